This is an optimization exercise on Yosys and OpenROAD, whose aim is small area, not a production implementation.
At most, simulation tests tie the RTL to the original design; equivalence was not proved.
Order is by start time. A run may have started before the one above it ended, and the first run may already hold edits.
The series may have gaps, and a smaller design here may also do less where the tests do not look.
Only the layout flow was run in runs 1 to 7, 9, 10 and 20; the RTL was not checked for function there.
Power is estimated from default activity; no workload was simulated.

`flow/config.mk`:
```
export PLATFORM = sky130hd
export DESIGN_NAME = trap_unit
export DESIGN_NICKNAME = trap_unit
export VERILOG_FILES = /design/flow/design.v
export SDC_FILE = /design/flow/constraint.sdc
export NUM_CORES = 4
export LEC_CHECK = 0
export CAP_MARGIN = 20
export CORE_MARGIN = 2
export CORE_UTILIZATION = 40
export SLEW_MARGIN = 20
```
`flow/constraint.sdc`:
```
create_clock -name core_clock -period 5.5 [get_ports {clk}]
set_input_delay 1.1000 -clock core_clock [delete_from_list [all_inputs] [get_ports {clk}]]
set_output_delay 1.1000 -clock core_clock [all_outputs]
set_load 0.01 [all_outputs]
```
`flow/design.v`:
```
`default_nettype none
package trap_pkg;
  localparam int xlen = 32;
  localparam logic [11:0] csr_mstatus_addr = 12'h300;
  localparam logic [11:0] csr_mie_addr     = 12'h304;
  localparam logic [11:0] csr_mtvec_addr   = 12'h305;
  localparam logic [11:0] csr_mepc_addr    = 12'h341;
  localparam logic [11:0] csr_mcause_addr  = 12'h342;
  localparam logic [11:0] csr_mtval_addr   = 12'h343;
  localparam logic [11:0] csr_mip_addr     = 12'h344;
  localparam logic [11:0] csr_mtimecmp_lo_addr = 12'h7c0;
  localparam logic [11:0] csr_mtimecmp_hi_addr = 12'h7c1;
  localparam logic [11:0] csr_irq_mask_addr    = 12'h7c2;
  localparam logic [11:0] csr_mtime_lo_addr    = 12'h7c4;
  localparam logic [11:0] csr_mtime_hi_addr    = 12'h7c5;
  localparam logic [30:0] cause_timer = 31'd7;
  localparam int          ext_irq_lines   = 8;
  localparam int unsigned ext_irq_base_id = 16;
  typedef struct packed {
    logic [23:0] rsvd_hi;
    logic        mpie;
    logic [2:0]  rsvd_mid;
    logic        mie;
    logic [2:0]  rsvd_lo;
  } mstatus_t;
  typedef struct packed {
    logic [19:0] rsvd_hi;
    logic        meie;
    logic [2:0]  rsvd_mid;
    logic        mtie;
    logic [6:0]  rsvd_lo;
  } mie_t;
  typedef struct packed {
    logic [19:0] rsvd_hi;
    logic        meip;
    logic [2:0]  rsvd_mid;
    logic        mtip;
    logic [6:0]  rsvd_lo;
  } mip_t;
  typedef struct packed {
    logic       occurred;
    logic [3:0] cause;
  } exc_cause_t;
  typedef struct packed {
    logic            valid;
    logic            write;
    logic [11:0]     addr;
    logic [xlen-1:0] wdata;
  } csr_req_t;
  typedef struct packed {
    logic            trap;
    logic [xlen-1:0] mepc;
    logic [xlen-1:0] mcause;
    logic [xlen-1:0] mtval;
  } trap_info_t;
endpackage
`default_nettype wire
`default_nettype none
module trap_unit (
  input  logic                               clk,
  input  logic                               reset,
  input  logic                               stall_n,
  input  logic                               hold_flag,
  input  logic                               exception_if,
  input  logic [3:0]                         cause_if,
  input  logic                               exception_id,
  input  logic [3:0]                         cause_id,
  input  logic [trap_pkg::xlen-1:0]          pc_id_ex,
  input  logic                               jump_en,
  input  logic [trap_pkg::xlen-1:0]          jump_addr,
  input  logic                               csr_valid,
  input  logic                               csr_write,
  input  logic [11:0]                        csr_addr,
  input  logic [trap_pkg::xlen-1:0]          csr_wdata,
  input  logic                               mret,
  input  logic [trap_pkg::ext_irq_lines-1:0] irq_lines,
  output logic [trap_pkg::xlen-1:0]          csr_rdata,
  output logic                               trap_taken,
  output logic [trap_pkg::xlen-1:0]          trap_target,
  output logic                               any_interrupt
);
  logic sel_mstatus, sel_mie, sel_mtvec, sel_mepc, sel_mcause, sel_mtval, sel_mip;
  logic sel_cmp_lo, sel_cmp_hi, sel_mask, sel_time_lo, sel_time_hi;
  logic csr_wr;
  assign sel_mstatus = csr_addr == trap_pkg::csr_mstatus_addr;
  assign sel_mie     = csr_addr == trap_pkg::csr_mie_addr;
  assign sel_mtvec   = csr_addr == trap_pkg::csr_mtvec_addr;
  assign sel_mepc    = csr_addr == trap_pkg::csr_mepc_addr;
  assign sel_mcause  = csr_addr == trap_pkg::csr_mcause_addr;
  assign sel_mtval   = csr_addr == trap_pkg::csr_mtval_addr;
  assign sel_mip     = csr_addr == trap_pkg::csr_mip_addr;
  assign sel_cmp_lo  = csr_addr == trap_pkg::csr_mtimecmp_lo_addr;
  assign sel_cmp_hi  = csr_addr == trap_pkg::csr_mtimecmp_hi_addr;
  assign sel_mask    = csr_addr == trap_pkg::csr_irq_mask_addr;
  assign sel_time_lo = csr_addr == trap_pkg::csr_mtime_lo_addr;
  assign sel_time_hi = csr_addr == trap_pkg::csr_mtime_hi_addr;
  assign csr_wr      = csr_valid && csr_write;
  logic       exc_if_occ, exc_ex_occ;
  logic [3:0] exc_if_cause, exc_ex_cause;
  always_ff @(posedge clk) begin
    if (reset || hold_flag) begin
      exc_if_occ <= 1'b0;
      exc_ex_occ <= 1'b0;
    end else if (stall_n) begin
      exc_if_occ <= exception_if;
      exc_ex_occ <= exception_id || exc_if_occ;
    end
  end
  always_ff @(posedge clk) begin
    if (stall_n) begin
      exc_if_cause <= cause_if;
      exc_ex_cause <= exception_id ? cause_id : exc_if_cause;
    end
  end
  logic [7:0] irq_mask;
  logic [7:0] pending;
  logic       meip;
  logic [2:0] ext_line;
  always_ff @(posedge clk) begin
    if (reset) begin
      irq_mask <= '0;
    end else if (csr_wr && sel_mask) begin
      irq_mask <= csr_wdata[7:0];
    end
  end
  assign pending = irq_lines & irq_mask;
  assign meip    = |pending;
  always_comb begin
    ext_line = 3'd0;
    for (int i = 7; i >= 0; i--) begin
      if (pending[i]) ext_line = 3'(i);
    end
  end
  logic [63:0] mtime;
  logic [63:0] mtimecmp;
  logic        mtip;
  always_ff @(posedge clk) begin
    if (reset) begin
      mtime <= '0;
    end else if (csr_wr && sel_time_lo) begin
      mtime[31:0] <= csr_wdata;
    end else if (csr_wr && sel_time_hi) begin
      mtime[63:32] <= csr_wdata;
    end else begin
      mtime <= mtime + 64'd1;
    end
  end
  always_ff @(posedge clk) begin
    if (reset) begin
      mtimecmp <= '1;
    end else if (csr_wr) begin
      if (sel_cmp_lo) mtimecmp[31:0]  <= csr_wdata;
      if (sel_cmp_hi) mtimecmp[63:32] <= csr_wdata;
    end
  end
  always_ff @(posedge clk) begin
    if (reset) begin
      mtip <= 1'b0;
    end else begin
      mtip <= mtime >= mtimecmp;
    end
  end
  logic mstatus_mie, mstatus_mpie;
  logic mie_meie, mie_mtie;
  logic ext_req, timer_req;
  logic ready_interrupt;
  logic int_ext;
  logic [2:0] int_line;
  assign ext_req       = mie_meie && meip;
  assign timer_req     = mie_mtie && mtip;
  assign any_interrupt = ext_req || timer_req;
  always_ff @(posedge clk) begin
    if (reset || ready_interrupt || !stall_n) begin
      ready_interrupt <= 1'b0;
    end else begin
      ready_interrupt <= any_interrupt && mstatus_mie && !exc_ex_occ;
    end
  end
  always_ff @(posedge clk) begin
    int_ext  <= ext_req;
    int_line <= ext_req ? ext_line : 3'd7;
  end
  logic [1:0]  jmp_pending;
  logic [31:0] last_jump_addr;
  always_ff @(posedge clk) begin
    if (reset) begin
      jmp_pending <= 2'b00;
    end else if (stall_n) begin
      jmp_pending <= jump_en ? 2'b11 : {jmp_pending[0], 1'b0};
    end
  end
  always_ff @(posedge clk) begin
    if (stall_n && jump_en) begin
      last_jump_addr <= jump_addr;
    end
  end
  logic       int_taken;
  logic [4:0] trap_code;
  assign int_taken  = ready_interrupt && !exc_ex_occ;
  assign trap_taken = ready_interrupt || exc_ex_occ;
  assign trap_code  = int_taken ? {int_ext, 1'b0, int_line} : {1'b0, exc_ex_cause};
  logic [31:0] mtvec;
  logic [31:0] mepc;
  logic [31:0] mcause;
  logic [31:0] mtval;
  always_ff @(posedge clk) begin
    if (reset) begin
      mstatus_mie  <= 1'b0;
      mstatus_mpie <= 1'b0;
    end else if (trap_taken) begin
      mstatus_mpie <= mstatus_mie;
      mstatus_mie  <= 1'b0;
    end else if (mret) begin
      mstatus_mie  <= mstatus_mpie;
      mstatus_mpie <= 1'b1;
    end else if (csr_wr && sel_mstatus) begin
      mstatus_mie  <= csr_wdata[3];
      mstatus_mpie <= csr_wdata[7];
    end
  end
  always_ff @(posedge clk) begin
    if (reset) begin
      mie_meie <= 1'b0;
      mie_mtie <= 1'b0;
    end else if (csr_wr && sel_mie) begin
      mie_meie <= csr_wdata[11];
      mie_mtie <= csr_wdata[7];
    end
  end
  always_ff @(posedge clk) begin
    if (reset) begin
      mtvec <= '0;
    end else if (csr_wr && sel_mtvec) begin
      mtvec <= csr_wdata;
    end
  end
  always_ff @(posedge clk) begin
    if (reset) begin
      mepc <= '0;
    end else if (trap_taken) begin
      mepc <= jmp_pending[1] ? last_jump_addr : pc_id_ex;
    end else if (csr_wr && sel_mepc) begin
      mepc <= {csr_wdata[31:2], 2'b00};
    end
  end
  always_ff @(posedge clk) begin
    if (trap_taken) begin
      mcause <= {int_taken, 26'd0, trap_code};
      mtval  <= '0;
    end else if (csr_wr) begin
      if (sel_mcause) mcause <= csr_wdata;
      if (sel_mtval)  mtval  <= csr_wdata;
    end
  end
  logic vec_int;
  assign vec_int = int_taken && mtvec[1:0] == 2'b01;
  assign trap_target = {mtvec[31:2] + (vec_int ? {25'd0, trap_code} : 30'd0), 2'b00};
  assign csr_rdata = {32{csr_valid}} & (
      ({32{sel_mstatus}} & {24'd0, mstatus_mpie, 3'd0, mstatus_mie, 3'd0}) |
      ({32{sel_mie}}     & {20'd0, mie_meie, 3'd0, mie_mtie, 7'd0}) |
      ({32{sel_mtvec}}   & mtvec) |
      ({32{sel_mepc}}    & mepc) |
      ({32{sel_mcause}}  & mcause) |
      ({32{sel_mtval}}   & mtval) |
      ({32{sel_mip}}     & {20'd0, meip, 3'd0, mtip, 7'd0}) |
      ({32{sel_cmp_lo}}  & mtimecmp[31:0]) |
      ({32{sel_cmp_hi}}  & mtimecmp[63:32]) |
      ({32{sel_mask}}    & {24'd0, irq_mask}) |
      ({32{sel_time_lo}} & mtime[31:0]) |
      ({32{sel_time_hi}} & mtime[63:32]));
endmodule
`default_nettype wire
```
`flow/run.sh`:
```
#!/bin/bash
# synth_recipe.tcl (not shown) runs the flow's synth.tcl, then flattens the netlist and writes it again
# the make line also repeats each setting of config.mk as NAME=value (left out here)
make -C /OpenROAD-flow-scripts/flow DESIGN_CONFIG=/design/flow/config.mk WORK_HOME=/design/flow/orfs CLKGATE_MAP_FILE= SYNTH_SCRIPT=/design/flow/synth_recipe.tcl finish
```
==> impl_metrics.json, run 1 <==
{
  "drc": 0,
  "numCtsBuffers": 39,
  "clock_skew_ns": 0.0117,
  "syn_area_um2": 18000,
  "synth_flop_cell": "dfxtp_1",
  "wl_um": 71100,
  "layout_commonest_cell": "nand2_1",
  "clock_path_buffers": 3,
  "path_clk_slew_ns": 0.06,
  "pre_cts_slack_ns": 0.330,
  "vdd_drop_max_mv": 0.270,
  "tns_ns": 0,
  "crit_path_end": "csr_rdata[15]",
  "worstRegToRegCells": 7,
  "crit_chain": "clkdlybuf4s50_1, buf_4, nor4_2, buf_4, and2_0, buf_4, nand2_1, a31oi_1, clkdlybuf4s50_1",
  "yosys_warnings": 1,
  "grt_pass1_vias": 16700,
  "finalSetupViolations": 0,
  "dr_total_vias": 17700,
  "dr.pass1.iters": 9,
  "start_kind": "input port",
  "ff2ff_setup_slack_ns": 2.42,
  "initialDrtViolationCount": 1890,
  "final_cell_mix": "342 x nand2_1, 270 x dfxtp_1, 213 x a21oi_1",
  "antenna_found_initial": 3,
  "crit_top_cell": "buf_4",
  "root_buffer": "clkbuf_16",
  "rsz0062_at_grt": "false",
  "io_buffers": 197,
  "grt.overflow.total": 0,
  "report.final.hold_viol_count": 0,
  "avgRoutedWirePerCell_um": 24.5,
  "crit_fanout": 16,
  "status": "no timing/DRC/antenna violations",
  "place_area_um2": 20400,
  "end_kind": "output port",
  "cts_setup_buffers": 0,
  "grt_max_degree": 78,
  "cap_violations": 0,
  "diodes": 0,
  "io_pins": 200,
  "via_per_inst": 6.10,
  "avgSynthCellArea_um2": 8.28,
  "setup.worst_path.start": "csr_addr[0]",
  "grt_pass1_wl_um": 106000,
  "setup_ws_ns": 0.272,
  "drive_gt1_frac": 0.0801,
  "tightestPinTransition_ns": 1.02,
  "r2r-start": "mtime[1]$_SDFFE_PP0P_",
  "clk_latency_ns": 0.57,
  "leakage_nw": 8.18,
  "synth_enable_flop_cells": 46,
  "postSynthRegisterBits": 318,
  "cp.buffers_inverters": 5,
  "core_area_um2": 44200,
  "area_delta_synth_final_pct": 20.6,
  "slowest_delay_ns": 0.64,
  "p_per_area_nw_per_um2": 249,
  "dieHeight_um": 216,
  "cts_tree": "done",
  "finalMaxSlewViolations": 0,
  "synth_cell_types": 85,
  "dieArea_um2": 46600,
  "criticalPathCategory": "in -> out",
  "hpwl_um": 52300,
  "critical_path_required_ns": 4.40,
  "ys_async_sr_fraction": 0,
  "finalNonFillerCells": 2901,
  "grt_util_all_layers": 0.298,
  "clock_sinks": 318,
  "start_util": 0.406,
  "fin_area_um2": 21700,
  "cts-htree-levels": 2,
  "syn_inst": 2168,
  "arrival_ns": 4.13,
  "hold_buffers": 0,
  "place_inst": 2832,
  "hold_path.class": "reg -> reg",
  "ys_seq_area_frac": 0.380,
  "rows": 77,
  "slowest_stage": "clkdlybuf4s50_1",
  "timing.rr.end": "mtime[48]$_SDFFE_PP0N_",
  "place_congestion": 0.944,
  "antenna_left": 0,
  "crit_cells": 9,
  "clock.fmax_mhz": 191,
  "crit_family": "buffers and inverters",
  "die_w_um": 216,
  "min_period_ns": 5.23,
  "slew-limit-headroom": 0.316,
  "hold_path_startpoint": "mcause[27]$_SDFFE_PN0P_",
  "nNetsFinal": 2486,
  "timing.hold.ws_ns": 0.455,
  "post-route-period-util": 0.951
}
[registers in the layout (all words and copies together), names as in the netlist, 2 cells and up]
name and flops:
mtimecmp 64, exc_ex_cause 4, mtime 64, int_line 3, jmp_pending 2, irq_mask 8, last_jump_addr 32, mcause 32
mepc 32, exc_if_cause 4, mtvec 32, mtval 32
[worst register-to-register path, stage by stage (launching register included)]
cell     delay [ns]
dfxtp_1        0.52
ha_1           0.25
nand3_1        0.22
nor4_4         0.64
and4_1         0.52
nand3_1        0.25
or4_1          0.47
a31oi_1        0.16
[what timing repair did]
item / in CTS / in global routing
resized for setup: 1 / 2
setup endpoints to repair: 1 / 5
hold endpoints to repair: 0 / 0
[cells by family after synthesis]
kind of cell,synth area share
xor+xnor,0.0220
compound gates,0.229
flops,0.380
other cells,0.000209
fa+ha+maj,0.0499
simple gates,0.209
mux,0.0438
buf+inv,0.0666
[power breakdown]
part / internal, mW / switching (mW)
clock network: 1.51 / 1.10
registers: 2.40 / 0.0344
logic: 0.151 / 0.207
total: 4.06 / 1.34
[cell type report]
cell class / count / area (um2)
clock buffers: 52 / 1140
clock inverters: 17 / 146
fillers: 4178 / 22600
inverters: 87 / 329
multi-input cells: 1579 / 10100
flip-flops and latches: 318 / 6830
well taps: 592 / 741
repair buffers: 256 / 2420
[worst min-delay path by stage]
stage	slack [ns]	cells past startpoint	endpoint
CTS	0.46	2	mtval[18]$_SDFFE_PN0P_
global route	0.47	2	mtval[12]$_SDFFE_PN0P_
global placement	0.44	2	mtval[24]$_SDFFE_PN0P_
finish	0.45	2	mcause[27]$_SDFFE_PN0P_
floorplan	0.39	1	int_line[1]$_SDFF_PN1_
detailed placement	0.45	2	mtval[18]$_SDFFE_PN0P_
[through the flow]
step                utilization  total power, mW
global route              0.490             5.54
CTS                       0.489             5.42
global placement          0.460             2.83
finish                    0.490             5.40
detailed placement        0.460             2.83
floorplan                     -             2.64
[layer usage]
| layer | routed length [um] | track usage |
|---|---|---|
| met1 | 31700 | 0.425 |
| met2 | 30000 | 0.437 |
| met5 | 26 | 0 |
| met4 | 2590 | 0.115 |
| met3 | 6830 | 0.0633 |
[cells in the mapped netlist (6+ instances only)]
cell type / n / share of area
inv_1: 85 / 0.018
nor3b_1: 6 / 0.0025
a2111oi_0: 7 / 0.0034
a21o_1: 21 / 0.0088
a222oi_1: 24 / 0.013
a22o_1: 23 / 0.011
and4_1: 13 / 0.0063
nor3_2: 6 / 0.0033
nand4_1: 37 / 0.013
and2_1: 15 / 0.0052
xnor2_1: 33 / 0.016
a31oi_1: 42 / 0.015
mux2_2: 11 / 0.0069
ha_1: 70 / 0.049
or3_1: 9 / 0.0031
o21a_1: 9 / 0.0038
a221oi_1: 15 / 0.0073
or4_1: 9 / 0.0038
nand3_1: 47 / 0.013
a21oi_1: 213 / 0.059
nand2_1: 343 / 0.072
nor2_1: 160 / 0.033
dfxtp_1: 272 / 0.30
nor4_1: 13 / 0.0045
xor2_1: 12 / 0.0059
o211ai_1: 73 / 0.031
nor3_1: 28 / 0.0078
and3_1: 21 / 0.0073
buf_1: 9 / 0.0019
buf_2: 32 / 0.0089
mux2i_1: 64 / 0.036
buf_4: 12 / 0.0050
edfxtp_1: 46 / 0.077
o21ai_0: 43 / 0.012
nand4b_1: 10 / 0.0049
a22oi_1: 61 / 0.026
a211oi_1: 56 / 0.023
clkbuf_1: 124 / 0.026
==> run 2, diff against run 1 <==
==> flow/flow/run.sh (new file) <==
#!/bin/bash
# Own flow: the standard layout, with the port buffers made from the smallest buffer
# cell and a clock tree without dummy loads. Every tool's output is logged in this folder.
set -euo pipefail
export BUFFER_PORTS_ARGS="-buffer_cell sky130_fd_sc_hd__buf_1"
export CTS_ARGS="-sink_clustering_enable -repair_clock_nets -dont_use_dummy_load"
bash standard.sh "BUFFER_PORTS_ARGS=$BUFFER_PORTS_ARGS" "CTS_ARGS=$CTS_ARGS" finish > standard_flow.log 2>&1
==> flow/standard.sh (new file) <==
#!/bin/bash
# synth_recipe.tcl (not shown) runs the flow's synth.tcl, then flattens the netlist and writes it again
# the make line also repeats each setting of config.mk as NAME=value (left out here)
make -C /OpenROAD-flow-scripts/flow DESIGN_CONFIG=/design/flow/config.mk WORK_HOME=/design/flow/orfs CLKGATE_MAP_FILE= SYNTH_SCRIPT=/design/flow/synth_recipe.tcl "${@:-finish}"
removed: flow/run.sh
==> run 2 against run 1 <==
Effect of this change:
- still clean
- area after synthesis unchanged
- global-route usage down 0.73 points
- cell count down 1.1%
- register-to-register slack better by 0.08 ns
- clock skew up 0.022 ns
- sequential share of layout area up 2.5 points
- via count down 0.19%
- combinational power down 18%
- fmax up 1.4%
- power down 9.6%
- clock-buffer cell count down 14
- critical path type is now reg -> out
- critical endpoint is now trap_target[30]
- largest cell class unchanged
==> impl_metrics.json, run 2 <==
{
  "status": "no timing/DRC/antenna violations",
  "setup_ws_ns": 0.346,
  "yosys_warnings": 1,
  "die_w_um": 216,
  "hpwl_um": 51300,
  "synth_cell_types": 85,
  "wl_um": 69300,
  "antenna_found_initial": 3,
  "drive_gt1_frac": 0.0681,
  "nNetsFinal": 2483,
  "place_inst": 2830,
  "report.final.hold_viol_count": 0,
  "seq_power_share": 0.498,
  "timing.hold.ws_ns": 0.455,
  "cap_violations": 0,
  "finalNonFillerCells": 2868,
  "intPower_mw": 3.70,
  "combinationalPowerShare": 0.060,
  "wl_met2_um": 29500,
  "synth_top_area_frac": 0.303,
  "slew-limit-headroom": 0.260,
  "final_cell_mix": "343 x nand2_1, 271 x dfxtp_1, 213 x a21oi_1",
  "dieArea_um2": 46600,
  "syn_inst": 2168,
  "grt_util_all_layers": 0.291,
  "avgRoutedWirePerCell_um": 24.2,
  "ys_seq_area_frac": 0.380,
  "timing.rr.end": "mtime[60]$_SDFFE_PP0N_",
  "io_pins": 200,
  "dieHeight_um": 216,
  "grt.overflow.total": 0,
  "criticalPathCategory": "reg -> out",
  "diodes": 0,
  "synth_enable_flop_cells": 46,
  "syn_area_um2": 18000,
  "rows": 77,
  "ys_async_sr_fraction": 0,
  "place_congestion": 0.978,
  "start_kind": "flip-flop",
  "avgSynthCellArea_um2": 8.28,
  "layout_commonest_cell": "nand2_1",
  "core_area_um2": 44200,
  "rsz0062_at_grt": "false",
  "drc": 0,
  "end_kind": "output port",
  "start_util": 0.406,
  "dr_total_vias": 17700,
  "arrival_ns": 4.05,
  "p_per_area_nw_per_um2": 243,
  "postSynthRegisterBits": 318,
  "dr.pass1.iters": 8,
  "yosys-top-cells-count": "343 x nand2_1, 272 x dfxtp_1, 213 x a21oi_1, 160 x nor2_1, 124 x clkbuf_1",
  "synthMostInstantiatedCell": "nand2_1",
  "cts-htree-levels": 2,
  "numCtsBuffers": 38,
  "p_clk_frac": 0.442,
  "ys_top_cells_by_area": "dfxtp_1 30%, edfxtp_1 7.7%, nand2_1 7.2%, a21oi_1 5.9%, ha_1 4.9%",
  "p_sw_frac": 0.243,
  "wl_met1_um": 29700,
  "hold_path.class": "reg -> reg",
  "hold_path_end": "mtval[3]$_SDFFE_PN0P_",
  "tightestPinTransition_ns": 1.11,
  "initialDrtViolationCount": 2112,
  "root_buffer": "clkbuf_16",
  "r2r-start": "mtime[1]$_SDFFE_PP0P_",
  "n_fill_cell": 4348,
  "finalMaxSlewViolations": 0,
  "clock_sinks": 318,
  "grt_max_degree": 76,
  "hold_depth": 2,
  "hold_path_startpoint": "mtval[3]$_SDFFE_PN0P_",
  "tns_ns": 0,
  "post-route-util": 0.454,
  "wl_met3_um": 7310,
  "clock_skew_ns": 0.0333,
  "hold_buffers": 0,
  "p_switching_mw": 1.19,
  "clock_path_buffers": 3,
  "pre_cts_slack_ns": 0.590,
  "grt_pass1_vias": 16300,
  "ff2ff_setup_slack_ns": 2.50,
  "reg_top3": "mtime x64, mtimecmp x64",
  "finalSetupViolations": 0,
  "via_per_inst": 6.16,
  "path_clk_slew_ns": 0.04,
  "dr.max_layer_used": "met5",
  "cts_tree": "done",
  "synth_flop_cell": "dfxtp_1",
  "min_period_ns": 5.15,
  "critical_path_required_ns": 4.40,
  "antenna_left": 0,
  "clock.fmax_mhz": 194,
  "worstRegToRegCells": 7,
  "io_buffers": 197,
  "post-route-period-util": 0.937,
  "vdd_drop_max_mv": 0.229,
  "area_delta_synth_final_pct": 11.8,
  "yosysTopAreaCell": "dfxtp_1",
  "leakage_nw": 7.50,
  "clk_latency_ns": 0.56,
  "crit_fanout": 11,
  "grt_pass1_wl_um": 103000
}
[run 2: cells by family after synthesis]
group,Yosys count,share of synthesized area
xor gates and xnor gates,45,0.0220
DFF,318,0.380
and+or+nand+nor,765,0.209
adders and majority gates,71,0.0499
muxes,76,0.0438
AOI/OAI and AO/OA,619,0.229
other,1,0.000209
buffers and inverters,273,0.0666
[run 2: timing repair]
item | CTS | global route
endpoints found under the hold margin | 0 | 0
resized for setup | 0 | 1
endpoints found under the setup margin | 0 | 6
setup buffers | 0 | 0
[run 2: worst max-delay path by stage]
stage	from	endpoint	slack, ns	depth (start not counted)
after floorplan	ready_interrupt$_SDFF_PP0_	trap_target[30]	1.36	12
after global placement	csr_addr[6]	csr_rdata[8]	0.62	9
after detailed placement	csr_addr[6]	csr_rdata[17]	0.59	9
after CTS	ready_interrupt$_SDFF_PP0_	trap_target[30]	0.20	13
after global routing	ready_interrupt$_SDFF_PP0_	trap_target[30]	0.05	13
final	ready_interrupt$_SDFF_PP0_	trap_target[30]	0.35	13
[run 2: power groups by stage]
stage,clock (mW),combinational [mW],sequential [mW]
6_report,2.16,0.295,2.43
5_1_grt,2.27,0.316,2.43
3_5_place_dp,0,0.288,2.48
2_1_floorplan,0,0.177,2.46
3_3_place_gp,0,0.286,2.48
4_1_cts,2.18,0.289,2.43
[run 2: critical path, stage by stage, from the launching register on]
cell and delay, ns:
dfxtp_1 0.55, nor4bb_2 0.53, and2_1 0.19, ha_1 0.17, inv_1 0.06, fa_1 0.39
nor2b_1 0.13, o21a_1 0.14, o21ai_0 0.27, a211oi_1 0.37, buf_4 0.20, nand4_1 0.12
xnor2_1 0.18, buf_1 0.20
[run 2: final cells by class]
type                       count  area (um2)  share of cell area
tap                          592         741              0.0369
multi-input combinational   1579       10000               0.500
clock buffer                  38         951              0.0474
sequential                   318        6830               0.340
timing repair buffer         254        1180              0.0590
inverter                      87         329              0.0164
[run 2: through the flow]
step	power (mW)	cell area (um2)
floorplan	2.64	18000
global placement	2.77	19100
detailed placement	2.77	19100
CTS	4.90	20100
global route	5.02	20100
finish	4.88	20100
[run 2: per-layer routing]
layer  global-route usage  vias up
met4                0.115        6
met1                0.414     8397
met3               0.0537      163
li1                     -     8106
met5                    0        -
met2                0.431      993
==> run 3, diff against run 2 <==
==> flow/flow/run.sh (replaced) <==
#!/bin/bash
# Own flow: the standard layout, with the port buffers made from the smallest buffer
# cell and a lighter clock tree without dummy loads. Each tool logs to this folder.
set -euo pipefail
export BUFFER_PORTS_ARGS="-buffer_cell sky130_fd_sc_hd__buf_1"
export CTS_ARGS="-sink_clustering_enable -repair_clock_nets -dont_use_dummy_load -buf_list sky130_fd_sc_hd__clkbuf_4 -sink_clustering_size 20"
bash standard.sh "BUFFER_PORTS_ARGS=$BUFFER_PORTS_ARGS" "CTS_ARGS=$CTS_ARGS" finish > standard_flow.log 2>&1
==> run 3 against run 2 <==
Effect of this change:
- power down 11%
- utilization shrank 0.62 points
- synthesized cell count unchanged
- sequential cell count unchanged
- setup slack got worse by 0.00090 ns
- clock power down 24%
- sequential power hardly changed
- clock skew rose by 0.053 ns
- critical endpoint unchanged
- largest power group unchanged
==> impl_metrics.json, run 3 <==
{
  "status": "no timing/DRC/antenna violations",
  "wl_met1_um": 30200,
  "layout_commonest_cell": "nand2_1",
  "n_fill_cell": 4431,
  "synth_top_area_frac": 0.303,
  "crit_fanout": 12,
  "finalMaxSlewViolations": 0,
  "vdd_drop_max_mv": 0.188,
  "start_util": 0.406,
  "yosys-top-cells-count": "343 x nand2_1, 272 x dfxtp_1, 213 x a21oi_1, 160 x nor2_1, 124 x clkbuf_1",
  "r2r-start": "mtime[1]$_SDFFE_PP0P_",
  "tightestPinTransition_ns": 1.10,
  "start_kind": "flip-flop",
  "reg_top3": "mtime x64, mtimecmp x64",
  "post-route-util": 0.448,
  "register_area_um2": 6830,
  "antenna_left": 0,
  "synthMostInstantiatedCell": "nand2_1",
  "dieArea_um2": 46600,
  "avgSynthCellArea_um2": 8.28,
  "io_pins": 200,
  "avgRoutedWirePerCell_um": 23.8,
  "cts-htree-levels": 3,
  "grt.overflow.total": 0,
  "setup.worst_path.start": "exc_ex_occ$_SDFFE_PP0P_",
  "tns_ns": 0,
  "syn_inst": 2168,
  "drc": 0,
  "hold_path_startpoint": "mie_meie$_SDFFE_PP0P_",
  "slew-limit-headroom": 0.266,
  "hpwl_um": 51300,
  "rsz0062_at_grt": "false",
  "yosys_warnings": 1,
  "finalSetupViolations": 0,
  "worstRegToRegCells": 7,
  "antenna_found_initial": 5,
  "syn_area_um2": 18000,
  "dr.max_layer_used": "met5",
  "ys_seq_area_frac": 0.380,
  "grt_pass1_wl_um": 104000,
  "min_period_ns": 5.16,
  "drive_gt1_frac": 0.0886,
  "hold_path_end": "int_line[1]$_SDFF_PN1_",
  "hold_depth": 1,
  "yosysTopAreaCell": "dfxtp_1",
  "postSynthRegisterBits": 318,
  "cap_violations": 0,
  "via_per_inst": 6.12,
  "numCtsBuffers": 88,
  "criticalPathCategory": "reg -> out",
  "clk_latency_ns": 0.80,
  "nNetsFinal": 2533,
  "dieHeight_um": 216,
  "end_kind": "output port",
  "die_w_um": 216,
  "clock.fmax_mhz": 194,
  "ff2ff_setup_slack_ns": 2.51,
  "grt_pass1_vias": 16800,
  "cts_tree": "done",
  "root_buffer": "clkbuf_4",
  "multiInputGateArea_um2": 10000,
  "wl_met2_um": 29800,
  "power.total_mw": 4.36,
  "synth_cell_types": 85,
  "synth_enable_flop_cells": 46,
  "dr.pass1.iters": 6,
  "area_delta_synth_final_pct": 10.3,
  "dr_total_vias": 17900,
  "rows": 77,
  "clock_sinks": 318,
  "post-route-period-util": 0.937,
  "grt_max_degree": 76,
  "ys_async_sr_fraction": 0,
  "p_per_area_nw_per_um2": 220,
  "critical_path_required_ns": 4.40,
  "arrival_ns": 4.06,
  "timing.rr.end": "mtime[60]$_SDFFE_PP0N_",
  "hold_path.class": "reg -> reg",
  "report.final.hold_viol_count": 0,
  "synth_flop_cell": "dfxtp_1",
  "clock_skew_ns": 0.0862,
  "ys_top_cells_by_area": "dfxtp_1 30%, edfxtp_1 7.7%, nand2_1 7.2%, a21oi_1 5.9%, ha_1 4.9%",
  "initialDrtViolationCount": 2052,
  "core_area_um2": 44200,
  "place_congestion": 0.978,
  "clock_path_buffers": 3,
  "wl_met3_um": 7020,
  "grt_util_all_layers": 0.292,
  "io_buffers": 197,
  "wl_um": 69600,
  "path_clk_slew_ns": 0.06,
  "final_cell_mix": "343 x nand2_1, 270 x dfxtp_1, 213 x a21oi_1",
  "leakage_nw": 7.44
}
==> run 3: cell count changes in the layout (fill, tap and decap cells not counted), sizes merged <==
| cell | change |
|---|---|
| clkbuf | +50 |
| diode | +2 |
==> run 3: critical path, stage by stage, from the launching register on <==
cell      delay (ns)
dfxtp_1         0.46
nor4bb_4        0.41
and2_1          0.18
ha_1            0.17
inv_1           0.06
fa_1            0.39
nor2b_1         0.12
o21a_1          0.14
o21ai_0         0.27
a211oi_1        0.37
buf_4           0.20
nand4_1         0.12
xnor2_1         0.17
buf_1           0.20
==> run 3: per-stage QoR <==
stage               std cells  hold slack (ns)  cell area [um2]  worst slack (ns)
finish                   2920            0.436            19800             0.345
CTS                      2918            0.388            19800            0.0413
global placement         2830            0.442            19100             0.615
floorplan                2170            0.392            18000              1.36
detailed placement       2830            0.448            19100             0.590
global route             2920            0.412            19800            0.0806
==> run 3: cells by family (layout without fill, tap and decap cells) <==
| family | count (synthesis) | count (layout) | synth area share |
|---|---|---|---|
| xor+xnor | 45 | 45 | 0.0220 |
| other cells | 1 | 5 | 0.000209 |
| compound gates | 619 | 619 | 0.229 |
| flops | 318 | 318 | 0.380 |
| mux | 76 | 76 | 0.0438 |
| fa+ha+maj | 71 | 71 | 0.0499 |
| simple gates | 765 | 765 | 0.209 |
| buf+inv | 273 | 429 | 0.0666 |
==> run 3: area by class of cell <==
class / instances / share of cell area
antenna: 2 / 0.000253
clock buffer: 88 / 0.0334
inverter: 87 / 0.0166
multi-input combinational: 1579 / 0.508
sequential: 318 / 0.345
tap: 592 / 0.0374
timing repair buffer: 254 / 0.0598
==> run 3: how the worst max path moves through the flow <==
stage,end,depth (start not counted)
after floorplan,trap_target[30],12
after global placement,csr_rdata[8],9
after global routing,trap_target[30],13
after detailed placement,csr_rdata[17],9
after CTS,trap_target[30],13
final,trap_target[30],13
==> run 3: where the power goes <==
part           internal, mW  switching, mW
clock network         0.721          0.915
logic                0.0890          0.207
registers              2.40         0.0348
==> run 3: timing repair <==
item / CTS / global route
endpoints found under the setup margin: 3 / 9
setup buffers: 0 / 0
hold buffers: 0 / 0
resized for setup: 1 / 2
==> run 3: routing by layer <==
| metal | up-vias | GRT usage |
|---|---|---|
| met4 | 6 | 0.134 |
| met1 | 8521 | 0.410 |
| li1 | 8212 | - |
| met5 | - | 0 |
| met2 | 965 | 0.429 |
| met3 | 163 | 0.0620 |
==> run 4, diff against run 3 <==
==> flow/flow/run.sh (replaced) <==
#!/bin/bash
# Own flow: the standard layout, with the port buffers made from the smallest buffer
# cell and a lighter clock tree without dummy loads. Each tool logs to this folder.
set -euo pipefail
export BUFFER_PORTS_ARGS="-buffer_cell sky130_fd_sc_hd__buf_1"
export CTS_ARGS="-sink_clustering_enable -repair_clock_nets -dont_use_dummy_load -buf_list sky130_fd_sc_hd__clkbuf_8 -sink_clustering_size 30"
bash standard.sh "BUFFER_PORTS_ARGS=$BUFFER_PORTS_ARGS" "CTS_ARGS=$CTS_ARGS" finish > standard_flow.log 2>&1
==> run 4 against run 3 <==
Effect of this change:
- clock power grew 9%
- power is 3.3% higher
- sequential share of layout area down 0.14 points
- critical path depth is the same
- sequential power about the same
- setup slack worse by 0.0061 ns
- first-iteration DRC count fell by 3.0%
- non-clock buffer count unchanged
- critical path type unchanged
- global-route usage is 0.11 points lower
- fmax fell by 0.12%
- hold slack improved by 0.020 ns
==> impl_metrics.json, run 4 <==
{
  "status": "no timing/DRC/antenna violations",
  "clock_sinks": 318,
  "criticalPathCategory": "reg -> out",
  "wl_um": 69600,
  "yosysTopAreaCell": "dfxtp_1",
  "die_w_um": 216,
  "p_switching_mw": 1.16,
  "via_per_inst": 6.14,
  "use_met3": 0.0585,
  "layout_commonest_cell": "nand2_1",
  "fin_area_um2": 19900,
  "synth_enable_flop_cells": 46,
  "post-route-util": 0.449,
  "p_per_area_nw_per_um2": 227,
  "timing.hold.ws_ns": 0.456,
  "rsz0062_at_grt": "false",
  "area_delta_synth_final_pct": 10.7,
  "end_kind": "output port",
  "start_util": 0.406,
  "ys_seq_area_frac": 0.380,
  "pre_cts_slack_ns": 0.590,
  "root_buffer": "clkbuf_8",
  "synth_top_area_frac": 0.303,
  "met1_usage": 0.413,
  "power.total_mw": 4.51,
  "syn_area_um2": 18000,
  "synth_cell_types": 85,
  "place_area_um2": 19100,
  "final_cell_mix": "343 x nand2_1, 271 x dfxtp_1, 213 x a21oi_1",
  "ys_top_cells_by_area": "dfxtp_1 30%, edfxtp_1 7.7%, nand2_1 7.2%, a21oi_1 5.9%, ha_1 4.9%",
  "cts_tree": "done",
  "leakage_nw": 7.42,
  "slew-limit-headroom": 0.264,
  "finalNonFillerCells": 2885,
  "intPower_mw": 3.35,
  "numCtsBuffers": 54,
  "dr_total_vias": 17700,
  "hold_path.class": "reg -> reg",
  "dr.pass1.iters": 9,
  "cts_setup_buffers": 0,
  "grt_pass1_wl_um": 104000,
  "dieHeight_um": 216,
  "yosys-top-cells-count": "343 x nand2_1, 272 x dfxtp_1, 213 x a21oi_1, 160 x nor2_1, 124 x clkbuf_1",
  "critical_path_required_ns": 4.40,
  "combinationalPowerShare": 0.066,
  "p_clk_frac": 0.395,
  "ys_async_sr_fraction": 0,
  "antenna_left": 0,
  "clock.fmax_mhz": 194,
  "p_sw_frac": 0.258,
  "nNetsFinal": 2499,
  "busiest_layer": "met2",
  "cap_violations": 0,
  "reg_top3": "mtime x64, mtimecmp x64",
  "clock_skew_ns": 0.0549,
  "arrival_ns": 4.06,
  "setup_ws_ns": 0.339,
  "finalSetupViolations": 0,
  "vdd_drop_max_mv": 0.176,
  "hpwl_um": 51300,
  "dieArea_um2": 46600,
  "finalMaxSlewViolations": 0,
  "report.final.hold_viol_count": 0,
  "grt.overflow.total": 0,
  "grtUsageMet2": 0.429,
  "cts-htree-levels": 2,
  "tns_ns": 0,
  "grt_max_degree": 76,
  "drive_gt1_frac": 0.0746,
  "grt_pass1_vias": 16500,
  "seq_power_share": 0.540,
  "min_period_ns": 5.16,
  "crit_fanout": 11,
  "clk_latency_ns": 0.66,
  "io_pins": 200,
  "avgSynthCellArea_um2": 8.28,
  "place_inst": 2830,
  "antenna_found_initial": 4,
  "syn_inst": 2168,
  "io_buffers": 197,
  "clock_path_buffers": 3,
  "avgRoutedWirePerCell_um": 24.1,
  "path_clk_slew_ns": 0.06,
  "synthMostInstantiatedCell": "nand2_1",
  "drc": 0,
  "postSynthRegisterBits": 318,
  "place_congestion": 0.978,
  "yosys_warnings": 1,
  "synth_flop_cell": "dfxtp_1",
  "core_area_um2": 44200,
  "start_kind": "flip-flop",
  "tightestPinTransition_ns": 1.10,
  "initialDrtViolationCount": 1991,
  "post-route-period-util": 0.938,
  "grt_util_all_layers": 0.291,
  "rows": 77
}
[run 4: cell counts after synthesis]
Identical to the previous run, type by type.
[run 4: power by group through the flow]
stage                     Clock, mW  Sequential (mW)  Combinational (mW)
after floorplan                   0             2.46               0.177
after global placement            0             2.48               0.286
after detailed placement          0             2.48               0.288
after CTS                      1.81             2.43               0.290
after global routing           1.90             2.43               0.316
final                          1.78             2.43               0.296
[run 4: path summary, 6_finish.rpt]
check,start,endpoint,slack [ns],cells past startpoint
worst max-delay path,ready_interrupt$_SDFF_PP0_,trap_target[30],0.34,13
worst min-delay path,mtval[20]$_SDFFE_PN0P_,mtval[20]$_SDFFE_PN0P_,0.46,2
worst max register to register,mtime[1]$_SDFFE_PP0P_,mtime[60]$_SDFFE_PP0N_,2.51,7
worst min register to register,mtval[20]$_SDFFE_PN0P_,mtval[20]$_SDFFE_PN0P_,0.46,2
[run 4: cell type report]
type	count	area (um2)
Fill cell	4395	24300
Multi-Input combinational cell	1579	10000
Sequential cell	318	6830
Timing Repair Buffer	254	1180
Clock buffer	54	743
Tap cell	592	741
Inverter	87	329
Antenna cell	1	2.50
[run 4: per-layer routing]
| metal | part of all wire | up-vias |
|---|---|---|
| met5 | 0.00060 | - |
| met4 | 0.040 | 6 |
| met3 | 0.10 | 166 |
| met2 | 0.42 | 932 |
| met1 | 0.43 | 8467 |
| li1 | - | 8133 |
[run 4: cell families after synthesis]
logic type,synth area share
simple gates,0.209
compound gates,0.229
flops,0.380
buf+inv,0.0666
mux,0.0438
fa+ha+maj,0.0499
xor+xnor,0.0220
other cells,0.000209
[run 4: timing repair]
action / CTS / global route
setup endpoints to repair: 0 / 13
hold buffers: 0 / 0
gates resized for setup: 0 / 2
endpoints found under the hold margin: 0 / 0
[run 4: critical path, stage by stage (launching register included)]
cell and delay, ns:
dfxtp_1 0.55, nor4bb_4 0.44, and2_1 0.17, ha_1 0.17, inv_1 0.06, fa_1 0.39
nor2b_1 0.13, o21a_1 0.14, o21ai_0 0.28, a211oi_1 0.38, buf_4 0.20, nand4_1 0.12
xnor2_1 0.18, buf_1 0.20
==> run 5, diff against run 4 <==
==> flow/flow/run.sh (replaced) <==
#!/bin/bash
# Own flow: the standard layout (standard.sh) with
#  - port buffers made from the smallest buffer cell (buf_1),
#  - a clock tree without dummy loads,
#  - (if flow/area.abc exists) an area-oriented ABC mapping script in the synthesis.
# Each tool's output is logged in this folder (standard_flow.log, and ORFS's own logs under orfs/logs).
set -euo pipefail
W=$(pwd)
export OWN_WORK=$W
export OWN_ABC_SCRIPT=$W/flow/area.abc
export BUFFER_PORTS_ARGS="-buffer_cell sky130_fd_sc_hd__buf_1"
export CTS_ARGS="-sink_clustering_enable -repair_clock_nets -dont_use_dummy_load "
bash standard.sh "SYNTH_SCRIPT=$W/flow/synth_wrap.tcl" "BUFFER_PORTS_ARGS=$BUFFER_PORTS_ARGS" "CTS_ARGS=$CTS_ARGS"  finish > standard_flow.log 2>&1
==> flow/flow/area.abc (new file) <==
strash
&get -n
&st
&dch
&nf -R 1000
&put
topo
stime -c
==> flow/flow/synth_wrap.tcl (new file) <==
# The standard flow's synthesis script with Yosys's abc call given the area-oriented ABC script in
# flow/area.abc; every other step (registers included) is the standard synthesis's.
proc abc {args} {
  set i [lsearch -exact $args -script]
  if {$i >= 0} { lset args [expr {$i + 1}] $::env(OWN_ABC_SCRIPT) }
  yosys abc {*}$args
}
source $::env(OWN_WORK)/synth_recipe.tcl
==> run 5 against run 4 <==
Effect of this change:
- still clean on timing, DRC and antenna
- critical endpoint is now trap_target[31]
- clock-buffer cell count decreased by 16
- highest routed layer unchanged
- clock skew decreased by 0.024 ns
- hold slack got worse by 0.0090 ns
- clock power increased by 21%
- global-route usage increased by 0.50 points
- first-iteration DRC count decreased by 0.70%
- die area decreased by 8.9%
- critical path type unchanged
==> impl_metrics.json, run 5 <==
{
  "tns_ns": 0,
  "place_area_um2": 18100,
  "vdd_drop_max_mv": 0.228,
  "hpwl_um": 45000,
  "syn_area_um2": 16300,
  "ys_top_cells_by_area": "dfxtp_1 33%, nor2_1 9.1%, edfxtp_1 8.5%, a21oi_1 5.8%, ha_1 5.4%",
  "cts_tree": "done",
  "start_kind": "flip-flop",
  "initialDrtViolationCount": 1977,
  "grt_max_degree": 128,
  "arrival_ns": 4.12,
  "clock.fmax_mhz": 192,
  "met1_usage": 0.422,
  "cts-htree-levels": 2,
  "yosys-top-cells-count": "394 x nor2_1, 272 x dfxtp_1, 189 x a21oi_1, 174 x nand2_1, 171 x o21ai_0",
  "p_clk_frac": 0.446,
  "postSynthRegisterBits": 318,
  "diodes": 0,
  "clock_skew_ns": 0.0309,
  "io_buffers": 197,
  "busiest_layer": "met2",
  "root_buffer": "clkbuf_16",
  "yosys_warnings": 1,
  "timing.hold.ws_ns": 0.447,
  "dieArea_um2": 42500,
  "status": "no timing/DRC/antenna violations",
  "finalMaxSlewViolations": 0,
  "r2r-start": "mtime[0]$_SDFFE_PP0P_",
  "antenna_left": 0,
  "clock_sinks": 318,
  "tightestPinTransition_ns": 1.16,
  "post-route-period-util": 0.948,
  "yosysTopAreaCell": "dfxtp_1",
  "slew-limit-headroom": 0.223,
  "avgRoutedWirePerCell_um": 22.6,
  "fin_area_um2": 19100,
  "rows": 74,
  "power.total_mw": 4.85,
  "place_congestion": 0.956,
  "min_period_ns": 5.22,
  "syn_inst": 2009,
  "ys_seq_area_frac": 0.418,
  "synth_top_area_frac": 0.333,
  "start_util": 0.403,
  "grt_util_all_layers": 0.296,
  "clock_path_buffers": 3,
  "setup_ws_ns": 0.284,
  "synth_enable_flop_cells": 46,
  "hold_path_startpoint": "mie_meie$_SDFFE_PP0P_",
  "setup.worst_path.start": "exc_ex_occ$_SDFFE_PP0P_",
  "report.final.hold_viol_count": 0,
  "leakage_nw": 6.99,
  "drc": 0,
  "synth_cell_types": 47,
  "io_pins": 200,
  "antenna_found_initial": 2,
  "dr.pass1.iters": 8,
  "core_area_um2": 40600,
  "post-route-util": 0.471,
  "via_per_inst": 6.01,
  "end_kind": "output port",
  "intPower_mw": 3.69,
  "use_met3": 0.0501,
  "drive_gt1_frac": 0.0438,
  "dieHeight_um": 206,
  "seq_power_share": 0.499,
  "crit_fanout": 8,
  "place_inst": 2778,
  "finalNonFillerCells": 2816,
  "reg_top3": "mtime x64, mtimecmp x64",
  "rsz0062_at_grt": "false",
  "criticalPathCategory": "reg -> out",
  "n_fill_cell": 4059,
  "grt.overflow.total": 0,
  "synthMostInstantiatedCell": "nor2_1",
  "area_delta_synth_final_pct": 16.9,
  "combinationalPowerShare": 0.055,
  "critical_path_required_ns": 4.40,
  "grtUsageMet2": 0.453,
  "path_clk_slew_ns": 0.05,
  "clk_latency_ns": 0.55,
  "finalSetupViolations": 0,
  "p_sw_frac": 0.239,
  "p_switching_mw": 1.16,
  "grt_pass1_wl_um": 95500,
  "synth_flop_cell": "dfxtp_1",
  "cap_violations": 0,
  "wl_um": 63500,
  "layout_commonest_cell": "nor2_1",
  "p_per_area_nw_per_um2": 254,
  "nNetsFinal": 2491,
  "die_w_um": 206,
  "grt_pass1_vias": 15600,
  "pre_cts_slack_ns": 0.728,
  "final_cell_mix": "387 x nor2_1, 271 x dfxtp_1, 196 x buf_1",
  "hold_path.class": "reg -> reg",
  "ys_async_sr_fraction": 0,
  "hold_buffers": 0,
  "dr_total_vias": 16900,
  "avgSynthCellArea_um2": 8.13,
  "numCtsBuffers": 38
}
run 5: cell type report:
type,count,area [um2],share of cell area
Clock buffer,38,951,0.0498
Sequential cell,318,6830,0.358
Timing Repair Buffer,237,1070,0.0560
Multi-Input combinational cell,1612,9280,0.486
Inverter,79,297,0.0155
Tap cell,532,666,0.0349
run 5: repair_timing:
item                                    in CTS  in global routing
endpoints found under the setup margin       0                  3
gates resized for setup                      0                  5
setup buffers                                0                  0
run 5: routing by layer:
| metal | wire length (um) | up-vias | part of all wire |
|---|---|---|---|
| met1 | 27600 | 8064 | 0.43 |
| li1 | - | 7957 | - |
| met5 | 7 | - | 0.00011 |
| met4 | 1890 | 2 | 0.030 |
| met2 | 28000 | 799 | 0.44 |
| met3 | 5980 | 108 | 0.094 |
run 5: worst paths after layout:
kind	end	slack (ns)	cells after the start
setup / recovery	trap_target[31]	0.28	15
hold / removal	int_line[2]$_SDFF_PN1_	0.45	1
setup reg to reg	mtime[60]$_SDFFE_PP0N_	1.29	14
hold reg to reg	int_line[2]$_SDFF_PN1_	0.45	1
run 5: cell families (layout without fill, tap and decap cells):
| group | count (synthesis) | count (layout) | share of synthesized area |
|---|---|---|---|
| multiplexers | 36 | 36 | 0.0224 |
| flip-flops | 318 | 318 | 0.418 |
| AO/OA/AOI/OAI | 573 | 573 | 0.216 |
| XOR/XNOR | 81 | 81 | 0.0434 |
| adder cells (fa/ha/maj) | 71 | 71 | 0.0548 |
| other | 1 | 3 | 0.000230 |
| AND/OR/NAND/NOR | 848 | 848 | 0.226 |
| buffers and inverters | 81 | 354 | 0.0191 |
run 5: power groups by stage:
stage               Sequential (mW)  Combinational [mW]  Clock [mW]
floorplan                      2.47               0.107           0
detailed placement             2.47               0.261           0
CTS                            2.42               0.262        2.19
global route                   2.42               0.289        2.28
global placement               2.47               0.257           0
finish                         2.42               0.266        2.16
run 5: worst max-delay path: stages, from the launching register on:
cell and delay [ns]:
dfxtp_1 0.41, nor2b_1 0.08, buf_4 0.17, and3_1 0.17, ha_1 0.34, nand3_1 0.10, nand2_1 0.10, a21o_1 0.12
a21o_1 0.14, and3_1 0.21, nand3_1 0.23, nor4_1 0.72, nand3_1 0.26, nor2_1 0.18, xor2_1 0.16, buf_1 0.18
==> run 6, diff against run 5 <==
--- a/flow/design.v
+++ b/flow/design.v
@@ -136,12 +136,24 @@
   logic        mtip;
-  always_ff @(posedge clk) begin
-    if (reset) begin
-      mtime <= '0;
-    end else if (csr_wr && sel_time_lo) begin
-      mtime[31:0] <= csr_wdata;
-    end else if (csr_wr && sel_time_hi) begin
-      mtime[63:32] <= csr_wdata;
-    end else begin
-      mtime <= mtime + 64'd1;
-    end
+  logic        inc_en;
+  logic [8:0]  blk_carry;
+  logic [64:0] carry;
+  logic [63:0] mtime_inc;
+  logic        time_ge;
+  assign inc_en = !(csr_wr && (sel_time_lo || sel_time_hi));
+  always_comb begin
+    blk_carry[0] = inc_en;
+    for (int k = 0; k < 8; k++) blk_carry[k+1] = blk_carry[k] & (&mtime[8*k +: 8]);
+    for (int k = 0; k < 8; k++) begin
+      carry[8*k] = blk_carry[k];
+      for (int j = 0; j < 8; j++) begin
+        mtime_inc[8*k+j] = mtime[8*k+j] ^ carry[8*k+j];
+        carry[8*k+j+1]   = mtime[8*k+j] & carry[8*k+j];
+      end
+    end
+  end
+  logic [31:0] wdata_rst0;
+  assign wdata_rst0 = reset ? 32'd0 : csr_wdata;
+  always_ff @(posedge clk) begin
+    mtime[31:0]  <= (reset || (csr_wr && sel_time_lo)) ? wdata_rst0 : mtime_inc[31:0];
+    mtime[63:32] <= (reset || (csr_wr && sel_time_hi)) ? wdata_rst0 : mtime_inc[63:32];
   end
@@ -155,2 +167,15 @@
   end
+  always_comb begin
+    logic g, e;
+    time_ge = 1'b1;
+    for (int k = 0; k < 8; k++) begin
+      g = 1'b0;
+      e = 1'b1;
+      for (int j = 0; j < 8; j++) begin
+        g = (mtime[8*k+j] & ~mtimecmp[8*k+j]) | (~(mtime[8*k+j] ^ mtimecmp[8*k+j]) & g);
+        e = e & ~(mtime[8*k+j] ^ mtimecmp[8*k+j]);
+      end
+      time_ge = g | (e & time_ge);
+    end
+  end
   always_ff @(posedge clk) begin
@@ -159,3 +184,3 @@
     end else begin
-      mtip <= mtime >= mtimecmp;
+      mtip <= time_ge;
     end
@@ -254,5 +279,22 @@
   end
-  logic vec_int;
+  logic       vec_int;
+  logic [4:0] vec_add;
+  logic [5:0] low_sum;
+  logic [5:0] grp_go;
+  logic [24:0] hi_pre;
   assign vec_int = int_taken && mtvec[1:0] == 2'b01;
-  assign trap_target = {mtvec[31:2] + (vec_int ? {25'd0, trap_code} : 30'd0), 2'b00};
+  assign vec_add = vec_int ? trap_code : 5'd0;
+  assign low_sum = {1'b0, mtvec[6:2]} + {1'b0, vec_add};
+  always_comb begin
+    for (int k = 0; k < 5; k++) begin
+      hi_pre[5*k] = 1'b1;
+      for (int j = 1; j < 5; j++) hi_pre[5*k+j] = hi_pre[5*k+j-1] & mtvec[7+5*k+j-1];
+    end
+    grp_go[0] = low_sum[5];
+    for (int k = 0; k < 5; k++) grp_go[k+1] = grp_go[k] & hi_pre[5*k+4] & mtvec[7+5*k+4];
+    for (int k = 0; k < 5; k++)
+      for (int j = 0; j < 5; j++)
+        trap_target[7+5*k+j] = mtvec[7+5*k+j] ^ (grp_go[k] & hi_pre[5*k+j]);
+  end
+  assign trap_target[6:0] = {low_sum[4:0], 2'b00};
   assign csr_rdata = {32{csr_valid}} & (
--- a/flow/flow/run.sh
+++ b/flow/flow/run.sh
@@ -11,3 +11,3 @@
 export BUFFER_PORTS_ARGS="-buffer_cell sky130_fd_sc_hd__buf_1"
-export CTS_ARGS="-sink_clustering_enable -repair_clock_nets -dont_use_dummy_load "
+export CTS_ARGS="-sink_clustering_enable -repair_clock_nets -dont_use_dummy_load -buf_list sky130_fd_sc_hd__clkbuf_8 -sink_clustering_size 12 -sink_buffer_max_cap_derate 1.0 -sink_clustering_max_diameter 100"
 bash standard.sh "SYNTH_SCRIPT=$W/flow/synth_wrap.tcl" "BUFFER_PORTS_ARGS=$BUFFER_PORTS_ARGS" "CTS_ARGS=$CTS_ARGS"  finish > standard_flow.log 2>&1
==> run 6 against run 5 <==
Effect of this change:
- the layout now fails its checks (setup timing)
- wire length fell by 16%
- via count down 15%
- die area shrank 6.4%
==> impl_metrics.json, run 6 <==
{
  "r2r-start": "mtimecmp[0]$_SDFFE_PP1P_",
  "crit_fanout": 3,
  "so_faults": "setup timing",
  "die_w_um": 199,
  "yosys_warnings": 2,
  "start_util": 0.405,
  "vdd_drop_max_mv": 0.167,
  "tightestPinTransition_ns": 1.06,
  "power.total_mw": 3.95,
  "leakage_nw": 7.14,
  "avgRoutedWirePerCell_um": 21.1,
  "end_kind": "output port",
  "worstRegToRegCells": 29,
  "place_area_um2": 17300,
  "path_clk_slew_ns": 0.09,
  "start_kind": "flip-flop",
  "area_delta_synth_final_pct": 18.2,
  "post-route-util": 0.479,
  "antenna_left": 0,
  "ys_async_sr_fraction": 0,
  "clock_skew_ns": 0.0309,
  "dr.pass1.iters": 6,
  "finalSetupViolations": 8,
  "grt_pass1_vias": 14000,
  "report.final.hold_viol_count": 0,
  "place_congestion": 0.898,
  "drive_gt1_frac": 0.0820,
  "pre_cts_slack_ns": -0.394,
  "clock_path_buffers": 3,
  "p_per_area_nw_per_um2": 219,
  "synthMostInstantiatedCell": "dfxtp_1",
  "place_inst": 2485,
  "grt_pass1_wl_um": 80900,
  "rows": 71,
  "critical_path_required_ns": 4.40,
  "layout_commonest_cell": "dfxtp_1",
  "finalNonFillerCells": 2524,
  "finalMaxSlewViolations": 0,
  "io_pins": 200,
  "crit_chain": "nor2b_4, and3_4, ha_4, a21oi_2, nand2_2, a21o_1, a21o_1, and3_4, and3_4, ha_4, and3_4, and3_4, ha_4, and3_4, and3_4, ha_4, and3_4, and3_4, ha_4, buf_4, ha_4, xor2_1, buf_2",
  "synth_cell_types": 41,
  "setup.worst_path.start": "ready_interrupt$_SDFF_PP0_",
  "cp.buffers_inverters": 2,
  "status": "finished with violations",
  "arrival_ns": 4.82,
  "via_per_inst": 5.73,
  "root_buffer": "clkbuf_8",
  "ys_seq_area_frac": 0.447,
  "clock_sinks": 318,
  "syn_area_um2": 15300,
  "hold_buffers": 0,
  "antenna_found_initial": 0,
  "syn_inst": 1714,
  "final_cell_mix": "269 x dfxtp_1, 226 x nor2_1, 186 x buf_1",
  "yosysTopAreaCell": "dfxtp_1",
  "post-route-period-util": 1.08,
  "drc": 0,
  "criticalPathCategory": "reg -> out",
  "ff2ff_setup_slack_ns": 0.50,
  "clock.fmax_mhz": 169,
  "crit_path_end": "trap_target[28]",
  "yosys-top-cells-count": "272 x dfxtp_1, 233 x nor2_1, 185 x o21ai_0, 155 x nand2_1, 138 x a21oi_1",
  "dr_total_vias": 14500,
  "clk_latency_ns": 0.64,
  "initialDrtViolationCount": 1142,
  "io_buffers": 197,
  "cts_tree": "done",
  "dieArea_um2": 39800,
  "synth_top_area_frac": 0.357,
  "min_period_ns": 5.92,
  "grt.overflow.total": 0,
  "avgSynthCellArea_um2": 8.91,
  "grt_max_degree": 157,
  "slew-limit-headroom": 0.291,
  "ys_top_cells_by_area": "dfxtp_1 36%, ha_1 11%, edfxtp_1 9.0%, o21ai_0 6.1%, nor2_1 5.7%",
  "dieHeight_um": 199,
  "slowest_stage": "dfxtp_2",
  "reg_top3": "mtime x64, mtimecmp x64",
  "fin_area_um2": 18000,
  "synth_flop_cell": "dfxtp_1",
  "wl_um": 53200,
  "nNetsFinal": 2284,
  "hpwl_um": 35800,
  "setup_ws_ns": -0.415,
  "crit_top_cell": "and3_4",
  "hold_path.class": "reg -> reg",
  "slowest_delay_ns": 0.34,
  "core_area_um2": 37700,
  "timing.rr.end": "mtip$_SDFF_PP0_",
  "crit_cells": 23,
  "cts-htree-levels": 1,
  "cap_violations": 0,
  "rsz0062_at_grt": "true",
  "diodes": 0,
  "synth_enable_flop_cells": 46,
  "postSynthRegisterBits": 318,
  "numCtsBuffers": 30,
  "crit_family": "simple AND/OR/NAND/NOR gates",
  "grt_util_all_layers": 0.265
}
## run 6: power by group
group | switching, mW | leakage (nW) | internal, mW
Combinational | 0.171 | 4.29 | 0.0794
Clock | 0.800 | 0.216 | 0.484
Sequential | 0.0193 | 2.63 | 2.40
## run 6: repair_timing
item / 4_1_cts / 5_1_grt
endpoints found under the setup margin: 11 / 11
setup buffers: 3 / 5
pin swaps: 8 / 3
gates resized for setup: 49 / 20
## run 6: layer usage
layer,part of all wire,up-vias,GRT usage
met5,0,-,0
met4,0.021,0,0.0700
met3,0.066,76,0.0361
met2,0.46,523,0.435
met1,0.45,6926,0.366
li1,-,6928,-
## run 6: through the flow
stage | setup TNS, ns | hold slack [ns]
after CTS | -2.25 | 0.480
after detailed placement | -1.78 | 0.461
after global placement | -1.45 | 0.462
final | -1.97 | 0.480
after global routing | -3.62 | 0.484
after floorplan | 0 | 0.380
## run 6: cell type report
| cell class | count | area [um2] |
|---|---|---|
| fill | 3770 | 19600 |
| clock buffer | 30 | 413 |
| tap | 511 | 639 |
| multi-input combinational | 1313 | 8420 |
| timing repair buffer | 269 | 1430 |
| inverter | 83 | 317 |
| sequential | 318 | 6830 |
## run 6: worst min path at each step
| stage | endpoint | cells past startpoint | slack (ns) | startpoint |
|---|---|---|---|---|
| finish | int_line[2]$_SDFF_PN1_ | 1 | 0.48 | mie_meie$_SDFFE_PP0P_ |
| global route | int_line[2]$_SDFF_PN1_ | 1 | 0.48 | mie_meie$_SDFFE_PP0P_ |
| CTS | int_line[2]$_SDFF_PN1_ | 1 | 0.48 | mie_meie$_SDFFE_PP0P_ |
| detailed placement | int_line[2]$_SDFF_PN1_ | 1 | 0.46 | mie_meie$_SDFFE_PP0P_ |
| global placement | exc_if_occ$_SDFFE_PP0P_ | 2 | 0.46 | exc_if_occ$_SDFFE_PP0P_ |
| floorplan | int_line[2]$_SDFF_PN1_ | 1 | 0.38 | mie_meie$_SDFFE_PP0P_ |
## run 6: cell families after synthesis
family / after synthesis / synth area share
AND/OR/NAND/NOR: 576 / 0.168
AO/OA/AOI/OAI: 568 / 0.233
flip-flops: 318 / 0.447
adder cells (fa/ha/maj): 135 / 0.111
buffers and inverters: 85 / 0.0214
XOR/XNOR: 22 / 0.0126
multiplexers: 9 / 0.00623
other: 1 / 0.000246
==> run 7, diff against run 6 <==
--- a/flow/design.v
+++ b/flow/design.v
@@ -279,7 +279,8 @@
   end
-  logic       vec_int;
-  logic [4:0] vec_add;
-  logic [5:0] low_sum;
-  logic [5:0] grp_go;
+  logic        vec_int;
+  logic [4:0]  vec_add;
+  logic [5:0]  low_sum;
+  logic [5:0]  grp_ones;
   logic [24:0] hi_pre;
+  logic [24:0] hi_flip;
   assign vec_int = int_taken && mtvec[1:0] == 2'b01;
@@ -292,9 +293,9 @@
     end
-    grp_go[0] = low_sum[5];
-    for (int k = 0; k < 5; k++) grp_go[k+1] = grp_go[k] & hi_pre[5*k+4] & mtvec[7+5*k+4];
+    grp_ones[0] = 1'b1;
+    for (int k = 0; k < 5; k++) grp_ones[k+1] = grp_ones[k] & hi_pre[5*k+4] & mtvec[7+5*k+4];
     for (int k = 0; k < 5; k++)
       for (int j = 0; j < 5; j++)
-        trap_target[7+5*k+j] = mtvec[7+5*k+j] ^ (grp_go[k] & hi_pre[5*k+j]);
+        hi_flip[5*k+j] = grp_ones[k] & hi_pre[5*k+j];
   end
-  assign trap_target[6:0] = {low_sum[4:0], 2'b00};
+  assign trap_target = {mtvec[31:7] ^ ({25{low_sum[5]}} & hi_flip), low_sum[4:0], 2'b00};
   assign csr_rdata = {32{csr_valid}} & (
==> run 7 against run 6 <==
Effect of this change:
- now clean on timing, DRC and antenna
- first-iteration DRC count grew 2.5%
- register-to-register slack gained 0.48 ns
- global-route usage grew 0.48 points
- fmax rose by 12%
- sequential share of layout area up 0.89 points
- utilization fell by 0.98 points
- critical endpoint is now trap_target[31]
- largest cell class unchanged
==> impl_metrics.json, run 7 <==
{
  "r2r-start": "mtimecmp[2]$_SDFFE_PP1P_",
  "yosysTopAreaCell": "dfxtp_1",
  "drc": 0,
  "hold_path_startpoint": "mie_meie$_SDFFE_PP0P_",
  "ys_async_sr_fraction": 0,
  "worstRegToRegCells": 21,
  "diodes": 0,
  "grt_max_degree": 85,
  "hold_path.class": "reg -> reg",
  "slew-limit-headroom": 0.337,
  "dr_total_vias": 14400,
  "cap_violations": 0,
  "core_area_um2": 37600,
  "syn_inst": 1728,
  "synth_compound_area_frac": 0.228,
  "slowest_delay_ns": 0.34,
  "yosys.area_share.xor_xnor": 0.0161,
  "dr.pass1.iters": 8,
  "dieHeight_um": 199,
  "drive_gt1_frac": 0.0594,
  "crit_chain": "nor2b_4, and3_4, ha_4, nand3_1, nand2_2, a21o_1, a21o_1, and3_4, nand3_4, nor2_4, nand3_4, nor2_4, nand3_4, inv_2, and3_4, and3_4, and4_4, and2_4, nand3_1, xnor2_1, buf_2",
  "numCtsBuffers": 30,
  "finalSetupViolations": 0,
  "wl_um": 53700,
  "vdd_drop_max_mv": 0.162,
  "place_area_um2": 17100,
  "avgRoutedWirePerCell_um": 21.3,
  "finalMaxSlewViolations": 0,
  "min_period_ns": 5.30,
  "reg_top3": "mtime x64, mtimecmp x64",
  "rows": 71,
  "hold_buffers": 0,
  "slowest_stage": "dfxtp_2",
  "clock_path_buffers": 3,
  "synthSimpleGateAreaFrac": 0.176,
  "via_per_inst": 5.73,
  "start_kind": "flip-flop",
  "arrival_ns": 4.20,
  "area_delta_synth_final_pct": 15.6,
  "die_w_um": 199,
  "ff2ff_setup_slack_ns": 0.98,
  "grt.overflow.total": 0,
  "path_clk_slew_ns": 0.09,
  "synth_flop_cell": "dfxtp_1",
  "muxShareOfSynthArea": 0.00558,
  "synthMostInstantiatedCell": "dfxtp_1",
  "hold_depth": 1,
  "antenna_found_initial": 0,
  "clock_sinks": 318,
  "cts_tree": "done",
  "critical_path_required_ns": 4.40,
  "clk_latency_ns": 0.61,
  "timing.rr.end": "mtip$_SDFF_PP0_",
  "yosys_warnings": 1,
  "crit_top_cell": "and3_4",
  "synthAdderAreaFrac": 0.105,
  "initialDrtViolationCount": 1171,
  "grt_pass1_wl_um": 82300,
  "post-route-period-util": 0.963,
  "clock.fmax_mhz": 189,
  "start_util": 0.406,
  "synth_top_area_frac": 0.357,
  "clock_skew_ns": 0.0429,
  "final_cell_mix": "267 x dfxtp_1, 229 x nor2_1, 195 x buf_1",
  "hpwl_um": 36800,
  "fin_area_um2": 17600,
  "ys_top_cells_by_area": "dfxtp_1 36%, ha_1 10%, edfxtp_1 9.1%, o21ai_0 6.0%, nor2_1 5.8%",
  "postSynthRegisterBits": 318,
  "ys_seq_area_frac": 0.447,
  "grt_util_all_layers": 0.270,
  "io_buffers": 197,
  "report.final.hold_viol_count": 0,
  "syn_area_um2": 15300,
  "yosys-top-cells-count": "272 x dfxtp_1, 237 x nor2_1, 183 x o21ai_0, 171 x nand2_1, 149 x a21oi_1",
  "leakage_nw": 6.88,
  "nNetsFinal": 2267,
  "crit_fanout": 4,
  "cts-htree-levels": 1,
  "place_congestion": 0.910,
  "p_per_area_nw_per_um2": 233,
  "root_buffer": "clkbuf_8",
  "layout_commonest_cell": "dfxtp_1",
  "power.total_mw": 4.11,
  "status": "no timing/DRC/antenna violations",
  "antenna_left": 0,
  "tightestPinTransition_ns": 0.994,
  "synth_cell_types": 43,
  "hold_path_end": "int_line[2]$_SDFF_PN1_",
  "end_kind": "output port",
  "criticalPathCategory": "reg -> out",
  "avgSynthCellArea_um2": 8.83,
  "io_pins": 200,
  "grt_pass1_vias": 14200,
  "timing.hold.ws_ns": 0.465,
  "synth_comb_area_leader": "compound AO/OA/AOI/OAI gates",
  "dieArea_um2": 39700,
  "synth_enable_flop_cells": 46
}
[run 7: through the flow]
stage	instances	worst slack, ns	utilization	TNS (ns)
floorplan	1730	0.127	-	0
global placement	2481	0.135	0.454	0
detailed placement	2481	-0.00294	0.454	-0.00294
CTS	2513	0.00902	0.467	0
global route	2515	-0.000184	0.469	-0.000184
finish	2515	0.202	0.469	0
[run 7: cells by family after synthesis]
kind of cell / count (synthesis)
xor gates and xnor gates: 28
and+or+nand+nor: 606
adders and majority gates: 127
buffers and inverters: 85
other: 1
muxes: 8
DFF: 318
AOI/OAI and AO/OA: 555
[run 7: repair_timing]
item	in CTS	in global routing
pin swaps	4	4
endpoints found under the setup margin	6	4
setup buffers	2	2
resized for setup	17	18
[run 7: layout make-up]
type / count / area [um2]
Timing Repair Buffer: 246 / 1150
Inverter: 83 / 312
Multi-Input combinational cell: 1327 / 8290
Fill cell: 3699 / 19900
Sequential cell: 318 / 6830
Tap cell: 511 / 639
Clock buffer: 30 / 413
[run 7: worst max-delay path by stage]
stage,from,end,slack [ns],depth (start not counted)
6_report,mtvec[0]$_SDFFE_PP0P_,trap_target[31],0.20,21
5_1_grt,ready_interrupt$_SDFF_PP0_,trap_target[31],-0.0002,21
4_1_cts,mtvec[0]$_SDFFE_PP0P_,trap_target[31],0.009,21
3_5_place_dp,ready_interrupt$_SDFF_PP0_,trap_target[31],-0.003,21
3_3_place_gp,ready_interrupt$_SDFF_PP0_,trap_target[31],0.14,21
2_1_floorplan,csr_addr[5],mtime[63]$_DFF_P_,0.13,23
[run 7: where the power goes]
part | leakage [nW] | switching [mW] | internal [mW]
Combinational | 4.02 | 0.218 | 0.113
Clock | 0.216 | 0.792 | 0.484
Sequential | 2.65 | 0.0708 | 2.43
Total | 6.88 | 1.08 | 3.03
[run 7: layer usage]
| metal | vias to the layer above | track usage | routed length, um |
|---|---|---|---|
| li1 | 6929 | - | - |
| met1 | 6872 | 0.366 | 23800 |
| met3 | 90 | 0.0338 | 3370 |
| met4 | 0 | 0.0799 | 1480 |
| met5 | - | 0 | 0 |
| met2 | 519 | 0.450 | 25000 |
[run 7: critical path: cells and delay by family, from the launching register on]
kind            cells  cell delay, ns
compound gates      2            0.34
xor+xnor            1            0.15
fa+ha+maj           1            0.27
buf+inv             2            0.22
flops               1            0.34
simple gates       15            2.25
==> run 8, diff against run 7 <==
--- a/flow/design.v
+++ b/flow/design.v
@@ -153,7 +153,9 @@
   end
-  logic [31:0] wdata_rst0;
-  assign wdata_rst0 = reset ? 32'd0 : csr_wdata;
   always_ff @(posedge clk) begin
-    mtime[31:0]  <= (reset || (csr_wr && sel_time_lo)) ? wdata_rst0 : mtime_inc[31:0];
-    mtime[63:32] <= (reset || (csr_wr && sel_time_hi)) ? wdata_rst0 : mtime_inc[63:32];
+    if (reset) begin
+      mtime <= '0;
+    end else begin
+      mtime[31:0]  <= (csr_wr && sel_time_lo) ? csr_wdata : mtime_inc[31:0];
+      mtime[63:32] <= (csr_wr && sel_time_hi) ? csr_wdata : mtime_inc[63:32];
+    end
   end
@@ -279,23 +281,5 @@
   end
-  logic        vec_int;
-  logic [4:0]  vec_add;
-  logic [5:0]  low_sum;
-  logic [5:0]  grp_ones;
-  logic [24:0] hi_pre;
-  logic [24:0] hi_flip;
+  logic vec_int;
   assign vec_int = int_taken && mtvec[1:0] == 2'b01;
-  assign vec_add = vec_int ? trap_code : 5'd0;
-  assign low_sum = {1'b0, mtvec[6:2]} + {1'b0, vec_add};
-  always_comb begin
-    for (int k = 0; k < 5; k++) begin
-      hi_pre[5*k] = 1'b1;
-      for (int j = 1; j < 5; j++) hi_pre[5*k+j] = hi_pre[5*k+j-1] & mtvec[7+5*k+j-1];
-    end
-    grp_ones[0] = 1'b1;
-    for (int k = 0; k < 5; k++) grp_ones[k+1] = grp_ones[k] & hi_pre[5*k+4] & mtvec[7+5*k+4];
-    for (int k = 0; k < 5; k++)
-      for (int j = 0; j < 5; j++)
-        hi_flip[5*k+j] = grp_ones[k] & hi_pre[5*k+j];
-  end
-  assign trap_target = {mtvec[31:7] ^ ({25{low_sum[5]}} & hi_flip), low_sum[4:0], 2'b00};
+  assign trap_target = {mtvec[31:2] + (vec_int ? {25'd0, trap_code} : 30'd0), 2'b00};
   assign csr_rdata = {32{csr_valid}} & (
--- a/flow/config.mk
+++ b/flow/config.mk
@@ -9,3 +9,3 @@
 export CORE_MARGIN = 2
-export CORE_UTILIZATION = 40
+export CORE_UTILIZATION = 45
 export SLEW_MARGIN = 20
==> run 8 against run 7 <==
Effect of this change:
- sequential cell count unchanged
- hold slack better by 0.013 ns
- critical path depth shrank 3
- highest routed layer unchanged
==> impl_metrics.json, run 8 <==
{
  "status": "no timing/DRC/antenna violations",
  "hold_path_startpoint": "mepc[1]$_SDFFE_PP0P_",
  "yosys_warnings": 1,
  "min_period_ns": 5.36,
  "dieHeight_um": 189,
  "synth_enable_flop_cells": 46,
  "antenna_found_initial": 1,
  "timing.rr.end": "mtip$_SDFF_PP0_",
  "p_sw_frac": 0.251,
  "leakage_nw": 6.97,
  "intPower_mw": 2.95,
  "ys_top_cells_by_area": "dfxtp_1 35%, ha_1 10%, edfxtp_1 9.0%, nor2_1 8.7%, a21oi_1 4.3%",
  "antenna_left": 0,
  "p_per_area_nw_per_um2": 222,
  "n_fill_cell": 3262,
  "final_cell_mix": "347 x nor2_1, 267 x dfxtp_1, 195 x buf_1",
  "crit_fanout": 2,
  "rows": 67,
  "finalMaxSlewViolations": 0,
  "ys_async_sr_fraction": 0,
  "report.final.hold_viol_count": 0,
  "p_switching_mw": 0.988,
  "core_area_um2": 33600,
  "clk_latency_ns": 0.63,
  "clock_sinks": 318,
  "clock.fmax_mhz": 187,
  "p_clk_frac": 0.327,
  "seq_power_share": 0.614,
  "reg_top3": "mtime x64, mtimecmp x64",
  "critical_path_required_ns": 4.40,
  "wl_um": 56100,
  "hpwl_um": 36400,
  "cap_violations": 0,
  "tightestPinTransition_ns": 1.09,
  "initialDrtViolationCount": 1439,
  "grt_pass1_vias": 14400,
  "place_area_um2": 17100,
  "post-route-util": 0.527,
  "dr_total_vias": 15000,
  "avgRoutedWirePerCell_um": 22.5,
  "numCtsBuffers": 30,
  "hold_buffers": 0,
  "synth_cell_types": 45,
  "grt.overflow.total": 0,
  "grt_max_degree": 80,
  "via_per_inst": 6.03,
  "cts-htree-levels": 1,
  "post-route-period-util": 0.974,
  "r2r-start": "mtimecmp[2]$_SDFFE_PP1P_",
  "combinationalPowerShare": 0.059,
  "grt_pass1_wl_um": 85100,
  "tns_ns": 0,
  "hold_path_end": "mepc[1]$_SDFFE_PP0P_",
  "arrival_ns": 4.26,
  "yosys-top-cells-count": "356 x nor2_1, 272 x dfxtp_1, 133 x a21oi_1, 125 x ha_1, 119 x o21ai_0",
  "yosysTopAreaCell": "dfxtp_1",
  "drc": 0,
  "io_pins": 200,
  "ff2ff_setup_slack_ns": 0.37,
  "cts_tree": "done",
  "rsz0062_at_grt": "true",
  "dieArea_um2": 35600,
  "hold_path.class": "reg -> reg",
  "place_congestion": 0.885,
  "root_buffer": "clkbuf_8",
  "finalSetupViolations": 0,
  "layout_commonest_cell": "nor2_1",
  "criticalPathCategory": "reg -> out",
  "clock_path_buffers": 3,
  "die_w_um": 189,
  "vdd_drop_max_mv": 0.157,
  "start_kind": "flip-flop",
  "postSynthRegisterBits": 318,
  "synthMostInstantiatedCell": "nor2_1",
  "synth_flop_cell": "dfxtp_1",
  "area_delta_synth_final_pct": 15.2,
  "hold_depth": 2,
  "worstRegToRegCells": 26,
  "avgSynthCellArea_um2": 8.73,
  "slew-limit-headroom": 0.272,
  "io_buffers": 197,
  "clock_skew_ns": 0.0313,
  "syn_area_um2": 15400,
  "end_kind": "output port",
  "ys_seq_area_frac": 0.444,
  "path_clk_slew_ns": 0.09,
  "drive_gt1_frac": 0.0607,
  "nNetsFinal": 2305,
  "dr.pass1.iters": 6,
  "fin_area_um2": 17700,
  "start_util": 0.457,
  "grt_util_all_layers": 0.307,
  "timing.hold.ws_ns": 0.478,
  "synth_top_area_frac": 0.354,
  "syn_inst": 1760
}
-- run 8: worst max-delay path, cell delays in order (launching register included) --
cell and delay [ns]:
dfxtp_2 0.34, nor2b_4 0.17, and3_4 0.21, ha_4 0.13
clkinv_2 0.06, fa_2 0.38, o21ai_2 0.13, buf_4 0.13
a21oi_1 0.08, nor2b_1 0.15, and3_4 0.23, nand3_4 0.09
or2_1 0.25, or4_4 0.58, nor2_4 0.15, nand3_2 0.10
nor2_4 0.12, xor2_1 0.19, buf_2 0.16
-- run 8: power groups by stage --
| stage | registers [mW] | clock network, mW | logic [mW] |
|---|---|---|---|
| CTS | 2.42 | 1.31 | 0.229 |
| detailed placement | 2.47 | 0 | 0.228 |
| global placement | 2.47 | 0 | 0.225 |
| floorplan | 2.47 | 0 | 0.0904 |
| global route | 2.42 | 1.40 | 0.254 |
| finish | 2.42 | 1.29 | 0.231 |
-- run 8: final cells by class --
cell class,instances,area [um2],area share
multi-input cells,1360,8390,0.474
inverters,82,309,0.0175
diodes,1,2.50,0.000141
clock buffers,30,413,0.0233
well taps,448,561,0.0317
flip-flops and latches,318,6830,0.386
repair buffers,253,1200,0.0679
-- run 8: repair_timing --
action,CTS,global route
setup endpoints to repair,6,5
setup buffers,11,2
gates resized for setup,22,13
pin swaps,6,6
-- run 8: cells by family (layout without fill, tap and decap cells) --
logic type | Yosys count | after routing | share of synthesized area
buffers and inverters | 84 | 365 | 0.0210
XOR/XNOR | 36 | 36 | 0.0205
adder cells (fa/ha/maj) | 126 | 126 | 0.103
AO/OA/AOI/OAI | 484 | 484 | 0.205
flip-flops | 318 | 318 | 0.444
other | 1 | 4 | 0.000244
multiplexers | 8 | 8 | 0.00554
AND/OR/NAND/NOR | 703 | 703 | 0.200
-- run 8: how the worst max path moves through the flow --
stage | startpoint | endpoint | slack [ns] | cells after the start
floorplan | csr_addr[5] | mtime[63]$_SDFF_PP0_ | 0.23 | 22
global placement | mtimecmp[2]$_SDFFE_PP1P_ | mtip$_SDFF_PP0_ | 0.13 | 26
detailed placement | mtimecmp[2]$_SDFFE_PP1P_ | mtip$_SDFF_PP0_ | 0.10 | 26
CTS | mtvec[1]$_SDFFE_PP0P_ | trap_target[30] | 0.003 | 18
global route | ready_interrupt$_SDFF_PP0_ | trap_target[31] | -0.04 | 18
finish | mtvec[0]$_SDFFE_PP0P_ | trap_target[30] | 0.14 | 18
-- run 8: per-layer routing --
layer / vias to the layer above / part of all wire / global-route usage
met3: 82 / 0.087 / 0.0440
met1: 7140 / 0.44 / 0.440
met4: 0 / 0.021 / 0.0757
met5: - / 0 / 0
li1: 7053 / - / -
met2: 749 / 0.45 / 0.488
-- run 8: through the flow --
stage / power (mW) / std cells / setup slack [ns]
CTS: 3.95 / 2489 / 0.00257
detailed placement: 2.70 / 2448 / 0.104
global placement: 2.69 / 2448 / 0.135
floorplan: 2.56 / 1762 / 0.229
finish: 3.94 / 2492 / 0.145
global route: 4.07 / 2492 / -0.0444
==> run 9, diff against run 8 <==
--- a/flow/design.v
+++ b/flow/design.v
@@ -153,9 +153,7 @@
   end
+  logic [31:0] wdata_rst0;
+  assign wdata_rst0 = reset ? 32'd0 : csr_wdata;
   always_ff @(posedge clk) begin
-    if (reset) begin
-      mtime <= '0;
-    end else begin
-      mtime[31:0]  <= (csr_wr && sel_time_lo) ? csr_wdata : mtime_inc[31:0];
-      mtime[63:32] <= (csr_wr && sel_time_hi) ? csr_wdata : mtime_inc[63:32];
-    end
+    mtime[31:0]  <= (reset || (csr_wr && sel_time_lo)) ? wdata_rst0 : mtime_inc[31:0];
+    mtime[63:32] <= (reset || (csr_wr && sel_time_hi)) ? wdata_rst0 : mtime_inc[63:32];
   end
@@ -170,12 +168,12 @@
   always_comb begin
-    logic g, e;
+    logic ge_blk, gt_blk;
     time_ge = 1'b1;
     for (int k = 0; k < 8; k++) begin
-      g = 1'b0;
-      e = 1'b1;
+      ge_blk = 1'b1;
+      gt_blk = 1'b0;
       for (int j = 0; j < 8; j++) begin
-        g = (mtime[8*k+j] & ~mtimecmp[8*k+j]) | (~(mtime[8*k+j] ^ mtimecmp[8*k+j]) & g);
-        e = e & ~(mtime[8*k+j] ^ mtimecmp[8*k+j]);
+        ge_blk = (mtime[8*k+j] & ~mtimecmp[8*k+j]) | (mtime[8*k+j] & ge_blk) | (~mtimecmp[8*k+j] & ge_blk);
+        gt_blk = (mtime[8*k+j] & ~mtimecmp[8*k+j]) | (mtime[8*k+j] & gt_blk) | (~mtimecmp[8*k+j] & gt_blk);
       end
-      time_ge = g | (e & time_ge);
+      time_ge = time_ge ? ge_blk : gt_blk;
     end
@@ -281,5 +279,23 @@
   end
-  logic vec_int;
+  logic        vec_int;
+  logic [4:0]  vec_add;
+  logic [5:0]  low_sum;
+  logic [5:0]  grp_ones;
+  logic [24:0] hi_pre;
+  logic [24:0] hi_flip;
   assign vec_int = int_taken && mtvec[1:0] == 2'b01;
-  assign trap_target = {mtvec[31:2] + (vec_int ? {25'd0, trap_code} : 30'd0), 2'b00};
+  assign vec_add = vec_int ? trap_code : 5'd0;
+  assign low_sum = {1'b0, mtvec[6:2]} + {1'b0, vec_add};
+  always_comb begin
+    for (int k = 0; k < 5; k++) begin
+      hi_pre[5*k] = 1'b1;
+      for (int j = 1; j < 5; j++) hi_pre[5*k+j] = hi_pre[5*k+j-1] & mtvec[7+5*k+j-1];
+    end
+    grp_ones[0] = 1'b1;
+    for (int k = 0; k < 5; k++) grp_ones[k+1] = grp_ones[k] & hi_pre[5*k+4] & mtvec[7+5*k+4];
+    for (int k = 0; k < 5; k++)
+      for (int j = 0; j < 5; j++)
+        hi_flip[5*k+j] = grp_ones[k] & hi_pre[5*k+j];
+  end
+  assign trap_target = {mtvec[31:7] ^ ({25{low_sum[5]}} & hi_flip), low_sum[4:0], 2'b00};
   assign csr_rdata = {32{csr_valid}} & (
--- a/flow/flow/run.sh
+++ b/flow/flow/run.sh
@@ -11,3 +11,3 @@
 export BUFFER_PORTS_ARGS="-buffer_cell sky130_fd_sc_hd__buf_1"
-export CTS_ARGS="-sink_clustering_enable -repair_clock_nets -dont_use_dummy_load -buf_list sky130_fd_sc_hd__clkbuf_8 -sink_clustering_size 12 -sink_buffer_max_cap_derate 1.0 -sink_clustering_max_diameter 100"
+export CTS_ARGS="-sink_clustering_enable -repair_clock_nets -dont_use_dummy_load -buf_list sky130_fd_sc_hd__clkbuf_8 -sink_clustering_size 14 -sink_buffer_max_cap_derate 1.0 -sink_clustering_max_diameter 100"
 bash standard.sh "SYNTH_SCRIPT=$W/flow/synth_wrap.tcl" "BUFFER_PORTS_ARGS=$BUFFER_PORTS_ARGS" "CTS_ARGS=$CTS_ARGS"  finish > standard_flow.log 2>&1
--- a/flow/config.mk
+++ b/flow/config.mk
@@ -9,3 +9,3 @@
 export CORE_MARGIN = 2
-export CORE_UTILIZATION = 45
+export CORE_UTILIZATION = 40
 export SLEW_MARGIN = 20
==> run 9 against run 8 <==
Effect of this change:
- now fails the layout checks on setup timing
- hold slack worse by 0.0071 ns
- power is 1.4% lower
- largest cell class unchanged
- fmax is 3.4% lower
- first-iteration DRC count is 6.3% lower
- cell area is 0.33% lower
- register-to-register slack worse by 0.07 ns
- die area is 11% higher
- sequential power hardly changed
- wire length is 0.70% lower
- global-route usage is 2.8 points lower
==> impl_metrics.json, run 9 <==
{
  "timing.rr.end": "mtip$_SDFF_PP0_",
  "hold_path.class": "reg -> reg",
  "postSynthRegisterBits": 318,
  "io_pins": 200,
  "report.final.hold_viol_count": 0,
  "via_per_inst": 5.76,
  "start_util": 0.405,
  "p_per_area_nw_per_um2": 220,
  "start_kind": "flip-flop",
  "p_clk_frac": 0.312,
  "synth_compound_area_frac": 0.205,
  "avgRoutedWirePerCell_um": 22.0,
  "antenna_found_initial": 0,
  "yosys_warnings": 1,
  "synth_enable_flop_cells": 46,
  "fin_area_um2": 17600,
  "wl_um": 55700,
  "nNetsFinal": 2215,
  "cts-htree-levels": 1,
  "clock_skew_ns": 0.0694,
  "ff2ff_setup_slack_ns": 0.30,
  "setup_ws_ns": -0.0444,
  "arrival_ns": 4.44,
  "reg_top3": "mtime x64, mtimecmp x64",
  "rsz0062_at_grt": "true",
  "clk_latency_ns": 0.64,
  "syn_area_um2": 15200,
  "grt.overflow.total": 0,
  "path_clk_slew_ns": 0.10,
  "end_kind": "output port",
  "ys_async_sr_fraction": 0,
  "synthSimpleGateAreaFrac": 0.187,
  "clock.fmax_mhz": 180,
  "min_period_ns": 5.54,
  "grt_util_all_layers": 0.279,
  "post-route-period-util": 1.01,
  "multiInputGateArea_um2": 8310,
  "finalMaxSlewViolations": 0,
  "initialDrtViolationCount": 1348,
  "drive_gt1_frac": 0.0675,
  "leakage_nw": 6.61,
  "n_fill_cell": 3726,
  "avgSynthCellArea_um2": 8.75,
  "synthAdderAreaFrac": 0.104,
  "hold_depth": 2,
  "grt_pass1_vias": 14100,
  "so_faults": "setup timing",
  "register_area_um2": 6830,
  "synth_cell_types": 43,
  "crit_fanout": 5,
  "finalNonFillerCells": 2527,
  "intPower_mw": 2.90,
  "numCtsBuffers": 26,
  "combinationalPowerShare": 0.066,
  "timing.hold.ws_ns": 0.470,
  "io_buffers": 197,
  "p_sw_frac": 0.253,
  "hpwl_um": 36600,
  "rows": 71,
  "synth_flop_cell": "dfxtp_1",
  "critical_path_required_ns": 4.40,
  "root_buffer": "clkbuf_8",
  "dr.pass1.iters": 5,
  "status": "finished with violations",
  "r2r-start": "mtime[0]$_DFF_P_",
  "core_area_um2": 37600,
  "hold_buffers": 0,
  "yosysTopAreaCell": "dfxtp_1",
  "worstRegToRegCells": 18,
  "drc": 0,
  "layout_commonest_cell": "dfxtp_1",
  "place_area_um2": 17000,
  "tightestPinTransition_ns": 1.05,
  "synthMostInstantiatedCell": "dfxtp_1",
  "hold_path_end": "mepc[1]$_SDFFE_PP0P_",
  "grt_max_degree": 136,
  "die_w_um": 199,
  "yosys.area_share.xor_xnor": 0.0161,
  "dieArea_um2": 39600,
  "grt_pass1_wl_um": 83700,
  "ys_seq_area_frac": 0.449,
  "hold_path_startpoint": "mepc[1]$_SDFFE_PP0P_",
  "diodes": 0,
  "clock_path_buffers": 3,
  "dieHeight_um": 199,
  "syn_inst": 1738,
  "place_inst": 2490,
  "cts_tree": "done",
  "area_delta_synth_final_pct": 16.1,
  "synth_comb_area_leader": "compound AO/OA/AOI/OAI gates",
  "antenna_left": 0,
  "vdd_drop_max_mv": 0.169,
  "cap_violations": 0,
  "place_congestion": 0.869,
  "yosys-top-cells-count": "272 x dfxtp_1, 253 x nor2_1, 199 x nand2_1, 170 x o21ai_0, 113 x a21oi_1",
  "power.total_mw": 3.88,
  "seq_power_share": 0.623,
  "criticalPathCategory": "reg -> out",
  "finalSetupViolations": 2,
  "muxShareOfSynthArea": 0.0195,
  "p_switching_mw": 0.982,
  "ys_top_cells_by_area": "dfxtp_1 36%, edfxtp_1 9.1%, nor2_1 6.2%, o21ai_0 5.6%, maj3_1 5.1%",
  "clock_sinks": 318,
  "slew-limit-headroom": 0.298,
  "dr_total_vias": 14600,
  "synth_top_area_frac": 0.358,
  "final_cell_mix": "267 x dfxtp_1, 245 x nor2_1, 196 x nand2_1"
}
## run 9: cell types whose count changed in the layout (fill, tap and decap cells not counted), sizes merged, moves of 21 or more
| cell | previous run | this run |
|---|---|---|
| a222oi | 34 | 7 |
| o21ai | 119 | 170 |
| nor2 | 356 | 253 |
| maj3 | 0 | 78 |
| nand2b | 28 | 55 |
| nand2 | 112 | 199 |
| nor3 | 109 | 61 |
| ha | 125 | 62 |
| a22oi | 51 | 72 |
## run 9: cells by family after synthesis
| kind of cell | Yosys count |
|---|---|
| other | 1 |
| adder cells (fa/ha/maj) | 141 |
| flip-flops | 318 |
| AO/OA/AOI/OAI | 498 |
| XOR/XNOR | 28 |
| AND/OR/NAND/NOR | 648 |
| buffers and inverters | 75 |
| multiplexers | 29 |
## run 9: area by class of cell
type / instances / share of cell area
well taps: 511 / 0.0362
flip-flops and latches: 318 / 0.387
inverters: 73 / 0.0155
multi-input cells: 1347 / 0.471
clock buffers: 26 / 0.0203
repair buffers: 252 / 0.0699
## run 9: worst max-delay path, cell delays in order, from the launching register on
cell and delay, ns:
dfxtp_2 0.33, nor2b_4 0.14, and3_4 0.18, ha_4 0.27
nand3_2 0.08, nand2_2 0.07, a21o_1 0.10, a21o_1 0.18
and3_4 0.21, and2_4 0.14, and3_4 0.20, and4_4 0.24
and3_4 0.18, and3_4 0.20, nand3_4 0.09, nor2_4 0.11
and2_4 0.15, and3_4 0.20, and4_4 0.23, and2_4 0.17
nand2_2 0.06, xnor2_1 0.16, buf_2 0.16
## run 9: layer usage
metal | GRT usage | up-vias | share of wire
met2 | 0.463 | 595 | 0.46
met3 | 0.0356 | 89 | 0.072
met4 | 0.0904 | 0 | 0.030
li1 | - | 6876 | -
met5 | 0 | - | 0
met1 | 0.376 | 7006 | 0.44
## run 9: stage by stage
step / util / TNS [ns] / setup WS, ns
CTS: 0.467 / -0.0563 / -0.0473
finish: 0.470 / -0.0694 / -0.0444
detailed placement: 0.453 / 0 / 0.00347
global route: 0.470 / -0.680 / -0.217
global placement: 0.453 / 0 / 0.0605
floorplan: - / 0 / 0.0134
## run 9: repair_timing
item,4_1_cts,5_1_grt
resized for setup,32,20
cloned,0,0
endpoints found under the setup margin,10,8
setup buffers,7,4
hold endpoints to repair,0,0
pin swaps,7,10
## run 9: worst max-delay path by stage
stage	from	to
finish	ready_interrupt$_SDFF_PP0_	trap_target[30]
global route	ready_interrupt$_SDFF_PP0_	trap_target[30]
CTS	ready_interrupt$_SDFF_PP0_	trap_target[31]
detailed placement	mtime[0]$_DFF_P_	mtip$_SDFF_PP0_
global placement	ready_interrupt$_SDFF_PP0_	trap_target[31]
floorplan	exc_ex_occ$_SDFFE_PP0P_	mepc[31]$_SDFFE_PP0P_
## run 9: power groups by stage
| stage | logic, mW | registers (mW) | clock network (mW) |
|---|---|---|---|
| 3_5_place_dp | 0.253 | 2.47 | 0 |
| 4_1_cts | 0.254 | 2.42 | 1.24 |
| 3_3_place_gp | 0.249 | 2.47 | 0 |
| 5_1_grt | 0.279 | 2.42 | 1.32 |
| 2_1_floorplan | 0.108 | 2.47 | 0 |
| 6_report | 0.255 | 2.42 | 1.21 |
==> run 10, diff against run 9 <==
--- a/flow/config.mk
+++ b/flow/config.mk
@@ -7,5 +7,5 @@
 export LEC_CHECK = 0
-export CAP_MARGIN = 20
+export CAP_MARGIN = 5
 export CORE_MARGIN = 2
 export CORE_UTILIZATION = 40
-export SLEW_MARGIN = 20
+export SLEW_MARGIN = 5
==> run 10 against run 9 <==
Effect of this change:
- still fails the layout checks on setup timing
- die area stayed put
- cell area is 0.33% higher
- critical path depth stayed put
- utilization is 0.15 points higher
- via count is 0.45% higher
- largest power group unchanged
==> impl_metrics.json, run 10 <==
{
  "cts_tree": "done",
  "end_kind": "output port",
  "hpwl_um": 36500,
  "postSynthRegisterBits": 318,
  "crit_cells": 22,
  "core_area_um2": 37600,
  "finalNonFillerCells": 2533,
  "slowest_delay_ns": 0.33,
  "pre_cts_slack_ns": -0.0269,
  "busiest_layer": "met2",
  "path_clk_slew_ns": 0.10,
  "diodes": 0,
  "numCtsBuffers": 26,
  "dieArea_um2": 39600,
  "clock_sinks": 318,
  "ys_seq_area_frac": 0.449,
  "crit_chain": "nor2b_4, and3_4, ha_4, nand3_2, nand2_2, a21o_1, a21o_1, and3_4, and2_4, and3_4, and4_4, and3_4, and3_4, nand3_4, nor2_4, and2_4, and3_4, and4_4, and2_4, nand3_4, xnor2_2, buf_2",
  "arrival_ns": 4.47,
  "ys_top_cells_by_area": "dfxtp_1 36%, edfxtp_1 9.1%, nor2_1 6.2%, o21ai_0 5.6%, maj3_1 5.1%",
  "layout_commonest_cell": "dfxtp_1",
  "place_inst": 2488,
  "final_cell_mix": "266 x dfxtp_1, 244 x nor2_1, 197 x nand2_1",
  "yosys-top-cells-count": "272 x dfxtp_1, 253 x nor2_1, 199 x nand2_1, 170 x o21ai_0, 113 x a21oi_1",
  "crit_top_cell": "and3_4",
  "io_buffers": 197,
  "grt.overflow.total": 0,
  "setup_ws_ns": -0.0690,
  "criticalPathCategory": "reg -> out",
  "io_pins": 200,
  "dieHeight_um": 199,
  "dr_total_vias": 14600,
  "synthMostInstantiatedCell": "dfxtp_1",
  "drive_gt1_frac": 0.0717,
  "avgSynthCellArea_um2": 8.75,
  "grtUsageMet2": 0.455,
  "report.final.hold_viol_count": 0,
  "clock_path_buffers": 3,
  "cts-htree-levels": 1,
  "power.total_mw": 3.88,
  "avgRoutedWirePerCell_um": 22.0,
  "rsz0062_at_grt": "true",
  "grt_pass1_vias": 14000,
  "vdd_drop_max_mv": 0.157,
  "rows": 71,
  "hold_path.class": "reg -> reg",
  "status": "finished with violations",
  "syn_area_um2": 15200,
  "dr.pass1.iters": 5,
  "grt_util_all_layers": 0.278,
  "start_util": 0.405,
  "area_delta_synth_final_pct": 16.4,
  "root_buffer": "clkbuf_8",
  "clk_latency_ns": 0.62,
  "critical_path_required_ns": 4.40,
  "drc": 0,
  "setup.worst_path.start": "ready_interrupt$_SDFF_PP0_",
  "nNetsFinal": 2221,
  "grt_pass1_wl_um": 83500,
  "finalSetupViolations": 4,
  "leakage_nw": 6.65,
  "ys_async_sr_fraction": 0,
  "synth_cell_types": 43,
  "yosysTopAreaCell": "dfxtp_1",
  "cp.buffers_inverters": 1,
  "antenna_left": 0,
  "crit_family": "simple AND/OR/NAND/NOR gates",
  "start_kind": "flip-flop",
  "synth_top_area_frac": 0.358,
  "wl_um": 55800,
  "initialDrtViolationCount": 1452,
  "grt_max_degree": 136,
  "synth_enable_flop_cells": 46,
  "slew-limit-headroom": 0.244,
  "yosys_warnings": 1,
  "worstRegToRegCells": 18,
  "so_faults": "setup timing",
  "slowest_stage": "dfxtp_2",
  "crit_path_end": "trap_target[31]",
  "via_per_inst": 5.78,
  "finalMaxSlewViolations": 0,
  "clock.fmax_mhz": 180,
  "post-route-period-util": 1.01,
  "die_w_um": 199,
  "tightestPinTransition_ns": 1.13,
  "met1_usage": 0.378,
  "p_per_area_nw_per_um2": 219,
  "crit_fanout": 5,
  "place_congestion": 0.869,
  "synth_flop_cell": "dfxtp_1",
  "use_met3": 0.0344,
  "timing.rr.end": "mtip$_SDFF_PP0_",
  "antenna_found_initial": 0,
  "min_period_ns": 5.57,
  "cap_violations": 0,
  "ff2ff_setup_slack_ns": 0.17,
  "clock_skew_ns": 0.0201,
  "hold_buffers": 0,
  "reg_top3": "mtime x64, mtimecmp x64",
  "syn_inst": 1738,
  "r2r-start": "mtime[0]$_DFF_P_"
}
-- run 10: changes by cell type in the layout (fill, tap and decap cells not counted), sizes merged --
cell	change
buf	+6
-- run 10: power breakdown --
group          internal, mW  switching (mW)  total (mW)
sequential             2.40          0.0205        2.42
combinational        0.0784           0.176       0.255
clock                 0.422           0.789        1.21
-- run 10: cells by family after synthesis --
| group | Yosys count | synth area share |
|---|---|---|
| xor+xnor | 28 | 0.0161 |
| buf+inv | 75 | 0.0190 |
| simple gates | 648 | 0.187 |
| compound gates | 498 | 0.205 |
| mux | 29 | 0.0195 |
| other cells | 1 | 0.000247 |
| flops | 318 | 0.449 |
| fa+ha+maj | 141 | 0.104 |
-- run 10: what timing repair did --
action                     4_1_cts  5_1_grt
resized for setup               34       23
setup buffers                   14        6
setup endpoints to repair       11        9
pin swaps                        8       13
-- run 10: cell type report --
cell class	count	area, um2
well taps	511	639
fillers	3712	19900
repair buffers	258	1270
inverters	73	274
multi-input cells	1347	8330
flip-flops and latches	318	6830
clock buffers	26	358
-- run 10: layer usage --
layer | up-vias | wire [um]
met3 | 108 | 4060
li1 | 6892 | -
met2 | 620 | 25500
met5 | - | 0
met1 | 7012 | 24500
met4 | 0 | 1730
-- run 10: stage by stage --
| step | cell area (um2) | hold slack (ns) | setup TNS (ns) | utilization |
|---|---|---|---|---|
| floorplan | 15200 | 0.380 | 0 | - |
| global placement | 17000 | 0.445 | 0 | 0.453 |
| detailed placement | 17000 | 0.444 | -0.0487 | 0.453 |
| CTS | 17600 | 0.462 | -0.0963 | 0.468 |
| global route | 17700 | 0.493 | -1.13 | 0.471 |
| finish | 17700 | 0.464 | -0.187 | 0.471 |
-- run 10: how the worst min path moves through the flow --
stage / cells past startpoint / slack (ns) / end / start
floorplan: 1 / 0.38 / int_line[2]$_SDFF_PN1_ / mie_meie$_SDFFE_PP0P_
global placement: 2 / 0.45 / mtimecmp[0]$_SDFFE_PP1P_ / mtimecmp[0]$_SDFFE_PP1P_
detailed placement: 1 / 0.44 / int_line[2]$_SDFF_PN1_ / mie_meie$_SDFFE_PP0P_
CTS: 2 / 0.46 / mtimecmp[0]$_SDFFE_PP1P_ / mtimecmp[0]$_SDFFE_PP1P_
global route: 2 / 0.49 / mtimecmp[53]$_SDFFE_PP1P_ / mtimecmp[53]$_SDFFE_PP1P_
finish: 1 / 0.46 / int_line[2]$_SDFF_PN1_ / mie_meie$_SDFFE_PP0P_
-- run 10: worst register-to-register path, cell delays in order (launching register included) --
cell,delay (ns)
dfxtp_2,0.35
nand2b_1,0.14
maj3_1,0.36
maj3_2,0.33
maj3_2,0.32
maj3_1,0.37
maj3_1,0.37
maj3_1,0.36
maj3_2,0.35
mux2i_2,0.22
mux2i_1,0.26
mux2i_1,0.25
mux2_1,0.35
a222oi_1,0.29
o2bb2ai_1,0.13
mux2i_1,0.23
mux2i_1,0.28
nor2_1,0.06
a311oi_1,0.23
==> run 11, diff against run 10 <==
--- a/flow/design.v
+++ b/flow/design.v
@@ -300,15 +300,29 @@
   assign trap_target = {mtvec[31:7] ^ ({25{low_sum[5]}} & hi_flip), low_sum[4:0], 2'b00};
-  assign csr_rdata = {32{csr_valid}} & (
-      ({32{sel_mstatus}} & {24'd0, mstatus_mpie, 3'd0, mstatus_mie, 3'd0}) |
-      ({32{sel_mie}}     & {20'd0, mie_meie, 3'd0, mie_mtie, 7'd0}) |
-      ({32{sel_mtvec}}   & mtvec) |
-      ({32{sel_mepc}}    & mepc) |
-      ({32{sel_mcause}}  & mcause) |
-      ({32{sel_mtval}}   & mtval) |
-      ({32{sel_mip}}     & {20'd0, meip, 3'd0, mtip, 7'd0}) |
-      ({32{sel_cmp_lo}}  & mtimecmp[31:0]) |
-      ({32{sel_cmp_hi}}  & mtimecmp[63:32]) |
-      ({32{sel_mask}}    & {24'd0, irq_mask}) |
-      ({32{sel_time_lo}} & mtime[31:0]) |
-      ({32{sel_time_hi}} & mtime[63:32]));
+  logic rd_mstatus, rd_mie, rd_mtvec, rd_mepc, rd_mcause, rd_mtval, rd_mip;
+  logic rd_cmp_lo, rd_cmp_hi, rd_mask, rd_time_lo, rd_time_hi;
+  assign rd_mstatus = csr_valid && sel_mstatus;
+  assign rd_mie     = csr_valid && sel_mie;
+  assign rd_mtvec   = csr_valid && sel_mtvec;
+  assign rd_mepc    = csr_valid && sel_mepc;
+  assign rd_mcause  = csr_valid && sel_mcause;
+  assign rd_mtval   = csr_valid && sel_mtval;
+  assign rd_mip     = csr_valid && sel_mip;
+  assign rd_cmp_lo  = csr_valid && sel_cmp_lo;
+  assign rd_cmp_hi  = csr_valid && sel_cmp_hi;
+  assign rd_mask    = csr_valid && sel_mask;
+  assign rd_time_lo = csr_valid && sel_time_lo;
+  assign rd_time_hi = csr_valid && sel_time_hi;
+  assign csr_rdata =
+      ({32{rd_mstatus}} & {24'd0, mstatus_mpie, 3'd0, mstatus_mie, 3'd0}) |
+      ({32{rd_mie}}     & {20'd0, mie_meie, 3'd0, mie_mtie, 7'd0}) |
+      ({32{rd_mtvec}}   & mtvec) |
+      ({32{rd_mepc}}    & mepc) |
+      ({32{rd_mcause}}  & mcause) |
+      ({32{rd_mtval}}   & mtval) |
+      ({32{rd_mip}}     & {20'd0, meip, 3'd0, mtip, 7'd0}) |
+      ({32{rd_cmp_lo}}  & mtimecmp[31:0]) |
+      ({32{rd_cmp_hi}}  & mtimecmp[63:32]) |
+      ({32{rd_mask}}    & {24'd0, irq_mask}) |
+      ({32{rd_time_lo}} & mtime[31:0]) |
+      ({32{rd_time_hi}} & mtime[63:32]);
 endmodule
--- a/flow/flow/run.sh
+++ b/flow/flow/run.sh
@@ -11,3 +11,3 @@
 export BUFFER_PORTS_ARGS="-buffer_cell sky130_fd_sc_hd__buf_1"
-export CTS_ARGS="-sink_clustering_enable -repair_clock_nets -dont_use_dummy_load -buf_list sky130_fd_sc_hd__clkbuf_8 -sink_clustering_size 14 -sink_buffer_max_cap_derate 1.0 -sink_clustering_max_diameter 100"
+export CTS_ARGS="-sink_clustering_enable -repair_clock_nets -dont_use_dummy_load -buf_list sky130_fd_sc_hd__clkbuf_8 -sink_clustering_size 16 -sink_buffer_max_cap_derate 1.0 -sink_clustering_max_diameter 100"
 bash standard.sh "SYNTH_SCRIPT=$W/flow/synth_wrap.tcl" "BUFFER_PORTS_ARGS=$BUFFER_PORTS_ARGS" "CTS_ARGS=$CTS_ARGS"  finish > standard_flow.log 2>&1
==> flow/flow/area.abc (replaced) <==
strash
&get -n
&st
&dch
&nf
&put
topo
stime -c
--- a/flow/config.mk
+++ b/flow/config.mk
@@ -7,5 +7,5 @@
 export LEC_CHECK = 0
-export CAP_MARGIN = 5
+export CAP_MARGIN = 20
 export CORE_MARGIN = 2
 export CORE_UTILIZATION = 40
-export SLEW_MARGIN = 5
+export SLEW_MARGIN = 20
==> run 11 against run 10 <==
Effect of this change:
- now clean on timing, DRC and antenna
- via count fell by 0.48%
- die area hardly changed
- sequential share of layout area is 0.64 points higher
- global-route usage is 0.37 points lower
- synthesized cell count is 1.7% higher
- cell count rose by 0.39%
- clock power is 5% lower
- critical path depth fell by 4
- clock-buffer cell count is 3 lower
- setup slack improved by 0.29 ns
- first-iteration DRC count shrank 9.3%
- wire length shrank 2.8%
- critical endpoint is now trap_target[29]
- largest cell class unchanged
==> impl_metrics.json, run 11 <==
{
  "clock_skew_ns": 0.0286,
  "postSynthRegisterBits": 318,
  "crit_fanout": 4,
  "clock.fmax_mhz": 189,
  "hold_buffers": 0,
  "leakage_nw": 6.61,
  "synthMostInstantiatedCell": "dfxtp_1",
  "seq_power_share": 0.634,
  "report.final.hold_viol_count": 0,
  "synth_flop_cell": "dfxtp_1",
  "place_area_um2": 17000,
  "via_per_inst": 5.73,
  "crit_family": "simple AND/OR/NAND/NOR gates",
  "combinationalPowerShare": 0.070,
  "ys_async_sr_fraction": 0,
  "io_pins": 200,
  "dr_total_vias": 14600,
  "drc": 0,
  "pre_cts_slack_ns": -0.0352,
  "dr.pass1.iters": 8,
  "numCtsBuffers": 23,
  "initialDrtViolationCount": 1317,
  "cts-htree-levels": 1,
  "rsz0062_at_grt": "false",
  "tightestPinTransition_ns": 1.11,
  "intPower_mw": 2.88,
  "die_w_um": 199,
  "reg_top3": "mtime x64, mtimecmp x64",
  "clock_sinks": 318,
  "cap_violations": 0,
  "critical_path_required_ns": 4.40,
  "start_util": 0.405,
  "dieHeight_um": 199,
  "nNetsFinal": 2231,
  "syn_inst": 1768,
  "grt_pass1_wl_um": 83000,
  "area_delta_synth_final_pct": 14.5,
  "muxShareOfSynthArea": 0.00889,
  "diodes": 0,
  "synth_comb_area_leader": "simple AND/OR/NAND/NOR gates",
  "place_inst": 2514,
  "grt_util_all_layers": 0.274,
  "end_kind": "output port",
  "yosys-top-cells-count": "272 x dfxtp_1, 236 x nor2_1, 229 x nand2_1, 172 x a21oi_1, 154 x o21ai_0",
  "slew-limit-headroom": 0.259,
  "cts_tree": "done",
  "finalMaxSlewViolations": 0,
  "finalNonFillerCells": 2543,
  "yosysTopAreaCell": "dfxtp_1",
  "avgSynthCellArea_um2": 8.60,
  "clk_latency_ns": 0.60,
  "synth_enable_flop_cells": 46,
  "p_switching_mw": 1.00,
  "p_sw_frac": 0.259,
  "synthSimpleGateAreaFrac": 0.210,
  "hpwl_um": 36800,
  "vdd_drop_max_mv": 0.176,
  "finalSetupViolations": 0,
  "hold_path.class": "reg -> reg",
  "path_clk_slew_ns": 0.11,
  "grt_max_degree": 151,
  "grt.overflow.total": 0,
  "place_congestion": 0.879,
  "io_buffers": 197,
  "wl_um": 54300,
  "final_cell_mix": "269 x dfxtp_1, 229 x nand2_1, 228 x nor2_1",
  "layout_commonest_cell": "dfxtp_1",
  "avgRoutedWirePerCell_um": 21.3,
  "yosys_warnings": 1,
  "status": "no timing/DRC/antenna violations",
  "clock_path_buffers": 3,
  "p_per_area_nw_per_um2": 223,
  "fin_area_um2": 17400,
  "start_kind": "flip-flop",
  "cp.buffers_inverters": 3,
  "synth_cell_types": 49,
  "syn_area_um2": 15200,
  "post-route-period-util": 0.960,
  "grt_pass1_vias": 14200,
  "slowest_delay_ns": 0.34,
  "arrival_ns": 4.18,
  "crit_chain": "nor2b_2, and3_1, ha_4, nand4_1, o211ai_1, buf_4, and4_4, and4_4, and4_4, nand3_1, nor2_2, and2_4, and3_4, nand3_4, nor2_4, buf_4, xor2_1, buf_1",
  "synth_compound_area_frac": 0.200,
  "dieArea_um2": 39600,
  "ys_top_cells_by_area": "dfxtp_1 36%, edfxtp_1 9.1%, nor2_1 5.8%, a21oi_1 5.7%, nand2_1 5.7%",
  "yosys.area_share.xor_xnor": 0.0161,
  "antenna_found_initial": 1,
  "min_period_ns": 5.28,
  "p_clk_frac": 0.296,
  "setup_ws_ns": 0.218,
  "ys_seq_area_frac": 0.449,
  "rows": 71,
  "synthAdderAreaFrac": 0.0978,
  "tns_ns": 0,
  "synth_top_area_frac": 0.358,
  "antenna_left": 0,
  "crit_top_cell": "and4_4",
  "root_buffer": "clkbuf_8",
  "drive_gt1_frac": 0.0492,
  "core_area_um2": 37600,
  "criticalPathCategory": "reg -> out",
  "slowest_stage": "dfxtp_1"
}
-- run 11: changes by cell type in the layout (fill, tap and decap cells not counted), sizes merged, moves of 12 or more --
cell	change
a21oi	+59
a221oi	-23
a222oi	+24
a22o	-22
a311oi	-12
buf	-16
mux2i	-15
nand2	+30
nand2b	+23
nand4	+34
nor2	-17
nor3	-17
o211ai	+15
o21ai	-16
-- run 11: final cells by class --
cell class	instances	area [um2]
inverters	65	244
flip-flops and latches	318	6830
repair buffers	241	1100
multi-input cells	1385	8280
fillers	3774	20200
well taps	511	639
clock buffers	23	317
-- run 11: worst paths after layout --
check                         from  slack [ns]                    end  depth (start not counted)
max reg2reg      mtime[32]$_DFF_P_        0.85        mtip$_SDFF_PP0_                         13
min reg2reg  mepc[25]$_SDFFE_PP0P_        0.46  mepc[25]$_SDFFE_PP0P_                          2
max          mtvec[0]$_SDFFE_PP0P_        0.22        trap_target[29]                         18
min          mepc[25]$_SDFFE_PP0P_        0.46  mepc[25]$_SDFFE_PP0P_                          2
-- run 11: cell families after synthesis --
kind of cell	Yosys count
mux	13
simple gates	706
flops	318
fa+ha+maj	132
compound gates	503
buf+inv	67
other cells	1
xor+xnor	28
-- run 11: routing by layer --
metal	wire (um)	track usage	vias to the layer above
li1	-	-	6958
met5	0	0	-
met3	3550	0.0319	84
met4	1390	0.0760	0
met1	23700	0.370	6991
met2	25600	0.463	529
-- run 11: tightest hold or removal path: stages (launching register included) --
cell and delay (ns):
dfxtp_1 0.32, nand2_1 0.05, a21oi_1 0.05
-- run 11: power by group through the flow --
stage | logic, mW | registers [mW] | clock network [mW]
3_3_place_gp | 0.264 | 2.51 | 0
6_report | 0.272 | 2.46 | 1.15
2_1_floorplan | 0.126 | 2.50 | 0
3_5_place_dp | 0.271 | 2.51 | 0
4_1_cts | 0.272 | 2.46 | 1.18
5_1_grt | 0.305 | 2.47 | 1.25
-- run 11: what timing repair did --
| item | in CTS | in global routing |
|---|---|---|
| pin swaps | 2 | 3 |
| resized for setup | 14 | 10 |
| setup endpoints to repair | 6 | 4 |
| setup buffers | 2 | 4 |
-- run 11: through the flow --
step,util,hold WS (ns),total power [mW]
detailed placement,0.451,0.445,2.78
finish,0.463,0.457,3.88
floorplan,-,0.380,2.62
global route,0.463,0.475,4.03
CTS,0.461,0.460,3.91
global placement,0.451,0.438,2.77
==> run 12, diff against run 11 <==
--- a/flow/flow/run.sh
+++ b/flow/flow/run.sh
@@ -11,3 +11,3 @@
 export BUFFER_PORTS_ARGS="-buffer_cell sky130_fd_sc_hd__buf_1"
-export CTS_ARGS="-sink_clustering_enable -repair_clock_nets -dont_use_dummy_load -buf_list sky130_fd_sc_hd__clkbuf_8 -sink_clustering_size 16 -sink_buffer_max_cap_derate 1.0 -sink_clustering_max_diameter 100"
+export CTS_ARGS="-sink_clustering_enable -repair_clock_nets -dont_use_dummy_load -buf_list sky130_fd_sc_hd__clkbuf_8 -sink_clustering_size 14 -sink_buffer_max_cap_derate 1.0 -sink_clustering_max_diameter 100"
 bash standard.sh "SYNTH_SCRIPT=$W/flow/synth_wrap.tcl" "BUFFER_PORTS_ARGS=$BUFFER_PORTS_ARGS" "CTS_ARGS=$CTS_ARGS"  finish > standard_flow.log 2>&1
==> run 12 against run 11 <==
Effect of this change:
- sequential share of layout area fell by 0.098 points
- sequential power hardly changed
- clock skew down 0.0011 ns
==> impl_metrics.json, run 12 <==
{
  "cap_violations": 0,
  "grt_pass1_wl_um": 82700,
  "root_buffer": "clkbuf_8",
  "reg_top3": "mtime x64, mtimecmp x64",
  "grt_pass1_vias": 14100,
  "multiInputGateArea_um2": 8280,
  "leakage_nw": 6.63,
  "end_kind": "output port",
  "antenna_left": 0,
  "area_delta_synth_final_pct": 14.8,
  "timing.hold.ws_ns": 0.456,
  "synth_flop_cell": "dfxtp_1",
  "numCtsBuffers": 26,
  "core_area_um2": 37600,
  "path_clk_slew_ns": 0.09,
  "via_per_inst": 5.73,
  "start_util": 0.405,
  "arrival_ns": 4.18,
  "postSynthRegisterBits": 318,
  "synth_cell_types": 49,
  "antenna_found_initial": 0,
  "syn_inst": 1768,
  "clock_path_buffers": 3,
  "drc": 0,
  "place_congestion": 0.879,
  "wl_met1_um": 23700,
  "hpwl_um": 36800,
  "yosys_warnings": 1,
  "min_period_ns": 5.28,
  "grt.overflow.total": 0,
  "ys_top_cells_by_area": "dfxtp_1 36%, edfxtp_1 9.1%, nor2_1 5.8%, a21oi_1 5.7%, nand2_1 5.7%",
  "crit_path_end": "trap_target[29]",
  "setup_ws_ns": 0.225,
  "cts-htree-levels": 1,
  "die_w_um": 199,
  "r2r-start": "mtime[32]$_DFF_P_",
  "avgSynthCellArea_um2": 8.60,
  "clk_latency_ns": 0.59,
  "post-route-period-util": 0.959,
  "worstRegToRegCells": 13,
  "io_pins": 200,
  "fin_area_um2": 17500,
  "rsz0062_at_grt": "false",
  "grt_util_all_layers": 0.273,
  "ys_seq_area_frac": 0.449,
  "ff2ff_setup_slack_ns": 0.82,
  "drive_gt1_frac": 0.0506,
  "dr.max_layer_used": "met4",
  "timing.rr.end": "mtip$_SDFF_PP0_",
  "initialDrtViolationCount": 1320,
  "wl_met3_um": 3600,
  "finalSetupViolations": 0,
  "dr.pass1.iters": 6,
  "ys_async_sr_fraction": 0,
  "power.total_mw": 3.94,
  "n_fill_cell": 3776,
  "yosys-top-cells-count": "272 x dfxtp_1, 236 x nor2_1, 229 x nand2_1, 172 x a21oi_1, 154 x o21ai_0",
  "dr_total_vias": 14600,
  "io_buffers": 197,
  "slew-limit-headroom": 0.267,
  "clock_skew_ns": 0.0274,
  "cts_tree": "done",
  "finalMaxSlewViolations": 0,
  "tightestPinTransition_ns": 1.10,
  "yosysTopAreaCell": "dfxtp_1",
  "pre_cts_slack_ns": -0.0352,
  "register_area_um2": 6830,
  "nNetsFinal": 2234,
  "synth_enable_flop_cells": 46,
  "setup.worst_path.start": "mtvec[0]$_SDFFE_PP0P_",
  "crit_fanout": 4,
  "clock_sinks": 318,
  "vdd_drop_max_mv": 0.196,
  "synthMostInstantiatedCell": "dfxtp_1",
  "report.final.hold_viol_count": 0,
  "layout_commonest_cell": "dfxtp_1",
  "syn_area_um2": 15200,
  "tns_ns": 0,
  "grt_max_degree": 151,
  "final_cell_mix": "269 x dfxtp_1, 229 x nand2_1, 228 x nor2_1",
  "rows": 71,
  "criticalPathCategory": "reg -> out",
  "wl_um": 54300,
  "critical_path_required_ns": 4.40,
  "synth_top_area_frac": 0.358,
  "clock.fmax_mhz": 190,
  "p_per_area_nw_per_um2": 226,
  "wl_met2_um": 25500,
  "place_area_um2": 17000,
  "dieHeight_um": 199,
  "avgRoutedWirePerCell_um": 21.3,
  "hold_path.class": "reg -> reg",
  "start_kind": "flip-flop",
  "dieArea_um2": 39600,
  "status": "no timing/DRC/antenna violations"
}
-- run 12: cell counts after synthesis --
No cell type changed its count.
-- run 12: worst max-delay path, cell delays in order (launching register included) --
cell and delay, ns:
dfxtp_1 0.33, nor2b_2 0.17, and3_1 0.21, ha_4 0.30
nand4_1 0.11, o211ai_1 0.21, buf_4 0.17, and4_4 0.24
and4_4 0.26, and4_4 0.26, nand3_1 0.13, nor2_2 0.16
and2_4 0.16, and3_4 0.21, nand3_4 0.11, nor2_4 0.14
buf_4 0.12, xor2_1 0.15, buf_1 0.16
-- run 12: kinds of logic after synthesis --
| kind of cell | count (synthesis) | share of synthesized area |
|---|---|---|
| AOI/OAI and AO/OA | 503 | 0.200 |
| xor gates and xnor gates | 28 | 0.0161 |
| adders and majority gates | 132 | 0.0978 |
| buffers and inverters | 67 | 0.0170 |
| DFF | 318 | 0.449 |
| muxes | 13 | 0.00889 |
| other | 1 | 0.000247 |
| and+or+nand+nor | 706 | 0.210 |
-- run 12: how the worst min path moves through the flow --
stage	to	start	depth (start not counted)	slack, ns
floorplan	int_line[2]$_SDFF_PN1_	mie_meie$_SDFFE_PP0P_	1	0.38
global placement	mepc[25]$_SDFFE_PP0P_	mepc[25]$_SDFFE_PP0P_	2	0.44
detailed placement	mepc[25]$_SDFFE_PP0P_	mepc[25]$_SDFFE_PP0P_	2	0.45
CTS	mepc[25]$_SDFFE_PP0P_	mepc[25]$_SDFFE_PP0P_	2	0.46
global route	int_line[2]$_SDFF_PN1_	mie_meie$_SDFFE_PP0P_	1	0.48
finish	mepc[25]$_SDFFE_PP0P_	mepc[25]$_SDFFE_PP0P_	2	0.46
-- run 12: what timing repair did --
action,in CTS,in global routing
hold buffers,0,0
setup buffers,2,4
setup endpoints to repair,6,4
pin swaps,2,3
gates cloned,0,0
gates resized for setup,12,12
-- run 12: area by class of cell --
cell class | instances | share of cell area
repair buffers | 241 | 0.0630
multi-input cells | 1385 | 0.474
clock buffers | 26 | 0.0205
diodes | 1 | 0.000143
inverters | 65 | 0.0140
well taps | 511 | 0.0366
flip-flops and latches | 318 | 0.391
-- run 12: where the power goes --
part           internal, mW  switching (mW)  leakage [nW]
Combinational        0.0889           0.183          3.80
Clock                 0.423           0.788         0.187
Sequential             2.41          0.0487          2.64
Total                  2.92            1.02          6.63
-- run 12: through the flow --
stage | util | instances
floorplan | - | 1770
finish | 0.464 | 2547
global route | 0.464 | 2546
detailed placement | 0.451 | 2514
CTS | 0.462 | 2542
global placement | 0.451 | 2514
-- run 12: metal layers --
metal,vias to the layer above,global-route usage
li1,6972,-
met1,6990,0.369
met2,550,0.461
met3,86,0.0337
met4,0,0.0746
met5,-,0
==> run 13, diff against run 12 <==
--- a/flow/config.mk
+++ b/flow/config.mk
@@ -9,3 +9,3 @@
 export CORE_MARGIN = 2
-export CORE_UTILIZATION = 40
+export CORE_UTILIZATION = 50
 export SLEW_MARGIN = 20
==> run 13 against run 12 <==
Effect of this change:
- area after synthesis did not move
- fmax shrank 0.98%
- highest routed layer unchanged
- sequential cell count did not move
- wire length is 2.9% lower
- non-clock buffer count shrank 6
- clock power about the same
- cell count down 5.0%
- hold slack improved by 0.00085 ns
- die area decreased by 20%
- combinational power barely moved
- still clean
- clock-buffer cell count unchanged
- first-iteration DRC count decreased by 2.3%
==> impl_metrics.json, run 13 <==
{
  "start_util": 0.510,
  "p_clk_frac": 0.304,
  "io_buffers": 197,
  "io_pins": 200,
  "numCtsBuffers": 26,
  "root_buffer": "clkbuf_8",
  "die_w_um": 178,
  "seq_power_share": 0.627,
  "ys_seq_area_frac": 0.449,
  "drc": 0,
  "grt_max_degree": 179,
  "criticalPathCategory": "reg -> out",
  "clock.fmax_mhz": 188,
  "vdd_drop_max_mv": 0.163,
  "tightestPinTransition_ns": 1.12,
  "avgRoutedWirePerCell_um": 21.8,
  "start_kind": "flip-flop",
  "drive_gt1_frac": 0.0473,
  "hold_path.class": "reg -> reg",
  "grt_util_all_layers": 0.328,
  "grt_pass1_wl_um": 80300,
  "arrival_ns": 4.23,
  "report.final.hold_viol_count": 0,
  "via_per_inst": 6.06,
  "yosysTopAreaCell": "dfxtp_1",
  "synth_flop_cell": "dfxtp_1",
  "p_per_area_nw_per_um2": 228,
  "place_inst": 2389,
  "rsz0062_at_grt": "false",
  "clock_sinks": 318,
  "cts_tree": "done",
  "path_clk_slew_ns": 0.08,
  "nNetsFinal": 2228,
  "slew-limit-headroom": 0.251,
  "post-route-period-util": 0.969,
  "yosys_warnings": 1,
  "dieHeight_um": 178,
  "avgSynthCellArea_um2": 8.60,
  "n_fill_cell": 2821,
  "p_sw_frac": 0.255,
  "finalSetupViolations": 0,
  "yosys-top-cells-count": "272 x dfxtp_1, 236 x nor2_1, 229 x nand2_1, 172 x a21oi_1, 154 x o21ai_0",
  "tns_ns": 0,
  "post-route-util": 0.579,
  "antenna_found_initial": 0,
  "syn_inst": 1768,
  "initialDrtViolationCount": 1289,
  "crit_fanout": 8,
  "syn_area_um2": 15200,
  "finalNonFillerCells": 2419,
  "ys_async_sr_fraction": 0,
  "cap_violations": 0,
  "critical_path_required_ns": 4.40,
  "place_congestion": 0.865,
  "pre_cts_slack_ns": 0.168,
  "synthMostInstantiatedCell": "dfxtp_1",
  "rows": 63,
  "synth_enable_flop_cells": 46,
  "grt.overflow.total": 0,
  "layout_commonest_cell": "dfxtp_1",
  "clk_latency_ns": 0.59,
  "leakage_nw": 6.60,
  "finalMaxSlewViolations": 0,
  "area_delta_synth_final_pct": 13.5,
  "dieArea_um2": 31800,
  "clock_path_buffers": 3,
  "hold_buffers": 0,
  "dr_total_vias": 14700,
  "synth_cell_types": 49,
  "end_kind": "output port",
  "wl_um": 52700,
  "clock_skew_ns": 0.0259,
  "p_switching_mw": 1.00,
  "cts-htree-levels": 1,
  "intPower_mw": 2.92,
  "antenna_left": 0,
  "grt_pass1_vias": 13800,
  "setup_ws_ns": 0.172,
  "dr.pass1.iters": 8,
  "postSynthRegisterBits": 318,
  "ys_top_cells_by_area": "dfxtp_1 36%, edfxtp_1 9.1%, nor2_1 5.8%, a21oi_1 5.7%, nand2_1 5.7%",
  "min_period_ns": 5.33,
  "diodes": 0,
  "core_area_um2": 29800,
  "reg_top3": "mtime x64, mtimecmp x64",
  "combinationalPowerShare": 0.068,
  "final_cell_mix": "269 x dfxtp_1, 228 x nand2_1, 228 x nor2_1",
  "status": "no timing/DRC/antenna violations",
  "hpwl_um": 34700,
  "synth_top_area_frac": 0.358
}
## run 13: cell counts after synthesis
No cell type changed its count.
## run 13: critical path, cell delays in order (launching register included)
cell and delay (ns):
dfxtp_2 0.33, nor2b_1 0.13, buf_4 0.16, and3_4 0.18, ha_4 0.29, a21oi_1 0.07, nand3b_1 0.17, o211ai_1 0.11
buf_4 0.17, and4_4 0.24, and4_4 0.25, and4_4 0.25, nand3_4 0.10, nor2_4 0.12, and2_4 0.16, and3_4 0.23
nand3_4 0.11, nor2_4 0.19, nand3_2 0.11, xnor2_2 0.16, buf_2 0.14
## run 13: worst paths after layout
kind / depth (start not counted) / start / to / slack (ns)
setup reg to reg: 13 / mtime[32]$_DFF_P_ / mtip$_SDFF_PP0_ / 0.82
hold reg to reg: 2 / mepc[31]$_SDFFE_PP0P_ / mepc[31]$_SDFFE_PP0P_ / 0.46
hold / removal: 2 / mepc[31]$_SDFFE_PP0P_ / mepc[31]$_SDFFE_PP0P_ / 0.46
setup / recovery: 20 / ready_interrupt$_SDFF_PP0_ / trap_target[31] / 0.17
## run 13: stage by stage
step | hold WS [ns] | area, um2 | total power, mW
after floorplan | 0.380 | 15200 | 2.62
after global placement | 0.443 | 16800 | 2.77
after detailed placement | 0.444 | 16800 | 2.78
after CTS | 0.460 | 17200 | 3.94
after global routing | 0.475 | 17200 | 4.05
final | 0.457 | 17200 | 3.92
## run 13: area by class of cell
cell class / count / area, um2 / area share
multi-input cells: 1385 / 8270 / 0.480
flip-flops and latches: 318 / 6830 / 0.396
repair buffers: 235 / 1050 / 0.0611
well taps: 390 / 488 / 0.0283
clock buffers: 26 / 358 / 0.0207
inverters: 65 / 244 / 0.0141
## run 13: kinds of logic after synthesis
logic type / Yosys count / share of synthesized area
mux: 13 / 0.00889
xor+xnor: 28 / 0.0161
simple gates: 706 / 0.210
other cells: 1 / 0.000247
compound gates: 503 / 0.200
buf+inv: 67 / 0.0170
fa+ha+maj: 132 / 0.0978
flops: 318 / 0.449
## run 13: power groups by stage
| stage | registers, mW | logic [mW] | clock network, mW |
|---|---|---|---|
| after floorplan | 2.50 | 0.126 | 0 |
| after global placement | 2.51 | 0.260 | 0 |
| after detailed placement | 2.51 | 0.265 | 0 |
| after CTS | 2.46 | 0.266 | 1.22 |
| after global routing | 2.47 | 0.299 | 1.28 |
| final | 2.46 | 0.269 | 1.19 |
## run 13: routing by layer
metal	share of wire	track usage
met5	0	0
met4	0.027	0.0894
met3	0.071	0.0416
met2	0.46	0.538
met1	0.44	0.456
## run 13: timing repair
item / 4_1_cts / 5_1_grt
resized for setup: 11 / 12
pin swaps: 2 / 3
setup buffers: 1 / 3
setup endpoints to repair: 4 / 4
==> run 14, diff against run 13 <==
--- a/flow/design.v
+++ b/flow/design.v
@@ -159,8 +159,10 @@
   end
+  logic [63:0] mtimecmp_n;
+  assign mtimecmp = ~mtimecmp_n;
   always_ff @(posedge clk) begin
     if (reset) begin
-      mtimecmp <= '1;
+      mtimecmp_n <= '0;
     end else if (csr_wr) begin
-      if (sel_cmp_lo) mtimecmp[31:0]  <= csr_wdata;
-      if (sel_cmp_hi) mtimecmp[63:32] <= csr_wdata;
+      if (sel_cmp_lo) mtimecmp_n[31:0]  <= ~csr_wdata;
+      if (sel_cmp_hi) mtimecmp_n[63:32] <= ~csr_wdata;
     end
@@ -174,4 +176,4 @@
       for (int j = 0; j < 8; j++) begin
-        ge_blk = (mtime[8*k+j] & ~mtimecmp[8*k+j]) | (mtime[8*k+j] & ge_blk) | (~mtimecmp[8*k+j] & ge_blk);
-        gt_blk = (mtime[8*k+j] & ~mtimecmp[8*k+j]) | (mtime[8*k+j] & gt_blk) | (~mtimecmp[8*k+j] & gt_blk);
+        ge_blk = (mtime[8*k+j] & mtimecmp_n[8*k+j]) | (mtime[8*k+j] & ge_blk) | (mtimecmp_n[8*k+j] & ge_blk);
+        gt_blk = (mtime[8*k+j] & mtimecmp_n[8*k+j]) | (mtime[8*k+j] & gt_blk) | (mtimecmp_n[8*k+j] & gt_blk);
       end
--- a/flow/config.mk
+++ b/flow/config.mk
@@ -9,3 +9,3 @@
 export CORE_MARGIN = 2
-export CORE_UTILIZATION = 50
+export CORE_UTILIZATION = 40
 export SLEW_MARGIN = 20
==> run 14 against run 13 <==
Effect of this change:
- still clean
- wire length down 2.9%
- utilization down 12 points
- synthesized cell count fell by 3.5%
- sequential cell count unchanged
- critical path type unchanged
- critical endpoint unchanged
- largest power group unchanged
==> impl_metrics.json, run 14 <==
{
  "drive_gt1_frac": 0.0448,
  "yosys-top-cells-count": "337 x nor2_1, 272 x dfxtp_1, 166 x nand2_1, 129 x o21ai_0, 116 x a21oi_1",
  "clk_latency_ns": 0.60,
  "grt_pass1_vias": 13800,
  "final_cell_mix": "329 x nor2_1, 269 x dfxtp_1, 195 x buf_1",
  "numCtsBuffers": 26,
  "io_pins": 200,
  "layout_commonest_cell": "nor2_1",
  "min_period_ns": 5.27,
  "hpwl_um": 34700,
  "finalMaxSlewViolations": 0,
  "drc": 0,
  "critical_path_required_ns": 4.40,
  "rows": 70,
  "grt_util_all_layers": 0.260,
  "grt.overflow.total": 0,
  "post-route-util": 0.463,
  "die_w_um": 197,
  "reg_top3": "mtime x64, mtimecmp_n x64",
  "place_area_um2": 16600,
  "synth_cell_types": 50,
  "fin_area_um2": 17000,
  "dr.pass1.iters": 7,
  "postSynthRegisterBits": 318,
  "p_per_area_nw_per_um2": 226,
  "tightestPinTransition_ns": 1.07,
  "ys_async_sr_fraction": 0,
  "clock.fmax_mhz": 190,
  "hold_path.class": "reg -> reg",
  "avgSynthCellArea_um2": 8.74,
  "antenna_left": 0,
  "wl_um": 51200,
  "status": "no timing/DRC/antenna violations",
  "avgRoutedWirePerCell_um": 21.0,
  "nNetsFinal": 2164,
  "start_util": 0.406,
  "diodes": 0,
  "power.total_mw": 3.83,
  "clock_sinks": 318,
  "vdd_drop_max_mv": 0.184,
  "tns_ns": 0,
  "synthMostInstantiatedCell": "nor2_1",
  "yosys_warnings": 1,
  "ys_top_cells_by_area": "dfxtp_1 37%, edfxtp_1 9.3%, nor2_1 8.5%, ha_1 5.2%, o21ai_0 4.3%",
  "root_buffer": "clkbuf_8",
  "initialDrtViolationCount": 1107,
  "criticalPathCategory": "reg -> out",
  "synth_flop_cell": "dfxtp_1",
  "cts_tree": "done",
  "dieHeight_um": 197,
  "synth_top_area_frac": 0.365,
  "timing.hold.ws_ns": 0.446,
  "grt_max_degree": 178,
  "start_kind": "flip-flop",
  "report.final.hold_viol_count": 0,
  "syn_area_um2": 14900,
  "ys_seq_area_frac": 0.458,
  "place_congestion": 0.886,
  "post-route-period-util": 0.959,
  "core_area_um2": 36700,
  "yosysTopAreaCell": "dfxtp_1",
  "crit_fanout": 5,
  "worstRegToRegCells": 19,
  "io_buffers": 197,
  "end_kind": "output port",
  "dieArea_um2": 38800,
  "path_clk_slew_ns": 0.10,
  "dr_total_vias": 14300,
  "antenna_found_initial": 0,
  "arrival_ns": 4.17,
  "syn_inst": 1706,
  "finalSetupViolations": 0,
  "hold_buffers": 0,
  "area_delta_synth_final_pct": 13.9,
  "hold_depth": 1,
  "clock_path_buffers": 3,
  "grt_pass1_wl_um": 79400,
  "leakage_nw": 6.14,
  "cap_violations": 0,
  "cts-htree-levels": 1,
  "via_per_inst": 5.88,
  "synth_enable_flop_cells": 46,
  "clock_skew_ns": 0.0287,
  "slew-limit-headroom": 0.288
}
==> run 14: worst paths after layout <==
check	from	slack (ns)	end
min	mie_meie$_SDFFE_PP0P_	0.45	int_line[2]$_SDFF_PN1_
max	mtvec[0]$_SDFFE_PP0P_	0.23	trap_target[31]
min reg2reg	mie_meie$_SDFFE_PP0P_	0.45	int_line[2]$_SDFF_PN1_
max reg2reg	mtime[7]$_DFF_P_	1.72	mtime[63]$_DFF_P_
==> run 14: metal layers <==
| layer | track usage | part of all wire | vias up |
|---|---|---|---|
| met4 | 0.0682 | 0.021 | 0 |
| met1 | 0.355 | 0.46 | 6837 |
| met3 | 0.0323 | 0.060 | 81 |
| met2 | 0.437 | 0.46 | 478 |
| met5 | 0 | 0 | - |
| li1 | - | - | 6909 |
==> run 14: worst max-delay path: stages, from the launching register on <==
cell and delay [ns]:
dfxtp_1 0.34, nor2b_2 0.18, and3_1 0.19, ha_2 0.38, a21oi_1 0.11, nand3b_1 0.17, o211ai_1 0.11, buf_4 0.18
and4_4 0.24, and4_1 0.26, nand3_2 0.13, nor2_4 0.15, and2_0 0.17, and3_4 0.23, nand3_2 0.15, nor2_4 0.16
nand3_1 0.11, xnor2_1 0.16, clkbuf_2 0.15
==> run 14: timing repair <==
item	in CTS	in global routing
pin swaps	0	2
gates resized for setup	5	11
endpoints found under the setup margin	3	3
setup buffers	0	1
cloned	0	0
==> run 14: cell families (layout without fill, tap and decap cells) <==
group | after synthesis | in the layout | synth area share
adders and majority gates | 73 | 73 | 0.0601
other | 1 | 3 | 0.000251
DFF | 318 | 318 | 0.458
buffers and inverters | 16 | 273 | 0.00453
xor gates and xnor gates | 27 | 27 | 0.0159
AOI/OAI and AO/OA | 560 | 560 | 0.248
and+or+nand+nor | 698 | 698 | 0.205
muxes | 13 | 13 | 0.00906
==> run 14: where the power goes <==
group          switching, mW  leakage (nW)  internal [mW]  total (mW)
Sequential            0.0189          2.63           2.39        2.41
Clock                  0.777         0.187          0.423        1.20
Combinational          0.155          3.33         0.0653       0.220
==> run 14: through the flow <==
stage          std cells  setup slack [ns]
2_1_floorplan       1708             0.190
3_3_place_gp        2406             0.467
3_5_place_dp        2406             0.273
4_1_cts             2432            0.0208
5_1_grt             2433          -0.00643
6_report            2433             0.227
==> run 14: cell type report <==
cell class | instances | area (um2)
Fill cell | 3664 | 19700
Inverter | 14 | 52.6
Sequential cell | 318 | 6830
Clock buffer | 26 | 358
Timing Repair Buffer | 233 | 1040
Multi-Input combinational cell | 1374 | 8120
Tap cell | 468 | 586
==> run 15, diff against run 14 <==
--- a/flow/config.mk
+++ b/flow/config.mk
@@ -9,3 +9,3 @@
 export CORE_MARGIN = 2
-export CORE_UTILIZATION = 40
+export CORE_UTILIZATION = 50
 export SLEW_MARGIN = 20
==> run 15 against run 14 <==
Effect of this change:
- still clean on timing, DRC and antenna
- sequential cell count unchanged
- critical path type unchanged
- synthesized cell count stayed put
- setup slack got worse by 0.0046 ns
- die area down 20%
- largest cell class unchanged
==> impl_metrics.json, run 15 <==
{
  "ys_async_sr_fraction": 0,
  "crit_fanout": 5,
  "yosysTopAreaCell": "dfxtp_1",
  "clock_path_buffers": 3,
  "rows": 63,
  "synth_flop_cell": "dfxtp_1",
  "layout_commonest_cell": "nor2_1",
  "grt.overflow.total": 0,
  "syn_inst": 1706,
  "end_kind": "output port",
  "diodes": 0,
  "timing.hold.ws_ns": 0.458,
  "combinationalPowerShare": 0.057,
  "clock_sinks": 318,
  "p_clk_frac": 0.312,
  "cts-htree-levels": 1,
  "grt_pass1_wl_um": 78700,
  "grt_max_degree": 73,
  "area_delta_synth_final_pct": 13.4,
  "muxShareOfSynthArea": 0.00906,
  "synthAdderAreaFrac": 0.0601,
  "via_per_inst": 6.16,
  "fin_area_um2": 16900,
  "avgSynthCellArea_um2": 8.74,
  "arrival_ns": 4.18,
  "dieHeight_um": 177,
  "numCtsBuffers": 26,
  "clock.fmax_mhz": 189,
  "synth_cell_types": 50,
  "p_sw_frac": 0.247,
  "slew-limit-headroom": 0.302,
  "synth_enable_flop_cells": 46,
  "reg_top3": "mtime x64, mtimecmp_n x64",
  "wl_um": 51200,
  "p_per_area_nw_per_um2": 226,
  "criticalPathCategory": "reg -> out",
  "place_congestion": 0.898,
  "post-route-period-util": 0.960,
  "hold_path.class": "reg -> reg",
  "dieArea_um2": 31200,
  "seq_power_share": 0.631,
  "synthMostInstantiatedCell": "nor2_1",
  "place_area_um2": 16500,
  "nNetsFinal": 2171,
  "final_cell_mix": "329 x nor2_1, 271 x dfxtp_1, 195 x buf_1",
  "dr_total_vias": 14600,
  "grt_pass1_vias": 13600,
  "root_buffer": "clkbuf_8",
  "die_w_um": 177,
  "synthSimpleGateAreaFrac": 0.205,
  "yosys-top-cells-count": "337 x nor2_1, 272 x dfxtp_1, 166 x nand2_1, 129 x o21ai_0, 116 x a21oi_1",
  "ys_seq_area_frac": 0.458,
  "syn_area_um2": 14900,
  "antenna_found_initial": 0,
  "finalSetupViolations": 0,
  "status": "no timing/DRC/antenna violations",
  "leakage_nw": 6.17,
  "dr.pass1.iters": 5,
  "report.final.hold_viol_count": 0,
  "antenna_left": 0,
  "io_buffers": 197,
  "p_switching_mw": 0.946,
  "hold_buffers": 0,
  "hpwl_um": 34900,
  "tightestPinTransition_ns": 1.05,
  "min_period_ns": 5.28,
  "io_pins": 200,
  "postSynthRegisterBits": 318,
  "clock_skew_ns": 0.0308,
  "path_clk_slew_ns": 0.09,
  "ys_top_cells_by_area": "dfxtp_1 37%, edfxtp_1 9.3%, nor2_1 8.5%, ha_1 5.2%, o21ai_0 4.3%",
  "grt_util_all_layers": 0.322,
  "cap_violations": 0,
  "drive_gt1_frac": 0.0482,
  "yosys.area_share.xor_xnor": 0.0159,
  "vdd_drop_max_mv": 0.185,
  "drc": 0,
  "core_area_um2": 29500,
  "synth_top_area_frac": 0.365,
  "synth_compound_area_frac": 0.248,
  "yosys_warnings": 1,
  "finalMaxSlewViolations": 0,
  "avgRoutedWirePerCell_um": 21.7,
  "critical_path_required_ns": 4.40,
  "intPower_mw": 2.88,
  "clk_latency_ns": 0.61,
  "start_util": 0.506,
  "initialDrtViolationCount": 1186,
  "synth_comb_area_leader": "compound AO/OA/AOI/OAI gates",
  "cts_tree": "done",
  "start_kind": "flip-flop"
}
==> run 15: through the flow <==
stage / util / TNS [ns] / worst slack [ns] / std cells / power (mW)
after floorplan: - / 0 / 0.190 / 1708 / 2.54
after global placement: 0.559 / 0 / 0.535 / 2333 / 2.68
after detailed placement: 0.559 / 0 / 0.324 / 2333 / 2.68
after CTS: 0.572 / 0 / 0.0197 / 2359 / 3.84
after global routing: 0.574 / -0.00374 / -0.00321 / 2362 / 3.94
final: 0.574 / 0 / 0.222 / 2362 / 3.82
==> run 15: per-layer routing <==
metal | track usage | vias to the layer above | part of all wire
met2 | 0.526 | 608 | 0.46
met1 | 0.456 | 6962 | 0.45
li1 | - | 6921 | -
met3 | 0.0393 | 69 | 0.075
met5 | 0 | - | 0
met4 | 0.0758 | 0 | 0.020
==> run 15: power groups by stage <==
stage / logic [mW] / clock network (mW) / registers (mW)
final: 0.218 / 1.19 / 2.41
after global routing: 0.241 / 1.28 / 2.42
after CTS: 0.217 / 1.21 / 2.41
after detailed placement: 0.216 / 0 / 2.47
after global placement: 0.213 / 0 / 2.46
after floorplan: 0.0839 / 0 / 2.46
==> run 15: final timing paths <==
check	depth (start not counted)	end	start	slack, ns
max reg2reg	19	mtime[63]$_DFF_P_	mtime[7]$_DFF_P_	1.57
min reg2reg	1	int_line[2]$_SDFF_PN1_	mie_meie$_SDFFE_PP0P_	0.46
min	1	int_line[2]$_SDFF_PN1_	mie_meie$_SDFFE_PP0P_	0.46
max	18	trap_target[30]	mtvec[0]$_SDFFE_PP0P_	0.22
==> run 15: critical path: stages (launching register included) <==
cell,delay (ns)
dfxtp_1,0.35
nor2b_1,0.34
and3_1,0.22
ha_1,0.22
a21oi_1,0.10
nand3b_1,0.16
o211ai_1,0.14
buf_4,0.19
and4_4,0.25
and4_4,0.24
nand3_2,0.12
nor2_2,0.15
and2_1,0.15
and3_4,0.23
nand3_2,0.12
nor2_4,0.19
nand2_1,0.09
xnor2_1,0.13
buf_1,0.16
==> run 15: cell families (layout without fill, tap and decap cells) <==
kind of cell               count (synthesis)  count (layout)
DFF                                      318             318
xor gates and xnor gates                  27              27
AOI/OAI and AO/OA                        560             560
adders and majority gates                 73              73
buffers and inverters                     16             280
muxes                                     13              13
and+or+nand+nor                          698             698
other                                      1               3
==> run 15: repair_timing <==
item	CTS	global route
setup buffers	0	3
pin swaps	0	3
endpoints found under the setup margin	3	4
resized for setup	4	12
==> run 15: cell type report <==
cell class,count,area (um2)
inverter,14,52.6
fill,2851,12600
clock buffer,26,358
tap,390,488
multi-input combinational,1374,8120
timing repair buffer,240,1070
sequential,318,6830
==> run 16, diff against run 15 <==
==> flow/flow/area.abc (replaced) <==
strash
&get -n
&st
&syn2
&synch2
&dch
&nf -R 20
&put
topo
stime -c
--- a/flow/config.mk
+++ b/flow/config.mk
@@ -9,3 +9,3 @@
 export CORE_MARGIN = 2
-export CORE_UTILIZATION = 50
+export CORE_UTILIZATION = 40
 export SLEW_MARGIN = 20
==> run 16 against run 15 <==
Effect of this change:
- die area grew 23%
- area after synthesis shrank 0.88%
- first-iteration DRC count grew 9.9%
- cell count grew 4.7%
- wire length shrank 0.36%
- non-clock buffer count grew 13
- sequential cell count is the same
- utilization shrank 11 points
- power grew 2.5%
- largest power group unchanged
- clock power is essentially flat
==> impl_metrics.json, run 16 <==
{
  "critical_path_required_ns": 4.40,
  "final_cell_mix": "342 x nor2_1, 269 x dfxtp_1, 192 x buf_1",
  "n_fill_cell": 3624,
  "die_w_um": 196,
  "p_switching_mw": 1.00,
  "register_area_um2": 6830,
  "leakage_nw": 6.28,
  "yosys_warnings": 1,
  "synth_enable_flop_cells": 46,
  "clock_skew_ns": 0.0288,
  "layout_commonest_cell": "nor2_1",
  "rsz0062_at_grt": "true",
  "post-route-period-util": 0.983,
  "cap_violations": 0,
  "status": "no timing/DRC/antenna violations",
  "grt_pass1_wl_um": 78700,
  "reg_top3": "mtime x64, mtimecmp_n x64",
  "tightestPinTransition_ns": 1.03,
  "grt_max_degree": 84,
  "seq_power_share": 0.629,
  "cts_tree": "done",
  "report.final.hold_viol_count": 0,
  "cts-htree-levels": 1,
  "postSynthRegisterBits": 318,
  "power.total_mw": 3.92,
  "p_clk_frac": 0.307,
  "criticalPathCategory": "reg -> out",
  "dieArea_um2": 38500,
  "initialDrtViolationCount": 1303,
  "multiInputGateArea_um2": 8070,
  "synthMostInstantiatedCell": "nor2_1",
  "yosys-top-cells-count": "354 x nor2_1, 272 x dfxtp_1, 181 x nand2_1, 140 x a21oi_1, 126 x o21ai_0",
  "diodes": 0,
  "hpwl_um": 34500,
  "ys_async_sr_fraction": 0,
  "grt.overflow.total": 0,
  "wl_um": 51000,
  "drc": 0,
  "combinationalPowerShare": 0.064,
  "area_delta_synth_final_pct": 15.7,
  "numCtsBuffers": 26,
  "min_period_ns": 5.41,
  "ys_top_cells_by_area": "dfxtp_1 37%, edfxtp_1 9.3%, nor2_1 9.0%, ha_1 5.2%, a21oi_1 4.7%",
  "finalSetupViolations": 0,
  "synth_flop_cell": "dfxtp_1",
  "io_pins": 200,
  "yosysTopAreaCell": "dfxtp_1",
  "clock_sinks": 318,
  "ys_seq_area_frac": 0.462,
  "rows": 70,
  "syn_area_um2": 14800,
  "clk_latency_ns": 0.61,
  "drive_gt1_frac": 0.0613,
  "synth_cell_types": 53,
  "start_util": 0.405,
  "grt_pass1_vias": 13800,
  "antenna_found_initial": 0,
  "dieHeight_um": 196,
  "intPower_mw": 2.91,
  "arrival_ns": 4.31,
  "timing.hold.ws_ns": 0.476,
  "syn_inst": 1726,
  "finalMaxSlewViolations": 0,
  "io_buffers": 197,
  "crit_fanout": 4,
  "avgSynthCellArea_um2": 8.56,
  "start_kind": "flip-flop",
  "p_per_area_nw_per_um2": 229,
  "synth_top_area_frac": 0.368,
  "dr.pass1.iters": 6,
  "hold_path.class": "reg -> reg",
  "core_area_um2": 36500,
  "grt_util_all_layers": 0.260,
  "nNetsFinal": 2204,
  "pre_cts_slack_ns": 0.00965,
  "via_per_inst": 5.88,
  "avgRoutedWirePerCell_um": 20.6,
  "tns_ns": 0,
  "place_congestion": 0.879,
  "dr_total_vias": 14500,
  "p_sw_frac": 0.256,
  "vdd_drop_max_mv": 0.146,
  "slew-limit-headroom": 0.310,
  "clock.fmax_mhz": 185,
  "path_clk_slew_ns": 0.09,
  "setup_ws_ns": 0.0913,
  "end_kind": "output port",
  "root_buffer": "clkbuf_8",
  "clock_path_buffers": 3,
  "antenna_left": 0
}
[run 16: cell types whose count changed after synthesis, sizes merged, moves of 11 or more]
cell | previous run | this run
nor2 | 337 | 354
mux2i | 9 | 20
nand2 | 166 | 181
nand2b | 62 | 50
a221oi | 61 | 24
a21oi | 116 | 140
o22ai | 27 | 47
o211ai | 56 | 24
a22oi | 26 | 59
a22o | 28 | 2
[run 16: final timing paths]
kind,end,depth (start not counted),startpoint,slack (ns)
setup reg to reg,mtip$_SDFF_PP0_,18,mtime[8]$_DFF_P_,1.05
hold reg to reg,exc_if_occ$_SDFFE_PP0P_,2,exc_if_occ$_SDFFE_PP0P_,0.48
hold / removal,exc_if_occ$_SDFFE_PP0P_,2,exc_if_occ$_SDFFE_PP0P_,0.48
setup / recovery,trap_target[31],26,ready_interrupt$_SDFF_PP0_,0.09
[run 16: logic make-up after synthesis]
| logic type | after synthesis | synth area share |
|---|---|---|
| AND/OR/NAND/NOR | 721 | 0.209 |
| AO/OA/AOI/OAI | 545 | 0.233 |
| flip-flops | 318 | 0.462 |
| adder cells (fa/ha/maj) | 65 | 0.0552 |
| XOR/XNOR | 29 | 0.0172 |
| multiplexers | 25 | 0.0174 |
| buffers and inverters | 22 | 0.00609 |
| other | 1 | 0.000254 |
[run 16: critical path, stage by stage (launching register included)]
cell and delay [ns]:
dfxtp_2 0.34, nor2b_4 0.17, nand2_2 0.07, or2_4 0.23, clkinv_1 0.05, ha_1 0.11
a21o_1 0.14, a21oi_2 0.06, nor2b_1 0.13, o21ai_1 0.08, nand2b_1 0.14, and3_4 0.21
and3_4 0.20, nand2_4 0.07, nor3_2 0.16, buf_4 0.14, and3_4 0.21, nand3_4 0.09
nor2_4 0.14, nand3_4 0.10, nor2_4 0.13, nand3_4 0.11, nor2_4 0.10, buf_6 0.11
nand4_1 0.11, xnor2_1 0.15, buf_2 0.15
[run 16: power groups by stage]
stage / Sequential [mW] / Clock, mW / Combinational [mW]
final: 2.46 / 1.20 / 0.251
after floorplan: 2.50 / 0 / 0.111
after CTS: 2.46 / 1.23 / 0.251
after global routing: 2.47 / 1.31 / 0.280
after global placement: 2.51 / 0 / 0.247
after detailed placement: 2.52 / 0 / 0.250
[run 16: routing by layer]
layer	share of wire	track usage
met3	0.075	0.0318
met2	0.45	0.420
met4	0.026	0.0741
met1	0.45	0.365
met5	0	0
[run 16: per-stage QoR]
| step | cells | util | cell area, um2 |
|---|---|---|---|
| floorplan | 1728 | - | 14800 |
| global placement | 2435 | 0.452 | 16500 |
| detailed placement | 2435 | 0.452 | 16500 |
| CTS | 2467 | 0.466 | 17000 |
| global route | 2473 | 0.468 | 17100 |
| finish | 2473 | 0.468 | 17100 |
[run 16: layout make-up]
type,count,share of cell area
clock buffer,26,0.0209
multi-input combinational,1388,0.472
inverter,20,0.00439
tap,468,0.0342
timing repair buffer,253,0.0695
sequential,318,0.399
[run 16: repair_timing]
item | 4_1_cts | 5_1_grt
endpoints found under the setup margin | 7 | 5
gates resized for setup | 27 | 11
hold buffers | 0 | 0
setup buffers | 6 | 6
pin swaps | 7 | 13
==> run 17, diff against run 16 <==
==> flow/flow/area.abc (replaced) <==
strash
&get -n
&st
&dch
&nf
&st
&dch
&nf
&put
topo
stime -c
==> run 17 against run 16 <==
Effect of this change:
- setup slack got worse by 0.0079 ns
- clock power about the same
- sequential power fell by 2%
- synthesized cell count decreased by 0.64%
- global-route usage is 1.5 points higher
- highest routed layer is now met5
- clock skew fell by 0.0034 ns
- power is 2.2% lower
- cell area down 0.62%
- wire length increased by 5.6%
- sequential cell count is the same
- still clean
- utilization decreased by 0.18 points
- register-to-register slack better by 0.64 ns
==> impl_metrics.json, run 17 <==
{
  "status": "no timing/DRC/antenna violations",
  "nNetsFinal": 2190,
  "io_buffers": 197,
  "report.final.hold_viol_count": 0,
  "clock_path_buffers": 3,
  "n_fill_cell": 3719,
  "avgSynthCellArea_um2": 8.61,
  "power.total_mw": 3.83,
  "die_w_um": 196,
  "area_delta_synth_final_pct": 15.2,
  "start_util": 0.405,
  "synth_cell_types": 52,
  "p_switching_mw": 0.953,
  "timing.hold.ws_ns": 0.474,
  "drc": 0,
  "synth_enable_flop_cells": 46,
  "io_pins": 200,
  "ys_top_cells_by_area": "dfxtp_1 37%, edfxtp_1 9.4%, nor2_1 7.5%, o21ai_0 5.4%, ha_1 5.3%",
  "yosys-top-cells-count": "294 x nor2_1, 272 x dfxtp_1, 171 x nand2_1, 159 x o21ai_0, 143 x a21oi_1",
  "rows": 70,
  "hold_path_startpoint": "mepc[19]$_SDFFE_PP0P_",
  "yosys.area_share.xor_xnor": 0.0178,
  "r2r-start": "mtime[7]$_DFF_P_",
  "intPower_mw": 2.88,
  "combinationalPowerShare": 0.056,
  "synth_top_area_frac": 0.369,
  "cts-htree-levels": 1,
  "synth_compound_area_frac": 0.256,
  "dr.pass1.iters": 5,
  "synthSimpleGateAreaFrac": 0.189,
  "final_cell_mix": "286 x nor2_1, 268 x dfxtp_1, 191 x buf_1",
  "yosysTopAreaCell": "dfxtp_1",
  "via_per_inst": 5.93,
  "numCtsBuffers": 26,
  "grt_max_degree": 123,
  "muxShareOfSynthArea": 0.00576,
  "clock_skew_ns": 0.0255,
  "grt_util_all_layers": 0.275,
  "path_clk_slew_ns": 0.10,
  "seq_power_share": 0.630,
  "wl_um": 53900,
  "cap_violations": 0,
  "clock.fmax_mhz": 185,
  "arrival_ns": 4.32,
  "dr_total_vias": 14600,
  "pre_cts_slack_ns": 0.0371,
  "antenna_left": 0,
  "rsz0062_at_grt": "true",
  "setup.worst_path.start": "ready_interrupt$_SDFF_PP0_",
  "drive_gt1_frac": 0.0598,
  "crit_fanout": 5,
  "diodes": 0,
  "antenna_found_initial": 1,
  "critical_path_required_ns": 4.40,
  "reg_top3": "mtime x64, mtimecmp_n x64",
  "core_area_um2": 36400,
  "grt.overflow.total": 0,
  "slew-limit-headroom": 0.272,
  "synthAdderAreaFrac": 0.0539,
  "postSynthRegisterBits": 318,
  "grt_pass1_wl_um": 82200,
  "root_buffer": "clkbuf_8",
  "finalSetupViolations": 0,
  "p_clk_frac": 0.314,
  "grt_pass1_vias": 14100,
  "post-route-period-util": 0.985,
  "tns_ns": 0,
  "layout_commonest_cell": "nor2_1",
  "tightestPinTransition_ns": 1.09,
  "vdd_drop_max_mv": 0.146,
  "synthMostInstantiatedCell": "nor2_1",
  "p_sw_frac": 0.249,
  "clock_sinks": 318,
  "end_kind": "output port",
  "syn_area_um2": 14800,
  "finalMaxSlewViolations": 0,
  "synth_flop_cell": "dfxtp_1",
  "hpwl_um": 35500,
  "place_congestion": 0.871,
  "clk_latency_ns": 0.60,
  "ys_async_sr_fraction": 0,
  "criticalPathCategory": "reg -> out",
  "synth_comb_area_leader": "compound AO/OA/AOI/OAI gates",
  "avgRoutedWirePerCell_um": 21.9,
  "min_period_ns": 5.42,
  "start_kind": "flip-flop",
  "cts_tree": "done",
  "yosys_warnings": 1,
  "leakage_nw": 6.10,
  "dieArea_um2": 38500,
  "ys_seq_area_frac": 0.463,
  "initialDrtViolationCount": 1113,
  "dieHeight_um": 196,
  "setup_ws_ns": 0.0834,
  "syn_inst": 1715,
  "hold_path.class": "reg -> reg",
  "p_per_area_nw_per_um2": 225
}
-- run 17: worst paths after layout --
kind	to	slack [ns]	cells past startpoint
max	trap_target[31]	0.08	19
min	mepc[19]$_SDFFE_PP0P_	0.47	2
max reg2reg	mtime[63]$_DFF_P_	1.69	18
min reg2reg	mepc[19]$_SDFFE_PP0P_	0.47	2
-- run 17: final cells by class --
type | instances | area [um2] | area share
multi-input cells | 1344 | 7840 | 0.461
repair buffers | 250 | 1190 | 0.0699
inverters | 53 | 199 | 0.0117
clock buffers | 26 | 358 | 0.0210
well taps | 468 | 586 | 0.0344
flip-flops and latches | 318 | 6830 | 0.402
-- run 17: per-stage QoR --
stage | std cells | cell area (um2) | utilization
finish | 2459 | 17000 | 0.467
global route | 2459 | 17000 | 0.467
CTS | 2458 | 17000 | 0.466
detailed placement | 2419 | 16500 | 0.452
global placement | 2419 | 16400 | 0.451
floorplan | 1717 | 14800 | -
-- run 17: critical path, stage by stage (launching register included) --
cell and delay, ns:
dfxtp_2 0.37, nor2b_4 0.20, and3_4 0.21, ha_4 0.12, a21o_1 0.12, a21oi_2 0.07
o21bai_1 0.17, a21oi_2 0.09, and4b_1 0.27, nand4_1 0.25, nor3_2 0.20, and3_1 0.21
nand4_1 0.21, nor2_2 0.18, and4_4 0.24, and4_4 0.24, and3_4 0.24, nand3_2 0.09
xnor2_1 0.13, buf_2 0.14
-- run 17: logic make-up (layout without fill, tap and decap cells) --
group                    Yosys count  after routing
AND/OR/NAND/NOR                  646            646
AO/OA/AOI/OAI                    594            594
flip-flops                       318            318
adder cells (fa/ha/maj)           63             63
buffers and inverters             55            329
XOR/XNOR                          30             30
multiplexers                       8              8
other                              1              3
-- run 17: metal layers --
layer | track usage | vias up | routed length, um
met1 | 0.375 | 6940 | 23600
li1 | - | 6958 | -
met4 | 0.0805 | 2 | 1610
met3 | 0.0346 | 88 | 3860
met5 | 0 | - | 13
met2 | 0.456 | 592 | 24800
-- run 17: power groups by stage --
stage | Combinational, mW | Clock (mW) | Sequential [mW]
after global placement | 0.212 | 0 | 2.47
final | 0.215 | 1.20 | 2.41
after CTS | 0.216 | 1.23 | 2.41
after floorplan | 0.0787 | 0 | 2.46
after detailed placement | 0.215 | 0 | 2.47
after global routing | 0.239 | 1.30 | 2.42
-- run 17: repair_timing --
item                                    CTS  global route
gates resized for setup                  22             8
setup buffers                            13             3
pin swaps                                11             9
hold buffers                              0             0
endpoints found under the setup margin    7             8
==> run 18, diff against run 17 <==
==> flow/flow/area.abc (replaced) <==
strash
&get -n
&st
&dch
&nf -p
&put
topo
stime -c
==> run 18 against run 17 <==
Effect of this change:
- still clean
- area after synthesis is 1.1% higher
- sequential share of layout area decreased by 0.056 points
- clock skew fell by 0.0048 ns
- clock-buffer cell count did not move
- critical path depth is 2 lower
- non-clock buffer count fell by 18
- register-to-register slack got worse by 0.10 ns
- critical path type unchanged
- largest cell class unchanged
==> impl_metrics.json, run 18 <==
{
  "critical_path_required_ns": 4.40,
  "tns_ns": 0,
  "crit_chain": "nor2b_2, and3_1, ha_1, clkinv_1, nor3_2, o211a_1, nand4_1, nor2b_2, and4_4, nand4_1, nor2b_2, and3_4, nand3_4, nor2b_4, nand3_2, xnor2_2, buf_2",
  "final_cell_mix": "326 x nor2_1, 270 x dfxtp_1, 195 x buf_1",
  "drc": 0,
  "setup_ws_ns": 0.259,
  "root_buffer": "clkbuf_8",
  "ys_top_cells_by_area": "dfxtp_1 37%, edfxtp_1 9.3%, nor2_1 8.4%, ha_1 5.2%, o21ai_0 4.4%",
  "rsz0062_at_grt": "false",
  "io_pins": 200,
  "yosys-top-cells-count": "332 x nor2_1, 272 x dfxtp_1, 163 x nand2_1, 131 x o21ai_0, 117 x a21oi_1",
  "synth_cell_types": 52,
  "clock_path_buffers": 3,
  "end_kind": "output port",
  "nNetsFinal": 2161,
  "grt.overflow.total": 0,
  "post-route-period-util": 0.953,
  "grt_max_degree": 77,
  "initialDrtViolationCount": 1270,
  "criticalPathCategory": "reg -> out",
  "slew-limit-headroom": 0.308,
  "wl_met2_um": 24100,
  "drive_gt1_frac": 0.0464,
  "grt_util_all_layers": 0.263,
  "synth_enable_flop_cells": 46,
  "crit_top_cell": "nor2b_2",
  "reg_top3": "mtime x64, mtimecmp_n x64",
  "ys_seq_area_frac": 0.458,
  "via_per_inst": 5.91,
  "clock_sinks": 318,
  "dr.max_layer_used": "met4",
  "diodes": 0,
  "numCtsBuffers": 26,
  "core_area_um2": 36700,
  "path_clk_slew_ns": 0.10,
  "antenna_found_initial": 0,
  "postSynthRegisterBits": 318,
  "tightestPinTransition_ns": 1.04,
  "cts-htree-levels": 1,
  "dr.pass1.iters": 5,
  "clock_skew_ns": 0.0206,
  "hold_path.class": "reg -> reg",
  "syn_inst": 1704,
  "start_util": 0.406,
  "status": "no timing/DRC/antenna violations",
  "finalNonFillerCells": 2430,
  "rows": 70,
  "wl_met3_um": 3650,
  "yosysTopAreaCell": "dfxtp_1",
  "dr_total_vias": 14400,
  "min_period_ns": 5.24,
  "finalSetupViolations": 0,
  "crit_family": "simple AND/OR/NAND/NOR gates",
  "layout_commonest_cell": "nor2_1",
  "clk_latency_ns": 0.58,
  "die_w_um": 197,
  "wl_um": 52300,
  "dieHeight_um": 197,
  "start_kind": "flip-flop",
  "wl_met1_um": 23300,
  "vdd_drop_max_mv": 0.179,
  "hpwl_um": 35400,
  "arrival_ns": 4.14,
  "clock.fmax_mhz": 191,
  "area_delta_synth_final_pct": 14.1,
  "crit_fanout": 4,
  "dieArea_um2": 38900,
  "fin_area_um2": 17000,
  "ys_async_sr_fraction": 0,
  "antenna_left": 0,
  "synth_flop_cell": "dfxtp_1",
  "syn_area_um2": 14900,
  "avgRoutedWirePerCell_um": 21.5,
  "place_area_um2": 16500,
  "place_congestion": 0.876,
  "cts_tree": "done",
  "avgSynthCellArea_um2": 8.75,
  "cap_violations": 0,
  "synth_top_area_frac": 0.365,
  "report.final.hold_viol_count": 0,
  "cp.buffers_inverters": 2,
  "pre_cts_slack_ns": 0.121,
  "hold_buffers": 0,
  "grt_pass1_wl_um": 80100,
  "finalMaxSlewViolations": 0,
  "leakage_nw": 6.15,
  "place_inst": 2399,
  "yosys_warnings": 1,
  "p_per_area_nw_per_um2": 225,
  "synthMostInstantiatedCell": "nor2_1",
  "grt_pass1_vias": 13700,
  "io_buffers": 197,
  "slowest_delay_ns": 0.36,
  "slowest_stage": "dfxtp_1"
}
run 18: changes by cell type in the layout (fill, tap and decap cells not counted), sizes merged, moves of 13 or more:
cell / delta
nand2b: +26
a22oi: -16
a221oi: +21
a21oi: -26
nand3: -23
xnor2: -13
clkinv: -39
buf: -18
nor2: +38
o21ai: -28
o2111ai: -25
o211ai: +50
run 18: final timing paths:
path	startpoint	depth (start not counted)	endpoint	slack (ns)
worst max-delay path	mtvec[0]$_SDFFE_PP0P_	17	trap_target[31]	0.26
worst min register to register	mie_meie$_SDFFE_PP0P_	1	int_line[2]$_SDFF_PN1_	0.42
worst max register to register	mtime[4]$_DFF_P_	19	mtime[63]$_DFF_P_	1.59
worst min-delay path	mie_meie$_SDFFE_PP0P_	1	int_line[2]$_SDFF_PN1_	0.42
run 18: area by class of cell:
cell class                      count  area (um2)
Clock buffer                       26         358
Multi-Input combinational cell   1374        8170
Timing Repair Buffer              232        1030
Fill cell                        3668       19700
Inverter                           12        45.0
Tap cell                          468         586
Sequential cell                   318        6830
run 18: timing repair:
action / CTS / global route
setup buffers: 2 / 2
resized for setup: 10 / 12
setup endpoints to repair: 3 / 3
pin swaps: 1 / 4
run 18: per-layer routing:
metal	track usage	vias to the layer above
li1	-	6905
met1	0.363	6869
met2	0.427	507
met3	0.0406	79
met4	0.0766	0
met5	0	-
run 18: metrics by stage:
| step | hold slack (ns) | total power [mW] | utilization |
|---|---|---|---|
| finish | 0.420 | 3.82 | 0.464 |
| global route | 0.442 | 3.96 | 0.464 |
| CTS | 0.414 | 3.86 | 0.461 |
| detailed placement | 0.396 | 2.68 | 0.450 |
| global placement | 0.409 | 2.68 | 0.450 |
| floorplan | 0.380 | 2.54 | - |
run 18: kinds of logic after synthesis:
group,count (synthesis),synth area share
fa+ha+maj,73,0.0601
mux,13,0.00906
xor+xnor,28,0.0164
compound gates,558,0.247
other cells,1,0.000251
flops,318,0.458
buf+inv,14,0.00403
simple gates,699,0.206
run 18: where the power goes:
group / internal [mW] / switching [mW]
combinational: 0.0646 / 0.155
clock: 0.423 / 0.767
sequential: 2.39 / 0.0196
==> run 19, diff against run 18 <==
--- a/flow/flow/run.sh
+++ b/flow/flow/run.sh
@@ -11,3 +11,3 @@
 export BUFFER_PORTS_ARGS="-buffer_cell sky130_fd_sc_hd__buf_1"
-export CTS_ARGS="-sink_clustering_enable -repair_clock_nets -dont_use_dummy_load -buf_list sky130_fd_sc_hd__clkbuf_8 -sink_clustering_size 14 -sink_buffer_max_cap_derate 1.0 -sink_clustering_max_diameter 100"
+export CTS_ARGS="-sink_clustering_enable -repair_clock_nets -dont_use_dummy_load -buf_list sky130_fd_sc_hd__clkbuf_8 -sink_clustering_size 16 -sink_buffer_max_cap_derate 1.0 -sink_clustering_max_diameter 100"
 bash standard.sh "SYNTH_SCRIPT=$W/flow/synth_wrap.tcl" "BUFFER_PORTS_ARGS=$BUFFER_PORTS_ARGS" "CTS_ARGS=$CTS_ARGS"  finish > standard_flow.log 2>&1
==> flow/flow/area.abc (replaced) <==
strash
&get -n
&st
&dch
&nf
&put
topo
stime -c
==> run 19 against run 18 <==
Effect of this change:
- still clean on timing, DRC and antenna
- clock skew up 0.034 ns
- hold slack better by 0.023 ns
- combinational power about the same
- setup slack about the same
- cell count unchanged
- fmax about the same
- first-iteration DRC count down 8.3%
- sequential power about the same
- global-route usage down 0.35 points
- largest power group unchanged
==> impl_metrics.json, run 19 <==
{
  "area_delta_synth_final_pct": 13.6,
  "hpwl_um": 34700,
  "rows": 70,
  "grt_max_degree": 178,
  "clk_latency_ns": 0.60,
  "vdd_drop_max_mv": 0.220,
  "worstRegToRegCells": 13,
  "clock_skew_ns": 0.0543,
  "final_cell_mix": "329 x nor2_1, 269 x dfxtp_1, 195 x buf_1",
  "root_buffer": "clkbuf_8",
  "pre_cts_slack_ns": 0.273,
  "power.total_mw": 3.77,
  "grt.overflow.total": 0,
  "yosys-top-cells-count": "337 x nor2_1, 272 x dfxtp_1, 166 x nand2_1, 129 x o21ai_0, 116 x a21oi_1",
  "grt_pass1_vias": 13800,
  "hold_buffers": 0,
  "avgRoutedWirePerCell_um": 21.0,
  "crit_fanout": 5,
  "clock.fmax_mhz": 191,
  "slew-limit-headroom": 0.299,
  "cap_violations": 0,
  "start_kind": "flip-flop",
  "finalNonFillerCells": 2430,
  "die_w_um": 197,
  "report.final.hold_viol_count": 0,
  "synth_flop_cell": "dfxtp_1",
  "io_pins": 200,
  "post-route-util": 0.462,
  "syn_inst": 1706,
  "place_congestion": 0.886,
  "io_buffers": 197,
  "min_period_ns": 5.24,
  "ys_async_sr_fraction": 0,
  "start_util": 0.406,
  "rsz0062_at_grt": "false",
  "postSynthRegisterBits": 318,
  "yosysTopAreaCell": "dfxtp_1",
  "grt_pass1_wl_um": 79300,
  "drive_gt1_frac": 0.0438,
  "dr.pass1.iters": 6,
  "setup_ws_ns": 0.259,
  "synth_enable_flop_cells": 46,
  "wl_met2_um": 23800,
  "initialDrtViolationCount": 1165,
  "grt_util_all_layers": 0.260,
  "ys_top_cells_by_area": "dfxtp_1 37%, edfxtp_1 9.3%, nor2_1 8.5%, ha_1 5.2%, o21ai_0 4.3%",
  "antenna_found_initial": 0,
  "synth_top_area_frac": 0.365,
  "cts_tree": "done",
  "register_area_um2": 6830,
  "reg_top3": "mtime x64, mtimecmp_n x64",
  "finalSetupViolations": 0,
  "multiInputGateArea_um2": 8120,
  "dieHeight_um": 197,
  "path_clk_slew_ns": 0.11,
  "end_kind": "output port",
  "nNetsFinal": 2161,
  "n_fill_cell": 3668,
  "clock_sinks": 318,
  "dr_total_vias": 14300,
  "place_inst": 2406,
  "finalMaxSlewViolations": 0,
  "hold_path.class": "reg -> reg",
  "numCtsBuffers": 23,
  "wl_um": 51100,
  "wl_met3_um": 2970,
  "core_area_um2": 36700,
  "antenna_left": 0,
  "arrival_ns": 4.14,
  "fin_area_um2": 16900,
  "cts-htree-levels": 1,
  "p_per_area_nw_per_um2": 223,
  "yosys_warnings": 1,
  "criticalPathCategory": "reg -> out",
  "via_per_inst": 5.89,
  "synthMostInstantiatedCell": "nor2_1",
  "post-route-period-util": 0.953,
  "dieArea_um2": 38800,
  "ys_seq_area_frac": 0.458,
  "place_area_um2": 16600,
  "leakage_nw": 6.12,
  "layout_commonest_cell": "nor2_1",
  "timing.hold.ws_ns": 0.442,
  "diodes": 0,
  "critical_path_required_ns": 4.40,
  "tightestPinTransition_ns": 1.05,
  "hold_depth": 1,
  "syn_area_um2": 14900,
  "dr.max_layer_used": "met4",
  "status": "no timing/DRC/antenna violations",
  "avgSynthCellArea_um2": 8.74,
  "synth_cell_types": 50,
  "tns_ns": 0,
  "drc": 0,
  "clock_path_buffers": 3,
  "wl_met1_um": 23200
}
==> run 19: final cells by class <==
class	count	share of cell area
Clock buffer	23	0.0187
Inverter	14	0.00310
Multi-Input combinational cell	1374	0.479
Sequential cell	318	0.403
Tap cell	468	0.0346
Timing Repair Buffer	233	0.0614
==> run 19: worst paths after layout <==
path                         start                     end  slack [ns]
max          mtvec[0]$_SDFFE_PP0P_         trap_target[31]        0.26
min          mie_meie$_SDFFE_PP0P_  int_line[2]$_SDFF_PN1_        0.44
min reg2reg  mie_meie$_SDFFE_PP0P_  int_line[2]$_SDFF_PN1_        0.44
max reg2reg       mtime[1]$_DFF_P_         mtip$_SDFF_PP0_        1.62
==> run 19: critical path, cell delays in order (launching register included) <==
cell and delay, ns:
dfxtp_1 0.34, nor2b_2 0.18, and3_1 0.19, ha_2 0.38, a21oi_1 0.11, nand3b_1 0.17, o211ai_1 0.11, buf_4 0.18
and4_4 0.25, and4_4 0.24, nand3_2 0.12, nor2_4 0.15, and2_0 0.17, and3_4 0.23, nand3_2 0.15, nor2_4 0.16
nand3_1 0.11, xnor2_1 0.16, clkbuf_2 0.15
==> run 19: cells by family (layout without fill, tap and decap cells) <==
| family | Yosys count | in the layout | share of synthesized area |
|---|---|---|---|
| XOR/XNOR | 27 | 27 | 0.0159 |
| AO/OA/AOI/OAI | 560 | 560 | 0.248 |
| adder cells (fa/ha/maj) | 73 | 73 | 0.0601 |
| multiplexers | 13 | 13 | 0.00906 |
| buffers and inverters | 16 | 270 | 0.00453 |
| other | 1 | 3 | 0.000251 |
| AND/OR/NAND/NOR | 698 | 698 | 0.205 |
| flip-flops | 318 | 318 | 0.458 |
==> run 19: timing repair <==
item / in CTS / in global routing
setup buffers: 0 / 1
resized for setup: 6 / 11
pin swaps: 0 / 2
setup endpoints to repair: 3 / 3
==> run 19: routing by layer <==
layer | up-vias | track usage
li1 | 6904 | -
met1 | 6822 | 0.356
met2 | 508 | 0.436
met3 | 84 | 0.0328
met4 | 0 | 0.0632
met5 | - | 0
==> run 19: where the power goes <==
| group | leakage (nW) | internal [mW] | total (mW) | switching [mW] |
|---|---|---|---|---|
| Sequential | 2.63 | 2.39 | 2.41 | 0.0189 |
| Combinational | 3.33 | 0.0653 | 0.220 | 0.155 |
| Clock | 0.165 | 0.376 | 1.14 | 0.767 |
| Total | 6.12 | 2.83 | 3.77 | 0.941 |
==> run 20, diff against run 19 <==
--- a/flow/design.v
+++ b/flow/design.v
@@ -161,9 +161,7 @@
   assign mtimecmp = ~mtimecmp_n;
+  logic [31:0] wdata_n_rst0;
+  assign wdata_n_rst0 = reset ? 32'd0 : ~csr_wdata;
   always_ff @(posedge clk) begin
-    if (reset) begin
-      mtimecmp_n <= '0;
-    end else if (csr_wr) begin
-      if (sel_cmp_lo) mtimecmp_n[31:0]  <= ~csr_wdata;
-      if (sel_cmp_hi) mtimecmp_n[63:32] <= ~csr_wdata;
-    end
+    if (reset || (csr_wr && sel_cmp_lo)) mtimecmp_n[31:0]  <= wdata_n_rst0;
+    if (reset || (csr_wr && sel_cmp_hi)) mtimecmp_n[63:32] <= wdata_n_rst0;
   end
@@ -257,6 +255,4 @@
   always_ff @(posedge clk) begin
-    if (reset) begin
-      mtvec <= '0;
-    end else if (csr_wr && sel_mtvec) begin
-      mtvec <= csr_wdata;
+    if (reset || (csr_wr && sel_mtvec)) begin
+      mtvec <= wdata_rst0;
     end
--- a/flow/flow/run.sh
+++ b/flow/flow/run.sh
@@ -11,3 +11,3 @@
 export BUFFER_PORTS_ARGS="-buffer_cell sky130_fd_sc_hd__buf_1"
-export CTS_ARGS="-sink_clustering_enable -repair_clock_nets -dont_use_dummy_load -buf_list sky130_fd_sc_hd__clkbuf_8 -sink_clustering_size 16 -sink_buffer_max_cap_derate 1.0 -sink_clustering_max_diameter 100"
+export CTS_ARGS="-sink_clustering_enable -repair_clock_nets -dont_use_dummy_load -buf_list sky130_fd_sc_hd__clkbuf_8 -sink_clustering_size 14 -sink_buffer_max_cap_derate 1.0 -sink_clustering_max_diameter 100"
 bash standard.sh "SYNTH_SCRIPT=$W/flow/synth_wrap.tcl" "BUFFER_PORTS_ARGS=$BUFFER_PORTS_ARGS" "CTS_ARGS=$CTS_ARGS"  finish > standard_flow.log 2>&1
==> run 20 against run 19 <==
Effect of this change:
- sequential power rose by about 10%
- critical path depth did not move
- hold slack improved by 0.022 ns
- setup slack got worse by 0.15 ns
- non-clock buffer count rose by 3
==> impl_metrics.json, run 20 <==
{
  "status": "no timing/DRC/antenna violations",
  "start_util": 0.407,
  "avgSynthCellArea_um2": 9.64,
  "finalMaxSlewViolations": 0,
  "timing.hold.ws_ns": 0.464,
  "yosys_warnings": 1,
  "avgRoutedWirePerCell_um": 22.7,
  "min_period_ns": 5.39,
  "end_kind": "output port",
  "synth_cell_types": 53,
  "hold_buffers": 0,
  "wl_met3_um": 3280,
  "wl_um": 51800,
  "drc": 0,
  "grt_pass1_vias": 13100,
  "ys_top_cells_by_area": "edfxtp_1 29%, dfxtp_1 24%, nor2_1 6.7%, o21ai_0 5.7%, ha_1 5.2%",
  "reg_top3": "mtime x64, mtimecmp_n x64",
  "ff2ff_setup_slack_ns": 1.40,
  "syn_area_um2": 14900,
  "area_delta_synth_final_pct": 14.5,
  "rows": 70,
  "wl_met2_um": 25000,
  "hold_depth": 2,
  "dr.pass1.iters": 9,
  "worstRegToRegCells": 19,
  "yosys-top-cells-count": "267 x nor2_1, 176 x dfxtp_1, 173 x nand2_1, 170 x o21ai_0, 142 x edfxtp_1",
  "synth_flop_cell": "dfxtp_1",
  "finalSetupViolations": 0,
  "initialDrtViolationCount": 1294,
  "root_buffer": "clkbuf_8",
  "hpwl_um": 35400,
  "synthAdderAreaFrac": 0.0560,
  "post-route-util": 0.466,
  "core_area_um2": 36700,
  "clock_sinks": 318,
  "via_per_inst": 5.92,
  "r2r-start": "mtime[2]$_DFF_P_",
  "dieArea_um2": 38900,
  "cts_tree": "done",
  "layout_commonest_cell": "nor2_1",
  "place_congestion": 0.882,
  "dr_total_vias": 13500,
  "criticalPathCategory": "reg -> out",
  "critical_path_required_ns": 4.40,
  "arrival_ns": 4.29,
  "io_buffers": 197,
  "p_per_area_nw_per_um2": 246,
  "clk_latency_ns": 0.62,
  "numCtsBuffers": 26,
  "antenna_found_initial": 0,
  "diodes": 0,
  "synth_compound_area_frac": 0.197,
  "wl_met1_um": 22200,
  "dieHeight_um": 197,
  "clock.fmax_mhz": 185,
  "cts-htree-levels": 1,
  "crit_fanout": 4,
  "timing.rr.end": "mtime[63]$_DFF_P_",
  "antenna_left": 0,
  "slew-limit-headroom": 0.302,
  "synth_comb_area_leader": "compound AO/OA/AOI/OAI gates",
  "tightestPinTransition_ns": 1.04,
  "yosysTopAreaCell": "edfxtp_1",
  "final_cell_mix": "259 x nor2_1, 195 x buf_1, 175 x dfxtp_1",
  "nNetsFinal": 2009,
  "report.final.hold_viol_count": 0,
  "hold_path_startpoint": "mepc[7]$_SDFFE_PP0P_",
  "grt.overflow.total": 0,
  "synth_top_area_frac": 0.286,
  "clock_skew_ns": 0.0272,
  "cap_violations": 0,
  "grt_util_all_layers": 0.265,
  "drive_gt1_frac": 0.0541,
  "io_pins": 200,
  "synthMostInstantiatedCell": "nor2_1",
  "syn_inst": 1548,
  "dr.max_layer_used": "met4",
  "post-route-period-util": 0.981,
  "muxShareOfSynthArea": 0.0286,
  "synth_enable_flop_cells": 142,
  "path_clk_slew_ns": 0.10,
  "start_kind": "flip-flop",
  "synthSimpleGateAreaFrac": 0.167,
  "grt_max_degree": 57,
  "vdd_drop_max_mv": 0.173,
  "postSynthRegisterBits": 318,
  "yosys.area_share.xor_xnor": 0.0164,
  "hold_path.class": "reg -> reg",
  "leakage_nw": 6.17,
  "die_w_um": 197,
  "grt_pass1_wl_um": 78300,
  "hold_path_end": "mepc[7]$_SDFFE_PP0P_",
  "ys_async_sr_fraction": 0,
  "ys_seq_area_frac": 0.522,
  "clock_path_buffers": 3
}
run 20: cell count changes after synthesis, sizes merged, moves of 23 or more:
cell and change:
o211ai -34, a21oi -37, mux2i +28, edfxtp +96, clkinv +35, a211oi -65, nor2 -70, a221oi -23
dfxtp -96, o21ai +41, nand2b -30
run 20: critical path, cell delays in order (launching register included):
cell and delay, ns:
edfxtp_1 0.41, nor2b_2 0.20, and3_1 0.22, ha_4 0.29
a21oi_1 0.08, o21ai_1 0.14, buf_4 0.15, o2111a_2 0.25
and3_1 0.19, and3_4 0.21, and4_4 0.24, and2_4 0.14
and3_4 0.19, and4_4 0.28, nand3_4 0.11, nor2_4 0.15
buf_4 0.12, xor2_1 0.14, buf_1 0.17
run 20: where the power goes:
part | leakage, nW | switching (mW) | internal (mW)
Combinational | 3.20 | 0.232 | 0.113
Clock | 0.187 | 0.780 | 0.422
Sequential | 2.78 | 0.0841 | 2.57
Total | 6.17 | 1.10 | 3.11
run 20: repair_timing:
item | 4_1_cts | 5_1_grt
setup endpoints to repair | 4 | 3
setup buffers | 0 | 1
pin swaps | 0 | 5
gates resized for setup | 12 | 11
run 20: layout make-up:
class	instances	area [um2]
clock buffers	26	358
inverters	49	184
fillers	3609	19600
flip-flops and latches	318	7790
multi-input cells	1181	7120
repair buffers	236	1050
well taps	468	586
run 20: layer usage:
layer  vias to the layer above  global-route usage
li1                       6329                   -
met1                      6513               0.360
met2                       557               0.450
met3                        90              0.0265
met4                         0              0.0735
met5                         -                   0
run 20: worst max-delay path by stage:
stage,start,slack (ns),to,cells after the start
after floorplan,csr_addr[5],0.23,mtime[63]$_DFF_P_,22
after global placement,csr_addr[4],0.31,mtime[63]$_DFF_P_,23
after detailed placement,csr_addr[5],0.04,mtime[63]$_DFF_P_,23
after CTS,mtvec[0]$_DFFE_PP_,0.02,trap_target[31],18
after global routing,mtvec[0]$_DFFE_PP_,-0.07,trap_target[29],18
final,mtvec[0]$_DFFE_PP_,0.11,trap_target[29],18
run 20: per-stage QoR:
step	setup WS [ns]	instance area, um2	cells	setup TNS, ns	total power [mW]
after CTS	0.0162	17000	2277	0	4.23
after detailed placement	0.0437	16600	2251	0	3.05
after global placement	0.308	16600	2251	0	3.04
after global routing	-0.0701	17100	2278	-0.162	4.36
after floorplan	0.227	14900	1550	0	2.85
final	0.107	17100	2278	0	4.21
run 20: cells by family (layout without fill, tap and decap cells):
group,count (synthesis),in the layout
and+or+nand+nor,582,582
AOI/OAI and AO/OA,459,459
buffers and inverters,51,311
other,1,3
muxes,42,42
xor gates and xnor gates,28,28
adders and majority gates,67,67
DFF,318,318
==> run 21, diff against run 20 <==
--- a/flow/design.v
+++ b/flow/design.v
@@ -137,3 +137,3 @@
   logic        inc_en;
-  logic [8:0]  blk_carry;
+  logic [4:0]  blk_carry;
   logic [64:0] carry;
@@ -144,8 +144,8 @@
     blk_carry[0] = inc_en;
-    for (int k = 0; k < 8; k++) blk_carry[k+1] = blk_carry[k] & (&mtime[8*k +: 8]);
-    for (int k = 0; k < 8; k++) begin
-      carry[8*k] = blk_carry[k];
-      for (int j = 0; j < 8; j++) begin
-        mtime_inc[8*k+j] = mtime[8*k+j] ^ carry[8*k+j];
-        carry[8*k+j+1]   = mtime[8*k+j] & carry[8*k+j];
+    for (int k = 0; k < 4; k++) blk_carry[k+1] = blk_carry[k] & (&mtime[16*k +: 16]);
+    for (int k = 0; k < 4; k++) begin
+      carry[16*k] = blk_carry[k];
+      for (int j = 0; j < 16; j++) begin
+        mtime_inc[16*k+j] = mtime[16*k+j] ^ carry[16*k+j];
+        carry[16*k+j+1]   = mtime[16*k+j] & carry[16*k+j];
       end
@@ -161,7 +161,9 @@
   assign mtimecmp = ~mtimecmp_n;
-  logic [31:0] wdata_n_rst0;
-  assign wdata_n_rst0 = reset ? 32'd0 : ~csr_wdata;
   always_ff @(posedge clk) begin
-    if (reset || (csr_wr && sel_cmp_lo)) mtimecmp_n[31:0]  <= wdata_n_rst0;
-    if (reset || (csr_wr && sel_cmp_hi)) mtimecmp_n[63:32] <= wdata_n_rst0;
+    if (reset) begin
+      mtimecmp_n <= '0;
+    end else if (csr_wr) begin
+      if (sel_cmp_lo) mtimecmp_n[31:0]  <= ~csr_wdata;
+      if (sel_cmp_hi) mtimecmp_n[63:32] <= ~csr_wdata;
+    end
   end
@@ -255,4 +257,6 @@
   always_ff @(posedge clk) begin
-    if (reset || (csr_wr && sel_mtvec)) begin
-      mtvec <= wdata_rst0;
+    if (reset) begin
+      mtvec <= '0;
+    end else if (csr_wr && sel_mtvec) begin
+      mtvec <= csr_wdata;
     end
==> run 21 against run 20 <==
Effect of this change:
- clock-buffer cell count unchanged
- register-to-register slack worse by 0.11 ns
- sequential cell count unchanged
- non-clock buffer count down 2
- cell area down 1.1%
- power down 7.2%
- fmax up 3.8%
- sequential power down 7.5%
- critical path type unchanged
- highest routed layer unchanged
==> impl_metrics.json, run 21 <==
{
  "status": "no timing/DRC/antenna violations",
  "postSynthRegisterBits": 318,
  "min_period_ns": 5.20,
  "end_kind": "output port",
  "combinationalPowerShare": 0.063,
  "dieArea_um2": 38400,
  "synthMostInstantiatedCell": "nor2_1",
  "hpwl_um": 34100,
  "synth_top_area_frac": 0.369,
  "crit_fanout": 5,
  "register_area_um2": 6830,
  "clock_skew_ns": 0.0332,
  "die_w_um": 196,
  "initialDrtViolationCount": 1122,
  "via_per_inst": 5.92,
  "vdd_drop_max_mv": 0.175,
  "muxShareOfSynthArea": 0.00925,
  "synth_compound_area_frac": 0.247,
  "grt_pass1_vias": 13600,
  "io_buffers": 197,
  "core_area_um2": 36400,
  "yosysTopAreaCell": "dfxtp_1",
  "final_cell_mix": "313 x nor2_1, 270 x dfxtp_1, 195 x buf_1",
  "ff2ff_setup_slack_ns": 1.29,
  "layout_commonest_cell": "nor2_1",
  "tightestPinTransition_ns": 1.01,
  "pre_cts_slack_ns": 0.0794,
  "grt.overflow.total": 0,
  "start_util": 0.405,
  "leakage_nw": 6.17,
  "drc": 0,
  "grt_max_degree": 115,
  "hold_buffers": 0,
  "clock.fmax_mhz": 192,
  "dieHeight_um": 196,
  "ys_top_cells_by_area": "dfxtp_1 37%, edfxtp_1 9.4%, nor2_1 8.2%, ha_1 5.6%, o21ai_0 4.2%",
  "syn_inst": 1666,
  "reg_top3": "mtime x64, mtimecmp_n x64",
  "synth_enable_flop_cells": 46,
  "avgRoutedWirePerCell_um": 21.2,
  "rows": 70,
  "setup_ws_ns": 0.303,
  "p_switching_mw": 0.989,
  "wl_um": 50800,
  "synth_flop_cell": "dfxtp_1",
  "finalMaxSlewViolations": 0,
  "cts-htree-levels": 1,
  "cap_violations": 0,
  "yosys_warnings": 1,
  "clock_path_buffers": 3,
  "cts_tree": "done",
  "yosys-top-cells-count": "322 x nor2_1, 272 x dfxtp_1, 158 x nand2_1, 123 x o21ai_0, 116 x a21oi_1",
  "grt_util_all_layers": 0.260,
  "finalSetupViolations": 0,
  "synth_comb_area_leader": "compound AO/OA/AOI/OAI gates",
  "drive_gt1_frac": 0.0514,
  "root_buffer": "clkbuf_8",
  "antenna_found_initial": 1,
  "clock_sinks": 318,
  "p_per_area_nw_per_um2": 231,
  "grt_pass1_wl_um": 78700,
  "multiInputGateArea_um2": 8040,
  "area_delta_synth_final_pct": 14.5,
  "start_kind": "flip-flop",
  "p_clk_frac": 0.307,
  "critical_path_required_ns": 4.40,
  "synthSimpleGateAreaFrac": 0.200,
  "place_area_um2": 16500,
  "report.final.hold_viol_count": 0,
  "arrival_ns": 4.10,
  "synthAdderAreaFrac": 0.0641,
  "post-route-util": 0.464,
  "avgSynthCellArea_um2": 8.85,
  "place_congestion": 0.864,
  "clk_latency_ns": 0.59,
  "ys_seq_area_frac": 0.463,
  "seq_power_share": 0.630,
  "syn_area_um2": 14800,
  "diodes": 0,
  "ys_async_sr_fraction": 0,
  "slew-limit-headroom": 0.327,
  "n_fill_cell": 3672,
  "intPower_mw": 2.91,
  "fin_area_um2": 16900,
  "synth_cell_types": 49,
  "dr.pass1.iters": 5,
  "antenna_left": 0,
  "dr_total_vias": 14200,
  "criticalPathCategory": "reg -> out",
  "p_sw_frac": 0.253,
  "yosys.area_share.xor_xnor": 0.0137,
  "nNetsFinal": 2129,
  "numCtsBuffers": 26,
  "post-route-period-util": 0.945,
  "hold_path.class": "reg -> reg",
  "io_pins": 200,
  "path_clk_slew_ns": 0.09
}
==> run 21: final cells by class <==
class | count | share of cell area
multi-input cells | 1338 | 0.476
flip-flops and latches | 318 | 0.404
repair buffers | 234 | 0.0620
well taps | 468 | 0.0347
clock buffers | 26 | 0.0212
inverters | 10 | 0.00222
==> run 21: critical path, stage by stage (launching register included) <==
cell and delay (ns):
dfxtp_1 0.41, nor2b_4 0.08, and3_1 0.22, ha_4 0.30, a21oi_1 0.09, nand3b_1 0.16, o211ai_1 0.09, buf_4 0.16
and4_1 0.23, and3_1 0.22, and3_4 0.22, nand3_2 0.12, nor2_2 0.17, and4_1 0.26, nand3_2 0.15, nor2_4 0.14
nand3_2 0.13, xnor2_2 0.20, buf_2 0.18
==> run 21: kinds of logic (layout without fill, tap and decap cells) <==
kind of cell / after synthesis / in the layout
AND/OR/NAND/NOR: 671 / 671
AO/OA/AOI/OAI: 551 / 551
flip-flops: 318 / 318
adder cells (fa/ha/maj): 77 / 77
XOR/XNOR: 23 / 23
multiplexers: 13 / 13
buffers and inverters: 12 / 270
other: 1 / 3
==> run 21: per-layer routing <==
layer / wire (um) / track usage
met5: 0 / 0
met4: 1270 / 0.0715
met3: 2860 / 0.0294
met2: 24100 / 0.437
met1: 22600 / 0.354
==> run 21: repair_timing <==
action	in CTS	in global routing
pin swaps	2	4
endpoints found under the setup margin	2	3
setup buffers	1	1
gates resized for setup	8	7
==> run 21: through the flow <==
stage / total power, mW / TNS (ns) / instances / hold WS, ns
finish: 3.90 / 0 / 2394 / 0.480
global route: 4.05 / -0.0578 / 2394 / 0.514
CTS: 3.94 / 0 / 2393 / 0.482
detailed placement: 2.76 / 0 / 2366 / 0.468
global placement: 2.75 / 0 / 2366 / 0.462
floorplan: 2.61 / 0 / 1668 / 0.380
==> run 21: path summary, 6_finish.rpt <==
path | from | endpoint | cells after the start
max | mtvec[1]$_SDFFE_PP0P_ | trap_target[31] | 18
min | exc_if_occ$_SDFFE_PP0P_ | exc_if_occ$_SDFFE_PP0P_ | 2
max reg2reg | mtime[3]$_DFF_P_ | mtip$_SDFF_PP0_ | 13
min reg2reg | exc_if_occ$_SDFFE_PP0P_ | exc_if_occ$_SDFFE_PP0P_ | 2
==> run 21: power groups by stage <==
stage / sequential (mW) / combinational [mW] / clock, mW
floorplan: 2.50 / 0.109 / 0
global placement: 2.51 / 0.243 / 0
detailed placement: 2.51 / 0.248 / 0
CTS: 2.46 / 0.249 / 1.23
global route: 2.47 / 0.276 / 1.31
finish: 2.46 / 0.246 / 1.20

port drivers added, routing unchanged:
How much do the figures lean on ideal ports? The routed layouts below were timed once more, with nothing changed but the port constraints. Step 1, drivers: a clkbuf_16 drives clk and a buf_2 each remaining input, both assumed. Step 2, shift: input delay + t, output delay - t, t = (earliest + latest rising clock arrival at the registers) / 2. This alone moves slack from input paths to output paths. Slacks: ideal / step 1 / step 2; pairs: ideal / step 1.
run	t, ns	slack for setup (ns)	hold slack, ns	worst setup path after step 2	slew at the worst register clock pin (ns)
run 1	0.623	0.272 / 0.223 / 0.242	0.455 / 0.455 / 0.455	input to output	0.07 / 0.07
run 2	0.604	0.346 / 0.285 / 0.484	0.455 / 0.455 / 0.455	input to output	0.06 / 0.06
run 3	0.825	0.345 / 0.287 / 0.524	0.436 / 0.418 / 0.436	input to output	0.07 / 0.07
run 4	0.685	0.339 / 0.282 / 0.493	0.456 / 0.456 / 0.456	input to output	0.07 / 0.07
run 5	0.595	0.284 / 0.230 / 0.809	0.447 / 0.447 / 0.447	input to output	0.06 / 0.06
run 6	0.664	-0.415 / -0.469 / -0.062	0.480 / 0.480 / 0.480	input to register	0.09 / 0.09
run 7	0.634	0.202 / 0.155 / 0.182	0.465 / 0.465 / 0.465	input to register	0.09 / 0.09
run 8	0.651	0.145 / 0.093 / 0.164	0.478 / 0.478 / 0.478	input to register	0.09 / 0.09
run 9	0.654	-0.044 / -0.097 / 0.102	0.470 / 0.470 / 0.470	input to register	0.10 / 0.10
run 10	0.667	-0.069 / -0.126 / 0.088	0.464 / 0.464 / 0.464	input to register	0.10 / 0.10
run 11	0.634	0.218 / 0.166 / 0.191	0.457 / 0.457 / 0.457	input to register	0.12 / 0.12
run 12	0.627	0.225 / 0.176 / 0.188	0.456 / 0.456 / 0.456	input to register	0.10 / 0.10
run 13	0.628	0.172 / 0.123 / 0.205	0.457 / 0.457 / 0.457	input to register	0.10 / 0.10
run 14	0.633	0.227 / 0.176 / 0.317	0.446 / 0.446 / 0.446	input to register	0.10 / 0.10
run 15	0.647	0.222 / 0.172 / 0.291	0.458 / 0.458 / 0.458	input to register	0.10 / 0.10
run 16	0.641	0.091 / 0.043 / 0.255	0.476 / 0.476 / 0.476	input to register	0.11 / 0.11
run 17	0.627	0.083 / 0.037 / 0.044	0.474 / 0.474 / 0.474	input to register	0.10 / 0.10
run 18	0.621	0.259 / 0.210 / -0.003	0.420 / 0.420 / 0.420	input to register	0.10 / 0.10
run 19	0.626	0.259 / 0.209 / 0.282	0.442 / 0.442 / 0.442	input to register	0.11 / 0.11
run 20	0.652	0.107 / 0.058 / 0.045	0.464 / 0.464 / 0.464	input to register	0.11 / 0.11
run 21	0.621	0.303 / 0.255 / 0.081	0.480 / 0.480 / 0.480	input to register	0.10 / 0.10
With both steps, setup timing fails in run 18, where it was met with ideal ports. For run 18, which loses most, drivers alone change the setup slack by -0.049 ns; drivers and shift together by -0.262 ns.
